This is an optimization exercise on Yosys and OpenROAD, whose aim is small area, not a production implementation.
RTL that was checked went through simulation tests only; none was proved equivalent to the original.
The runs stand in the order in which they began. Some may have run side by side, so a run need not build on the results above it, and the first need not be the original design.
Some runs may be left out. An edit can pass the tests and still lose a function that they never use.
Only the layout flow was run in runs 3 to 6; the RTL was not checked for function there.
Power is estimated from default activity; no workload was simulated.

===== run.sh =====
#!/bin/bash
# synth_recipe.tcl (not shown) runs the flow's synth.tcl, then flattens the netlist and writes it again
# the make line also repeats each setting of config.mk as NAME=value (left out here)
make -C /OpenROAD-flow-scripts/flow DESIGN_CONFIG=/design/flow/config.mk WORK_HOME=/design/flow/orfs CLKGATE_MAP_FILE= SYNTH_SCRIPT=/design/flow/synth_recipe.tcl finish

===== config.mk =====
export PLATFORM = sky130hd
export DESIGN_NAME = write_guard_top
export DESIGN_NICKNAME = write_guard_top
export VERILOG_FILES = /design/flow/design.v
export SDC_FILE = /design/flow/constraint.sdc
export NUM_CORES = 4
export LEC_CHECK = 0
export CAP_MARGIN = 20
export CORE_MARGIN = 2
export CORE_UTILIZATION = 40
export SLEW_MARGIN = 20

===== constraint.sdc =====
create_clock -name core_clock -period 13.0 [get_ports {clk_i}]
set_input_delay 2.6000 -clock core_clock [delete_from_list [all_inputs] [get_ports {clk_i}]]
set_output_delay 2.6000 -clock core_clock [all_outputs]
set_load 0.01 [all_outputs]

===== design.v =====
package wr_guard_pkg;
  typedef logic [3:0]  id_t;
  typedef logic [7:0]  len_t;
  typedef logic [11:0] cnt_t;
  typedef struct packed {
    logic aw_valid;
    id_t  aw_id;
    len_t aw_len;
    logic w_valid;
    logic w_last;
    logic b_ready;
  } wr_req_t;
  typedef struct packed {
    logic aw_ready;
    logic w_ready;
    logic b_valid;
    id_t  b_id;
  } wr_rsp_t;
  typedef struct packed {
    cnt_t budget_aw;
    cnt_t budget_w_unit;
    cnt_t budget_b;
  } budget_cfg_t;
  typedef struct packed {
    logic aw_start;
    logic aw_done;
    id_t  aw_id;
    len_t aw_len;
    logic w_beat;
    logic w_last;
    logic b_done;
    id_t  b_id;
  } wr_event_t;
  typedef enum logic [1:0] {
    PH_FREE = 2'd0,
    PH_AW   = 2'd1,
    PH_W    = 2'd2,
    PH_B    = 2'd3
  } phase_e;
  typedef enum logic {
    GS_MONITOR   = 1'b0,
    GS_RESET_REQ = 1'b1
  } guard_state_e;
  typedef struct packed {
    logic   valid;
    id_t    id;
    phase_e phase;
  } timeout_t;
  typedef struct packed {
    logic [4:0] outstanding;
    logic       overflow;
    id_t        last_id;
    phase_e     last_phase;
    logic [7:0] timeout_cnt;
  } guard_status_t;
endpackage
`timescale 1ns/1ps
module wr_event_decode (
  input  logic                    clk_i,
  input  logic                    rst_n_i,
  input  wr_guard_pkg::wr_req_t   mst_req_i,
  input  wr_guard_pkg::wr_rsp_t   slv_rsp_i,
  output wr_guard_pkg::wr_event_t evt_o
);
  logic aw_hs;
  logic w_hs;
  logic b_hs;
  logic aw_new;
  logic aw_pending_q;
  logic aw_start_q;
  logic aw_done_q;
  logic w_beat_q;
  logic w_last_q;
  logic b_done_q;
  wr_guard_pkg::id_t  aw_id_q;
  wr_guard_pkg::len_t aw_len_q;
  wr_guard_pkg::id_t  b_id_q;
  assign aw_hs = mst_req_i.aw_valid && slv_rsp_i.aw_ready;
  assign w_hs  = mst_req_i.w_valid && slv_rsp_i.w_ready;
  assign b_hs  = slv_rsp_i.b_valid && mst_req_i.b_ready;
  assign aw_new = mst_req_i.aw_valid && !aw_pending_q;
  always_ff @(posedge clk_i) begin
    if (!rst_n_i) begin
      aw_pending_q <= 1'b0;
      aw_start_q   <= 1'b0;
      aw_done_q    <= 1'b0;
      w_beat_q     <= 1'b0;
      w_last_q     <= 1'b0;
      b_done_q     <= 1'b0;
    end else begin
      aw_pending_q <= mst_req_i.aw_valid && !slv_rsp_i.aw_ready;
      aw_start_q   <= aw_new;
      aw_done_q    <= aw_hs;
      w_beat_q     <= w_hs;
      w_last_q     <= mst_req_i.w_last;
      b_done_q     <= b_hs;
    end
  end
  always_ff @(posedge clk_i) begin
    aw_id_q  <= mst_req_i.aw_id;
    aw_len_q <= mst_req_i.aw_len;
    b_id_q   <= slv_rsp_i.b_id;
  end
  assign evt_o.aw_start = aw_start_q;
  assign evt_o.aw_done  = aw_done_q;
  assign evt_o.aw_id    = aw_id_q;
  assign evt_o.aw_len   = aw_len_q;
  assign evt_o.w_beat   = w_beat_q;
  assign evt_o.w_last   = w_last_q;
  assign evt_o.b_done   = b_done_q;
  assign evt_o.b_id     = b_id_q;
endmodule
`timescale 1ns/1ps
module wr_txn_tracker #(
  parameter int unsigned MaxTxns = 8
) (
  input  logic                      clk_i,
  input  logic                      rst_n_i,
  input  wr_guard_pkg::wr_event_t   evt_i,
  input  wr_guard_pkg::budget_cfg_t budget_i,
  input  logic                      flush_i,
  output wr_guard_pkg::timeout_t    timeout_o,
  output logic [4:0]                outstanding_o,
  output logic                      overflow_o
);
  localparam int unsigned IdxWidth = (MaxTxns > 1) ? $clog2(MaxTxns) : 1;
  localparam int unsigned BudgetWidth = 12 + 8 + 1;
  typedef logic [IdxWidth-1:0]    idx_t;
  typedef logic [IdxWidth:0]      qcnt_t;
  typedef logic [BudgetWidth-1:0] budget_t;
  logic [MaxTxns-1:0][1:0]      phase_d, phase_q;
  logic [MaxTxns-1:0][3:0]      id_d, id_q;
  logic [MaxTxns-1:0][7:0]      len_d, len_q;
  logic [MaxTxns-1:0][11:0]     cnt_d, cnt_q;
  logic [MaxTxns-1:0][IdxWidth-1:0] aw_fifo_d, aw_fifo_q;
  logic [MaxTxns-1:0][IdxWidth-1:0] w_fifo_d, w_fifo_q;
  idx_t     aw_head_d, aw_head_q, aw_tail_d, aw_tail_q;
  idx_t     w_head_d, w_head_q, w_tail_d, w_tail_q;
  qcnt_t    aw_cnt_d, aw_cnt_q, w_cnt_d, w_cnt_q;
  logic     overflow_d, overflow_q;
  wr_guard_pkg::timeout_t timeout_d, timeout_q;
  logic     free_found;
  idx_t     free_idx;
  logic     b_found;
  idx_t     b_idx;
  idx_t     aw_pop_idx;
  idx_t     w_pop_idx;
  logic [4:0] outstanding;
  budget_t  budget_v [MaxTxns];
  function automatic idx_t ptr_inc(input idx_t p);
    if (p == idx_t'(MaxTxns - 1)) begin
      ptr_inc = {IdxWidth{1'b0}};
    end else begin
      ptr_inc = p + idx_t'(1);
    end
  endfunction
  always_comb begin
    free_found = 1'b0;
    free_idx   = '0;
    b_found    = 1'b0;
    b_idx      = '0;
    for (int i = MaxTxns - 1; i >= 0; i--) begin
      if (phase_q[i] == wr_guard_pkg::PH_FREE) begin
        free_found = 1'b1;
        free_idx   = idx_t'(i);
      end
      if (phase_q[i] == wr_guard_pkg::PH_B && id_q[i] == evt_i.b_id) begin
        b_found = 1'b1;
        b_idx   = idx_t'(i);
      end
    end
  end
  always_comb begin
    phase_d    = phase_q;
    id_d       = id_q;
    len_d      = len_q;
    cnt_d      = cnt_q;
    aw_fifo_d  = aw_fifo_q;
    w_fifo_d   = w_fifo_q;
    aw_head_d  = aw_head_q;
    aw_tail_d  = aw_tail_q;
    aw_cnt_d   = aw_cnt_q;
    w_head_d   = w_head_q;
    w_tail_d   = w_tail_q;
    w_cnt_d    = w_cnt_q;
    overflow_d = overflow_q;
    aw_pop_idx = '0;
    w_pop_idx  = '0;
    for (int i = 0; i < MaxTxns; i++) begin
      if (phase_q[i] != wr_guard_pkg::PH_FREE && cnt_q[i] != 12'hfff) begin
        cnt_d[i] = cnt_q[i] + 12'd1;
      end
    end
    if (flush_i) begin
      for (int i = 0; i < MaxTxns; i++) begin
        phase_d[i] = wr_guard_pkg::PH_FREE;
        cnt_d[i]   = '0;
      end
      aw_head_d  = '0;
      aw_tail_d  = '0;
      aw_cnt_d   = '0;
      w_head_d   = '0;
      w_tail_d   = '0;
      w_cnt_d    = '0;
      overflow_d = 1'b0;
    end else begin
      if (evt_i.b_done && b_found) begin
        phase_d[b_idx] = wr_guard_pkg::PH_FREE;
        cnt_d[b_idx]   = '0;
      end
      if (evt_i.aw_start) begin
        if (free_found) begin
          phase_d[free_idx] = wr_guard_pkg::PH_AW;
          id_d[free_idx]    = evt_i.aw_id;
          len_d[free_idx]   = evt_i.aw_len;
          cnt_d[free_idx]   = '0;
          aw_fifo_d[aw_tail_d] = free_idx;
          aw_tail_d = ptr_inc(aw_tail_d);
          aw_cnt_d  = aw_cnt_d + qcnt_t'(1);
        end else begin
          overflow_d = 1'b1;
        end
      end
      if (evt_i.aw_done && aw_cnt_d != '0) begin
        aw_pop_idx = aw_fifo_d[aw_head_d];
        aw_head_d  = ptr_inc(aw_head_d);
        aw_cnt_d   = aw_cnt_d - qcnt_t'(1);
        phase_d[aw_pop_idx] = wr_guard_pkg::PH_W;
        cnt_d[aw_pop_idx]   = '0;
        w_fifo_d[w_tail_d] = aw_pop_idx;
        w_tail_d = ptr_inc(w_tail_d);
        w_cnt_d  = w_cnt_d + qcnt_t'(1);
      end
      if (evt_i.w_beat && evt_i.w_last && w_cnt_d != '0) begin
        w_pop_idx = w_fifo_d[w_head_d];
        w_head_d  = ptr_inc(w_head_d);
        w_cnt_d   = w_cnt_d - qcnt_t'(1);
        phase_d[w_pop_idx] = wr_guard_pkg::PH_B;
        cnt_d[w_pop_idx]   = '0;
      end
    end
  end
  always_comb begin
    for (int i = 0; i < MaxTxns; i++) begin
      case (phase_q[i])
        wr_guard_pkg::PH_AW: budget_v[i] = budget_t'(budget_i.budget_aw);
        wr_guard_pkg::PH_W:  budget_v[i] = budget_t'(budget_i.budget_w_unit) *
                                           budget_t'({1'b0, len_q[i]} + 9'd1);
        wr_guard_pkg::PH_B:  budget_v[i] = budget_t'(budget_i.budget_b);
        default:             budget_v[i] = {BudgetWidth{1'b1}};
      endcase
    end
  end
  always_comb begin
    timeout_d = '0;
    for (int i = MaxTxns - 1; i >= 0; i--) begin
      if (phase_q[i] != wr_guard_pkg::PH_FREE && budget_t'(cnt_q[i]) > budget_v[i]) begin
        timeout_d.valid = 1'b1;
        timeout_d.id    = id_q[i];
        timeout_d.phase = wr_guard_pkg::phase_e'(phase_q[i]);
      end
    end
    if (flush_i) begin
      timeout_d = '0;
    end
  end
  always_comb begin
    outstanding = '0;
    for (int i = 0; i < MaxTxns; i++) begin
      if (phase_q[i] != wr_guard_pkg::PH_FREE) begin
        outstanding = outstanding + 5'd1;
      end
    end
  end
  always_ff @(posedge clk_i) begin
    if (!rst_n_i) begin
      phase_q    <= '0;
      id_q       <= '0;
      len_q      <= '0;
      cnt_q      <= '0;
      aw_head_q  <= '0;
      aw_tail_q  <= '0;
      aw_cnt_q   <= '0;
      w_head_q   <= '0;
      w_tail_q   <= '0;
      w_cnt_q    <= '0;
      overflow_q <= 1'b0;
      timeout_q  <= '0;
    end else begin
      phase_q    <= phase_d;
      id_q       <= id_d;
      len_q      <= len_d;
      cnt_q      <= cnt_d;
      aw_head_q  <= aw_head_d;
      aw_tail_q  <= aw_tail_d;
      aw_cnt_q   <= aw_cnt_d;
      w_head_q   <= w_head_d;
      w_tail_q   <= w_tail_d;
      w_cnt_q    <= w_cnt_d;
      overflow_q <= overflow_d;
      timeout_q  <= timeout_d;
    end
  end
  always_ff @(posedge clk_i) begin
    aw_fifo_q <= aw_fifo_d;
    w_fifo_q  <= w_fifo_d;
  end
  assign timeout_o     = timeout_q;
  assign outstanding_o = outstanding;
  assign overflow_o    = overflow_q;
endmodule
`timescale 1ns/1ps
module wr_timeout_handler (
  input  logic                        clk_i,
  input  logic                        rst_n_i,
  input  wr_guard_pkg::timeout_t      timeout_i,
  input  logic                        reset_clear_i,
  input  logic [4:0]                  outstanding_i,
  input  logic                        overflow_i,
  output logic                        flush_o,
  output logic                        reset_req_o,
  output logic                        irq_o,
  output wr_guard_pkg::guard_status_t status_o
);
  wr_guard_pkg::guard_state_e state_d, state_q;
  wr_guard_pkg::id_t          last_id_q;
  wr_guard_pkg::phase_e       last_phase_q;
  logic [7:0]   timeout_cnt_q;
  logic         capture;
  assign capture = (state_q == wr_guard_pkg::GS_MONITOR) && timeout_i.valid;
  always_comb begin
    state_d = state_q;
    case (state_q)
      wr_guard_pkg::GS_MONITOR: begin
        if (timeout_i.valid) begin
          state_d = wr_guard_pkg::GS_RESET_REQ;
        end
      end
      wr_guard_pkg::GS_RESET_REQ: begin
        if (reset_clear_i) begin
          state_d = wr_guard_pkg::GS_MONITOR;
        end
      end
      default: state_d = wr_guard_pkg::GS_MONITOR;
    endcase
  end
  always_ff @(posedge clk_i) begin
    if (!rst_n_i) begin
      state_q       <= wr_guard_pkg::GS_MONITOR;
      last_id_q     <= '0;
      last_phase_q  <= wr_guard_pkg::PH_FREE;
      timeout_cnt_q <= '0;
    end else begin
      state_q <= state_d;
      if (capture) begin
        last_id_q    <= timeout_i.id;
        last_phase_q <= timeout_i.phase;
        if (timeout_cnt_q != '1) begin
          timeout_cnt_q <= timeout_cnt_q + 8'd1;
        end
      end
    end
  end
  assign flush_o     = (state_q == wr_guard_pkg::GS_RESET_REQ);
  assign reset_req_o = (state_q == wr_guard_pkg::GS_RESET_REQ);
  assign irq_o       = (state_q == wr_guard_pkg::GS_RESET_REQ);
  assign status_o.outstanding = outstanding_i;
  assign status_o.overflow    = overflow_i;
  assign status_o.last_id     = last_id_q;
  assign status_o.last_phase  = last_phase_q;
  assign status_o.timeout_cnt = timeout_cnt_q;
endmodule
`timescale 1ns/1ps
module write_guard #(
  parameter int unsigned MaxTxns = 8
) (
  input  logic                        clk_i,
  input  logic                        rst_n_i,
  input  wr_guard_pkg::wr_req_t       mst_req_i,
  input  wr_guard_pkg::wr_rsp_t       slv_rsp_i,
  input  wr_guard_pkg::budget_cfg_t   budget_i,
  input  logic                        reset_clear_i,
  output logic                        reset_req_o,
  output logic                        irq_o,
  output wr_guard_pkg::guard_status_t status_o
);
  wr_guard_pkg::wr_event_t  evt;
  wr_guard_pkg::timeout_t   timeout;
  logic       flush;
  logic [4:0] outstanding;
  logic       overflow;
  wr_event_decode u_decode (
    .clk_i     (clk_i),
    .rst_n_i   (rst_n_i),
    .mst_req_i (mst_req_i),
    .slv_rsp_i (slv_rsp_i),
    .evt_o     (evt)
  );
  wr_txn_tracker #(
    .MaxTxns (MaxTxns)
  ) u_tracker (
    .clk_i         (clk_i),
    .rst_n_i       (rst_n_i),
    .evt_i         (evt),
    .budget_i      (budget_i),
    .flush_i       (flush),
    .timeout_o     (timeout),
    .outstanding_o (outstanding),
    .overflow_o    (overflow)
  );
  wr_timeout_handler u_handler (
    .clk_i         (clk_i),
    .rst_n_i       (rst_n_i),
    .timeout_i     (timeout),
    .reset_clear_i (reset_clear_i),
    .outstanding_i (outstanding),
    .overflow_i    (overflow),
    .flush_o       (flush),
    .reset_req_o   (reset_req_o),
    .irq_o         (irq_o),
    .status_o      (status_o)
  );
endmodule
`timescale 1ns/1ps
module write_guard_top (
  input  logic        clk_i,
  input  logic        rst_n_i,
  input  logic        aw_valid_i,
  input  logic [3:0]  aw_id_i,
  input  logic [7:0]  aw_len_i,
  input  logic        w_valid_i,
  input  logic        w_last_i,
  input  logic        b_ready_i,
  input  logic        aw_ready_i,
  input  logic        w_ready_i,
  input  logic        b_valid_i,
  input  logic [3:0]  b_id_i,
  input  logic [11:0] budget_aw_i,
  input  logic [11:0] budget_w_unit_i,
  input  logic [11:0] budget_b_i,
  input  logic        reset_clear_i,
  output logic        reset_req_o,
  output logic        irq_o,
  output logic [4:0]  outstanding_o,
  output logic        overflow_o,
  output logic [3:0]  last_id_o,
  output logic [1:0]  last_phase_o,
  output logic [7:0]  timeout_cnt_o
);
  wr_guard_pkg::wr_req_t       req;
  wr_guard_pkg::wr_rsp_t       rsp;
  wr_guard_pkg::budget_cfg_t   budget;
  wr_guard_pkg::guard_status_t status;
  assign req.aw_valid = aw_valid_i;
  assign req.aw_id    = aw_id_i;
  assign req.aw_len   = aw_len_i;
  assign req.w_valid  = w_valid_i;
  assign req.w_last   = w_last_i;
  assign req.b_ready  = b_ready_i;
  assign rsp.aw_ready = aw_ready_i;
  assign rsp.w_ready  = w_ready_i;
  assign rsp.b_valid  = b_valid_i;
  assign rsp.b_id     = b_id_i;
  assign budget.budget_aw     = budget_aw_i;
  assign budget.budget_w_unit = budget_w_unit_i;
  assign budget.budget_b      = budget_b_i;
  write_guard #(
    .MaxTxns (16)
  ) u_guard (
    .clk_i         (clk_i),
    .rst_n_i       (rst_n_i),
    .mst_req_i     (req),
    .slv_rsp_i     (rsp),
    .budget_i      (budget),
    .reset_clear_i (reset_clear_i),
    .reset_req_o   (reset_req_o),
    .irq_o         (irq_o),
    .status_o      (status)
  );
  assign outstanding_o = status.outstanding;
  assign overflow_o    = status.overflow;
  assign last_id_o     = status.last_id;
  assign last_phase_o  = status.last_phase;
  assign timeout_cnt_o = status.timeout_cnt;
endmodule

==> summary.md, run 1 <==
| Metric | Value |
|---|---|
| Outcome | `timing/DRC/antenna clean` |
| Routed vias | `84400` |
| WP data required | `roughly 10 ns` |
| Largest net degree at the start of global routing | `111` |
| 1st-iter DRT viols | `between 7000 and 8000` |
| Relative slew slack | `roughly 17%` |
| Most used cell, CP | `ha_1` |
| Reg-to-Reg Start | `u_guard.u_tracker.phase_q[23]` |
| Post-CTS Hold Fix Bufs | `0` |
| CTS sink count | `615` |
| Initial core utilization | `40.3%` |
| CTS tree | `done` |
| Worst R2R End | `u_guard.u_tracker.cnt_q[175]` |
| CP Capture Type | `output pin` |
| Slowest cell on the critical path | `or4b_1` |
| Cell accounting for the most synthesized area | `fa_1` |
| Most frequent cells in the layout | `nand2_1 (1660), inv_1 (1434), fa_1 (1140), ha_1 (957), nor2_1 (648)` |
| Cell Area, Synth | `~98000 um^2` |
| Detailed Route WL | `327000 um` |
| Fin crit share | `95.9%` |
| Maximum buffer depth of the clock tree | `3` |
| Synth cell types | `~130` |
| Routed wire per std cell | `22.1 um` |
| Hold_sp | `u_guard.u_decode.aw_pending_q` |
| Largest cells by area after synthesis | `fa_1 (23%), ha_1 (12%), dfxtp_1 (9.9%)` |
| Drt drc | `0` |
| Area delta synth->final | `7.59%` |
| Kind of critical path | `flip-flop to output pin` |
| H-tree levels | `3` |
| CP startpoint kind | `flip-flop` |
| Pwr dens | `57.5 nW/um^2` |
| CTS clock-pin slew for the worst setup and hold paths | `roughly 0.060 ns` |
| R2R depth | `26` |
| Buffers on Ports | `83` |
| Grt ovf | `0` |
| DRT Pass-1 Iters | `8` |
| Die width | `499 um` |
| Setup slack, reg-to-reg | `around 2.3 ns` |
| Ys flop type | `dfxtp_1` |
| Number of flops mapped to enable cells by yosys | `128` |
| Row count | `181` |
| Critical Path Max Stage Delay | `0.49 ns` |
| Final Hold Viols | `0` |
| Syn Inst Count | `11800` |
| Yosys reg bits | `615` |
| VDD IR-drop max | `0.163 mV` |
| Number of global-route vias before repair | `84800` |
| Fin. max-slew vios | `0` |
| Hold Crit Depth | `1` |
| Synth top area share | `a little under a quarter` |
| Antenna violations before repair | `21` |
| Die H | `499 um` |
| Finish-stage setup viols | `0` |
| Sequential area share after synthesis | `between 10% and 20%` |
| Cts bufs inserted | `80` |
| CP Max Fanout | `4` |
| CORE AREA | `244000 um^2` |
| Final ANT Viol Nets | `0` |
| Commonest non-fill, non-tap cell in the layout | `nand2_1` |
| CP arrival | `9.86 ns` |
| # IOs | `84` |
| Fmax achieved | `80.2 MHz` |
| Tmin final | `12.46 ns` |
| Clock latency on the worst-skew pair | `0.73 ns` |
| Drt via density | `5.70` |
| Max Cap Viol | `0` |
| Final core occ | `43.3%` |
| Leakage power | `a little under 50 nW` |
| Mean area per synthesized cell | `8.34 um^2` |
| Synthesized Nets | `13900` |
| Nets | `around 14000` |
| Ys async rst share | `0%` |
| CTS Root Cell | `clkbuf_16` |
| Hold Path Class | `flip-flop to flip-flop` |
| Hold EP | `u_guard.u_decode.aw_start_q` |
| First-pass GRT wire length | `503000 um` |
| Die Area | `249000 um^2` |
| Worst-margin pin slew | `1.24 ns` |
| TNS Setup | `0 ns` |
| GRT Util Overall | `between 20% and 30%` |
| RD Place Congestion | `1.02` |
| HPWL Detailed | `241000 um` |
| Yosys warns | `4` |
| Share of layout cells above drive strength 1 | `5.35%` |
| Fin Clk Skew | `0.0424 ns` |
[worst max-delay path by stage]
stage / start / endpoint / slack [ns] / cells after the start
2_1_floorplan: u_guard.u_tracker.phase_q[0] / outstanding_o[4] / 2.06 / 45
3_3_place_gp: u_guard.u_tracker.phase_q[2] / outstanding_o[4] / 0.40 / 44
3_5_place_dp: u_guard.u_tracker.phase_q[2] / outstanding_o[4] / 0.59 / 44
4_1_cts: u_guard.u_tracker.phase_q[2] / outstanding_o[4] / 0.04 / 44
5_1_grt: u_guard.u_tracker.phase_q[2] / outstanding_o[4] / -0.02 / 44
6_report: u_guard.u_tracker.phase_q[2] / outstanding_o[4] / 0.54 / 44
[sequential cells by signal (all words and copies together) (netlist names), 2 cells and up]
name                             count
u_guard.u_tracker.cnt_q            192
u_guard.u_tracker.len_q            128
u_guard.u_tracker.aw_fifo_q         64
u_guard.u_tracker.id_q              64
u_guard.u_tracker.w_fifo_q          64
u_guard.u_tracker.phase_q           32
u_guard.u_decode.aw_len_q            8
u_guard.u_handler.timeout_cnt_q      8
u_guard.u_tracker.timeout_q          7
u_guard.u_tracker.aw_cnt_q           5
u_guard.u_tracker.w_cnt_q            5
u_guard.u_decode.aw_id_q             4
u_guard.u_decode.b_id_q              4
u_guard.u_handler.last_id_q          4
u_guard.u_tracker.aw_head_q          4
u_guard.u_tracker.aw_tail_q          4
u_guard.u_tracker.w_head_q           4
u_guard.u_tracker.w_tail_q           4
u_guard.u_handler.last_phase_q       2
[cells by family after synthesis]
logic type / count (synthesis) / share of synthesized area, %
fa+ha+maj: 2097 / 35.5
buf+inv: 2058 / 8.04
simple gates: 4268 / 21.1
xor+xnor: 583 / 5.30
flops: 615 / 13.9
compound gates: 1710 / 11.6
mux: 433 / 4.60
[report_power, final]
group / total, mW / internal [mW] / leakage (nW) / switching, mW
Clock: 2.48 / 1.47 / 1.39 / 1.02
Sequential: 1.98 / 1.96 / 5.50 / 0.0195
Combinational: 1.61 / 0.467 / 42.3 / 1.14
Total: 6.07 / 3.89 / 49.1 / 2.18
[layout make-up]
cell class	count	area (um^2)
repair buffers	300	2540
fillers	23900	138000
clock buffers	101	2180
multi-input cells	9091	77100
well taps	3202	4010
inverters	1444	5420
diodes	12	30.0
clock inverters	48	702
flip-flops and latches	615	13600
[through the flow]
| step | cells | total power, mW | instance area [um^2] | worst slack, ns | hold WS, ns |
|---|---|---|---|---|---|
| 3_3_place_gp | 14600 | 3.55 | 102000 | 0.404 | 0.376 |
| 5_1_grt | 14800 | 6.28 | 106000 | -0.0210 | 0.420 |
| 4_1_cts | 14800 | 6.06 | 105000 | 0.0393 | 0.386 |
| 3_5_place_dp | 14600 | 3.57 | 102000 | 0.594 | 0.378 |
| 2_1_floorplan | 11800 | 3.02 | 98100 | 2.06 | 0.368 |
| 6_report | 14800 | 6.07 | 106000 | 0.537 | 0.386 |
[cell usage after synthesis, types with 72 or more instances]
master / number
o21ai_0: 441
nand2_1: 1661
and3_1: 116
mux2i_1: 367
buf_1: 72
clkbuf_1: 483
nand3_1: 225
nor2_1: 649
xnor2_1: 298
nand4_1: 141
edfxtp_1: 128
nand2b_1: 219
xor2_1: 277
fa_1: 1140
a21oi_1: 344
nor2b_1: 390
inv_1: 1435
dfxtp_1: 487
ha_1: 957
and2_1: 478
a21o_1: 96
nor3_1: 168
[routing by layer]
metal	track usage, %	up-vias	part of all wire [%]
met5	0	-	0.013
met4	13.0	6	5.4
met3	4.46	654	8.2
met2	40.9	3273	45
met1	34.0	42200	41
li1	-	38300	-
[worst max-delay path: cells and delay by family, from the launching register on]
family	cells	cell delay, ns
buf+inv	4	0.47
xor+xnor	1	0.19
simple gates	10	1.71
compound gates	10	1.22
mux	5	1.17
fa+ha+maj	14	4.03
flops	1	0.31
[what timing repair did]
| action | CTS | global route |
|---|---|---|
| setup endpoints to repair | 1 | 3 |
| setup buffers | 1 | 1 |
| pin swaps | 0 | 1 |
| gates resized for setup | 4 | 7 |
==> run 2: changes to the inputs <==
==> design.v (replaced) <==
package wr_guard_pkg;
  typedef enum logic [1:0] {
    PH_FREE = 2'd0,
    PH_AW   = 2'd1,
    PH_W    = 2'd2,
    PH_B    = 2'd3
  } phase_e;
endpackage
`timescale 1ns/1ps
module wr_event_decode (
  input  logic       clk_i,
  input  logic       rst_n_i,
  input  logic       aw_valid_i,
  input  logic       aw_ready_i,
  input  logic [3:0] aw_id_i,
  input  logic [7:0] aw_len_i,
  input  logic       w_valid_i,
  input  logic       w_ready_i,
  input  logic       w_last_i,
  input  logic       b_valid_i,
  input  logic       b_ready_i,
  input  logic [3:0] b_id_i,
  output logic       aw_start_o,
  output logic       aw_done_o,
  output logic       w_last_o,
  output logic       b_done_o,
  output logic [3:0] aw_id_o,
  output logic [7:0] aw_len_o,
  output logic [3:0] b_id_o
);
  logic aw_pending_q;
  always_ff @(posedge clk_i) begin
    if (!rst_n_i) begin
      aw_pending_q <= 1'b0;
      aw_start_o   <= 1'b0;
      aw_done_o    <= 1'b0;
      w_last_o     <= 1'b0;
      b_done_o     <= 1'b0;
    end else begin
      aw_pending_q <= aw_valid_i && !aw_ready_i;
      aw_start_o   <= aw_valid_i && !aw_pending_q;
      aw_done_o    <= aw_valid_i && aw_ready_i;
      w_last_o     <= w_valid_i && w_ready_i && w_last_i;
      b_done_o     <= b_valid_i && b_ready_i;
    end
  end
  always_ff @(posedge clk_i) begin
    aw_id_o  <= aw_id_i;
    aw_len_o <= aw_len_i;
    b_id_o   <= b_id_i;
  end
endmodule
`timescale 1ns/1ps
module wr_txn_tracker (
  input  logic        clk_i,
  input  logic        rst_n_i,
  input  logic        aw_start_i,
  input  logic        aw_done_i,
  input  logic        w_last_i,
  input  logic        b_done_i,
  input  logic [3:0]  aw_id_i,
  input  logic [7:0]  aw_len_i,
  input  logic [3:0]  b_id_i,
  input  logic [11:0] budget_aw_i,
  input  logic [11:0] budget_w_unit_i,
  input  logic [11:0] budget_b_i,
  input  logic        flush_i,
  output logic        to_valid_o,
  output logic [3:0]  to_id_o,
  output logic [1:0]  to_phase_o,
  output logic [4:0]  outstanding_o,
  output logic        overflow_o
);
  localparam int NE = 16;
  localparam logic [1:0] PH_FREE = 2'd0;
  localparam logic [1:0] PH_AW   = 2'd1;
  localparam logic [1:0] PH_W    = 2'd2;
  localparam logic [1:0] PH_B    = 2'd3;
  localparam logic [11:0] LfsrLast = 12'h800;
  logic [NE-1:0][1:0]  phase_q;
  logic [NE-1:0][3:0]  id_q;
  logic [NE-1:0][7:0]  len_q;
  logic [NE-1:0][11:0] cnt_q;
  logic [NE-1:0][7:0]  sub_q;
  logic [NE-1:0][11:0] lfsr_q;
  logic [NE-1:0]       sat_q;
  logic [NE-1:0][3:0]  ring_q;
  logic [3:0]         tail_q, aw_head_q, w_head_q;
  logic [4:0]         outstanding_q;
  logic               overflow_q;
  logic [NE-1:0] is_free, is_aw, is_w, b_match;
  logic [NE-1:0] take, b_free, aw_pop, w_pop;
  logic         any_free, any_aw, any_w, b_found;
  logic [3:0]   free_idx, aw_pop_idx, w_pop_idx;
  logic         do_take, do_aw_pop, do_w_pop, do_b_free;
  always_comb begin
    for (int i = 0; i < NE; i++) begin
      is_free[i] = (phase_q[i] == PH_FREE);
      is_aw[i]   = (phase_q[i] == PH_AW);
      is_w[i]    = (phase_q[i] == PH_W);
      b_match[i] = (phase_q[i] == PH_B) && (id_q[i] == b_id_i);
    end
  end
  assign any_free = |is_free;
  assign any_aw   = |is_aw;
  assign any_w    = |is_w;
  always_comb begin
    free_idx = '0;
    for (int i = NE - 1; i >= 0; i--) begin
      if (is_free[i]) free_idx = 4'(i);
    end
  end
  always_comb begin
    b_free = '0;
    for (int i = NE - 1; i >= 0; i--) begin
      if (b_match[i]) b_free = NE'(1) << i;
    end
    b_free = b_free & {NE{do_b_free}};
  end
  assign b_found   = |b_match;
  assign do_b_free = !flush_i && b_done_i && b_found;
  assign do_take   = !flush_i && aw_start_i && any_free;
  assign do_aw_pop = !flush_i && aw_done_i && (any_aw || do_take);
  assign do_w_pop  = !flush_i && w_last_i && (any_w || do_aw_pop);
  assign aw_pop_idx = any_aw ? ring_q[aw_head_q] : free_idx;
  assign w_pop_idx  = any_w  ? ring_q[w_head_q]  : aw_pop_idx;
  always_comb begin
    for (int i = 0; i < NE; i++) begin
      take[i]   = do_take   && (free_idx == 4'(i));
      aw_pop[i] = do_aw_pop && (aw_pop_idx == 4'(i));
      w_pop[i]  = do_w_pop  && (w_pop_idx == 4'(i));
    end
  end
  logic [NE-1:0] over;
  logic [3:0]   to_id_d;
  logic [1:0]   to_phase_d;
  always_comb begin
    for (int i = 0; i < NE; i++) begin
      case (phase_q[i])
        PH_AW:   over[i] = cnt_q[i] > budget_aw_i;
        PH_W:    over[i] = cnt_q[i] > budget_w_unit_i;
        PH_B:    over[i] = cnt_q[i] > budget_b_i;
        default: over[i] = 1'b0;
      endcase
    end
    to_id_d    = '0;
    to_phase_d = '0;
    for (int i = NE - 1; i >= 0; i--) begin
      if (over[i]) begin
        to_id_d    = id_q[i];
        to_phase_d = phase_q[i];
      end
    end
  end
  for (genvar g = 0; g < NE; g++) begin : g_entry
    logic [11:0] lfsr;
    logic        restart;
    assign lfsr    = lfsr_q[g];
    assign restart = take[g] || aw_pop[g] || w_pop[g];
    always_ff @(posedge clk_i) begin
      if (!rst_n_i || flush_i) begin
        phase_q[g] <= PH_FREE;
      end else if (w_pop[g]) begin
        phase_q[g] <= PH_B;
      end else if (aw_pop[g]) begin
        phase_q[g] <= PH_W;
      end else if (take[g]) begin
        phase_q[g] <= PH_AW;
      end else if (b_free[g]) begin
        phase_q[g] <= PH_FREE;
      end
    end
    always_ff @(posedge clk_i) begin
      if (take[g]) begin
        id_q[g]  <= aw_id_i;
        len_q[g] <= aw_len_i;
      end
    end
    always_ff @(posedge clk_i) begin
      if (restart) begin
        cnt_q[g]  <= '0;
        sub_q[g]  <= '0;
        lfsr_q[g] <= '0;
        sat_q[g]  <= 1'b0;
      end else begin
        if (!sat_q[g] && (!is_w[g] || sub_q[g] == 8'd0)) begin
          cnt_q[g] <= cnt_q[g] + 12'd1;
        end
        sub_q[g]  <= (sub_q[g] == len_q[g]) ? 8'd0 : sub_q[g] + 8'd1;
        lfsr_q[g] <= {lfsr[10:0], ~(lfsr[11] ^ lfsr[5] ^ lfsr[3] ^ lfsr[0])};
        sat_q[g]  <= sat_q[g] || (lfsr == LfsrLast);
      end
    end
  end
  always_ff @(posedge clk_i) begin
    if (do_take) begin
      ring_q[tail_q] <= free_idx;
    end
  end
  always_ff @(posedge clk_i) begin
    if (!rst_n_i || flush_i) begin
      tail_q        <= '0;
      aw_head_q     <= '0;
      w_head_q      <= '0;
      outstanding_q <= '0;
      overflow_q    <= 1'b0;
      to_valid_o    <= 1'b0;
    end else begin
      tail_q        <= tail_q + 4'(do_take);
      aw_head_q     <= aw_head_q + 4'(do_aw_pop);
      w_head_q      <= w_head_q + 4'(do_w_pop);
      outstanding_q <= outstanding_q + 5'(do_take) - 5'(do_b_free);
      overflow_q    <= overflow_q || (aw_start_i && !any_free);
      to_valid_o    <= |over;
    end
  end
  always_ff @(posedge clk_i) begin
    to_id_o    <= to_id_d;
    to_phase_o <= to_phase_d;
  end
  assign outstanding_o = outstanding_q;
  assign overflow_o    = overflow_q;
endmodule
`timescale 1ns/1ps
module wr_timeout_handler (
  input  logic       clk_i,
  input  logic       rst_n_i,
  input  logic       to_valid_i,
  input  logic [3:0] to_id_i,
  input  logic [1:0] to_phase_i,
  input  logic       reset_clear_i,
  output logic       flush_o,
  output logic [3:0] last_id_o,
  output logic [1:0] last_phase_o,
  output logic [7:0] timeout_cnt_o
);
  logic state_q;
  logic capture;
  assign capture = !state_q && to_valid_i;
  always_ff @(posedge clk_i) begin
    if (!rst_n_i) begin
      state_q       <= 1'b0;
      last_id_o     <= '0;
      last_phase_o  <= '0;
      timeout_cnt_o <= '0;
    end else begin
      state_q <= state_q ? !reset_clear_i : to_valid_i;
      if (capture) begin
        last_id_o    <= to_id_i;
        last_phase_o <= to_phase_i;
        if (timeout_cnt_o != 8'hff) begin
          timeout_cnt_o <= timeout_cnt_o + 8'd1;
        end
      end
    end
  end
  assign flush_o = state_q;
endmodule
`timescale 1ns/1ps
module write_guard (
  input  logic        clk_i,
  input  logic        rst_n_i,
  input  logic        aw_valid_i,
  input  logic [3:0]  aw_id_i,
  input  logic [7:0]  aw_len_i,
  input  logic        w_valid_i,
  input  logic        w_last_i,
  input  logic        b_ready_i,
  input  logic        aw_ready_i,
  input  logic        w_ready_i,
  input  logic        b_valid_i,
  input  logic [3:0]  b_id_i,
  input  logic [11:0] budget_aw_i,
  input  logic [11:0] budget_w_unit_i,
  input  logic [11:0] budget_b_i,
  input  logic        reset_clear_i,
  output logic        reset_req_o,
  output logic        irq_o,
  output logic [4:0]  outstanding_o,
  output logic        overflow_o,
  output logic [3:0]  last_id_o,
  output logic [1:0]  last_phase_o,
  output logic [7:0]  timeout_cnt_o
);
  logic       aw_start, aw_done, w_last, b_done;
  logic [3:0] aw_id, b_id;
  logic [7:0] aw_len;
  logic       to_valid;
  logic [3:0] to_id;
  logic [1:0] to_phase;
  logic       flush;
  wr_event_decode u_decode (
    .clk_i      (clk_i),
    .rst_n_i    (rst_n_i),
    .aw_valid_i (aw_valid_i),
    .aw_ready_i (aw_ready_i),
    .aw_id_i    (aw_id_i),
    .aw_len_i   (aw_len_i),
    .w_valid_i  (w_valid_i),
    .w_ready_i  (w_ready_i),
    .w_last_i   (w_last_i),
    .b_valid_i  (b_valid_i),
    .b_ready_i  (b_ready_i),
    .b_id_i     (b_id_i),
    .aw_start_o (aw_start),
    .aw_done_o  (aw_done),
    .w_last_o   (w_last),
    .b_done_o   (b_done),
    .aw_id_o    (aw_id),
    .aw_len_o   (aw_len),
    .b_id_o     (b_id)
  );
  wr_txn_tracker u_tracker (
    .clk_i           (clk_i),
    .rst_n_i         (rst_n_i),
    .aw_start_i      (aw_start),
    .aw_done_i       (aw_done),
    .w_last_i        (w_last),
    .b_done_i        (b_done),
    .aw_id_i         (aw_id),
    .aw_len_i        (aw_len),
    .b_id_i          (b_id),
    .budget_aw_i     (budget_aw_i),
    .budget_w_unit_i (budget_w_unit_i),
    .budget_b_i      (budget_b_i),
    .flush_i         (flush),
    .to_valid_o      (to_valid),
    .to_id_o         (to_id),
    .to_phase_o      (to_phase),
    .outstanding_o   (outstanding_o),
    .overflow_o      (overflow_o)
  );
  wr_timeout_handler u_handler (
    .clk_i         (clk_i),
    .rst_n_i       (rst_n_i),
    .to_valid_i    (to_valid),
    .to_id_i       (to_id),
    .to_phase_i    (to_phase),
    .reset_clear_i (reset_clear_i),
    .flush_o       (flush),
    .last_id_o     (last_id_o),
    .last_phase_o  (last_phase_o),
    .timeout_cnt_o (timeout_cnt_o)
  );
  assign reset_req_o = flush;
  assign irq_o       = flush;
endmodule
`timescale 1ns/1ps
module write_guard_top (
  input  logic        clk_i,
  input  logic        rst_n_i,
  input  logic        aw_valid_i,
  input  logic [3:0]  aw_id_i,
  input  logic [7:0]  aw_len_i,
  input  logic        w_valid_i,
  input  logic        w_last_i,
  input  logic        b_ready_i,
  input  logic        aw_ready_i,
  input  logic        w_ready_i,
  input  logic        b_valid_i,
  input  logic [3:0]  b_id_i,
  input  logic [11:0] budget_aw_i,
  input  logic [11:0] budget_w_unit_i,
  input  logic [11:0] budget_b_i,
  input  logic        reset_clear_i,
  output logic        reset_req_o,
  output logic        irq_o,
  output logic [4:0]  outstanding_o,
  output logic        overflow_o,
  output logic [3:0]  last_id_o,
  output logic [1:0]  last_phase_o,
  output logic [7:0]  timeout_cnt_o
);
  write_guard u_guard (
    .clk_i           (clk_i),
    .rst_n_i         (rst_n_i),
    .aw_valid_i      (aw_valid_i),
    .aw_id_i         (aw_id_i),
    .aw_len_i        (aw_len_i),
    .w_valid_i       (w_valid_i),
    .w_last_i        (w_last_i),
    .b_ready_i       (b_ready_i),
    .aw_ready_i      (aw_ready_i),
    .w_ready_i       (w_ready_i),
    .b_valid_i       (b_valid_i),
    .b_id_i          (b_id_i),
    .budget_aw_i     (budget_aw_i),
    .budget_w_unit_i (budget_w_unit_i),
    .budget_b_i      (budget_b_i),
    .reset_clear_i   (reset_clear_i),
    .reset_req_o     (reset_req_o),
    .irq_o           (irq_o),
    .outstanding_o   (outstanding_o),
    .overflow_o      (overflow_o),
    .last_id_o       (last_id_o),
    .last_phase_o    (last_phase_o),
    .timeout_cnt_o   (timeout_cnt_o)
  );
endmodule
==> summary.md, run 2 <==
| Metric | Value |
|---|---|
| CP Capture Type | `flip-flop` |
| Post-synthesis compound-gate area fraction | `9.91% (-1.7 points)` |
| Yosys reg bits | `877 (+43%)` |
| CTS sink count | `877 (+43%)` |
| Die H | `359 um (-28%)` |
| Fin area | `56900 um^2 (-46%)` |
| Buffers on Ports | `83 (unchanged)` |
| Multiplexer area fraction after synthesis | `3.78% (-0.82 points)` |
| Initial core utilization | `40.2% (-0.073 points)` |
| Drt drc | `0 (unchanged)` |
| VDD IR-drop max | `0.144 mV (-12%)` |
| Filler cells | `11800 (-51%)` |
| R2R depth | `11 (-58%)` |
| Largest net degree at the start of global routing | `66 (-41%)` |
| Post CTS Setup Buffer Count | `0 (-1)` |
| Cell accounting for the most synthesized area | `dfxtp_1` |
| Yosys warns | `3 (-1)` |
| Met3 usage in global routing | `3.28% (-1.2 points)` |
| CP Max Fanout | `16 (+12)` |
| Share of layout cells above drive strength 1 | `8.28% (+2.9 points)` |
| Cts bufs inserted | `97 (+21%)` |
| CP startpoint kind | `input port` |
| H-tree levels | `3 (unchanged)` |
| Pwr dens | `156 nW/um^2 (+170%)` |
| Mean area per synthesized cell | `10.0 um^2 (+20%)` |
| Main combinational cell family by area after synthesis | `simple AND/OR/NAND/NOR gates` |
| Post-CTS Hold Fix Bufs | `0 (unchanged)` |
| WP data required | `13.56 ns (+3.16 ns)` |
| Register area | `20100 um^2 (+48%)` |
| Fin crit share | `49.2% (-47 points)` |
| Post-synthesis simple-gate area fraction | `19.0% (-2.1 points)` |
| Synth top area share | `24.7% (+1.4 points)` |
| Hold EP | `u_guard.u_decode.aw_start_o` |
| CTS tree | `done` |
| Ys flop type | `dfxtp_1` |
| Final Hold Viols | `0 (unchanged)` |
| Finish-stage setup viols | `0 (unchanged)` |
| RSZ-0062 raised after global routing | `no` |
| Commonest non-fill, non-tap cell in the layout | `ha_1` |
| XOR/XNOR share of the synthesized area | `9.18% (+3.9 points)` |
| Syn Inst Count | `5028 (-57%)` |
| Design Power | `8.87 mW (+46%)` |
| Fin. max-slew vios | `0 (unchanged)` |
| Met2 Resource Use GR | `36.7% (-4.1 points)` |
| Nets | `5892 (-57%)` |
| 1st-iter DRT viols | `2962 (-59%)` |
| Cell Area, Synth | `50400 um^2 (-49%)` |
| Hold_sp | `u_guard.u_decode.aw_pending_q` |
| Area delta synth->final | `13.1%` |
| Fin Clk Skew | `0.0482 ns (+0.00585 ns)` |
| Hold Crit Depth | `1 (unchanged)` |
| Row count | `130 (-28%)` |
| Multi-input gate area | `29200 um^2 (-62%)` |
| CTS Root Cell | `clkbuf_16` |
| Number of flops mapped to enable cells by yosys | `256 (+100%)` |
| CORE AREA | `125000 um^2 (-49%)` |
| HPWL Detailed | `108000 um (-55%)` |
| Post-cts sizing count | `0 (-4)` |
| Leakage power | `24.0 nW (-51%)` |
| RD Place Congestion | `0.929 (-8.9%)` |
| Worst-margin pin slew | `1.20 ns (-0.0410 ns)` |
| TNS Setup | `0 ns (unchanged)` |
| Most frequent cells in the layout | `ha_1 (638), dfxtp_1 (620), nor2_1 (507), xor2_1 (308), a21oi_1 (265)` |
| Antenna violations before repair | `7 (-67%)` |
| Number of global-route vias before repair | `37200 (-56%)` |
| Drt via density | `5.65 (-0.81%)` |
| Placed cell areas | `53400 um^2 (-48%)` |
| Die width | `359 um (-28%)` |
| Maximum buffer depth of the clock tree | `3 (unchanged)` |
| CP arrival | `6.95 ns (-2.91 ns)` |
| Detailed Route WL | `151000 um (-54%)` |
| Biggest regs | `u_guard.u_tracker.cnt_q x192, u_guard.u_tracker.lfsr_q x192` |
| Largest cells by area after synthesis | `dfxtp_1 (25%), ha_1 (16%), edfxtp_1 (15%)` |
| Relative slew slack | `19.6% (+2.8 points)` |
| Max Cap Viol | `0 (unchanged)` |
| Setup slack after layout | `6.61 ns (+6.07 ns)` |
| Grt ovf | `0 (unchanged)` |
| Kind of critical path | `input port to flip-flop` |
| Worst R2R End | `u_guard.u_tracker.cnt_q[94]` |
| Count leader, synth | `ha_1` |
| Met1 Resource Use GR | `31.9% (-2.1 points)` |
| DRT Pass-1 Iters | `6 (-2)` |
| Area share of fa/ha/maj cells after synthesis | `15.9% (-20 points)` |
| Routed wire per std cell | `21.8 um (-1.3%)` |
| Sequential area share after synthesis | `40.0% (+26 points)` |
| Hold Path Class | `flip-flop to flip-flop` |
| First-pass GRT wire length | `227000 um (-55%)` |
| CP startpoint | `budget_b_i[9]` |
| CTS clock-pin slew for the worst setup and hold paths | `0.06 ns (about the same)` |
| Tmin final | `6.39 ns (-6.07 ns)` |
| Outcome | `timing/DRC/antenna clean` |
| Setup slack, reg-to-reg | `8.26 ns (+5.92 ns)` |
| Synthesized Nets | `5729 (-59%)` |
| # IOs | `84 (unchanged)` |
| GRT Util Overall | `23.1% (-2.8 points)` |
| Ys async rst share | `0% (unchanged)` |
| Die Area | `129000 um^2 (-48%)` |
| Clock latency on the worst-skew pair | `0.72 ns (about the same)` |
| Final ANT Viol Nets | `0 (unchanged)` |
| Reg-to-Reg Start | `u_guard.u_tracker.phase_q[4]` |
| Gr busiest metal | `met2` |
| Pre-CTS setup slack | `6.09 ns (+5.50 ns)` |
| Fmax achieved | `156 MHz (+95%)` |
| Routed vias | `39200 (-54%)` |
| Commonest cells post-synth | `ha_1 (638), dfxtp_1 (621), nor2_1 (509), xor2_1 (308), a21oi_1 (265)` |
| Synth cell types | `103 (-18%)` |
[run 2: changes by cell type in the layout (fill, tap and decap cells not counted), sizes merged, moves of 134 or more]
cell    delta
and2     -356
buf      -154
dfxtp    +134
fa      -1139
ha       -319
inv     -1269
mux2i    -335
nand2   -1421
nand2b   -167
nor2b    -325
o21ai    -363
[run 2: cell families (layout without fill, tap and decap cells)]
logic type / Yosys count / count (layout)
simple gates: 1841 / 1841
buf+inv: 267 / 515
flops: 877 / 877
other cells: 0 / 2
compound gates: 746 / 746
fa+ha+maj: 639 / 639
xor+xnor: 528 / 528
mux: 130 / 130
[run 2: cell type report]
cell class / instances / area share [%]
diodes: 2 / 0.00879
clock buffers: 132 / 4.97
clock inverters: 52 / 1.24
inverters: 172 / 1.13
multi-input cells: 3884 / 51.2
flip-flops and latches: 877 / 35.3
well taps: 1650 / 3.63
repair buffers: 159 / 2.46
[run 2: how the worst max path moves through the flow]
stage                                    to  slack, ns
6_report       u_guard.u_tracker.to_id_o[3]       6.61
5_1_grt        u_guard.u_tracker.to_id_o[3]       6.55
4_1_cts        u_guard.u_tracker.to_id_o[3]       6.84
3_5_place_dp   u_guard.u_tracker.to_id_o[3]       6.09
3_3_place_gp   u_guard.u_tracker.to_id_o[3]       6.15
2_1_floorplan  u_guard.u_tracker.to_id_o[1]       7.46
[run 2: layer usage]
layer,wire [um],vias up
met2,66400,1247
met4,5740,0
li1,-,18700
met1,68700,18900
met5,0,-
met3,9920,311
[run 2: worst max-delay path, cell delays in order]
cell and delay, ns:
clkdlybuf4s50_1 0.40, inv_1 0.81, ha_1 0.40, nand4_1 0.13, nor2_1 0.07, o21a_1 0.10
o41a_1 0.43, nor4b_1 0.56, or3b_2 0.58, a221oi_1 0.28, o311ai_0 0.28, nand4_1 0.21
a221oi_1 0.09
[run 2: report_power, final]
part	total, mW	internal [mW]	switching (mW)
combinational	1.85	0.957	0.890
sequential	4.04	3.42	0.623
clock	2.99	1.78	1.21
[run 2: per-stage QoR]
stage / std cells / utilization [%] / hold WS, ns
after global routing: 6926 / 45.5 / 0.403
after floorplan: 5028 / - / 0.368
after CTS: 6926 / 45.5 / 0.380
final: 6928 / 45.5 / 0.380
after global placement: 6742 / 42.6 / 0.379
after detailed placement: 6742 / 42.6 / 0.373
==> run 3: changes to the inputs <==
--- a/design.v
+++ b/design.v
@@ -137,10 +137,13 @@
   always_comb begin
     for (int i = 0; i < NE; i++) begin
-      case (phase_q[i])
-        PH_AW:   over[i] = cnt_q[i] > budget_aw_i;
-        PH_W:    over[i] = cnt_q[i] > budget_w_unit_i;
-        PH_B:    over[i] = cnt_q[i] > budget_b_i;
-        default: over[i] = 1'b0;
-      endcase
+      logic [11:0] nb;
+      logic        c;
+      nb = ~(({12{is_aw[i]}} & budget_aw_i) | ({12{is_w[i]}} & budget_w_unit_i) |
+             ({12{phase_q[i] == PH_B}} & budget_b_i));
+      c = 1'b0;
+      for (int k = 0; k < 12; k++) begin
+        c = (cnt_q[i][k] & nb[k]) | (cnt_q[i][k] & c) | (nb[k] & c);
+      end
+      over[i] = c && !is_free[i];
     end
     to_id_d    = '0;
@@ -187,5 +190,5 @@
           cnt_q[g] <= cnt_q[g] + 12'd1;
         end
-        sub_q[g]  <= (sub_q[g] == len_q[g]) ? 8'd0 : sub_q[g] + 8'd1;
+        sub_q[g]  <= (sub_q[g] == 8'd0) ? len_q[g] : sub_q[g] - 8'd1;
         lfsr_q[g] <= {lfsr[10:0], ~(lfsr[11] ^ lfsr[5] ^ lfsr[3] ^ lfsr[0])};
         sat_q[g]  <= sat_q[g] || (lfsr == LfsrLast);
--- a/config.mk
+++ b/config.mk
@@ -9,3 +9,6 @@
 export CORE_MARGIN = 2
 export CORE_UTILIZATION = 40
+export CTS_BUF_LIST = sky130_fd_sc_hd__clkbuf_4 sky130_fd_sc_hd__clkbuf_8
+export CTS_CLUSTER_DIAMETER = 60
+export CTS_CLUSTER_SIZE = 20
 export SLEW_MARGIN = 20
==> summary.md, run 3 <==
| Metric | Value |
|---|---|
| Outcome | `timing/DRC/antenna clean` |
| Design Power | `7.93 mW (-11%)` |
| Ys async rst share | `0% (unchanged)` |
| Register area | `20100 um^2 (about the same)` |
| Drt via density | `5.72 (+1.2%)` |
| Crit path cell chain | `clkdlybuf4s50_1 -> mux2_2 -> a22oi_1 -> nand2_1 -> maj3_1 -> o221ai_1 -> a32oi_2 -> and4_1 -> or4_1 -> a311oi_1 -> o211ai_1` |
| Yosys warns | `3 (unchanged)` |
| Nets | `4841 (-18%)` |
| Grt ovf | `0 (unchanged)` |
| Tmin final | `6.25 ns (-0.145 ns)` |
| VDD IR-drop max | `0.0753 mV (-48%)` |
| Row count | `123 (-5.4%)` |
| Area delta synth->final | `9.65%` |
| Buffers on Ports | `83 (unchanged)` |
| Count leader, synth | `dfxtp_1` |
| Final ANT Viol Nets | `0 (unchanged)` |
| Biggest regs | `u_guard.u_tracker.cnt_q x192, u_guard.u_tracker.lfsr_q x192` |
| Post-CTS Hold Fix Bufs | `0 (unchanged)` |
| Number of global-route vias before repair | `34700 (-6.6%)` |
| Fin crit share | `48.1% (-1.1 points)` |
| H-tree levels | `3 (unchanged)` |
| Pwr dens | `160 nW/um^2 (+2.4%)` |
| CTS clock-pin slew for the worst setup and hold paths | `0.09 ns (+0.03 ns)` |
| Synthesized Nets | `4856 (-15%)` |
| Slowest cell on the critical path | `clkdlybuf4s50_1` |
| Largest net degree at the start of global routing | `66 (unchanged)` |
| Kind of critical path | `input port to flip-flop` |
| CP Capture Type | `flip-flop` |
| Leakage power | `18.3 nW (-23%)` |
| RD Place Congestion | `0.967 (+4.1%)` |
| Critical Path Max Stage Delay | `0.99 ns (+0.18 ns)` |
| CP Max Fanout | `16 (unchanged)` |
| Final Hold Viols | `0 (unchanged)` |
| RSZ-0062 raised after global routing | `no` |
| Synth cell types | `124 (+20%)` |
| Share of layout cells above drive strength 1 | `12.3% (+4.1 points)` |
| WP data required | `13.66 ns (+0.10 ns)` |
| CP startpoint kind | `input port` |
| Wire length on met3 | `10900 um (+9.6%)` |
| Detailed Route WL | `139000 um (-8.1%)` |
| Syn Inst Count | `4731 (-5.9%)` |
| Wl on met1 | `60300 um (-12%)` |
| DRT Pass-1 Iters | `6 (unchanged)` |
| Multi-input gate area | `23000 um^2 (-21%)` |
| Yosys reg bits | `877 (unchanged)` |
| GRT Util Overall | `23.4% (+0.28 points)` |
| Mean area per synthesized cell | `9.57 um^2 (-4.4%)` |
| Post CTS Setup Buffer Count | `0 (unchanged)` |
| Die H | `340 um (-5.1%)` |
| Metal2 WL | `62000 um (-6.7%)` |
| Fmax achieved | `160 MHz (+2.3%)` |
| Routed vias | `36000 (-8.1%)` |
| Sequential area share after synthesis | `44.4% (+4.5 points)` |
| HPWL Detailed | `94200 um (-13%)` |
| Relative slew slack | `20.7% (+1.1 points)` |
| Fin Clk Skew | `0.0441 ns (-0.00411 ns)` |
| Setup slack, reg-to-reg | `7.82 ns (-0.44 ns)` |
| CP arrival | `6.90 ns (-0.05 ns)` |
| Worst-margin pin slew | `1.19 ns (-0.0102 ns)` |
| Cts bufs inserted | `87 (-10%)` |
| CTS sink count | `877 (unchanged)` |
| DR top layer | `met5` |
| Final core occ | `44.2% (-1.3 points)` |
| Filler cells | `10800 (-8.1%)` |
| Largest cells by area after synthesis | `dfxtp_1 (27%), edfxtp_1 (17%), nor2_1 (4.6%)` |
| First-pass GRT wire length | `209000 um (-7.6%)` |
| Maximum buffer depth of the clock tree | `3 (unchanged)` |
| Fin. max-slew vios | `0 (unchanged)` |
| Die Area | `116000 um^2 (-9.9%)` |
| Cell accounting for the most synthesized area | `dfxtp_1` |
| Finish-stage setup viols | `0 (unchanged)` |
| CTS Root Cell | `clkbuf_8` |
| CTS tree | `done` |
| 1st-iter DRT viols | `3208 (+8.3%)` |
| Hold Path Class | `flip-flop to flip-flop` |
| Post-cts sizing count | `0 (unchanged)` |
| Ys flop type | `dfxtp_1` |
| Die width | `340 um (-5.1%)` |
| CORE AREA | `112000 um^2 (-10%)` |
| Number of flops mapped to enable cells by yosys | `256 (unchanged)` |
| Max Cap Viol | `0 (unchanged)` |
| Routed wire per std cell | `22.0 um (+1.2%)` |
| Initial core utilization | `40.3% (+0.11 points)` |
| Commonest cells post-synth | `dfxtp_1 (621), nor2_1 (553), nand2_1 (298), edfxtp_1 (256), inv_1 (243)` |
| Antenna violations before repair | `7 (unchanged)` |
| Most frequent cells in the layout | `dfxtp_1 (621), nor2_1 (549), nand2_1 (298), edfxtp_1 (256), inv_1 (242)` |
| Drt drc | `0 (unchanged)` |
| Commonest non-fill, non-tap cell in the layout | `dfxtp_1` |
| Clock latency on the worst-skew pair | `0.81 ns (+0.09 ns)` |
| Worst Hold Slack | `0.422 ns (+0.0422 ns)` |
| Cell Area, Synth | `45300 um^2 (-10%)` |
| TNS Setup | `0 ns (unchanged)` |
| Synth top area share | `27.4% (+2.8 points)` |
| # IOs | `84 (unchanged)` |
[run 3: cell count changes in the layout (fill, tap and decap cells not counted), moves of 78 or more]
cell / previous run / this run
a21oi_1: 265 / 187
a22oi_1: 1 / 114
and3_1: 161 / 68
clkbuf_16: 104 / 0
clkbuf_8: 12 / 96
ha_1: 638 / 62
mux2_2: 59 / 172
nand4_1: 208 / 77
nor3_1: 62 / 143
xor2_1: 308 / 197
[run 3: final timing paths]
check,depth (start not counted),to,startpoint
worst min-delay path,2,u_guard.u_tracker.lfsr_q[167],u_guard.u_tracker.lfsr_q[166]
worst max-delay path,11,u_guard.u_tracker.to_id_o[3],budget_b_i[3]
worst min register to register,2,u_guard.u_tracker.lfsr_q[167],u_guard.u_tracker.lfsr_q[166]
worst max register to register,9,u_guard.u_tracker.sat_q[12],u_guard.u_tracker.phase_q[7]
[run 3: cell families after synthesis]
family,after synthesis,share of synthesized area [%]
muxes,289,7.95
buffers and inverters,531,5.04
adders and majority gates,100,2.59
xor gates and xnor gates,396,7.66
DFF,877,44.4
and+or+nand+nor,1685,18.6
AOI/OAI and AO/OA,853,13.7
[run 3: cell type report]
cell class	count	share of cell area, %
Inverter	246	1.86
Sequential cell	877	40.5
Clock inverter	60	1.65
Multi-Input combinational cell	3323	46.2
Tap cell	1500	3.78
Timing Repair Buffer	181	3.16
Clock buffer	104	2.78
Antenna cell	4	0.0202
[run 3: worst max-delay path: cells and delay by family]
family	cells	cell delay (ns)
adders and majority gates	1	0.36
AOI/OAI and AO/OA	5	1.38
and+or+nand+nor	3	1.01
muxes	1	0.56
buffers and inverters	1	0.99
[run 3: per-stage QoR]
stage,area [um^2],setup WS (ns),cells
floorplan,45300,7.78,4731
global placement,47400,6.16,6126
detailed placement,47400,6.14,6126
CTS,49600,6.98,6290
global route,49700,6.73,6293
finish,49700,6.75,6295
[run 3: report_power, final]
group	switching (mW)	total, mW	leakage [nW]	internal [mW]
combinational	0.866	1.77	9.76	0.908
clock	1.14	2.09	1.09	0.955
sequential	0.567	4.06	7.48	3.49
total	2.57	7.93	18.3	5.35
[run 3: routing by layer]
metal	GRT usage, %	vias up
met5	0	-
met4	9.43	2
met3	3.99	291
met2	37.5	1361
met1	31.3	17400
li1	-	16900
==> run 4: changes to the inputs <==
--- a/design.v
+++ b/design.v
@@ -85,5 +85,5 @@
   logic [NE-1:0][11:0] lfsr_q;
   logic [NE-1:0]       sat_q;
-  logic [NE-1:0][3:0]  ring_q;
+  logic [NE-1:0][3:0]  ticket_q;
   logic [3:0]         tail_q, aw_head_q, w_head_q;
   logic [4:0]         outstanding_q;
@@ -92,5 +92,6 @@
   logic [NE-1:0] take, b_free, aw_pop, w_pop;
   logic         any_free, any_aw, any_w, b_found;
-  logic [3:0]   free_idx, aw_pop_idx, w_pop_idx;
+  logic [3:0]   free_idx;
+  logic [NE-1:0] aw_old, w_old;
   logic         do_take, do_aw_pop, do_w_pop, do_b_free;
   always_comb begin
@@ -123,11 +124,11 @@
   assign do_aw_pop = !flush_i && aw_done_i && (any_aw || do_take);
   assign do_w_pop  = !flush_i && w_last_i && (any_w || do_aw_pop);
-  assign aw_pop_idx = any_aw ? ring_q[aw_head_q] : free_idx;
-  assign w_pop_idx  = any_w  ? ring_q[w_head_q]  : aw_pop_idx;
   always_comb begin
     for (int i = 0; i < NE; i++) begin
-      take[i]   = do_take   && (free_idx == 4'(i));
-      aw_pop[i] = do_aw_pop && (aw_pop_idx == 4'(i));
-      w_pop[i]  = do_w_pop  && (w_pop_idx == 4'(i));
+      take[i]   = do_take && (free_idx == 4'(i));
+      aw_old[i] = any_aw ? (is_aw[i] && ticket_q[i] == aw_head_q) : take[i];
+      w_old[i]  = any_w  ? (is_w[i]  && ticket_q[i] == w_head_q)  : aw_old[i];
+      aw_pop[i] = do_aw_pop && aw_old[i];
+      w_pop[i]  = do_w_pop  && w_old[i];
     end
   end
@@ -176,6 +177,7 @@
     always_ff @(posedge clk_i) begin
       if (take[g]) begin
-        id_q[g]  <= aw_id_i;
-        len_q[g] <= aw_len_i;
+        id_q[g]     <= aw_id_i;
+        len_q[g]    <= aw_len_i;
+        ticket_q[g] <= tail_q;
       end
     end
@@ -196,9 +198,4 @@
     end
   end
-  always_ff @(posedge clk_i) begin
-    if (do_take) begin
-      ring_q[tail_q] <= free_idx;
-    end
-  end
   always_ff @(posedge clk_i) begin
     if (!rst_n_i || flush_i) begin
==> flow/run.sh (new file) <==
#!/bin/bash
# Standard synthesis, then the combinational logic re-mapped with ABC area scripts (the
# registers of the standard synthesis are kept, same names and cells; the smallest result
# that keeps them all is used), then the standard layout from floorplan to finish.
set -euo pipefail
HERE=$(pwd)
R=$HERE/orfs/results/$FLOW_PLATFORM/write_guard_top/base
LIB=$FLOW_HOME/platforms/$FLOW_PLATFORM/lib/sky130_fd_sc_hd__tt_025C_1v80.lib

bash standard.sh synth > synth.log 2>&1
cp $R/1_2_yosys.v $HERE/std_netlist.v

regs() { grep -oE "sky130_fd_sc_hd__[a-z0-9]*df[a-z0-9]*_[0-9]+ +[^ ]+" "$1" | sed -E 's/_[0-9]+ +/ /' | sort; }
regs std_netlist.v > regs_std.log

DONTUSE=$(cat flow/dont_use.txt)
for s in a1 a2 a3; do
  sed -e "s#@LIB@#$LIB#g" -e "s#@IN@#$HERE/std_netlist.v#" -e "s#@TOP@#$FLOW_TOP#g" \
      -e "s#@KEEP@#$HERE/flow/keepff.v#" -e "s#@DONTUSE@#$DONTUSE#" \
      -e "s#@SCRIPT@#$HERE/flow/$s.abc#" -e "s#@OUT@#$HERE/remap_$s.v#" \
      flow/remap.ys.in > remap_$s.ys
  (yosys -q -l remap_$s.log remap_$s.ys > /dev/null 2>&1 || rm -f remap_$s.v) &
done
wait

best=""; best_area=""
for s in a1 a2 a3; do
  [[ -f remap_$s.v ]] || continue
  a=$(grep "Chip area" remap_$s.log | tail -1 | awk '{print $NF}')
  [[ -n "$a" ]] || continue
  regs remap_$s.v > regs_$s.log
  cmp -s regs_std.log regs_$s.log || continue
  if [[ -z "$best" ]] || awk -v x="$a" -v y="$best_area" 'BEGIN{exit !(x<y)}'; then
    best=$s; best_area=$a
  fi
done
std_area=$(grep "Chip area" orfs/reports/$FLOW_PLATFORM/write_guard_top/base/synth_stat.txt | awk '{print $NF}')
echo "standard: $std_area remapped: ${best:-none} ${best_area:-}" > remap_choice.log
if [[ -n "$best" ]] && awk -v x="$best_area" -v y="$std_area" 'BEGIN{exit !(x<y)}'; then
  cp remap_$best.v $R/1_2_yosys.v
fi

bash standard.sh finish > finish.log 2>&1
==> flow/a1.abc (new file) <==
&get -n
&st
&synch2
&nf -a
&put
==> flow/a2.abc (new file) <==
&get -n
&st
&dc2
&synch2
&nf -a -R 1000
&put
==> flow/a3.abc (new file) <==
strash
dc2
dch -f
map -a
strash
dch -f
map -a
==> flow/dont_use.txt (new file) <==
-dont_use sky130_fd_sc_hd__lpflow_bleeder_1 -dont_use sky130_fd_sc_hd__lpflow_clkbufkapwr_1 -dont_use sky130_fd_sc_hd__lpflow_clkbufkapwr_16 -dont_use sky130_fd_sc_hd__lpflow_clkbufkapwr_2 -dont_use sky130_fd_sc_hd__lpflow_clkbufkapwr_4 -dont_use sky130_fd_sc_hd__lpflow_clkbufkapwr_8 -dont_use sky130_fd_sc_hd__lpflow_clkinvkapwr_1 -dont_use sky130_fd_sc_hd__lpflow_clkinvkapwr_16 -dont_use sky130_fd_sc_hd__lpflow_clkinvkapwr_2 -dont_use sky130_fd_sc_hd__lpflow_clkinvkapwr_4 -dont_use sky130_fd_sc_hd__lpflow_clkinvkapwr_8 -dont_use sky130_fd_sc_hd__lpflow_decapkapwr_12 -dont_use sky130_fd_sc_hd__lpflow_decapkapwr_3 -dont_use sky130_fd_sc_hd__lpflow_decapkapwr_4 -dont_use sky130_fd_sc_hd__lpflow_decapkapwr_6 -dont_use sky130_fd_sc_hd__lpflow_decapkapwr_8 -dont_use sky130_fd_sc_hd__lpflow_inputiso0n_1 -dont_use sky130_fd_sc_hd__lpflow_inputiso0p_1 -dont_use sky130_fd_sc_hd__lpflow_inputiso1n_1 -dont_use sky130_fd_sc_hd__lpflow_inputiso1p_1 -dont_use sky130_fd_sc_hd__lpflow_inputisolatch_1 -dont_use sky130_fd_sc_hd__lpflow_isobufsrc_1 -dont_use sky130_fd_sc_hd__lpflow_isobufsrc_16 -dont_use sky130_fd_sc_hd__lpflow_isobufsrc_2 -dont_use sky130_fd_sc_hd__lpflow_isobufsrc_4 -dont_use sky130_fd_sc_hd__lpflow_isobufsrc_8 -dont_use sky130_fd_sc_hd__lpflow_isobufsrckapwr_16 -dont_use sky130_fd_sc_hd__lpflow_lsbuf_lh_hl_isowell_tap_1 -dont_use sky130_fd_sc_hd__lpflow_lsbuf_lh_hl_isowell_tap_2 -dont_use sky130_fd_sc_hd__lpflow_lsbuf_lh_hl_isowell_tap_4 -dont_use sky130_fd_sc_hd__lpflow_lsbuf_lh_isowell_4 -dont_use sky130_fd_sc_hd__lpflow_lsbuf_lh_isowell_tap_1 -dont_use sky130_fd_sc_hd__lpflow_lsbuf_lh_isowell_tap_2 -dont_use sky130_fd_sc_hd__lpflow_lsbuf_lh_isowell_tap_4 -dont_use sky130_fd_sc_hd__probe_p_8 -dont_use sky130_fd_sc_hd__probec_p_8 
==> flow/keepff.v (new file) <==
// Stand-ins for the register cells while the combinational logic is re-mapped
(* blackbox *)
module keep_dfxtp_1 (input CLK, input D, output Q);
endmodule
(* blackbox *)
module keep_edfxtp_1 (input CLK, input D, input DE, output Q);
endmodule
==> flow/remap.ys.in (new file) <==
# Re-map the combinational logic of the standard synthesis with an area script. Every
# register instance of the standard synthesis keeps its name and cell: while ABC runs, the
# register cells are swapped for black-box stand-ins, and swapped back afterwards.
read_liberty -ignore_miss_func @LIB@
read_verilog @IN@
read_verilog @KEEP@
hierarchy -top @TOP@
chtype -map sky130_fd_sc_hd__dfxtp_1 keep_dfxtp_1 -map sky130_fd_sc_hd__edfxtp_1 keep_edfxtp_1
flatten
opt_clean -purge
delete sky130_fd_sc_hd__*
read_liberty -lib @LIB@
abc -liberty @LIB@ @DONTUSE@ -script @SCRIPT@
opt_clean -purge
chtype -map keep_dfxtp_1 sky130_fd_sc_hd__dfxtp_1 -map keep_edfxtp_1 sky130_fd_sc_hd__edfxtp_1
delete keep_dfxtp_1 keep_edfxtp_1
hierarchy -top @TOP@
setundef -zero
splitnets
opt_clean -purge
hilomap -singleton -hicell sky130_fd_sc_hd__conb_1 HI -locell sky130_fd_sc_hd__conb_1 LO
insbuf -buf sky130_fd_sc_hd__buf_4 A X
opt_clean -purge
check -assert
stat -liberty @LIB@
write_verilog -noattr -noexpr -nohex -nodec @OUT@
==> standard.sh (new file) <==
#!/bin/bash
# synth_recipe.tcl (not shown) runs the flow's synth.tcl, then flattens the netlist and writes it again
# the make line also repeats each setting of config.mk as NAME=value (left out here)
make -C /OpenROAD-flow-scripts/flow DESIGN_CONFIG=/design/flow/config.mk WORK_HOME=/design/flow/orfs CLKGATE_MAP_FILE= SYNTH_SCRIPT=/design/flow/synth_recipe.tcl "${@:-finish}"
--- a/config.mk
+++ b/config.mk
@@ -6,4 +6,5 @@
 export NUM_CORES = 4
 export LEC_CHECK = 0
+export ABC_AREA = 1
 export CAP_MARGIN = 20
 export CORE_MARGIN = 2
removed: run.sh
==> summary.md, run 4 <==
| Metric | Value |
|---|---|
| Die width | `312 um (-8.4%)` |
| Reg-to-Reg Start | `u_guard.u_tracker.phase_q[29]` |
| Final ANT Viol Nets | `0 (unchanged)` |
| DRT Pass-1 Iters | `9 (+3)` |
| Worst-margin pin slew | `1.11 ns (-0.0747 ns)` |
| Tmin final | `8.46 ns (+2.21 ns)` |
| H-tree levels | `3 (unchanged)` |
| CTS clock-pin slew for the worst setup and hold paths | `0.12 ns (+0.03 ns)` |
| CP startpoint kind | `input port` |
| Fin crit share | `65.1% (+17 points)` |
| RD Place Congestion | `0.973 (+0.62%)` |
| Number of global-route vias before repair | `28600 (-18%)` |
| CP arrival | `9.15 ns (+2.25 ns)` |
| CTS Root Cell | `clkbuf_8` |
| Post-CTS Hold Fix Bufs | `0 (unchanged)` |
| Commonest non-fill, non-tap cell in the layout | `dfxtp_1` |
| Hold Crit Depth | `1 (-1)` |
| CP top delay family | `adder cells` |
| # IOs | `84 (unchanged)` |
| Worst R2R End | `u_guard.u_tracker.phase_q[25]` |
| Share of layout cells above drive strength 1 | `7.02% (-5.3 points)` |
| CP Capture Type | `flip-flop` |
| Yosys warns | `3 (unchanged)` |
| Die H | `312 um (-8.4%)` |
| Row count | `112 (-8.9%)` |
| Die Area | `97200 um^2 (-16%)` |
| Nets | `4199 (-13%)` |
| GRT Util Overall | `23.8% (+0.38 points)` |
| Fmax achieved | `118 MHz (-26%)` |
| Clock latency on the worst-skew pair | `0.77 ns (-0.04 ns)` |
| Hold EP | `u_guard.u_decode.aw_start_o` |
| Most used cell, CP | `maj3_1` |
| Hold_sp | `u_guard.u_decode.aw_pending_q` |
| Synthesized Nets | `3928 (-19%)` |
| Relative slew slack | `25.7% (+5.0 points)` |
| Max Cap Viol | `0 (unchanged)` |
| CP Depth | `24 (+13)` |
| Drt drc | `0 (unchanged)` |
| Setup slack, reg-to-reg | `5.86 ns (-1.96 ns)` |
| Detailed Route WL | `119000 um (-14%)` |
| First-pass GRT wire length | `178000 um (-15%)` |
| Placed cell areas | `41200 um^2 (-13%)` |
| Buffers on Ports | `83 (unchanged)` |
| CP Max Fanout | `16 (unchanged)` |
| Area delta synth->final | `13.7%` |
| HPWL Detailed | `81100 um (-14%)` |
| Fin area | `43100 um^2 (-13%)` |
| Leakage power | `15.1 nW (-17%)` |
| Outcome | `timing/DRC/antenna clean` |
| 1st-iter DRT viols | `2862 (-11%)` |
| Crit path cell chain | `clkdlybuf4s50_1 -> a222oi_1 -> maj3_1 -> maj3_1 -> maj3_1 -> maj3_1 -> maj3_1 -> maj3_1 -> maj3_1 -> o21ai_0 -> nand2_1 -> o221ai_1 -> a21oi_1 -> or2_0 -> or3_1 -> a31oi_1 -> a21oi_1 -> a2111oi_0 -> a211oi_1 -> nor3_1 -> a21oi_1 -> nor2_1 -> a211oi_1 -> o31ai_1` |
| Fin. max-slew vios | `0 (unchanged)` |
| Grt ovf | `0 (unchanged)` |
| Cts bufs inserted | `77 (-11%)` |
| WP data required | `13.69 ns (+0.03 ns)` |
| Antenna violations before repair | `4 (-3)` |
| Critical Path Max Stage Delay | `1.01 ns (+0.02 ns)` |
| Worst Hold Slack | `0.394 ns (-0.0274 ns)` |
| Cell Area, Synth | `37900 um^2 (-16%)` |
| Kind of critical path | `input port to flip-flop` |
| Drt via density | `5.64 (-1.4%)` |
| CORE AREA | `93600 um^2 (-17%)` |
| Routed vias | `30800 (-15%)` |
| Post-cts sizing count | `0 (unchanged)` |
| Most frequent cells in the layout | `dfxtp_1 (619), nor2_1 (518), a21oi_1 (383), edfxtp_1 (256), nand2_1 (199)` |
| Initial core utilization | `40.5% (+0.16 points)` |
| Hold Path Class | `flip-flop to flip-flop` |
| Routed wire per std cell | `21.8 um (-1.2%)` |
| Final Hold Viols | `0 (unchanged)` |
| R2R depth | `22 (+13)` |
| Syn Inst Count | `3866 (-18%)` |
| RSZ-0062 raised after global routing | `no` |
| Finish-stage setup viols | `0 (unchanged)` |
| Post CTS Setup Buffer Count | `0 (unchanged)` |
| Filler cells | `8989 (-17%)` |
| Fin Clk Skew | `0.0634 ns (+0.0192 ns)` |
| Mean area per synthesized cell | `9.80 um^2 (+2.4%)` |
| Biggest regs | `u_guard.u_tracker.cnt_q x192, u_guard.u_tracker.lfsr_q x192` |
| CTS tree | `done` |
| Slowest cell on the critical path | `clkdlybuf4s50_1` |
| VDD IR-drop max | `0.0763 mV (+1.3%)` |
| Maximum buffer depth of the clock tree | `3 (unchanged)` |
| Largest net degree at the start of global routing | `52 (-21%)` |
| Pwr dens | `161 nW/um^2 (+1.1%)` |
| TNS Setup | `0 ns (unchanged)` |
| CTS sink count | `877 (unchanged)` |
| Worst path buffer plus inverter count | `1 (unchanged)` |
## run 4: metal layers
layer  GRT usage [%]  part of all wire (%)  vias to the layer above
li1                -                     -                    14700
met1            32.6                    44                    14600
met2            37.6                    44                     1203
met3            3.98                   7.8                      263
met4            8.84                   3.8                        0
met5               0                     0                        -
## run 4: area by class of cell
class,instances,area (um^2),share of cell area (%)
Sequential cell,877,20100,46.7
Multi-Input combinational cell,2819,17100,39.8
Timing Repair Buffer,212,1820,4.22
Tap cell,1254,1570,3.64
Clock buffer,89,1190,2.76
Clock inverter,54,687,1.59
Inverter,150,563,1.31
Antenna cell,3,7.51,0.0174
## run 4: worst max-delay path by stage
stage	startpoint	endpoint	slack (ns)
after floorplan	budget_aw_i[0]	u_guard.u_tracker.to_id_o[2]	5.41
after global placement	budget_aw_i[1]	u_guard.u_tracker.to_id_o[2]	3.85
after detailed placement	budget_aw_i[1]	u_guard.u_tracker.to_id_o[2]	3.85
after CTS	budget_aw_i[1]	u_guard.u_tracker.to_id_o[2]	4.65
after global routing	budget_aw_i[1]	u_guard.u_tracker.to_id_o[2]	4.28
final	budget_aw_i[1]	u_guard.u_tracker.to_id_o[2]	4.54
## run 4: through the flow
stage | util (%) | worst slack (ns) | total power, mW | std cells
after floorplan | - | 5.41 | 4.75 | 3866
after global placement | 44.0 | 3.85 | 5.08 | 5311
after detailed placement | 44.0 | 3.85 | 5.12 | 5311
after CTS | 46.0 | 4.65 | 7.01 | 5454
after global routing | 46.0 | 4.28 | 7.35 | 5456
final | 46.0 | 4.54 | 6.95 | 5458
## run 4: worst reg2reg max path, delay by kind of cell (launching register included)
family          cells  cell delay [ns]
simple gates        7             2.31
flops               1             0.57
compound gates     14             3.33
buf+inv             1             0.82
## run 4: power by group
part / switching, mW / leakage [nW] / internal, mW / total [mW]
Sequential: 0.428 / 7.46 / 3.41 / 3.84
Clock: 1.11 / 0.960 / 0.774 / 1.89
Combinational: 0.575 / 6.72 / 0.649 / 1.22
==> run 5: changes to the inputs <==
--- a/flow/run.sh
+++ b/flow/run.sh
@@ -41,3 +41,6 @@
 fi
 
-bash standard.sh finish > finish.log 2>&1
+bash standard.sh finish \
+  "CTS_ARGS=-sink_clustering_enable -repair_clock_nets -dont_use_dummy_load -sink_clustering_size 20 -sink_clustering_max_diameter 60 -buf_list {sky130_fd_sc_hd__clkbuf_8 sky130_fd_sc_hd__clkbuf_16}" \
+  "BUFFER_PORTS_ARGS=-buffer_cell sky130_fd_sc_hd__buf_1" \
+  RECOVER_POWER=100 > finish.log 2>&1
--- a/config.mk
+++ b/config.mk
@@ -10,6 +10,3 @@
 export CORE_MARGIN = 2
 export CORE_UTILIZATION = 40
-export CTS_BUF_LIST = sky130_fd_sc_hd__clkbuf_4 sky130_fd_sc_hd__clkbuf_8
-export CTS_CLUSTER_DIAMETER = 60
-export CTS_CLUSTER_SIZE = 20
 export SLEW_MARGIN = 20
==> summary.md, run 5 <==
| Metric | Value |
|---|---|
| Share of layout cells above drive strength 1 | `4.23% (-2.8 points)` |
| Final core occ | `45.3% (-0.70 points)` |
| Die H | `312 um (unchanged)` |
| Fin. max-slew vios | `443 (+443)` |
| CP Max Fanout | `16 (unchanged)` |
| H-tree levels | `3 (unchanged)` |
| Hold_sp | `u_guard.u_decode.aw_pending_q` |
| Pwr dens | `167 nW/um^2 (+3.6%)` |
| Maximum buffer depth of the clock tree | `3 (unchanged)` |
| Post-CTS Hold Fix Bufs | `0 (unchanged)` |
| Grt ovf | `0 (unchanged)` |
| RD Place Congestion | `0.952 (-2.1%)` |
| Max Cap Viol | `16 (+16)` |
| Critical Path Max Stage Delay | `0.72 ns (-0.29 ns)` |
| Routed wire per std cell | `21.6 um (-0.49%)` |
| Reg-to-Reg Start | `u_guard.u_tracker.phase_q[17]` |
| Mean area per synthesized cell | `9.80 um^2 (unchanged)` |
| Final Hold Viols | `0 (unchanged)` |
| CP arrival | `8.98 ns (-0.17 ns)` |
| Die Area | `97200 um^2 (unchanged)` |
| Final ANT Viol Nets | `0 (unchanged)` |
| Clock latency on the worst-skew pair | `0.67 ns (-0.10 ns)` |
| Cts bufs inserted | `80 (+3.9%)` |
| Die width | `312 um (unchanged)` |
| Filler cells | `9071 (+0.91%)` |
| Syn Inst Count | `3866 (unchanged)` |
| 1st-iter DRT viols | `2857 (-0.17%)` |
| Clock power share | `28.7% (+1.6 points)` |
| VDD IR-drop max | `0.0962 mV (+26%)` |
| GRT Util Overall | `23.5% (-0.32 points)` |
| Fin crit share | `65.0% (-0.12 points)` |
| DRT Pass-1 Iters | `7 (-2)` |
| Initial core utilization | `40.5% (unchanged)` |
| Sequential power share | `54.3% (-1.0 points)` |
| CTS sink count | `877 (unchanged)` |
| Worst path buffer plus inverter count | `2 (+1)` |
| Antenna violations before repair | `0 (-4)` |
| Switching share of power | `27.6% (-2.8 points)` |
| CTS Root Cell | `clkbuf_16` |
| CP top delay family | `adder cells` |
| Largest net degree at the start of global routing | `43 (-17%)` |
| Area delta synth->final | `12.0%` |
| Drt drc | `0 (unchanged)` |
| Tmin final | `8.44 ns (-0.0162 ns)` |
| WP data required | `13.54 ns (-0.15 ns)` |
| Synthesized Nets | `3928 (unchanged)` |
| Failed Checks | `max-capacitance violations, max-slew violations` |
| Nets | `4200 (+0.024%)` |
| RSZ-0062 raised after global routing | `no` |
| HPWL Detailed | `80100 um (-1.3%)` |
| Number of global-route vias before repair | `28800 (+0.71%)` |
| CP Capture Type | `flip-flop` |
| Register area | `20100 um^2 (about the same)` |
| Fmax achieved | `118 MHz (+0.19%)` |
| Most frequent cells in the layout | `dfxtp_1 (621), nor2_1 (525), a21oi_1 (384), edfxtp_1 (256), nand2_1 (199)` |
| Detailed Route WL | `117000 um (-1.7%)` |
| Drt via density | `5.67 (+0.57%)` |
| Fin Clk Skew | `0.0984 ns (+0.0350 ns)` |
| Gate power share | `17.0% (-0.6 points)` |
| Buffers on Ports | `83 (unchanged)` |
| Hold Path Class | `flip-flop to flip-flop` |
| CTS clock-pin slew for the worst setup and hold paths | `0.06 ns (-0.06 ns)` |
| Post-cts sizing count | `0 (unchanged)` |
| Finish-stage setup viols | `0 (unchanged)` |
| Outcome | `failed layout checks` |
| Multi-input gate area | `17100 um^2 (-0.35%)` |
| Routed vias | `30600 (-0.67%)` |
| First-pass GRT wire length | `176000 um (-1.2%)` |
| Biggest regs | `u_guard.u_tracker.cnt_q x192, u_guard.u_tracker.lfsr_q x192` |
| Cell Area, Synth | `37900 um^2 (unchanged)` |
| Row count | `112 (unchanged)` |
| # IOs | `84 (unchanged)` |
| Kind of critical path | `input port to flip-flop` |
| CTS tree | `done` |
| Worst-margin pin slew | `4.22 ns (+3.11 ns)` |
| Psw | `1.96 mW (-7.3%)` |
| CP startpoint kind | `input port` |
| Leakage power | `14.8 nW (-2.6%)` |
| Commonest non-fill, non-tap cell in the layout | `dfxtp_1` |
| Most used cell, CP | `maj3_1` |
| Post CTS Setup Buffer Count | `0 (unchanged)` |
| Int Pwr | `5.13 mW (+6.1%)` |
| Relative slew slack | `-184% (-210 points)` |
| CP startpoint | `budget_b_i[1]` |
| TNS Setup | `0 ns (unchanged)` |
| Slowest cell on the critical path | `clkbuf_1` |
| Yosys warns | `3 (unchanged)` |
| CORE AREA | `93600 um^2 (unchanged)` |
[run 5: cell types whose count changed in the layout (fill, tap and decap cells not counted), sizes merged]
cell / before / now
clkinv: 170 / 150
clkdlybuf4s50: 83 / 0
bufinv: 4 / 0
inv: 29 / 0
clkinvlp: 1 / 0
buf: 129 / 163
clkbuf: 89 / 127
diode: 3 / 1
[run 5: path summary, 6_finish.rpt]
path,slack (ns),end,depth (start not counted)
worst min-delay path,0.37,u_guard.u_decode.aw_start_o,1
worst max-delay path,4.56,u_guard.u_tracker.to_id_o[2],25
worst max register to register,5.88,u_guard.u_tracker.phase_q[20],15
worst min register to register,0.37,u_guard.u_decode.aw_start_o,1
[run 5: power groups by stage]
stage | clock [mW] | combinational, mW | sequential, mW
floorplan | 0 | 0.968 | 3.79
global placement | 0 | 1.17 | 3.89
detailed placement | 0 | 1.21 | 3.89
CTS | 2.09 | 1.21 | 3.85
global route | 2.19 | 1.37 | 3.94
finish | 2.04 | 1.20 | 3.85
[run 5: through the flow]
stage | area [um^2] | worst slack (ns) | cells | hold WS [ns] | total power [mW]
floorplan | 37900 | 5.41 | 3866 | 0.368 | 4.75
global placement | 40700 | 4.37 | 5309 | 0.373 | 5.06
detailed placement | 40700 | 4.43 | 5309 | 0.372 | 5.10
CTS | 42700 | 5.08 | 5389 | 0.372 | 7.15
global route | 42400 | 4.24 | 5390 | 0.396 | 7.49
finish | 42400 | 4.56 | 5391 | 0.370 | 7.09
[run 5: cell type report]
type                    instances  area share (%)
well taps                    1254            3.70
repair buffers                210            2.61
inverters                     150            1.33
multi-input cells            2819            40.2
flip-flops and latches        877            47.4
diodes                          1         0.00590
clock buffers                  80            4.72
[run 5: layer usage]
metal / vias up / global-route usage [%] / share of wire [%]
met5: - / 0 / 0
met3: 277 / 4.13 / 7.7
met2: 1175 / 37.4 / 45
li1: 14600 / - / -
met4: 0 / 9.51 / 3.9
met1: 14500 / 31.5 / 44
==> run 6: changes to the inputs <==
--- a/flow/run.sh
+++ b/flow/run.sh
@@ -42,5 +42,5 @@
 
 bash standard.sh finish \
-  "CTS_ARGS=-sink_clustering_enable -repair_clock_nets -dont_use_dummy_load -sink_clustering_size 20 -sink_clustering_max_diameter 60 -buf_list {sky130_fd_sc_hd__clkbuf_8 sky130_fd_sc_hd__clkbuf_16}" \
+  "CTS_ARGS=-sink_clustering_enable -repair_clock_nets -dont_use_dummy_load -sink_clustering_size 30 -sink_clustering_max_diameter 50 -buf_list {sky130_fd_sc_hd__clkbuf_16}" \
   "BUFFER_PORTS_ARGS=-buffer_cell sky130_fd_sc_hd__buf_1" \
   RECOVER_POWER=100 > finish.log 2>&1
--- a/config.mk
+++ b/config.mk
@@ -7,6 +7,6 @@
 export LEC_CHECK = 0
 export ABC_AREA = 1
-export CAP_MARGIN = 20
+export CAP_MARGIN = 0
 export CORE_MARGIN = 2
 export CORE_UTILIZATION = 40
-export SLEW_MARGIN = 20
+export SLEW_MARGIN = 0
==> summary.md, run 6 <==
| Metric | Value |
|---|---|
| Failed Checks | `max-capacitance violations, max-slew violations` |
| Pre-CTS setup slack | `4.43 ns (unchanged)` |
| Cts bufs inserted | `97 (+21%)` |
| GRT Util Overall | `23.5% (+0.054 points)` |
| DRT Pass-1 Iters | `7 (unchanged)` |
| Worst-margin pin slew | `4.93 ns (+0.705 ns)` |
| Hold EP | `u_guard.u_tracker.lfsr_q[184]` |
| Buffers on Ports | `83 (unchanged)` |
| Fin area | `42900 um^2 (+0.98%)` |
| TNS Setup | `0 ns (unchanged)` |
| Leakage power | `15.0 nW (+1.4%)` |
| Commonest non-fill, non-tap cell in the layout | `dfxtp_1` |
| Share of layout cells above drive strength 1 | `4.60% (+0.37 points)` |
| WP data required | `13.54 ns (about the same)` |
| CP Capture Type | `flip-flop` |
| VDD IR-drop max | `0.134 mV (+39%)` |
| Biggest regs | `u_guard.u_tracker.cnt_q x192, u_guard.u_tracker.lfsr_q x192` |
| H-tree levels | `3 (unchanged)` |
| First-pass GRT wire length | `176000 um (+0.39%)` |
| Final ANT Viol Nets | `0 (unchanged)` |
| Yosys warns | `3 (unchanged)` |
| Cell Area, Synth | `37900 um^2 (unchanged)` |
| Routed vias | `30500 (-0.10%)` |
| CTS Root Cell | `clkbuf_16` |
| Most frequent cells in the layout | `dfxtp_1 (621), nor2_1 (525), a21oi_1 (384), edfxtp_1 (256), nand2_1 (199)` |
| Number of global-route vias before repair | `29000 (+0.68%)` |
| Post-CTS Hold Fix Bufs | `0 (unchanged)` |
| Antenna violations before repair | `0 (unchanged)` |
| Kind of critical path | `input port to flip-flop` |
| 1st-iter DRT viols | `3114 (+9.0%)` |
| Routed wire per std cell | `21.6 um (-0.44%)` |
| Reg-to-Reg Start | `u_guard.u_tracker.phase_q[17]` |
| Nets | `4216 (+0.38%)` |
| CP arrival | `8.94 ns (-0.04 ns)` |
| HPWL Detailed | `80100 um (unchanged)` |
| Die width | `312 um (unchanged)` |
| Post CTS Setup Buffer Count | `0 (unchanged)` |
| Initial core utilization | `40.5% (unchanged)` |
| Final Hold Viols | `0 (unchanged)` |
| Tmin final | `8.40 ns (-0.0473 ns)` |
| CP startpoint kind | `input port` |
| Fin crit share | `64.6% (-0.36 points)` |
| Maximum buffer depth of the clock tree | `3 (unchanged)` |
| CORE AREA | `93600 um^2 (unchanged)` |
| Worst R2R End | `u_guard.u_tracker.phase_q[16]` |
| R2R depth | `14 (-1)` |
| Grt ovf | `0 (unchanged)` |
| # IOs | `84 (unchanged)` |
| Antenna diodes | `0 (-1)` |
| CTS clock-pin slew for the worst setup and hold paths | `0.06 ns (about the same)` |
| Relative slew slack | `-232% (-48 points)` |
| Die H | `312 um (unchanged)` |
| Clock latency on the worst-skew pair | `0.70 ns (+0.03 ns)` |
| Finish-stage setup viols | `0 (unchanged)` |
| Hold_sp | `u_guard.u_tracker.lfsr_q[183]` |
| Hold Crit Depth | `2 (+1)` |
| CP Max Fanout | `16 (unchanged)` |
| Mean area per synthesized cell | `9.80 um^2 (unchanged)` |
| Fmax achieved | `119 MHz (+0.56%)` |
| Synthesized Nets | `3928 (unchanged)` |
| CTS sink count | `877 (unchanged)` |
| Area delta synth->final | `13.1%` |
| CTS tree | `done` |
| Drt drc | `0 (unchanged)` |
| Filler cells | `9052 (-0.21%)` |
| Max Cap Viol | `16 (unchanged)` |
| Outcome | `failed layout checks` |
| Fin Clk Skew | `0.104 ns (+0.00586 ns)` |
| Pwr dens | `171 nW/um^2 (+2.5%)` |
| Row count | `112 (unchanged)` |
| RSZ-0062 raised after global routing | `no` |
| Fin. max-slew vios | `466 (+5.2%)` |
| Drt via density | `5.65 (-0.38%)` |
| Largest net degree at the start of global routing | `43 (unchanged)` |
| Placed cell areas | `40700 um^2 (unchanged)` |
| Post-cts sizing count | `0 (unchanged)` |
| Die Area | `97200 um^2 (unchanged)` |
| CP startpoint | `budget_b_i[1]` |
| Detailed Route WL | `117000 um (-0.17%)` |
| Setup slack after layout | `4.60 ns (+0.0473 ns)` |
| Syn Inst Count | `3866 (unchanged)` |
| Hold Path Class | `flip-flop to flip-flop` |
| RD Place Congestion | `0.952 (unchanged)` |
| Setup slack, reg-to-reg | `5.72 ns (-0.16 ns)` |
run 6: worst max path at each step:
stage | to | slack [ns]
final | u_guard.u_tracker.to_id_o[2] | 4.60
after global routing | u_guard.u_tracker.to_id_o[2] | 4.30
after CTS | u_guard.u_tracker.to_id_o[2] | 5.11
after detailed placement | u_guard.u_tracker.to_id_o[2] | 4.43
after global placement | u_guard.u_tracker.to_id_o[2] | 4.37
after floorplan | u_guard.u_tracker.to_id_o[2] | 5.41
run 6: power breakdown:
part | switching [mW] | leakage (nW) | internal [mW]
Combinational | 0.571 | 6.31 | 0.629
Clock | 0.990 | 1.20 | 1.30
Sequential | 0.428 | 7.46 | 3.42
Total | 1.99 | 15.0 | 5.35
run 6: layout make-up:
class                   count  area (um^2)  share of cell area, %
repair buffers            209         1100                   2.57
flip-flops and latches    877        20100                   46.9
clock buffers              97         2430                   5.66
inverters                 150          563                   1.31
multi-input cells        2819        17100                   39.8
well taps                1254         1570                   3.66
run 6: stage by stage:
step | std cells | hold WS, ns | util, % | total power, mW
6_report | 5406 | 0.379 | 45.8 | 7.34
5_1_grt | 5406 | 0.397 | 45.8 | 7.76
4_1_cts | 5406 | 0.380 | 46.0 | 7.40
3_5_place_dp | 5309 | 0.372 | 43.4 | 5.10
3_3_place_gp | 5309 | 0.373 | 43.4 | 5.06
2_1_floorplan | 3866 | 0.368 | - | 4.75
run 6: layer usage:
| layer | up-vias | global-route usage (%) | share of wire [%] |
|---|---|---|---|
| li1 | 14600 | - | - |
| met1 | 14400 | 31.5 | 43 |
| met2 | 1171 | 37.8 | 45 |
| met3 | 308 | 4.05 | 7.7 |
| met4 | 0 | 9.23 | 4.2 |
| met5 | - | 0 | 0 |
run 6: critical path, cell delays in order:
cell,delay [ns]
buf_1,0.06
clkbuf_1,0.72
a222oi_1,0.23
maj3_1,0.40
maj3_1,0.37
maj3_1,0.36
maj3_1,0.36
maj3_1,0.36
maj3_1,0.34
maj3_1,0.36
o21ai_0,0.08
nand2_1,0.07
o221ai_1,0.08
a21oi_1,0.28
or2_0,0.34
or3_1,0.37
a31oi_1,0.21
a21oi_1,0.09
a2111oi_0,0.47
a211oi_1,0.08
nor3_1,0.23
a21oi_1,0.08
nor2_1,0.09
a211oi_1,0.05
o31ai_1,0.23
==> run 7: changes to the inputs <==
--- a/design.v
+++ b/design.v
@@ -13,6 +13,4 @@
   input  logic       aw_valid_i,
   input  logic       aw_ready_i,
-  input  logic [3:0] aw_id_i,
-  input  logic [7:0] aw_len_i,
   input  logic       w_valid_i,
   input  logic       w_ready_i,
@@ -25,6 +23,4 @@
   output logic       w_last_o,
   output logic       b_done_o,
-  output logic [3:0] aw_id_o,
-  output logic [7:0] aw_len_o,
   output logic [3:0] b_id_o
 );
@@ -46,6 +42,4 @@
   end
   always_ff @(posedge clk_i) begin
-    aw_id_o  <= aw_id_i;
-    aw_len_o <= aw_len_i;
     b_id_o   <= b_id_i;
   end
@@ -90,5 +84,5 @@
   logic               overflow_q;
   logic [NE-1:0] is_free, is_aw, is_w, b_match;
-  logic [NE-1:0] take, b_free, aw_pop, w_pop;
+  logic [NE-1:0] take, b_free, aw_pop, w_pop, free_next, load;
   logic         any_free, any_aw, any_w, b_found;
   logic [3:0]   free_idx;
@@ -133,4 +127,13 @@
     end
   end
+  always_comb begin
+    for (int i = 0; i < NE; i++) begin
+      free_next[i] = !rst_n_i || flush_i || (is_free[i] && !take[i]) || b_free[i];
+    end
+    load = '0;
+    for (int i = NE - 1; i >= 0; i--) begin
+      if (free_next[i]) load = NE'(1) << i;
+    end
+  end
   logic [NE-1:0] over;
   logic [3:0]   to_id_d;
@@ -176,7 +179,9 @@
     end
     always_ff @(posedge clk_i) begin
+      if (load[g]) begin
+        id_q[g]  <= aw_id_i;
+        len_q[g] <= aw_len_i;
+      end
       if (take[g]) begin
-        id_q[g]     <= aw_id_i;
-        len_q[g]    <= aw_len_i;
         ticket_q[g] <= tail_q;
       end
@@ -284,6 +289,5 @@
 );
   logic       aw_start, aw_done, w_last, b_done;
-  logic [3:0] aw_id, b_id;
-  logic [7:0] aw_len;
+  logic [3:0] b_id;
   logic       to_valid;
   logic [3:0] to_id;
@@ -295,6 +299,4 @@
     .aw_valid_i (aw_valid_i),
     .aw_ready_i (aw_ready_i),
-    .aw_id_i    (aw_id_i),
-    .aw_len_i   (aw_len_i),
     .w_valid_i  (w_valid_i),
     .w_ready_i  (w_ready_i),
@@ -307,6 +309,4 @@
     .w_last_o   (w_last),
     .b_done_o   (b_done),
-    .aw_id_o    (aw_id),
-    .aw_len_o   (aw_len),
     .b_id_o     (b_id)
   );
@@ -318,6 +318,6 @@
     .w_last_i        (w_last),
     .b_done_i        (b_done),
-    .aw_id_i         (aw_id),
-    .aw_len_i        (aw_len),
+    .aw_id_i         (aw_id_i),
+    .aw_len_i        (aw_len_i),
     .b_id_i          (b_id),
     .budget_aw_i     (budget_aw_i),
--- a/flow/run.sh
+++ b/flow/run.sh
@@ -42,5 +42,4 @@
 
 bash standard.sh finish \
-  "CTS_ARGS=-sink_clustering_enable -repair_clock_nets -dont_use_dummy_load -sink_clustering_size 30 -sink_clustering_max_diameter 50 -buf_list {sky130_fd_sc_hd__clkbuf_16}" \
-  "BUFFER_PORTS_ARGS=-buffer_cell sky130_fd_sc_hd__buf_1" \
-  RECOVER_POWER=100 > finish.log 2>&1
+  "CTS_ARGS=-sink_clustering_enable -repair_clock_nets -dont_use_dummy_load -sink_clustering_size 20 -sink_clustering_max_diameter 100 -buf_list {sky130_fd_sc_hd__clkbuf_16}" \
+  "BUFFER_PORTS_ARGS=-buffer_cell sky130_fd_sc_hd__buf_2" > finish.log 2>&1
--- a/config.mk
+++ b/config.mk
@@ -7,6 +7,6 @@
 export LEC_CHECK = 0
 export ABC_AREA = 1
-export CAP_MARGIN = 0
+export CAP_MARGIN = 20
 export CORE_MARGIN = 2
 export CORE_UTILIZATION = 40
-export SLEW_MARGIN = 0
+export SLEW_MARGIN = 20
==> summary.md, run 7 <==
| Metric | Value |
|---|---|
| Cts bufs inserted | `50 (-48%)` |
| Post-cts sizing count | `0 (unchanged)` |
| Routed vias | `31200 (+2.3%)` |
| Register area | `19900 um^2 (-1.2%)` |
| Max Cap Viol | `0 (-16)` |
| Setup slack, reg-to-reg | `6.86 ns (+1.14 ns)` |
| 1st-iter DRT viols | `3699 (+19%)` |
| Critical Path End | `u_guard.u_tracker.to_phase_o[1]` |
| Yosys warns | `3 (unchanged)` |
| Fin crit share | `53.8% (-11 points)` |
| Drt via density | `5.83 (+3.2%)` |
| Row count | `112 (unchanged)` |
| CP Max Fanout | `16 (unchanged)` |
| Cell Area, Synth | `37800 um^2 (-0.18%)` |
| Kind of critical path | `input port to flip-flop` |
| HPWL Detailed | `85800 um (+7.2%)` |
| DRT Pass-1 Iters | `10 (+3)` |
| Routed wire per std cell | `22.6 um (+5.1%)` |
| Filler cells | `9113 (+0.67%)` |
| Tmin final | `7.00 ns (-1.40 ns)` |
| VDD IR-drop max | `0.126 mV (-6.3%)` |
| Placed cell count | `5310 (+0.019%)` |
| Finish-stage setup viols | `0 (unchanged)` |
| Commonest non-fill, non-tap cell in the layout | `dfxtp_1` |
| WP data required | `13.46 ns (-0.08 ns)` |
| Number of global-route vias before repair | `28600 (-1.4%)` |
| CTS tree | `done` |
| Nets | `4170 (-1.1%)` |
| Drt drc | `0 (unchanged)` |
| Worst R2R End | `u_guard.u_tracker.id_q[53]` |
| Final Hold Viols | `0 (unchanged)` |
| Worst Hold Slack | `0.400 ns (+0.0208 ns)` |
| Largest net degree at the start of global routing | `53 (+23%)` |
| Post-CTS Hold Fix Bufs | `0 (unchanged)` |
| GRT Util Overall | `24.2% (+0.70 points)` |
| Relative slew slack | `26.0% (+260 points)` |
| Fmax achieved | `143 MHz (+20%)` |
| CP startpoint | `budget_aw_i[0]` |
| Hold Path Class | `flip-flop to flip-flop` |
| Mean area per synthesized cell | `9.69 um^2 (-1.1%)` |
| First-pass GRT wire length | `180000 um (+2.3%)` |
| CP startpoint kind | `input port` |
| Share of layout cells above drive strength 1 | `5.97% (+1.4 points)` |
| Pwr dens | `163 nW/um^2 (-4.8%)` |
| TNS Setup | `0 ns (unchanged)` |
| Fin. max-slew vios | `0 (-100%)` |
| Grt ovf | `0 (unchanged)` |
| Maximum buffer depth of the clock tree | `3 (unchanged)` |
| Detailed Route WL | `121000 um (+4.2%)` |
| Area delta synth->final | `10.2%` |
| Die width | `311 um (about the same)` |
| Syn Inst Count | `3902 (+0.93%)` |
| Outcome | `timing/DRC/antenna clean` |
| CP Capture Type | `flip-flop` |
| RD Place Congestion | `0.987 (+3.6%)` |
| CP arrival | `7.46 ns (-1.48 ns)` |
| Worst-margin pin slew | `1.11 ns (-3.82 ns)` |
| Biggest regs | `u_guard.u_tracker.cnt_q x192, u_guard.u_tracker.lfsr_q x192` |
| Multi-input gate area | `17400 um^2 (+1.7%)` |
| Design Power | `6.80 mW (-7.4%)` |
| Post CTS Setup Buffer Count | `0 (unchanged)` |
| Most frequent cells in the layout | `dfxtp_1 (609), nor2_1 (522), a21oi_1 (389), edfxtp_1 (256), nand2_1 (213)` |
| Fin Clk Skew | `0.0333 ns (-0.0710 ns)` |
| # IOs | `84 (unchanged)` |
| Die Area | `97000 um^2 (-0.18%)` |
| Antenna violations before repair | `5 (+5)` |
| Initial core utilization | `40.5% (about the same)` |
| CORE AREA | `93500 um^2 (-0.15%)` |
| CTS clock-pin slew for the worst setup and hold paths | `0.08 ns (+0.02 ns)` |
| RSZ-0062 raised after global routing | `no` |
| CTS sink count | `865 (-1.4%)` |
| Leakage power | `14.9 nW (-0.56%)` |
| R2R depth | `15 (+1)` |
| Reg-to-Reg Start | `u_guard.u_decode.b_id_o[3]` |
| CTS Root Cell | `clkbuf_16` |
| H-tree levels | `2 (-1)` |
| Clock latency on the worst-skew pair | `0.62 ns (-0.08 ns)` |
| Buffers on Ports | `83 (unchanged)` |
| Die H | `311 um (about the same)` |
| Fin cells | `5362 (-0.81%)` |
| Final ANT Viol Nets | `0 (unchanged)` |
| Synthesized Nets | `3964 (+0.92%)` |
-- run 7: power by group --
| group | switching (mW) | leakage [nW] | internal, mW | total, mW |
|---|---|---|---|---|
| registers | 0.449 | 7.37 | 3.40 | 3.85 |
| clock network | 0.863 | 0.616 | 0.683 | 1.55 |
| logic | 0.688 | 6.89 | 0.710 | 1.40 |
| total | 2.00 | 14.9 | 4.80 | 6.80 |
-- run 7: worst min path at each step --
stage	endpoint	startpoint	depth (start not counted)	slack, ns
floorplan	u_guard.u_decode.aw_start_o	u_guard.u_decode.aw_pending_q	1	0.37
global placement	u_guard.u_decode.aw_start_o	u_guard.u_decode.aw_pending_q	1	0.38
global route	u_guard.u_decode.aw_start_o	u_guard.u_decode.aw_pending_q	1	0.43
detailed placement	u_guard.u_decode.aw_start_o	u_guard.u_decode.aw_pending_q	1	0.38
CTS	u_guard.u_decode.aw_start_o	u_guard.u_decode.aw_pending_q	1	0.40
finish	u_guard.u_decode.aw_start_o	u_guard.u_decode.aw_pending_q	1	0.40
-- run 7: critical path: stages --
cell      delay, ns
buf_2          0.30
a22oi_1        0.15
and3_1         0.21
maj3_1         0.35
maj3_1         0.36
maj3_1         0.36
maj3_1         0.35
o21ai_0        0.08
a21oi_1        0.09
a221oi_1       0.21
o21ai_0        0.30
maj3_1         0.44
a31oi_1        0.24
nor3_1         0.08
buf_4          0.21
nand2_1        0.07
o311ai_0       0.15
a221oi_1       0.32
a21oi_1        0.07
mux2_1         0.32
nand2_1        0.07
a31oi_1        0.09
-- run 7: cell type report --
class,count,share of cell area [%]
timing repair buffer,174,2.64
tap,1254,3.76
multi-input combinational,2879,41.6
antenna,2,0.0120
sequential,865,47.7
clock buffer,50,3.00
inverter,138,1.24
-- run 7: stage by stage --
step / utilization [%] / worst slack, ns / cell area [um^2]
2_1_floorplan: - / 6.28 / 37800
3_3_place_gp: 43.2 / 5.43 / 40400
3_5_place_dp: 43.2 / 5.47 / 40400
4_1_cts: 44.6 / 6.13 / 41700
5_1_grt: 44.6 / 5.64 / 41700
6_report: 44.6 / 6.00 / 41700
-- run 7: metal layers --
layer  track usage, %  up-vias  share of wire, %
li1                 -    14800                 -
met1             33.1    14900                44
met2             37.6     1290                44
met3             4.71      286               8.4
met4             9.57        8               4.4
met5                0        -             0.045
==> run 8: changes to the inputs <==
--- a/flow/run.sh
+++ b/flow/run.sh
@@ -42,4 +42,4 @@
 
 bash standard.sh finish \
-  "CTS_ARGS=-sink_clustering_enable -repair_clock_nets -dont_use_dummy_load -sink_clustering_size 20 -sink_clustering_max_diameter 100 -buf_list {sky130_fd_sc_hd__clkbuf_16}" \
+  "CTS_ARGS=-sink_clustering_enable -repair_clock_nets -dont_use_dummy_load -sink_clustering_size 12 -sink_clustering_max_diameter 80 -buf_list {sky130_fd_sc_hd__clkbuf_8}" \
   "BUFFER_PORTS_ARGS=-buffer_cell sky130_fd_sc_hd__buf_2" > finish.log 2>&1
==> summary.md, run 8 <==
| Metric | Value |
|---|---|
| Outcome | `timing/DRC/antenna clean` |
| CP Max Fanout | `16 (unchanged)` |
| Placed cell count | `5310 (unchanged)` |
| Final Hold Viols | `0 (unchanged)` |
| Fin crit share | `52.6% (-1.2 points)` |
| Routed wire per std cell | `22.6 um (about the same)` |
| Finish-stage setup viols | `0 (unchanged)` |
| Fmax achieved | `146 MHz (+2.3%)` |
| Worst-margin pin slew | `1.12 ns (+0.0152 ns)` |
| Initial core utilization | `40.5% (unchanged)` |
| Fin Clk Skew | `0.0952 ns (+0.0619 ns)` |
| Hold_sp | `u_guard.u_tracker.lfsr_q[105]` |
| CP startpoint kind | `input port` |
| Detailed Route WL | `122000 um (+0.59%)` |
| Mean area per synthesized cell | `9.69 um^2 (unchanged)` |
| VDD IR-drop max | `0.0882 mV (-30%)` |
| Biggest regs | `u_guard.u_tracker.cnt_q x192, u_guard.u_tracker.lfsr_q x192` |
| CTS clock-pin slew for the worst setup and hold paths | `0.08 ns (about the same)` |
| Maximum buffer depth of the clock tree | `3 (unchanged)` |
| Final core occ | `44.5% (-0.11 points)` |
| Worst path buffer plus inverter count | `2 (unchanged)` |
| 1st-iter DRT viols | `3656 (-1.2%)` |
| Clock latency on the worst-skew pair | `0.75 ns (+0.13 ns)` |
| CTS sink count | `865 (unchanged)` |
| Setup slack, reg-to-reg | `6.82 ns (-0.04 ns)` |
| Kind of critical path | `input port to flip-flop` |
| Die Area | `97000 um^2 (unchanged)` |
| CTS tree | `done` |
| Share of layout cells above drive strength 1 | `6.72% (+0.75 points)` |
| Drt drc | `0 (unchanged)` |
| Fin cells | `5396 (+0.63%)` |
| Drt via density | `5.84 (+0.29%)` |
| CTS Root Cell | `clkbuf_8` |
| RD Place Congestion | `0.987 (unchanged)` |
| Routed vias | `31500 (+0.93%)` |
| Worst Hold Slack | `0.386 ns (-0.0133 ns)` |
| Reg-to-Reg Start | `u_guard.u_decode.b_id_o[1]` |
| Hold Crit Depth | `2 (+1)` |
| Die H | `311 um (unchanged)` |
| R2R depth | `15 (unchanged)` |
| Relative slew slack | `25.0% (-1.0 points)` |
| Post CTS Setup Buffer Count | `0 (unchanged)` |
| CORE AREA | `93500 um^2 (unchanged)` |
| Design Power | `6.70 mW (-1.4%)` |
| Area delta synth->final | `9.94%` |
| Nets | `4203 (+0.79%)` |
| Commonest non-fill, non-tap cell in the layout | `dfxtp_1` |
| Post-CTS Hold Fix Bufs | `0 (unchanged)` |
| RSZ-0062 raised after global routing | `no` |
| CP Capture Type | `flip-flop` |
| Most frequent cells in the layout | `dfxtp_1 (609), nor2_1 (522), a21oi_1 (389), edfxtp_1 (256), nand2_1 (213)` |
| Largest net degree at the start of global routing | `53 (unchanged)` |
| Syn Inst Count | `3902 (unchanged)` |
| # IOs | `84 (unchanged)` |
| CP startpoint | `budget_aw_i[0]` |
| Row count | `112 (unchanged)` |
| Die width | `311 um (unchanged)` |
| Post-cts sizing count | `0 (unchanged)` |
| Synthesized Nets | `3964 (unchanged)` |
| Buffers on Ports | `83 (unchanged)` |
| Yosys warns | `3 (unchanged)` |
| HPWL Detailed | `85800 um (unchanged)` |
| Max Cap Viol | `0 (unchanged)` |
| H-tree levels | `3 (+1)` |
| Hold Path Class | `flip-flop to flip-flop` |
| Cell Area, Synth | `37800 um^2 (unchanged)` |
| Leakage power | `14.9 nW (-0.13%)` |
| Cts bufs inserted | `83 (+66%)` |
| Antenna violations before repair | `6 (+1)` |
| GRT Util Overall | `24.5% (+0.28 points)` |
| Most used cell, CP | `maj3_1` |
| Filler cells | `9148 (+0.38%)` |
| Critical Path Max Stage Delay | `0.45 ns (about the same)` |
| Grt ovf | `0 (unchanged)` |
| Hold EP | `u_guard.u_tracker.lfsr_q[106]` |
| Number of global-route vias before repair | `28900 (+0.97%)` |
| Slowest cell on the critical path | `maj3_1` |
| TNS Setup | `0 ns (unchanged)` |
| Tmin final | `6.84 ns (-0.156 ns)` |
| Crit path cell chain | `buf_2 -> a22oi_1 -> and3_1 -> maj3_1 -> maj3_1 -> maj3_1 -> maj3_1 -> o21ai_0 -> a21oi_1 -> a221oi_1 -> o21ai_0 -> maj3_1 -> a31oi_1 -> nor3_1 -> buf_4 -> nand2_1 -> o311ai_0 -> a221oi_1 -> a21oi_1 -> mux2_1 -> nand2_1 -> a31oi_1` |
| First-pass GRT wire length | `182000 um (+0.78%)` |
| Final ANT Viol Nets | `0 (unchanged)` |
| Worst R2R End | `u_guard.u_tracker.len_q[104]` |
| WP data required | `13.59 ns (+0.13 ns)` |
| CP arrival | `7.43 ns (-0.03 ns)` |
| DRT Pass-1 Iters | `8 (-2)` |
| CP top delay family | `adder cells` |
| Pwr dens | `161 nW/um^2 (-1.1%)` |
| Fin. max-slew vios | `0 (unchanged)` |
run 8: changes by cell type in the layout (fill, tap and decap cells not counted):
cell	previous run	this run
clkbuf_8	0	83
clkbuf_16	50	0
diode_2	2	3
run 8: worst max-delay path by stage:
stage | end | slack [ns] | cells past startpoint
after floorplan | u_guard.u_tracker.to_id_o[2] | 6.28 | 18
after global placement | u_guard.u_tracker.to_id_o[0] | 5.43 | 21
after detailed placement | u_guard.u_tracker.to_id_o[0] | 5.47 | 21
after CTS | u_guard.u_tracker.to_id_o[0] | 6.25 | 21
after global routing | u_guard.u_tracker.to_id_o[0] | 5.74 | 23
final | u_guard.u_tracker.to_phase_o[1] | 6.16 | 22
run 8: layout make-up:
class / instances / area, um^2 / share of cell area [%]
Antenna cell: 3 / 7.51 / 0.0181
Clock buffer: 83 / 1140 / 2.75
Inverter: 138 / 518 / 1.25
Multi-Input combinational cell: 2879 / 17400 / 41.8
Sequential cell: 865 / 19900 / 47.8
Tap cell: 1254 / 1570 / 3.77
Timing Repair Buffer: 174 / 1100 / 2.64
run 8: stage by stage:
stage | cell area [um^2] | worst slack, ns
after floorplan | 37800 | 6.28
after global placement | 40400 | 5.43
after detailed placement | 40400 | 5.47
after CTS | 41500 | 6.25
after global routing | 41600 | 5.74
final | 41600 | 6.16
run 8: per-layer routing:
| metal | global-route usage, % | share of wire [%] |
|---|---|---|
| met5 | 0 | 0.035 |
| met4 | 11.1 | 4.9 |
| met3 | 5.01 | 9.0 |
| met2 | 37.6 | 43 |
| met1 | 33.2 | 43 |
run 8: power by group:
group	leakage [nW]	total (mW)	switching, mW	internal (mW)
registers	7.37	3.85	0.449	3.40
clock network	0.597	1.45	0.884	0.569
logic	6.89	1.40	0.686	0.710
total	14.9	6.70	2.02	4.68
run 8: worst reg2reg max path, delay by kind of cell, from the launching register on:
family	cells	cell delay, ns
AO/OA/AOI/OAI	2	0.63
buffers and inverters	1	0.52
AND/OR/NAND/NOR	12	3.72
flip-flops	1	0.85
==> run 9: changes to the inputs <==
--- a/flow/run.sh
+++ b/flow/run.sh
@@ -42,4 +42,4 @@
 
 bash standard.sh finish \
-  "CTS_ARGS=-sink_clustering_enable -repair_clock_nets -dont_use_dummy_load -sink_clustering_size 12 -sink_clustering_max_diameter 80 -buf_list {sky130_fd_sc_hd__clkbuf_8}" \
+  "CTS_ARGS=-sink_clustering_enable -repair_clock_nets -dont_use_dummy_load -sink_clustering_size 16 -sink_clustering_max_diameter 100 -buf_list {sky130_fd_sc_hd__clkbuf_8}" \
   "BUFFER_PORTS_ARGS=-buffer_cell sky130_fd_sc_hd__buf_2" > finish.log 2>&1
--- a/config.mk
+++ b/config.mk
@@ -10,3 +10,4 @@
 export CORE_MARGIN = 2
 export CORE_UTILIZATION = 40
+export GPL_TIMING_DRIVEN = 0
 export SLEW_MARGIN = 20
==> summary.md, run 9 <==
| Metric | Value |
|---|---|
| Synthesized Nets | `3964 (unchanged)` |
| Post CTS Setup Buffer Count | `0 (unchanged)` |
| Relative slew slack | `17.7% (-7.4 points)` |
| DRT Pass-1 Iters | `6 (-2)` |
| Leakage power | `14.5 nW (-2.2%)` |
| Filler cells | `9125 (-0.25%)` |
| Buffers on Ports | `83 (unchanged)` |
| WP data required | `13.60 ns (about the same)` |
| Drt via density | `5.77 (-1.2%)` |
| Grt ovf | `0 (unchanged)` |
| VDD IR-drop max | `0.0986 mV (+12%)` |
| Max Cap Viol | `0 (unchanged)` |
| Cell Area, Synth | `37800 um^2 (unchanged)` |
| Fin crit share | `57.2% (+4.5 points)` |
| # IOs | `84 (unchanged)` |
| Die width | `311 um (unchanged)` |
| Nets | `4134 (-1.6%)` |
| Commonest non-fill, non-tap cell in the layout | `dfxtp_1` |
| CTS tree | `done` |
| Cts bufs inserted | `60 (-28%)` |
| Fin cells | `5326 (-1.3%)` |
| Drt drc | `0 (unchanged)` |
| RD Place Congestion | `0.983 (-0.36%)` |
| Routed vias | `30700 (-2.5%)` |
| Fin Clk Skew | `0.0648 ns (-0.0303 ns)` |
| CP Capture Type | `flip-flop` |
| Mean area per synthesized cell | `9.69 um^2 (unchanged)` |
| Tmin final | `7.43 ns (+0.588 ns)` |
| CP Max Fanout | `16 (unchanged)` |
| HPWL Detailed | `79200 um (-7.7%)` |
| RSZ-0062 raised after global routing | `no` |
| Worst-margin pin slew | `1.23 ns (+0.113 ns)` |
| Final Hold Viols | `0 (unchanged)` |
| Pwr dens | `157 nW/um^2 (-2.7%)` |
| Routed wire per std cell | `21.3 um (-6.0%)` |
| Final ANT Viol Nets | `0 (unchanged)` |
| CTS sink count | `865 (unchanged)` |
| 1st-iter DRT viols | `3290 (-10%)` |
| Initial core utilization | `40.5% (unchanged)` |
| Post-CTS Hold Fix Bufs | `0 (unchanged)` |
| Fin. max-slew vios | `0 (unchanged)` |
| GRT Util Overall | `22.6% (-1.9 points)` |
| Clock latency on the worst-skew pair | `0.75 ns (about the same)` |
| Number of global-route vias before repair | `28800 (-0.27%)` |
| Detailed Route WL | `113000 um (-7.2%)` |
| CORE AREA | `93500 um^2 (unchanged)` |
| Die Area | `97000 um^2 (unchanged)` |
| Maximum buffer depth of the clock tree | `3 (unchanged)` |
| CTS clock-pin slew for the worst setup and hold paths | `0.10 ns (+0.02 ns)` |
| Kind of critical path | `input port to flip-flop` |
| Syn Inst Count | `3902 (unchanged)` |
| Most frequent cells in the layout | `dfxtp_1 (606), nor2_1 (515), a21oi_1 (389), edfxtp_1 (256), nand2_1 (212)` |
| Hold Path Class | `flip-flop to flip-flop` |
| CP startpoint kind | `input port` |
| Post-cts sizing count | `0 (unchanged)` |
| Largest net degree at the start of global routing | `53 (unchanged)` |
| CP arrival | `8.03 ns (+0.60 ns)` |
| TNS Setup | `0 ns (unchanged)` |
| Row count | `112 (unchanged)` |
| Antenna violations before repair | `7 (+1)` |
| Share of layout cells above drive strength 1 | `6.17% (-0.55 points)` |
| First-pass GRT wire length | `171000 um (-5.8%)` |
| Finish-stage setup viols | `0 (unchanged)` |
| Fmax achieved | `135 MHz (-7.9%)` |
| Yosys warns | `3 (unchanged)` |
| Placed cell count | `5264 (-0.87%)` |
| Biggest regs | `u_guard.u_tracker.cnt_q x192, u_guard.u_tracker.lfsr_q x192` |
| Die H | `311 um (unchanged)` |
| CTS Root Cell | `clkbuf_8` |
| H-tree levels | `2 (-1)` |
| Outcome | `timing/DRC/antenna clean` |
| Final core occ | `44.1% (-0.34 points)` |
| Area delta synth->final | `9.10%` |
run 9: final timing paths:
kind	start	cells after the start	slack (ns)	to
worst max-delay path	budget_w_unit_i[0]	22	5.57	u_guard.u_tracker.to_phase_o[0]
worst min-delay path	u_guard.u_decode.aw_pending_q	1	0.39	u_guard.u_decode.aw_start_o
worst max register to register	u_guard.u_tracker.phase_q[24]	22	6.57	u_guard.u_tracker.to_phase_o[0]
worst min register to register	u_guard.u_decode.aw_pending_q	1	0.39	u_guard.u_decode.aw_start_o
run 9: metal layers:
layer	vias up	GRT usage (%)	wire length (um)
li1	14600	-	-
met1	14700	31.7	50800
met2	1196	34.0	47700
met3	250	4.55	10200
met4	4	9.13	4610
met5	-	0	33
run 9: metrics by stage:
| step | worst slack [ns] | total power [mW] | instance area [um^2] | hold slack, ns |
|---|---|---|---|---|
| after CTS | 5.59 | 6.53 | 41200 | 0.393 |
| after floorplan | 6.28 | 4.90 | 37800 | 0.368 |
| after detailed placement | 4.81 | 5.28 | 40400 | 0.379 |
| final | 5.57 | 6.47 | 41300 | 0.390 |
| after global placement | 3.26 | 5.23 | 39800 | 0.374 |
| after global routing | 5.42 | 6.90 | 41300 | 0.409 |
run 9: cell type report:
class / count / area (um^2) / area share, %
tap: 1254 / 1570 / 3.80
timing repair buffer: 108 / 798 / 1.93
antenna: 2 / 5.00 / 0.0121
multi-input combinational: 2879 / 17500 / 42.4
inverter: 138 / 518 / 1.26
sequential: 865 / 19900 / 48.2
buffer: 20 / 150 / 0.364
clock buffer: 60 / 826 / 2.00
run 9: report_power, final:
group	switching [mW]	total [mW]	internal, mW
Clock	0.834	1.25	0.412
Sequential	0.433	3.84	3.40
Combinational	0.679	1.39	0.712
run 9: critical path, stage by stage:
cell	delay [ns]
buf_2	0.54
a22oi_1	0.13
and3_1	0.22
maj3_1	0.35
maj3_1	0.36
o21ai_0	0.10
a21oi_1	0.09
a221oi_1	0.24
o21ai_0	0.13
a222oi_1	0.29
o21ai_1	0.33
nor2b_1	0.37
a221oi_1	0.33
a211oi_1	0.10
o311a_1	0.38
o311ai_0	0.40
o21ai_0	0.14
o21ai_0	0.21
mux2i_1	0.10
nand2_1	0.11
o211ai_1	0.10
a31oi_1	0.40
==> run 10: changes to the inputs <==
--- a/flow/run.sh
+++ b/flow/run.sh
@@ -15,5 +15,5 @@
 
 DONTUSE=$(cat flow/dont_use.txt)
-for s in a1 a2 a3; do
+for s in a1 a2 a3 a4; do
   sed -e "s#@LIB@#$LIB#g" -e "s#@IN@#$HERE/std_netlist.v#" -e "s#@TOP@#$FLOW_TOP#g" \
       -e "s#@KEEP@#$HERE/flow/keepff.v#" -e "s#@DONTUSE@#$DONTUSE#" \
@@ -25,5 +25,5 @@
 
 best=""; best_area=""
-for s in a1 a2 a3; do
+for s in a1 a2 a3 a4; do
   [[ -f remap_$s.v ]] || continue
   a=$(grep "Chip area" remap_$s.log | tail -1 | awk '{print $NF}')
@@ -43,3 +43,3 @@
 bash standard.sh finish \
   "CTS_ARGS=-sink_clustering_enable -repair_clock_nets -dont_use_dummy_load -sink_clustering_size 16 -sink_clustering_max_diameter 100 -buf_list {sky130_fd_sc_hd__clkbuf_8}" \
-  "BUFFER_PORTS_ARGS=-buffer_cell sky130_fd_sc_hd__buf_2" > finish.log 2>&1
+  "BUFFER_PORTS_ARGS=-buffer_cell sky130_fd_sc_hd__buf_1" > finish.log 2>&1
==> flow/a4.abc (new file) <==
&get -n
&st
&deepsyn -T 90
&dc2
&synch2
&nf -a -R 1000
&put
==> summary.md, run 10 <==
| Metric | Value |
|---|---|
| Outcome | `timing/DRC/antenna clean` |
| RSZ-0062 raised after global routing | `no` |
| Biggest regs | `u_guard.u_tracker.cnt_q x192, u_guard.u_tracker.lfsr_q x192` |
| Wire length on met3 | `10100 um (-1.9%)` |
| Final core occ | `43.6% (-0.57 points)` |
| Die Area | `96300 um^2 (-0.73%)` |
| Routed wire per std cell | `22.7 um (+6.7%)` |
| VDD IR-drop max | `0.115 mV (+17%)` |
| Setup slack after layout | `4.74 ns (-0.834 ns)` |
| Buffers on Ports | `83 (unchanged)` |
| Largest net degree at the start of global routing | `50 (-5.7%)` |
| Fin. max-slew vios | `0 (unchanged)` |
| Drt via density | `5.86 (+1.6%)` |
| CP Max Fanout | `16 (unchanged)` |
| Post-CTS Hold Fix Bufs | `0 (unchanged)` |
| Syn Inst Count | `3800 (-2.6%)` |
| CTS clock-pin slew for the worst setup and hold paths | `0.10 ns (about the same)` |
| WP data required | `13.61 ns (about the same)` |
| Post CTS Setup Buffer Count | `0 (unchanged)` |
| Drt drc | `0 (unchanged)` |
| Share of layout cells above drive strength 1 | `4.50% (-1.7 points)` |
| First-pass GRT wire length | `174000 um (+1.7%)` |
| Leakage power | `14.1 nW (-3.1%)` |
| CTS sink count | `865 (unchanged)` |
| Most frequent cells in the layout | `dfxtp_1 (608), nor2_1 (437), a21oi_1 (293), edfxtp_1 (256), o21ai_0 (211)` |
| Fin crit share | `63.6% (+6.4 points)` |
| Tmin final | `8.26 ns (+0.834 ns)` |
| Maximum buffer depth of the clock tree | `3 (unchanged)` |
| Final Hold Viols | `0 (unchanged)` |
| 1st-iter DRT viols | `3227 (-1.9%)` |
| Hold Path Class | `flip-flop to flip-flop` |
| Die H | `310 um (-0.36%)` |
| Fmax achieved | `121 MHz (-10%)` |
| CP startpoint kind | `input port` |
| Row count | `112 (unchanged)` |
| Relative slew slack | `15.6% (-2.1 points)` |
| Grt ovf | `0 (unchanged)` |
| Final ANT Viol Nets | `0 (unchanged)` |
| HPWL Detailed | `79400 um (+0.19%)` |
| Detailed Route WL | `118000 um (+4.5%)` |
| H-tree levels | `2 (unchanged)` |
| GRT Util Overall | `24.0% (+1.5 points)` |
| CP Capture Type | `flip-flop` |
| Metal2 WL | `52300 um (+9.7%)` |
| Routed vias | `30600 (-0.53%)` |
| Kind of critical path | `input port to flip-flop` |
| Yosys warns | `3 (unchanged)` |
| Finish-stage setup viols | `0 (unchanged)` |
| Nets | `4020 (-2.8%)` |
| Mean area per synthesized cell | `9.88 um^2 (+1.9%)` |
| CORE AREA | `93200 um^2 (-0.30%)` |
| Pre-CTS setup slack | `4.12 ns (-0.689 ns)` |
| Fin Clk Skew | `0.119 ns (+0.0542 ns)` |
| CTS tree | `done` |
| Max Cap Viol | `0 (unchanged)` |
| Die width | `310 um (-0.36%)` |
| Number of global-route vias before repair | `27900 (-3.1%)` |
| # IOs | `84 (unchanged)` |
| Worst-margin pin slew | `1.27 ns (+0.0311 ns)` |
| DRT Pass-1 Iters | `6 (unchanged)` |
| Synthesized Nets | `3862 (-2.6%)` |
| RD Place Congestion | `0.968 (-1.6%)` |
| CP arrival | `8.87 ns (+0.84 ns)` |
| DR top layer | `met5` |
| Post-cts sizing count | `0 (unchanged)` |
| Wl on met1 | `49000 um (-3.4%)` |
| Pwr dens | `151 nW/um^2 (-3.5%)` |
| Antenna violations before repair | `11 (+4)` |
| Commonest non-fill, non-tap cell in the layout | `dfxtp_1` |
| TNS Setup | `0 ns (unchanged)` |
| Area delta synth->final | `8.18%` |
| Filler cells | `9051 (-0.81%)` |
| Cts bufs inserted | `60 (unchanged)` |
| Clock latency on the worst-skew pair | `0.79 ns (+0.04 ns)` |
| Initial core utilization | `40.3% (-0.18 points)` |
| CTS Root Cell | `clkbuf_8` |
| Cell Area, Synth | `37500 um^2 (-0.74%)` |
## run 10: final timing paths
| check | startpoint | end | slack [ns] | cells after the start |
|---|---|---|---|---|
| hold / removal | u_guard.u_decode.aw_pending_q | u_guard.u_decode.aw_start_o | 0.40 | 1 |
| setup reg to reg | u_guard.u_tracker.phase_q[2] | u_guard.u_tracker.to_id_o[3] | 5.83 | 18 |
| setup / recovery | budget_w_unit_i[0] | u_guard.u_tracker.to_id_o[3] | 4.74 | 18 |
| hold reg to reg | u_guard.u_decode.aw_pending_q | u_guard.u_decode.aw_start_o | 0.40 | 1 |
## run 10: metal layers
metal | track usage [%] | vias up
met5 | 0 | -
met4 | 12.6 | 12
met3 | 4.80 | 360
met2 | 38.1 | 1270
met1 | 31.1 | 14600
li1 | - | 14300
## run 10: power by group
part	internal [mW]	leakage, nW	switching (mW)	total (mW)
sequential	3.35	7.36	0.378	3.73
clock	0.412	0.431	0.850	1.26
combinational	0.612	6.29	0.545	1.16
## run 10: area by class of cell
cell class	count	area (um^2)	area share, %
tap	1254	1570	3.86
multi-input combinational	2816	17300	42.6
inverter	99	372	0.915
clock buffer	60	826	2.03
antenna	5	12.5	0.0308
sequential	865	19900	49.0
timing repair buffer	96	509	1.25
buffer	20	150	0.370
## run 10: critical path, stage by stage
cell	delay (ns)
buf_2	0.58
a22oi_1	0.15
and3_1	0.23
maj3_1	0.35
maj3_1	0.37
maj3_1	0.36
maj3_1	0.37
maj3_1	0.38
maj3_1	0.37
maj3_1	0.37
maj3_1	0.37
maj3_1	0.37
maj3_1	0.38
o21ai_0	0.20
a21oi_1	0.18
nor2_1	0.64
o221ai_1	0.27
o21ai_0	0.33
## run 10: through the flow
stage          instance area [um^2]  hold WS [ns]  total power [mW]  std cells
6_report                      40600         0.400              6.15       5215
5_1_grt                       40600         0.426              6.52       5214
4_1_cts                       40600         0.403              6.19       5210
3_5_place_dp                  39700         0.388              4.94       5150
3_3_place_gp                  39400         0.372              4.89       5137
2_1_floorplan                 37500         0.368              4.62       3800
==> run 11: changes to the inputs <==
--- a/flow/run.sh
+++ b/flow/run.sh
@@ -42,4 +42,4 @@
 
 bash standard.sh finish \
-  "CTS_ARGS=-sink_clustering_enable -repair_clock_nets -dont_use_dummy_load -sink_clustering_size 16 -sink_clustering_max_diameter 100 -buf_list {sky130_fd_sc_hd__clkbuf_8}" \
+  "CTS_ARGS=-sink_clustering_enable -repair_clock_nets -dont_use_dummy_load -sink_clustering_size 12 -sink_clustering_max_diameter 100 -buf_list {sky130_fd_sc_hd__clkbuf_4 sky130_fd_sc_hd__clkbuf_8}" \
   "BUFFER_PORTS_ARGS=-buffer_cell sky130_fd_sc_hd__buf_1" > finish.log 2>&1
==> summary.md, run 11 <==
| Metric | Value |
|---|---|
| Pwr dens | `155 nW/um^2 (+2.3%)` |
| CORE AREA | `93200 um^2 (unchanged)` |
| Antenna violations before repair | `11 (unchanged)` |
| Drt via density | `5.85 (-0.31%)` |
| Hold Path Class | `flip-flop to flip-flop` |
| RSZ-0062 raised after global routing | `no` |
| Drt drc | `0 (unchanged)` |
| Multi-input gate area | `17300 um^2 (unchanged)` |
| Commonest non-fill, non-tap cell in the layout | `dfxtp_1` |
| VDD IR-drop max | `0.107 mV (-7.0%)` |
| Die Area | `96300 um^2 (unchanged)` |
| Cts bufs inserted | `82 (+37%)` |
| Fin crit share | `64.1% (+0.55 points)` |
| Most frequent cells in the layout | `dfxtp_1 (608), nor2_1 (437), a21oi_1 (293), edfxtp_1 (256), o21ai_0 (211)` |
| Filler cells | `9009 (-0.46%)` |
| Die H | `310 um (unchanged)` |
| GRT Util Overall | `24.1% (+0.10 points)` |
| Fmax achieved | `120 MHz (-0.86%)` |
| Yosys warns | `3 (unchanged)` |
| Worst-margin pin slew | `1.26 ns (-0.00419 ns)` |
| Grt ovf | `0 (unchanged)` |
| 1st-iter DRT viols | `3021 (-6.4%)` |
| HPWL Detailed | `79400 um (unchanged)` |
| CTS sink count | `865 (unchanged)` |
| CTS tree | `done` |
| Final core occ | `43.9% (+0.33 points)` |
| Relative slew slack | `15.9% (+0.28 points)` |
| Maximum buffer depth of the clock tree | `3 (unchanged)` |
| Max Cap Viol | `0 (unchanged)` |
| First-pass GRT wire length | `175000 um (+0.24%)` |
| Outcome | `timing/DRC/antenna clean` |
| Kind of critical path | `input port to flip-flop` |
| TNS Setup | `0 ns (unchanged)` |
| Register area | `19900 um^2 (unchanged)` |
| CP arrival | `8.92 ns (+0.05 ns)` |
| # IOs | `84 (unchanged)` |
| Tmin final | `8.34 ns (+0.0713 ns)` |
| Leakage power | `14.2 nW (+1.1%)` |
| DRT Pass-1 Iters | `6 (unchanged)` |
| Fin. max-slew vios | `0 (unchanged)` |
| Synthesized Nets | `3862 (unchanged)` |
| Finish-stage setup viols | `0 (unchanged)` |
| Final Hold Viols | `0 (unchanged)` |
| Row count | `112 (unchanged)` |
| Area delta synth->final | `8.99%` |
| Post-cts sizing count | `0 (unchanged)` |
| RD Place Congestion | `0.968 (unchanged)` |
| CTS clock-pin slew for the worst setup and hold paths | `0.09 ns (about the same)` |
| Fin Clk Skew | `0.0607 ns (-0.0583 ns)` |
| Routed vias | `30600 (+0.13%)` |
| CP Max Fanout | `16 (unchanged)` |
| CP startpoint kind | `input port` |
| Post-CTS Hold Fix Bufs | `0 (unchanged)` |
| Buffers on Ports | `83 (unchanged)` |
| CTS Root Cell | `clkbuf_8` |
| Largest net degree at the start of global routing | `50 (unchanged)` |
| Share of layout cells above drive strength 1 | `5.00% (+0.50 points)` |
| Detailed Route WL | `118000 um (about the same)` |
| Worst Hold Slack | `0.404 ns (+0.00464 ns)` |
| Post CTS Setup Buffer Count | `0 (unchanged)` |
| Routed wire per std cell | `22.6 um (-0.38%)` |
| Biggest regs | `u_guard.u_tracker.cnt_q x192, u_guard.u_tracker.lfsr_q x192` |
| Pre-CTS setup slack | `4.12 ns (unchanged)` |
| Die width | `310 um (unchanged)` |
| Cell Area, Synth | `37500 um^2 (unchanged)` |
| Nets | `4042 (+0.55%)` |
| Final ANT Viol Nets | `0 (unchanged)` |
| Syn Inst Count | `3800 (unchanged)` |
| CP Capture Type | `flip-flop` |
| WP data required | `13.58 ns (-0.03 ns)` |
| Mean area per synthesized cell | `9.88 um^2 (unchanged)` |
| Initial core utilization | `40.3% (unchanged)` |
| Number of global-route vias before repair | `28000 (+0.43%)` |
| Clock latency on the worst-skew pair | `0.73 ns (-0.06 ns)` |
| H-tree levels | `3 (+1)` |
| Setup slack after layout | `4.66 ns (-0.0713 ns)` |
run 11: final cells by class:
type / count / share of cell area, %
antenna: 6 / 0.0367
buffer: 20 / 0.367
clock buffer: 82 / 2.76
inverter: 99 / 0.908
multi-input combinational: 2816 / 42.3
sequential: 865 / 48.6
tap: 1254 / 3.84
timing repair buffer: 96 / 1.24
run 11: routing by layer:
metal | global-route usage, % | wire length (um)
met5 | 0 | 70
met4 | 12.2 | 6620
met3 | 5.31 | 10300
met2 | 38.4 | 52600
met1 | 30.9 | 48900
run 11: metrics by stage:
| stage | std cells | power (mW) | cell area (um^2) |
|---|---|---|---|
| after floorplan | 3800 | 4.62 | 37500 |
| after global placement | 5137 | 4.89 | 39400 |
| after detailed placement | 5150 | 4.94 | 39700 |
| after CTS | 5232 | 6.38 | 40900 |
| after global routing | 5236 | 6.72 | 40900 |
| final | 5238 | 6.34 | 40900 |
run 11: path summary, 6_finish.rpt:
kind	startpoint	to	slack (ns)	cells past startpoint
max reg2reg	u_guard.u_tracker.phase_q[2]	u_guard.u_tracker.to_id_o[2]	5.77	18
max	budget_w_unit_i[0]	u_guard.u_tracker.to_id_o[2]	4.66	18
min	u_guard.u_decode.aw_pending_q	u_guard.u_decode.aw_start_o	0.40	1
min reg2reg	u_guard.u_decode.aw_pending_q	u_guard.u_decode.aw_start_o	0.40	1
run 11: critical path, stage by stage:
cell      delay (ns)
buf_2           0.57
a22oi_1         0.15
and3_1          0.23
maj3_1          0.35
maj3_1          0.36
maj3_1          0.36
maj3_1          0.36
maj3_1          0.38
maj3_1          0.37
maj3_1          0.36
maj3_1          0.36
maj3_1          0.37
maj3_1          0.38
o21ai_0         0.19
a21oi_1         0.19
nor2_1          0.65
o221ai_1        0.28
o21ai_0         0.37
run 11: power by group:
group	total (mW)	switching, mW	internal, mW
Combinational	1.15	0.541	0.612
Sequential	3.73	0.378	3.36
Clock	1.45	0.889	0.563
Total	6.34	1.81	4.53
==> run 12: changes to the inputs <==
--- a/flow/run.sh
+++ b/flow/run.sh
@@ -42,4 +42,4 @@
 
 bash standard.sh finish \
-  "CTS_ARGS=-sink_clustering_enable -repair_clock_nets -dont_use_dummy_load -sink_clustering_size 12 -sink_clustering_max_diameter 100 -buf_list {sky130_fd_sc_hd__clkbuf_4 sky130_fd_sc_hd__clkbuf_8}" \
+  "CTS_ARGS=-sink_clustering_enable -repair_clock_nets -dont_use_dummy_load -sink_clustering_size 14 -sink_clustering_max_diameter 90 -buf_list {sky130_fd_sc_hd__clkbuf_8}" \
   "BUFFER_PORTS_ARGS=-buffer_cell sky130_fd_sc_hd__buf_1" > finish.log 2>&1
==> summary.md, run 12 <==
| Metric | Value |
|---|---|
| Finish-stage setup viols | `0 (unchanged)` |
| Largest net degree at the start of global routing | `50 (unchanged)` |
| Drt via density | `5.85 (+0.13%)` |
| # IOs | `84 (unchanged)` |
| CTS clock-pin slew for the worst setup and hold paths | `0.09 ns (about the same)` |
| Post-cts sizing count | `0 (unchanged)` |
| HPWL Detailed | `79400 um (unchanged)` |
| Max Cap Viol | `0 (unchanged)` |
| Post CTS Setup Buffer Count | `0 (unchanged)` |
| Fin cells | `5229 (-0.17%)` |
| WP data required | `13.55 ns (-0.03 ns)` |
| Antenna violations before repair | `10 (-1)` |
| Final core occ | `43.8% (-0.12 points)` |
| CTS sink count | `865 (unchanged)` |
| Placed cell count | `5150 (unchanged)` |
| Pwr dens | `153 nW/um^2 (-0.96%)` |
| Fin. max-slew vios | `0 (unchanged)` |
| Nets | `4034 (-0.20%)` |
| Number of global-route vias before repair | `28100 (+0.16%)` |
| RD Place Congestion | `0.968 (unchanged)` |
| Worst Hold Slack | `0.397 ns (-0.00688 ns)` |
| Biggest regs | `u_guard.u_tracker.cnt_q x192, u_guard.u_tracker.lfsr_q x192` |
| Relative slew slack | `18.4% (+2.5 points)` |
| Register area | `19900 um^2 (unchanged)` |
| CTS tree | `done` |
| Syn Inst Count | `3800 (unchanged)` |
| Area delta synth->final | `8.68%` |
| Multi-input gate area | `17300 um^2 (unchanged)` |
| Routed vias | `30600 (-0.046%)` |
| Final ANT Viol Nets | `0 (unchanged)` |
| Final Hold Viols | `0 (unchanged)` |
| Cell Area, Synth | `37500 um^2 (unchanged)` |
| Yosys warns | `3 (unchanged)` |
| 1st-iter DRT viols | `2947 (-2.4%)` |
| Worst-margin pin slew | `1.22 ns (-0.0373 ns)` |
| TNS Setup | `0 ns (unchanged)` |
| First-pass GRT wire length | `175000 um (about the same)` |
| Fin Clk Skew | `0.0798 ns (+0.0191 ns)` |
| Outcome | `timing/DRC/antenna clean` |
| RSZ-0062 raised after global routing | `no` |
| Detailed Route WL | `119000 um (+0.13%)` |
| Leakage power | `14.2 nW (-0.41%)` |
| Commonest non-fill, non-tap cell in the layout | `dfxtp_1` |
| Hold Path Class | `flip-flop to flip-flop` |
| Share of layout cells above drive strength 1 | `4.81% (-0.19 points)` |
| CP startpoint kind | `input port` |
| GRT Util Overall | `24.1% (about the same)` |
| Synthesized Nets | `3862 (unchanged)` |
| Filler cells | `9029 (+0.22%)` |
| CP arrival | `8.91 ns (about the same)` |
| Maximum buffer depth of the clock tree | `3 (unchanged)` |
| Buffers on Ports | `83 (unchanged)` |
| CP Capture Type | `flip-flop` |
| H-tree levels | `3 (unchanged)` |
| Most frequent cells in the layout | `dfxtp_1 (608), nor2_1 (437), a21oi_1 (293), edfxtp_1 (256), o21ai_0 (211)` |
| Die Area | `96300 um^2 (unchanged)` |
| CORE AREA | `93200 um^2 (unchanged)` |
| VDD IR-drop max | `0.141 mV (+31%)` |
| Die width | `310 um (unchanged)` |
| Die H | `310 um (unchanged)` |
| Routed wire per std cell | `22.7 um (+0.30%)` |
| Cts bufs inserted | `73 (-11%)` |
| Kind of critical path | `input port to flip-flop` |
| Fin crit share | `64.3% (+0.14 points)` |
| Drt drc | `0 (unchanged)` |
| Mean area per synthesized cell | `9.88 um^2 (unchanged)` |
| DRT Pass-1 Iters | `6 (unchanged)` |
| Clock latency on the worst-skew pair | `0.73 ns (about the same)` |
| Initial core utilization | `40.3% (unchanged)` |
| CTS Root Cell | `clkbuf_8` |
| Tmin final | `8.35 ns (+0.0183 ns)` |
| Row count | `112 (unchanged)` |
| Post-CTS Hold Fix Bufs | `0 (unchanged)` |
| CP Max Fanout | `16 (unchanged)` |
| Grt ovf | `0 (unchanged)` |
| Fmax achieved | `120 MHz (-0.22%)` |
## run 12: changes by cell type in the layout (fill, tap and decap cells not counted), sizes merged
cell	delta
diode	-1
clkbuf	-9
buf	+1
## run 12: per-layer routing
metal	track usage (%)	up-vias	routed length (um)
li1	-	14400	-
met1	31.0	14600	49000
met2	38.5	1251	53100
met3	5.22	352	10000
met4	11.9	10	6460
met5	0	-	66
## run 12: cell type report
class	instances	share of cell area [%]
Antenna cell	5	0.0307
Buffer	20	0.368
Clock buffer	73	2.46
Inverter	99	0.911
Multi-Input combinational cell	2816	42.4
Sequential cell	865	48.7
Tap cell	1254	3.85
Timing Repair Buffer	97	1.27
## run 12: path summary, 6_finish.rpt
check / startpoint / end / slack (ns) / cells past startpoint
worst min register to register: u_guard.u_decode.aw_pending_q / u_guard.u_decode.aw_start_o / 0.40 / 1
worst max-delay path: budget_w_unit_i[0] / u_guard.u_tracker.to_id_o[2] / 4.65 / 18
worst min-delay path: u_guard.u_decode.aw_pending_q / u_guard.u_decode.aw_start_o / 0.40 / 1
worst max register to register: u_guard.u_tracker.phase_q[2] / u_guard.u_tracker.to_id_o[2] / 5.77 / 18
## run 12: where the power goes
part	internal (mW)	switching [mW]	total [mW]
logic	0.612	0.543	1.15
clock network	0.504	0.869	1.37
registers	3.35	0.378	3.73
## run 12: critical path, stage by stage
cell	delay (ns)
buf_2	0.60
a22oi_1	0.15
and3_1	0.23
maj3_1	0.35
maj3_1	0.37
maj3_1	0.36
maj3_1	0.37
maj3_1	0.38
maj3_1	0.37
maj3_1	0.37
maj3_1	0.37
maj3_1	0.37
maj3_1	0.38
o21ai_0	0.19
a21oi_1	0.19
nor2_1	0.63
o221ai_1	0.27
o21ai_0	0.33
## run 12: per-stage QoR
step	worst slack (ns)	instance area, um^2	total power, mW
after floorplan	5.72	37500	4.62
after global placement	2.65	39400	4.89
after detailed placement	4.12	39700	4.94
after CTS	4.79	40700	6.31
after global routing	4.39	40800	6.64
final	4.65	40800	6.26
==> run 13: changes to the inputs <==
--- a/design.v
+++ b/design.v
@@ -143,11 +143,11 @@
       logic [11:0] nb;
       logic        c;
-      nb = ~(({12{is_aw[i]}} & budget_aw_i) | ({12{is_w[i]}} & budget_w_unit_i) |
-             ({12{phase_q[i] == PH_B}} & budget_b_i));
+      nb = ({12{is_aw[i]}} & ~budget_aw_i) | ({12{is_w[i]}} & ~budget_w_unit_i) |
+           ({12{phase_q[i] == PH_B}} & ~budget_b_i);
       c = 1'b0;
       for (int k = 0; k < 12; k++) begin
         c = (cnt_q[i][k] & nb[k]) | (cnt_q[i][k] & c) | (nb[k] & c);
       end
-      over[i] = c && !is_free[i];
+      over[i] = c;
     end
     to_id_d    = '0;
==> summary.md, run 13 <==
| Metric | Value |
|---|---|
| Hold Crit Depth | `1 (unchanged)` |
| Cts bufs inserted | `73 (unchanged)` |
| Most frequent cells in the layout | `dfxtp_1 (609), nor2_1 (483), o21ai_0 (310), edfxtp_1 (256), a21oi_1 (202)` |
| Buffers on Ports | `83 (unchanged)` |
| Hold EP | `u_guard.u_decode.aw_start_o` |
| Hold Path Class | `flip-flop to flip-flop` |
| Worst R2R End | `u_guard.u_tracker.len_q[125]` |
| VDD IR-drop max | `0.0715 mV (-49%)` |
| CP Capture Type | `flip-flop` |
| Largest net degree at the start of global routing | `31 (-38%)` |
| Fin crit share | `61.9% (-2.4 points)` |
| Grt ovf | `0 (unchanged)` |
| Outcome | `timing/DRC/antenna clean` |
| Post-cts sizing count | `0 (unchanged)` |
| Area delta synth->final | `8.60% (about the same)` |
| Commonest non-fill, non-tap cell in the layout | `dfxtp_1` |
| Post CTS Setup Buffer Count | `0 (unchanged)` |
| CTS sink count | `865 (unchanged)` |
| Pwr dens | `154 nW/um^2 (+0.55%)` |
| DRT Pass-1 Iters | `7 (+1)` |
| TNS Setup | `0 ns (unchanged)` |
| Final Hold Viols | `0 (unchanged)` |
| Synthesized Nets | `3852 (-0.26%)` |
| Final ANT Viol Nets | `0 (unchanged)` |
| Syn Inst Count | `3790 (-0.26%)` |
| Relative slew slack | `15.6% (-2.7 points)` |
| Routed vias | `30500 (-0.34%)` |
| Number of global-route vias before repair | `27800 (-1.0%)` |
| CP Max Fanout | `16 (unchanged)` |
| Tmin final | `8.04 ns (-0.311 ns)` |
| Cell Area, Synth | `37400 um^2 (-0.36%)` |
| Fin. max-slew vios | `0 (unchanged)` |
| Die width | `310 um (-0.18%)` |
| Die H | `310 um (-0.18%)` |
| Detailed Route WL | `115000 um (-2.7%)` |
| Yosys warns | `3 (unchanged)` |
| 1st-iter DRT viols | `3549 (+20%)` |
| First-pass GRT wire length | `171000 um (-2.0%)` |
| Row count | `112 (unchanged)` |
| Die Area | `96000 um^2 (-0.36%)` |
| CP arrival | `8.59 ns (-0.32 ns)` |
| RD Place Congestion | `0.931 (-3.8%)` |
| Leakage power | `14.0 nW (-1.2%)` |
| CTS Root Cell | `clkbuf_8` |
| # IOs | `84 (unchanged)` |
| Share of layout cells above drive strength 1 | `4.27% (-0.54 points)` |
| Fin Clk Skew | `0.0663 ns (-0.0134 ns)` |
| Setup slack, reg-to-reg | `5.90 ns (+0.13 ns)` |
| Fmax achieved | `124 MHz (+3.9%)` |
| Biggest regs | `u_guard.u_tracker.cnt_q x192, u_guard.u_tracker.lfsr_q x192` |
| HPWL Detailed | `77000 um (-3.0%)` |
| RSZ-0062 raised after global routing | `no` |
| Initial core utilization | `40.2% (-0.086 points)` |
| Drt drc | `0 (unchanged)` |
| Worst-margin pin slew | `1.27 ns (+0.0412 ns)` |
| CTS tree | `done` |
| Final core occ | `43.7% (-0.12 points)` |
| Reg-to-Reg Start | `u_guard.u_decode.b_id_o[0]` |
| Placed cell areas | `39600 um^2 (-0.39%)` |
| H-tree levels | `3 (unchanged)` |
| Post-CTS Hold Fix Bufs | `0 (unchanged)` |
| R2R depth | `26 (+8)` |
| Nets | `4023 (-0.27%)` |
| Clock latency on the worst-skew pair | `0.72 ns (about the same)` |
| CTS clock-pin slew for the worst setup and hold paths | `0.09 ns (about the same)` |
| WP data required | `13.55 ns (about the same)` |
| Antenna violations before repair | `8 (-2)` |
| Max Cap Viol | `0 (unchanged)` |
| Mean area per synthesized cell | `9.87 um^2 (-0.10%)` |
| Routed wire per std cell | `22.1 um (-2.5%)` |
| Fin area | `40600 um^2 (-0.43%)` |
| Finish-stage setup viols | `0 (unchanged)` |
| Worst Hold Slack | `0.391 ns (-0.00604 ns)` |
| CORE AREA | `93000 um^2 (-0.15%)` |
| Kind of critical path | `input port to flip-flop` |
| CP startpoint kind | `input port` |
| Maximum buffer depth of the clock tree | `3 (unchanged)` |
| Drt via density | `5.85 (about the same)` |
| GRT Util Overall | `23.5% (-0.60 points)` |
| Hold_sp | `u_guard.u_decode.aw_pending_q` |
[run 13: final cells by class]
type	count	area, um^2
multi-input combinational	2781	17000
timing repair buffer	96	538
antenna	3	7.51
clock buffer	73	1000
fill	9029	52400
inverter	124	465
buffer	20	150
sequential	865	19900
tap	1254	1570
[run 13: metal layers]
layer	wire length (um)	vias up	global-route usage (%)
met1	50800	14600	32.2
li1	-	14400	-
met5	48	-	0
met2	49800	1271	36.6
met3	9790	294	4.10
met4	4960	8	10.2
[run 13: worst max-delay path by stage]
stage,from,endpoint,slack (ns),depth (start not counted)
after floorplan,budget_w_unit_i[1],u_guard.u_tracker.to_id_o[0],5.63,20
after detailed placement,budget_w_unit_i[1],u_guard.u_tracker.to_phase_o[1],4.37,19
after CTS,budget_w_unit_i[1],u_guard.u_tracker.to_phase_o[1],5.12,19
final,budget_w_unit_i[1],u_guard.u_tracker.to_phase_o[1],4.96,19
after global routing,budget_aw_i[0],u_guard.u_tracker.to_phase_o[0],4.85,20
after global placement,rst_n_i,u_guard.u_tracker.len_q[126],2.33,6
[run 13: worst max-delay path, stage by stage]
cell       delay, ns
buf_2           0.51
o22a_1          0.24
o21ai_0         0.10
o221ai_1        0.22
a2bb2oi_1       0.09
maj3_1          0.36
maj3_1          0.35
maj3_1          0.34
maj3_1          0.36
maj3_1          0.36
maj3_1          0.37
maj3_1          0.37
maj3_1          0.36
maj3_1          0.59
nor2_1          0.58
a222oi_1        0.20
nor2_1          0.13
a211oi_1        0.05
nor3_1          0.39
[run 13: power by group]
part / switching [mW] / total (mW) / internal, mW / leakage [nW]
Combinational: 0.520 / 1.09 / 0.575 / 6.10
Clock: 0.872 / 1.38 / 0.504 / 0.525
Sequential: 0.410 / 3.80 / 3.39 / 7.38
[run 13: metrics by stage]
stage / power [mW] / setup WS (ns) / std cells
after detailed placement: 4.94 / 4.37 / 5140
after global routing: 6.65 / 4.85 / 5215
final: 6.27 / 4.96 / 5216
after CTS: 6.32 / 5.12 / 5213
after global placement: 4.89 / 2.33 / 5127
after floorplan: 4.62 / 5.63 / 3790
==> run 14: changes to the inputs <==
--- a/flow/run.sh
+++ b/flow/run.sh
@@ -15,5 +15,5 @@
 
 DONTUSE=$(cat flow/dont_use.txt)
-for s in a1 a2 a3 a4; do
+for s in a2 a4 a5 a6; do
   sed -e "s#@LIB@#$LIB#g" -e "s#@IN@#$HERE/std_netlist.v#" -e "s#@TOP@#$FLOW_TOP#g" \
       -e "s#@KEEP@#$HERE/flow/keepff.v#" -e "s#@DONTUSE@#$DONTUSE#" \
@@ -25,5 +25,5 @@
 
 best=""; best_area=""
-for s in a1 a2 a3 a4; do
+for s in a2 a4 a5 a6; do
   [[ -f remap_$s.v ]] || continue
   a=$(grep "Chip area" remap_$s.log | tail -1 | awk '{print $NF}')
==> flow/a5.abc (new file) <==
&get -n
&st
&deepsyn -T 120
&dch -f
&nf -a -R 1000
&put
==> flow/a6.abc (new file) <==
&get -n
&st
&deepsyn -T 120 -S 3
&dch -f
&nf -a -R 1000
&put
removed: flow/a1.abc
removed: flow/a3.abc
==> summary.md, run 14 <==
| Metric | Value |
|---|---|
| Outcome | `timing/DRC/antenna clean` |
| CP Max Fanout | `22 (+6)` |
| First-pass GRT wire length | `169000 um (-1.2%)` |
| Cell Area, Synth | `37300 um^2 (-0.39%)` |
| Synthesized Nets | `3898 (+1.2%)` |
| Hold_sp | `u_guard.u_decode.aw_pending_q` |
| Number of global-route vias before repair | `28000 (+0.61%)` |
| Nets | `4075 (+1.3%)` |
| Setup slack after layout | `5.77 ns (+0.809 ns)` |
| Detailed Route WL | `114000 um (-1.1%)` |
| Largest net degree at the start of global routing | `34 (+9.7%)` |
| Drt drc | `0 (unchanged)` |
| Drt via density | `5.92 (+1.3%)` |
| Yosys warns | `3 (unchanged)` |
| GRT Util Overall | `23.1% (-0.40 points)` |
| Leakage power | `13.7 nW (-1.8%)` |
| HPWL Detailed | `77100 um (+0.14%)` |
| Most frequent cells in the layout | `dfxtp_1 (609), nor2_1 (497), o21ai_0 (331), a21oi_1 (267), edfxtp_1 (256)` |
| CTS sink count | `865 (unchanged)` |
| Die width | `309 um (-0.19%)` |
| WP data required | `13.62 ns (+0.07 ns)` |
| Pwr dens | `118 nW/um^2 (-24%)` |
| Routed vias | `31100 (+2.0%)` |
| Fin. max-slew vios | `0 (unchanged)` |
| CTS Root Cell | `clkbuf_8` |
| Initial core utilization | `40.5% (+0.33 points)` |
| Tmin final | `7.23 ns (-0.809 ns)` |
| Fmax achieved | `138 MHz (+11%)` |
| Kind of critical path | `flip-flop to flip-flop` |
| Max Cap Viol | `0 (unchanged)` |
| Reg-to-Reg Start | `u_guard.u_tracker.phase_q[5]` |
| H-tree levels | `3 (unchanged)` |
| RD Place Congestion | `0.911 (-2.1%)` |
| Die H | `309 um (-0.19%)` |
| CTS clock-pin slew for the worst setup and hold paths | `0.10 ns (about the same)` |
| Worst-margin pin slew | `1.23 ns (-0.0342 ns)` |
| Hold Path Class | `flip-flop to flip-flop` |
| 1st-iter DRT viols | `3595 (+1.3%)` |
| RSZ-0062 raised after global routing | `no` |
| Grt ovf | `0 (unchanged)` |
| Share of layout cells above drive strength 1 | `4.44% (+0.17 points)` |
| Commonest non-fill, non-tap cell in the layout | `dfxtp_1` |
| Post-cts sizing count | `0 (unchanged)` |
| Mean area per synthesized cell | `9.71 um^2 (-1.6%)` |
| DRT Pass-1 Iters | `9 (+2)` |
| Pre-CTS setup slack | `5.23 ns (+0.853 ns)` |
| CP startpoint | `u_guard.u_tracker.phase_q[5]` |
| Final ANT Viol Nets | `0 (unchanged)` |
| Placed cell count | `5181 (+0.80%)` |
| Routed wire per std cell | `21.7 um (-1.9%)` |
| Design Power | `4.77 mW (-24%)` |
| Area delta synth->final | `8.81%` |
| Fin crit share | `55.6% (-6.2 points)` |
| Clock latency on the worst-skew pair | `0.72 ns (about the same)` |
| # IOs | `84 (unchanged)` |
| CP arrival | `7.85 ns (-0.74 ns)` |
| VDD IR-drop max | `0.0669 mV (-6.5%)` |
| Buffers on Ports | `83 (unchanged)` |
| Die Area | `95600 um^2 (-0.38%)` |
| Relative slew slack | `17.9% (+2.3 points)` |
| Final core occ | `44.1% (+0.44 points)` |
| CTS tree | `done` |
| Antenna violations before repair | `9 (+1)` |
| Post-CTS Hold Fix Bufs | `0 (unchanged)` |
| CP startpoint kind | `flip-flop` |
| CORE AREA | `91900 um^2 (-1.2%)` |
| TNS Setup | `0 ns (unchanged)` |
| Final Hold Viols | `0 (unchanged)` |
| Cts bufs inserted | `71 (-2.7%)` |
| Syn Inst Count | `3836 (+1.2%)` |
| Filler cells | `8887 (-1.6%)` |
| CP Capture Type | `flip-flop` |
| Biggest regs | `u_guard.u_tracker.cnt_q x192, u_guard.u_tracker.lfsr_q x192` |
| Fin Clk Skew | `0.0476 ns (-0.0187 ns)` |
| Post CTS Setup Buffer Count | `0 (unchanged)` |
| Fin cells | `5256 (+0.77%)` |
| Maximum buffer depth of the clock tree | `3 (unchanged)` |
| Row count | `111 (-0.89%)` |
| Finish-stage setup viols | `0 (unchanged)` |
## run 14: through the flow
| step | hold WS, ns | instance area, um^2 |
|---|---|---|
| CTS | 0.400 | 40500 |
| floorplan | 0.368 | 37300 |
| global placement | 0.389 | 39100 |
| global route | 0.407 | 40500 |
| detailed placement | 0.388 | 39500 |
| finish | 0.395 | 40500 |
## run 14: path summary, 6_finish.rpt
path / end / slack (ns) / cells past startpoint
min: u_guard.u_decode.aw_start_o / 0.39 / 1
max reg2reg: u_guard.u_tracker.sub_q[19] / 5.77 / 16
min reg2reg: u_guard.u_decode.aw_start_o / 0.39 / 1
max: u_guard.u_tracker.sub_q[19] / 5.77 / 16
## run 14: power breakdown
| part | internal, mW | switching, mW |
|---|---|---|
| Combinational | 0.154 | 0.217 |
| Clock | 0.491 | 0.873 |
| Sequential | 2.92 | 0.112 |
## run 14: layout make-up
| cell class | instances | area, um^2 | area share (%) |
|---|---|---|---|
| flip-flops and latches | 865 | 19900 | 49.0 |
| multi-input cells | 2792 | 16700 | 41.3 |
| well taps | 1243 | 1560 | 3.84 |
| clock buffers | 71 | 977 | 2.41 |
| repair buffers | 104 | 632 | 1.56 |
| inverters | 159 | 597 | 1.47 |
| plain buffers | 20 | 150 | 0.370 |
| diodes | 2 | 5.00 | 0.0123 |
## run 14: critical path, stage by stage, from the launching register on
cell      delay (ns)
dfxtp_1         0.53
o22ai_1         0.21
nor3_1          0.54
nand3_1         0.29
nor4_1          0.81
nor2_1          0.43
o21ai_0         0.38
clkinv_1        0.16
o21ai_0         0.52
nor2_2          0.19
buf_6           0.23
nand3_1         0.45
nor2_1          0.11
a31oi_1         0.24
nor2b_1         0.76
nand2_1         0.84
a211oi_1        0.44
## run 14: layer usage
metal | vias to the layer above | routed length, um | global-route usage, %
met5 | - | 71 | 0
met4 | 10 | 4250 | 8.33
met3 | 289 | 11100 | 4.72
met2 | 1458 | 47900 | 34.6
met1 | 14700 | 50800 | 33.0
li1 | 14700 | - | -
==> run 15: changes to the inputs <==
--- a/flow/run.sh
+++ b/flow/run.sh
@@ -42,4 +42,4 @@
 
 bash standard.sh finish \
-  "CTS_ARGS=-sink_clustering_enable -repair_clock_nets -dont_use_dummy_load -sink_clustering_size 14 -sink_clustering_max_diameter 90 -buf_list {sky130_fd_sc_hd__clkbuf_8}" \
+  "CTS_ARGS=-sink_clustering_enable -repair_clock_nets -dont_use_dummy_load -sink_clustering_size 16 -sink_clustering_max_diameter 90 -buf_list {sky130_fd_sc_hd__clkbuf_8}" \
   "BUFFER_PORTS_ARGS=-buffer_cell sky130_fd_sc_hd__buf_1" > finish.log 2>&1
==> summary.md, run 15 <==
| Metric | Value |
|---|---|
| Outcome | `timing/DRC/antenna clean` |
| CTS sink count | `865 (unchanged)` |
| Final Hold Viols | `0 (unchanged)` |
| CP arrival | `7.92 ns (+0.07 ns)` |
| Register area | `19900 um^2 (unchanged)` |
| Routed vias | `30900 (-0.72%)` |
| CORE AREA | `91900 um^2 (unchanged)` |
| CTS Root Cell | `clkbuf_8` |
| VDD IR-drop max | `0.0706 mV (+5.6%)` |
| Yosys warns | `3 (unchanged)` |
| Die width | `309 um (unchanged)` |
| CTS clock-pin slew for the worst setup and hold paths | `0.11 ns (about the same)` |
| Maximum buffer depth of the clock tree | `3 (unchanged)` |
| Finish-stage setup viols | `0 (unchanged)` |
| Worst Hold Slack | `0.395 ns (+0.000709 ns)` |
| # IOs | `84 (unchanged)` |
| Syn Inst Count | `3836 (unchanged)` |
| Fin Clk Skew | `0.0383 ns (-0.00929 ns)` |
| CP Max Fanout | `22 (unchanged)` |
| Mean area per synthesized cell | `9.71 um^2 (unchanged)` |
| Clock latency on the worst-skew pair | `0.75 ns (+0.03 ns)` |
| RD Place Congestion | `0.911 (unchanged)` |
| Tmin final | `7.29 ns (+0.0605 ns)` |
| CP startpoint kind | `flip-flop` |
| Row count | `111 (unchanged)` |
| Placed cell areas | `39500 um^2 (unchanged)` |
| Fin. max-slew vios | `0 (unchanged)` |
| Final core occ | `43.9% (-0.16 points)` |
| Commonest non-fill, non-tap cell in the layout | `dfxtp_1` |
| Fin area | `40400 um^2 (-0.37%)` |
| Die Area | `95600 um^2 (unchanged)` |
| Die H | `309 um (unchanged)` |
| Number of global-route vias before repair | `27800 (-0.64%)` |
| H-tree levels | `2 (-1)` |
| First-pass GRT wire length | `168000 um (-0.42%)` |
| Area delta synth->final | `8.40%` |
| Final ANT Viol Nets | `0 (unchanged)` |
| Pre-CTS setup slack | `5.23 ns (unchanged)` |
| Hold Path Class | `flip-flop to flip-flop` |
| Kind of critical path | `flip-flop to flip-flop` |
| Synthesized Nets | `3898 (unchanged)` |
| GRT Util Overall | `23.0% (-0.14 points)` |
| Antenna violations before repair | `8 (-1)` |
| Post CTS Setup Buffer Count | `0 (unchanged)` |
| Relative slew slack | `16.4% (-1.5 points)` |
| Pwr dens | `115 nW/um^2 (-1.9%)` |
| HPWL Detailed | `77100 um (unchanged)` |
| TNS Setup | `0 ns (unchanged)` |
| Drt drc | `0 (unchanged)` |
| CTS tree | `done` |
| Max Cap Viol | `0 (unchanged)` |
| Multi-input gate area | `16700 um^2 (unchanged)` |
| 1st-iter DRT viols | `3402 (-5.4%)` |
| Detailed Route WL | `114000 um (-0.38%)` |
| Cell Area, Synth | `37300 um^2 (unchanged)` |
| Biggest regs | `u_guard.u_tracker.cnt_q x192, u_guard.u_tracker.lfsr_q x192` |
| Nets | `4064 (-0.27%)` |
| Leakage power | `13.7 nW (-0.58%)` |
| Most frequent cells in the layout | `dfxtp_1 (609), nor2_1 (497), o21ai_0 (331), a21oi_1 (267), edfxtp_1 (256)` |
| CP Capture Type | `flip-flop` |
| WP data required | `13.63 ns (about the same)` |
| Share of layout cells above drive strength 1 | `4.18% (-0.26 points)` |
| Cts bufs inserted | `60 (-15%)` |
| Grt ovf | `0 (unchanged)` |
| Filler cells | `8885 (-0.023%)` |
| Initial core utilization | `40.5% (unchanged)` |
| Routed wire per std cell | `21.7 um (-0.18%)` |
| Fin crit share | `56.1% (+0.47 points)` |
| Drt via density | `5.89 (-0.51%)` |
| Setup slack after layout | `5.71 ns (-0.0605 ns)` |
| Post-cts sizing count | `0 (unchanged)` |
| Post-CTS Hold Fix Bufs | `0 (unchanged)` |
| DRT Pass-1 Iters | `8 (-1)` |
| Largest net degree at the start of global routing | `34 (unchanged)` |
| Worst-margin pin slew | `1.25 ns (+0.0228 ns)` |
| RSZ-0062 raised after global routing | `no` |
| Buffers on Ports | `83 (unchanged)` |
| Fmax achieved | `137 MHz (-0.83%)` |
-- run 15: worst paths after layout --
path	slack (ns)	to	depth (start not counted)	startpoint
worst min register to register	0.40	u_guard.u_decode.aw_start_o	1	u_guard.u_decode.aw_pending_q
worst min-delay path	0.40	u_guard.u_decode.aw_start_o	1	u_guard.u_decode.aw_pending_q
worst max register to register	5.71	u_guard.u_tracker.sub_q[19]	16	u_guard.u_tracker.phase_q[5]
worst max-delay path	5.71	u_guard.u_tracker.sub_q[19]	16	u_guard.u_tracker.phase_q[5]
-- run 15: layout make-up --
| cell class | instances | area share (%) |
|---|---|---|
| diodes | 2 | 0.0124 |
| plain buffers | 20 | 0.372 |
| clock buffers | 60 | 2.04 |
| inverters | 159 | 1.48 |
| multi-input cells | 2792 | 41.5 |
| flip-flops and latches | 865 | 49.2 |
| well taps | 1243 | 3.85 |
| repair buffers | 104 | 1.56 |
-- run 15: stage by stage --
step,total power [mW],cells
2_1_floorplan,3.30,3836
3_3_place_gp,3.44,5162
3_5_place_dp,3.46,5181
4_1_cts,4.69,5241
5_1_grt,4.84,5244
6_report,4.66,5245
-- run 15: where the power goes --
part / internal, mW / total, mW / switching, mW
combinational: 0.154 / 0.369 / 0.216
clock: 0.412 / 1.25 / 0.843
sequential: 2.92 / 3.03 / 0.112
total: 3.49 / 4.66 / 1.17
-- run 15: metal layers --
metal,routed length (um),vias to the layer above,track usage (%)
li1,-,14600,-
met1,51100,14700,33.0
met2,47400,1343,34.4
met3,10900,285,4.39
met4,4270,8,8.35
met5,57,-,0
-- run 15: critical path: stages, from the launching register on --
cell and delay [ns]:
dfxtp_1 0.56, o22ai_1 0.21, nor3_1 0.54, nand3_1 0.28, nor4_1 0.79, nor2_1 0.42, o21ai_0 0.37, clkinv_1 0.16
o21ai_0 0.53, nor2_2 0.19, buf_6 0.22, nand3_1 0.45, nor2_1 0.11, a31oi_1 0.24, nor2b_1 0.78, nand2_1 0.86
a211oi_1 0.44
==> run 16: changes to the inputs <==
--- a/flow/run.sh
+++ b/flow/run.sh
@@ -42,4 +42,4 @@
 
 bash standard.sh finish \
-  "CTS_ARGS=-sink_clustering_enable -repair_clock_nets -dont_use_dummy_load -sink_clustering_size 16 -sink_clustering_max_diameter 90 -buf_list {sky130_fd_sc_hd__clkbuf_8}" \
+  "CTS_ARGS=-sink_clustering_enable -repair_clock_nets -dont_use_dummy_load -sink_clustering_size 24 -sink_clustering_max_diameter 100 -buf_list {sky130_fd_sc_hd__clkbuf_16}" \
   "BUFFER_PORTS_ARGS=-buffer_cell sky130_fd_sc_hd__buf_1" > finish.log 2>&1
==> summary.md, run 16 <==
| Metric | Value |
|---|---|
| Drt via density | `5.91 (+0.23%)` |
| TNS Setup | `0 ns (unchanged)` |
| Biggest regs | `u_guard.u_tracker.cnt_q x192, u_guard.u_tracker.lfsr_q x192` |
| Maximum buffer depth of the clock tree | `3 (unchanged)` |
| GRT Util Overall | `23.7% (+0.69 points)` |
| Die width | `309 um (about the same)` |
| Post-CTS Hold Fix Bufs | `0 (unchanged)` |
| CP Max Fanout | `16 (-27%)` |
| Pwr dens | `157 nW/um^2 (+36%)` |
| Setup slack after layout | `4.55 ns (-1.15 ns)` |
| Antenna violations before repair | `0 (-8)` |
| H-tree levels | `2 (unchanged)` |
| CP arrival | `8.94 ns (+1.02 ns)` |
| HPWL Detailed | `77200 um (+0.12%)` |
| Met3 usage in global routing | `5.07% (+0.68 points)` |
| Hold Crit Depth | `1 (unchanged)` |
| 1st-iter DRT viols | `3549 (+4.3%)` |
| Filler cells | `8964 (+0.89%)` |
| Detailed Route WL | `116000 um (+2.0%)` |
| Fin. max-slew vios | `0 (unchanged)` |
| Largest net degree at the start of global routing | `31 (-8.8%)` |
| Fin Clk Skew | `0.0373 ns (-0.000959 ns)` |
| Met1 Resource Use GR | `33.2% (+0.30 points)` |
| R2R depth | `22 (+6)` |
| First-pass GRT wire length | `172000 um (+2.0%)` |
| Pre-CTS setup slack | `4.08 ns (-1.15 ns)` |
| Post-cts sizing count | `0 (unchanged)` |
| Leakage power | `14.1 nW (+3.3%)` |
| Outcome | `timing/DRC/antenna clean` |
| CTS Root Cell | `clkbuf_16` |
| Routed vias | `30600 (-1.0%)` |
| Cell Area, Synth | `37300 um^2 (about the same)` |
| Die H | `309 um (about the same)` |
| Grt ovf | `0 (unchanged)` |
| Met2 Resource Use GR | `35.2% (+0.81 points)` |
| Final ANT Viol Nets | `0 (unchanged)` |
| Post CTS Setup Buffer Count | `0 (unchanged)` |
| Area delta synth->final | `8.92%` |
| Mean area per synthesized cell | `9.83 um^2 (+1.2%)` |
| Drt drc | `0 (unchanged)` |
| Initial core utilization | `40.5% (about the same)` |
| Clock latency on the worst-skew pair | `0.62 ns (-0.13 ns)` |
| Final Hold Viols | `0 (unchanged)` |
| DRT Pass-1 Iters | `6 (-2)` |
| CP startpoint kind | `input port` |
| Fmax achieved | `118 MHz (-14%)` |
| Finish-stage setup viols | `0 (unchanged)` |
| Hold EP | `u_guard.u_decode.aw_start_o` |
| CTS sink count | `865 (unchanged)` |
| Fin crit share | `65.0% (+8.9 points)` |
| Share of layout cells above drive strength 1 | `3.68% (-0.49 points)` |
| Yosys warns | `3 (unchanged)` |
| # IOs | `84 (unchanged)` |
| Most frequent cells in the layout | `dfxtp_1 (609), nor2_1 (436), o21ai_0 (327), a21oi_1 (286), edfxtp_1 (256)` |
| Tmin final | `8.45 ns (+1.15 ns)` |
| Cts bufs inserted | `43 (-28%)` |
| Setup slack, reg-to-reg | `5.80 ns (+0.09 ns)` |
| Nets | `4000 (-1.6%)` |
| Kind of critical path | `input port to flip-flop` |
| CP Capture Type | `flip-flop` |
| Reg-to-Reg Start | `u_guard.u_tracker.phase_q[1]` |
| Final core occ | `44.1% (+0.21 points)` |
| Synthesized Nets | `3854 (-1.1%)` |
| Relative slew slack | `17.0% (+0.62 points)` |
| Die Area | `95600 um^2 (about the same)` |
| Row count | `111 (unchanged)` |
| Buffers on Ports | `83 (unchanged)` |
| CORE AREA | `91900 um^2 (unchanged)` |
| Hold_sp | `u_guard.u_decode.aw_pending_q` |
| Design Power | `6.35 mW (+36%)` |
| CTS clock-pin slew for the worst setup and hold paths | `0.09 ns (-0.02 ns)` |
| Worst-margin pin slew | `1.24 ns (-0.00929 ns)` |
| VDD IR-drop max | `0.103 mV (+45%)` |
| Worst R2R End | `u_guard.u_tracker.to_id_o[3]` |
| RD Place Congestion | `0.933 (+2.3%)` |
| Hold Path Class | `flip-flop to flip-flop` |
| WP data required | `13.49 ns (-0.14 ns)` |
| Commonest non-fill, non-tap cell in the layout | `dfxtp_1` |
| CTS tree | `done` |
| Number of global-route vias before repair | `28000 (+0.80%)` |
| Worst Hold Slack | `0.416 ns (+0.0205 ns)` |
| RSZ-0062 raised after global routing | `no` |
| Syn Inst Count | `3792 (-1.1%)` |
| Gr busiest metal | `met2` |
| Antenna diodes | `0 (-2)` |
| Max Cap Viol | `0 (unchanged)` |
| Routed wire per std cell | `22.4 um (+3.3%)` |
run 16: cell types whose count changed in the layout (fill, tap and decap cells not counted), moves of 12 or more:
cell	delta
maj3_1	+45
a22oi_1	-13
xnor2_1	+19
and3_1	+28
nor2_1	-61
a222oi_1	-18
clkbuf_16	+43
a2111oi_0	-15
clkbuf_8	-60
nor2b_1	+12
a21oi_1	+19
clkinv_1	-48
run 16: stage by stage:
stage | std cells | cell area [um^2]
finish | 5179 | 40600
global route | 5179 | 40600
CTS | 5177 | 40500
detailed placement | 5134 | 39500
global placement | 5118 | 39100
floorplan | 3792 | 37300
run 16: final cells by class:
| type | instances | area, um^2 | area share (%) |
|---|---|---|---|
| inverters | 111 | 417 | 1.03 |
| repair buffers | 101 | 602 | 1.48 |
| multi-input cells | 2796 | 16900 | 41.7 |
| flip-flops and latches | 865 | 19900 | 49.0 |
| well taps | 1243 | 1560 | 3.83 |
| plain buffers | 20 | 150 | 0.370 |
| clock buffers | 43 | 1080 | 2.65 |
run 16: worst max path at each step:
stage | depth (start not counted) | slack [ns] | end | start
3_3_place_gp | 22 | 3.48 | u_guard.u_tracker.to_id_o[3] | budget_aw_i[0]
5_1_grt | 22 | 4.21 | u_guard.u_tracker.to_id_o[3] | budget_aw_i[0]
4_1_cts | 22 | 4.71 | u_guard.u_tracker.to_id_o[3] | budget_aw_i[0]
3_5_place_dp | 22 | 4.08 | u_guard.u_tracker.to_id_o[3] | budget_aw_i[0]
6_report | 25 | 4.55 | u_guard.u_tracker.to_id_o[3] | budget_w_unit_i[0]
2_1_floorplan | 21 | 5.82 | u_guard.u_tracker.to_id_o[0] | budget_aw_i[0]
run 16: worst max-delay path, cell delays in order:
cell and delay (ns):
buf_2 0.50, o22ai_1 0.17, o21ai_0 0.19, a21oi_1 0.09, maj3_1 0.37, maj3_1 0.35
o21ai_0 0.08, a21oi_1 0.08, a21oi_1 0.12, o21ai_0 0.09, maj3_1 0.37, maj3_1 0.36
maj3_1 0.35, a21o_1 0.15, o21ai_1 0.57, nand2_1 0.14, nor2_1 0.22, nand3_1 0.10
or2_0 0.32, nor3_1 0.32, nand2_1 0.12, nor3_1 0.80, nand2_1 0.18, o221ai_1 0.13
nor3_1 0.11
run 16: per-layer routing:
metal / wire, um / vias to the layer above
li1: - / 14400
met1: 51700 / 14600
met2: 47700 / 1294
met3: 11400 / 269
met4: 5180 / 0
met5: 0 / -
run 16: where the power goes:
part | switching, mW | total (mW) | internal (mW)
Sequential | 0.420 | 3.82 | 3.40
Clock | 0.852 | 1.45 | 0.594
Combinational | 0.523 | 1.09 | 0.570

==> static timing again, ports no longer ideal <==
Ports are ideal in the flow. The routed layouts listed here were re-timed in OpenROAD.
Step 1, drivers: a clkbuf_16 drives clk_i and a buf_2 each remaining input, both assumed.
Step 2 moves the port delays by t, midway between the first and last clock arrival at a register: inputs arrive t later, outputs are due t later. That takes back most of the time a late clock gives input paths.
Three values: ideal, step 1, step 2; two values: the first two.
| run | t, ns | slack for setup (ns) | hold WS [ns] | latest minus earliest clock arrival (ns) | pins driven straight from the clock port |
|---|---|---|---|---|---|
| run 1 | 0.801 | 0.537 / 0.440 / 1.242 | 0.386 / 0.386 / 0.386 | 0.043 / 0.043 | 1 |
| run 2 | 0.768 | 6.608 / 6.650 / 5.882 | 0.380 / 0.380 / 0.380 | 0.049 / 0.049 | 1 |
| run 3 | 0.853 | 6.753 / 6.794 / 5.941 | 0.422 / 0.422 / 0.422 | 0.044 / 0.044 | 1 |
| run 4 | 0.804 | 4.540 / 4.480 / 3.676 | 0.394 / 0.394 / 0.394 | 0.071 / 0.070 | 1 |
| run 5 | 0.692 | 4.556 / 4.595 / 3.904 | 0.370 / 0.370 / 0.370 | 0.105 / 0.105 | 1 |
| run 6 | 0.710 | 4.603 / 4.643 / 3.934 | 0.379 / 0.379 / 0.379 | 0.104 / 0.105 | 1 |
| run 7 | 0.678 | 6.001 / 6.039 / 5.361 | 0.400 / 0.400 / 0.400 | 0.037 / 0.037 | 1 |
| run 8 | 0.760 | 6.158 / 6.190 / 5.429 | 0.386 / 0.386 / 0.386 | 0.096 / 0.097 | 1 |
| run 9 | 0.791 | 5.569 / 5.611 / 4.820 | 0.390 / 0.390 / 0.390 | 0.071 / 0.072 | 1 |
| run 10 | 0.792 | 4.736 / 4.746 / 3.954 | 0.400 / 0.400 / 0.400 | 0.119 / 0.120 | 1 |
| run 11 | 0.771 | 4.664 / 4.676 / 3.905 | 0.404 / 0.404 / 0.404 | 0.061 / 0.062 | 1 |
| run 12 | 0.754 | 4.646 / 4.655 / 3.901 | 0.397 / 0.397 / 0.397 | 0.083 / 0.083 | 1 |
| run 13 | 0.756 | 4.957 / 4.994 / 4.239 | 0.391 / 0.391 / 0.391 | 0.067 / 0.067 | 1 |
| run 14 | 0.766 | 5.766 / 5.766 / 5.135 | 0.395 / 0.395 / 0.395 | 0.048 / 0.048 | 1 |
| run 15 | 0.801 | 5.705 / 5.705 / 5.054 | 0.395 / 0.395 / 0.395 | 0.038 / 0.038 | 1 |
| run 16 | 0.667 | 4.554 / 4.591 / 3.924 | 0.416 / 0.416 / 0.416 | 0.042 / 0.041 | 1 |
The setup slack of run 4, which loses most, moves by -0.060 ns with the drivers and by -0.864 ns with both steps.
